Background: an optimization exercise with open tools, aiming at small area and a short achievable clock period. Do not read the settings as production practice.
Only simulation tests tie the RTL to the original design; equivalence was not proved.
Runs are listed by start time; runs that overlapped did not see each other's results, and the first one shown may already differ from the original design.
Some runs may be left out. An edit can pass the tests and still lose a function that they never use.
Power and IR drop assume default switching activity.

==> design/flow/config.mk <==
export PLATFORM = sky130hd
export DESIGN_NAME = kmeans_cluster_store
export DESIGN_NICKNAME = kmeans_cluster_store
export VERILOG_FILES = /design/flow/design.v
export SDC_FILE = /design/flow/constraint.sdc
export NUM_CORES = 4
export LEC_CHECK = 0
export CAP_MARGIN = 20
export CORE_MARGIN = 2
export CORE_UTILIZATION = 50
export SETUP_SLACK_MARGIN = 0.2
export SLEW_MARGIN = 20
==> design/flow/constraint.sdc <==
create_clock -name core_clock -period 3.5 [get_ports {clk}]
set_input_delay 0.7000 -clock core_clock [delete_from_list [all_inputs] [get_ports {clk}]]
set_output_delay 0.7000 -clock core_clock [all_outputs]
set_load 0.01 [all_outputs]
==> design/flow/design.v <==
package kmeans_pkg;
    localparam int K_DEF      = 3;
    localparam int DATA_W_DEF = 16;
    localparam int DEPTH_DEF  = 64;
    localparam int IDX_W_DEF  = $clog2(K_DEF);
    typedef logic [IDX_W_DEF-1:0] cluster_idx_t;
endpackage
module kmeans_bank
#(
    parameter int DATA_W = kmeans_pkg::DATA_W_DEF,
    parameter int DEPTH  = kmeans_pkg::DEPTH_DEF,
    parameter int ADDR_W = $clog2(DEPTH),
    parameter int CNT_W  = ADDR_W + 1
    ,parameter int SUM_W = DATA_W + ADDR_W
) (
    input  logic              clk,
    input  logic              reset,
    input  logic              clr,
    input  logic              wr_en,
    input  logic [DATA_W-1:0] wr_data,
    input  logic [ADDR_W-1:0] rd_addr,
    output logic [DATA_W-1:0] rd_data,
    output logic [CNT_W-1:0]  count,
    output logic              full
    ,output logic [SUM_W-1:0] sum
);
    logic [DATA_W-1:0] mem [DEPTH];
    always_ff @(posedge clk) begin
        if (wr_en) begin
            mem[count[ADDR_W-1:0]] <= wr_data;
        end
    end
    always_ff @(posedge clk or negedge reset) begin
        if (!reset) begin
            count <= '0;
        end else if (clr) begin
            count <= '0;
        end else if (wr_en) begin
            count <= count + CNT_W'(1);
        end
    end
    assign full    = (count == CNT_W'(DEPTH));
    assign rd_data = mem[rd_addr];
    always_ff @(posedge clk or negedge reset) begin
        if (!reset) begin
            sum <= '0;
        end else if (clr) begin
            sum <= '0;
        end else if (wr_en) begin
            sum <= sum + SUM_W'(wr_data);
        end
    end
endmodule
module kmeans_cluster_store
#(
    parameter int K      = kmeans_pkg::K_DEF,
    parameter int DATA_W = kmeans_pkg::DATA_W_DEF,
    parameter int DEPTH  = kmeans_pkg::DEPTH_DEF,
    parameter int IDX_W  = $clog2(K),
    parameter int ADDR_W = $clog2(DEPTH),
    parameter int CNT_W  = ADDR_W + 1
    ,parameter int SUM_W = DATA_W + ADDR_W
) (
    input  logic              clk,
    input  logic              reset,
    input  logic              in_valid,
    output logic              in_ready,
    input  logic [DATA_W-1:0] in_data,
    input  logic [IDX_W-1:0]  in_idx,
    input  logic              clr,
    input  logic              rd_en,
    input  logic [IDX_W-1:0]  rd_sel,
    input  logic [ADDR_W-1:0] rd_addr,
    output logic              rd_valid,
    output logic [DATA_W-1:0] rd_data,
    output logic [CNT_W-1:0]  cnt,
    output logic [K-1:0]      full,
    output logic              err
    ,output logic [SUM_W-1:0] sum
);
    logic [K-1:0]      wr_en;
    logic [DATA_W-1:0] bank_rdata [K];
    logic [CNT_W-1:0]  bank_cnt   [K];
    logic              idx_oob;
    logic              tgt_full;
    logic              xfer;
    logic [DATA_W-1:0] sel_rdata;
    logic [CNT_W-1:0]  sel_cnt;
    logic [SUM_W-1:0]  bank_sum   [K];
    logic [SUM_W-1:0]  sel_sum;
    for (genvar k = 0; k < K; k++) begin : g_bank
        kmeans_bank #(
            .DATA_W (DATA_W),
            .DEPTH  (DEPTH),
            .ADDR_W (ADDR_W),
            .CNT_W  (CNT_W)
            ,.SUM_W (SUM_W)
        ) u_bank (
            .clk     (clk),
            .reset   (reset),
            .clr     (clr),
            .wr_en   (wr_en[k]),
            .wr_data (in_data),
            .rd_addr (rd_addr),
            .rd_data (bank_rdata[k]),
            .count   (bank_cnt[k]),
            .full    (full[k])
            ,.sum    (bank_sum[k])
        );
    end
    always_comb begin
        idx_oob   = (int'(in_idx) >= K);
        tgt_full  = 1'b0;
        sel_rdata = '0;
        sel_cnt   = '0;
        wr_en     = '0;
        sel_sum   = '0;
        for (int k = 0; k < K; k++) begin
            if (int'(in_idx) == k) begin
                tgt_full = full[k];
            end
            if (int'(rd_sel) == k) begin
                sel_rdata = bank_rdata[k];
                sel_cnt   = bank_cnt[k];
                sel_sum   = bank_sum[k];
            end
        end
        in_ready = !clr && (idx_oob || !tgt_full);
        xfer     = in_valid && in_ready;
        for (int k = 0; k < K; k++) begin
            wr_en[k] = xfer && (int'(in_idx) == k);
        end
    end
    assign cnt = sel_cnt;
    assign sum = sel_sum;
    always_ff @(posedge clk or negedge reset) begin
        if (!reset) begin
            rd_valid <= 1'b0;
            rd_data  <= '0;
            err      <= 1'b0;
        end else begin
            rd_valid <= rd_en;
            err      <= xfer && idx_oob;
            if (rd_en) begin
                rd_data <= (CNT_W'(rd_addr) < sel_cnt) ? sel_rdata : '0;
            end
        end
    end
endmodule
==> design/flow/run.sh <==
#!/bin/bash
# synth_recipe.tcl (not shown) runs the flow's synth.tcl, then flattens the netlist and writes it again
# the make line also repeats each setting of config.mk as NAME=value (left out here)
make -C /OpenROAD-flow-scripts/flow DESIGN_CONFIG=/design/flow/config.mk WORK_HOME=/design/flow/orfs CLKGATE_MAP_FILE= SYNTH_SCRIPT=/design/flow/synth_recipe.tcl finish
==> results of run 1 <==
## kinds of logic after synthesis
| family | count (synthesis) | share of synthesized area |
|---|---|---|
| AOI/OAI and AO/OA | 513 | 0.0273 |
| xor gates and xnor gates | 48 | 0.00335 |
| adders and majority gates | 62 | 0.00636 |
| buffers and inverters | 371 | 0.0161 |
| DFF | 3177 | 0.756 |
| muxes | 1009 | 0.163 |
| and+or+nand+nor | 781 | 0.0280 |
## layout by cell type, fill, tap and decap left out, types with 72 or more instances in the layout
master	n
edfxtp_1	3072
dfrtp_1	99
mux4_2	830
a21oi_1	91
nand3_1	114
o21ai_0	145
clkbuf_16	346
mux2i_1	164
clkinv_1	72
buf_12	264
buf_4	500
nor2_1	208
nand2_1	211
## stage by stage
stage	area [sq um]	setup slack, ns	utilization
floorplan	126000	0.224	-
global placement	138000	-0.531	0.553
detailed placement	138000	-0.542	0.553
CTS	149000	0.149	0.597
global route	149000	0.132	0.597
finish	149000	0.212	0.597
## per-layer routing
layer / vias to the layer above / global-route usage
met5: - / 0
met4: 0 / 0.0999
met3: 596 / 0.0455
met2: 3038 / 0.429
met1: 35000 / 0.385
li1: 26700 / -
## cell type report
class                           count  area, sq um  share of cell area
Clock buffer                      427         9080              0.0611
Timing Repair Buffer              852        10000              0.0672
Tap cell                         3330         4170              0.0280
Sequential cell                  3177        94900               0.638
Antenna cell                        6         15.0            0.000101
Multi-Input combinational cell   2413        29100               0.195
Inverter                           39          160             0.00108
Clock inverter                    170         1400             0.00940
## worst paths after layout
kind / start / end / slack [ns] / cells past startpoint
max: g_bank[1].u_bank.count[4] / in_ready / 0.21 / 7
min in group asynchronous: reset / err / 0.34 / 2
max in group asynchronous: reset / g_bank[0].u_bank.sum[2] / 2.33 / 3
min reg2reg: g_bank[1].u_bank.sum[11] / g_bank[1].u_bank.sum[11] / 0.54 / 2
max reg2reg: g_bank[1].u_bank.count[4] / rd_data[0] / 0.27 / 12
min: in_data[10] / g_bank[1].u_bank.mem[22][10] / 0.07 / 1
## report_power, final
part / switching (mW) / total, mW / internal, mW
Clock: 14.3 / 34.2 / 19.9
Sequential: 0.104 / 41.9 / 41.8
Combinational: 2.87 / 4.75 / 1.88
Total: 17.3 / 80.8 / 63.5
## flip-flops by register name, summed over array words and instances (netlist names)
register             count
g_bank.u_bank.mem     3072
g_bank.u_bank.sum       66
g_bank.u_bank.count     21
rd_data                 16
err                      1
rd_valid                 1
## worst max-delay path, stage by stage, from the launching register on
cell	delay, ns
dfrtp_1	0.39
or3_4	0.39
or3_4	0.41
nor2_1	0.11
a21oi_1	0.05
nor2_1	0.10
a311oi_1	0.06
buf_2	0.17
## what timing repair did
action,in CTS,in global routing
hold buffers,3,0
hold endpoints to repair,65,0
pin swaps,2,4
resized for setup,51,16
endpoints found under the setup margin,529,114
setup buffers,7,4
==> run_results.csv, run 1 <==
group,metric,value,unit
die,design.die.area,255000,sq um
drt,route.layer.met1.wl,139000,microns
drt,first_pass_iters,7,
timing,worst_slew_pin_slew,1.36,ns
synth,netlist_top_cells_count,"edfxtp_1, mux4_2, nor2_1",
critical_path,cp.arrival,2.59,ns
final_layout,post_layout_nonfiller_instances,10400,
clock_tree,clk_pin_slew_worst_paths,0.06,ns
clock_tree,clock_sinks,3177,
outcome,status,"finished clean",
drt,route.met3.wl,28100,microns
critical_path,timing.setup.critical_path_class,"reg2out",
final_layout,area.growth.synth_to_final,18.5,%
drt,post_drt_via_cell_ratio,6.28,
clock_tree,clock_tree.htree_level_count,5,
drt,drt-wirelength-per-cell,33.4,microns
clock_tree,cts_root_buf,"clkbuf_16",
critical_path,wp_data_required,2.80,ns
clock_tree,cts_made_buffers,340,
die,die_h,505,microns
critical_path,setup.worst_path.end_class,"output port",
synth,yosys.cell_count.top_type,"edfxtp_1",
worst_hold_path,holdCritPathClass,"in2reg",
synth,number_of_flops_mapped_to_enable_cells_by_yosys,3072,
timing,final_setup_violation_count,0,
clock_tree,tritoncts,"built",
grt,largest_net_degree_at_the_start_of_global_routing,193,
drt,top_signal_layer_used,"met4",
grt,globalRouteOverflowTotal,0,
pwr,power.density,543,nW/um^2
synth,synth.largest_area_cell,"edfxtp_1",
die,rows,183,
synth,ys_async_sr_fraction,0.0331,
synth,synth.lib_cells_used.distinct,69,
place,placed_cells,9794,
timing,min_period_over_period,0.939,
pwr,p_leak,48.6,nW
grt,grt_antenna_before_repair,21,
final_layout,final_layout_size_suffix_gt1_frac,0.315,
drt,remaining_drc_errors,0,
synth,postSynthCellCount,5961,
run,max_cap_violations,0,
timing,clock_skew,0.0778,ns
grt,grt_use_total,0.272,
clock_tree,cts_buffer_depth,4,
die,number_of_i_o_pins,82,
die,die_w,505,microns
synth,fraction_of_synthesized_cell_area_taken_by_the_top_area_cell_type,0.735,
die,placeableCoreArea,249000,sq um
clock_tree,worst_skew_pair.late_latency,0.95,ns
final_layout,filler_cell_count,18000,
pwr,vdd_ir_drop_max,0.000451,V
drt,detail_route.iter0.violations,8737,
timing,achievable-frequency,0.304,GHz
grt,global_route_wire_length_before_repair,493000,microns
synth,synth.yosys.seq_area_share,0.756,
drt,detail_route.wirelength,347000,microns
synth,synth_area_leaders,"edfxtp_1, mux4_2, dfrtp_1, mux2i_1, nor2_1",
drt,via_count,65400,
die,starting_density_of_the_core,0.504,
place,dp_hpwl,221000,microns
timing,relSlewSlack,0.0914,
place,globalplace.congestion,0.910,
synth,postSynthAreaPerCell,21.1,sq um
timing,rsz0062_at_grt,"yes",
grt,first_global_vias,65600,
drt,antenna_violating_nets_post_route,0,
timing,final_layout_worst_hold_slack,0.0701,ns
synth,count_of_synthesis_stage_warnings_from_yosys,5,
pwr,power.total,80.8,mW
timing,timing_hold_violations_final,0,
critical_path,startpoint_type,"flop",
timing,post-route-min-period,3.29,ns
timing,final-max-slew-violation-count,0,
synth,ys_dominant_reg_cell,"edfxtp_1",
final_layout,fin_nets,6916,
drt,met2WireLength,166000,microns
place,io_buffers,81,
synth,flip_flop_and_latch_count_after_synthesis,3177,
synth,netlist_area,126000,sq um
timing,totalNegativeSetupSlack,0,ns
critical_path,crit_fanout,2,
==> inputs of run 2 (changes only) <==
==> design/flow/design.v (replaced) <==
package kmeans_pkg;
    localparam int K_DEF      = 3;
    localparam int DATA_W_DEF = 16;
    localparam int DEPTH_DEF  = 64;
    localparam int IDX_W_DEF  = $clog2(K_DEF);
    typedef logic [IDX_W_DEF-1:0] cluster_idx_t;
endpackage
module kmeans_rd_aoi3 (
    input  logic [2:0] s,
    input  logic [2:0] d,
    output logic       y_n
);
    assign y_n = ~|(s & d);
endmodule
module kmeans_cluster_store
#(
    parameter int K      = kmeans_pkg::K_DEF,
    parameter int DATA_W = kmeans_pkg::DATA_W_DEF,
    parameter int DEPTH  = kmeans_pkg::DEPTH_DEF,
    parameter int IDX_W  = $clog2(K),
    parameter int ADDR_W = $clog2(DEPTH),
    parameter int CNT_W  = ADDR_W + 1
    ,parameter int SUM_W = DATA_W + ADDR_W
) (
    input  logic              clk,
    input  logic              reset,
    input  logic              in_valid,
    output logic              in_ready,
    input  logic [DATA_W-1:0] in_data,
    input  logic [IDX_W-1:0]  in_idx,
    input  logic              clr,
    input  logic              rd_en,
    input  logic [IDX_W-1:0]  rd_sel,
    input  logic [ADDR_W-1:0] rd_addr,
    output logic              rd_valid,
    output logic [DATA_W-1:0] rd_data,
    output logic [CNT_W-1:0]  cnt,
    output logic [K-1:0]      full,
    output logic              err
    ,output logic [SUM_W-1:0] sum
);
    localparam int NW = K * DEPTH;           
    localparam int NG = (NW + 2) / 3;        
    logic [DATA_W-1:0] mem [NW];
    logic [CNT_W-1:0]  count [K];
    logic [SUM_W-1:0]  acc [K];
    logic [K-1:0]      xfer_k;
    logic              xfer_oob;
    always_comb begin
        in_ready = !clr;
        for (int k = 0; k < K; k++) begin
            full[k]   = count[k][ADDR_W];
            xfer_k[k] = in_valid && !clr && (int'(in_idx) == k) && !count[k][ADDR_W];
            if (int'(in_idx) == k && count[k][ADDR_W]) in_ready = 1'b0;
        end
        xfer_oob = in_valid && !clr && (int'(in_idx) >= K);
    end
    for (genvar k = 0; k < K; k++) begin : g_cnt
        always_ff @(posedge clk or negedge reset) begin
            if (!reset) begin
                count[k] <= '0;
                acc[k]   <= '0;
            end else if (clr) begin
                count[k] <= '0;
                acc[k]   <= '0;
            end else if (xfer_k[k]) begin
                count[k] <= count[k] + CNT_W'(1);
                acc[k]   <= acc[k] + SUM_W'(in_data);
            end
        end
    end
    always_ff @(posedge clk or negedge reset) begin
        if (!reset) begin
            err <= 1'b0;
        end else begin
            err <= xfer_oob;
        end
    end
    for (genvar k = 0; k < K; k++) begin : g_bank
        for (genvar j = 0; j < DEPTH; j++) begin : g_word
            always_ff @(posedge clk) begin
                if (xfer_k[k] && count[k][ADDR_W-1:0] == ADDR_W'(j)) begin
                    mem[k*DEPTH + j] <= in_data;
                end
            end
        end
    end
    logic [3*NG-1:0]   line;
    logic [DATA_W-1:0] word;
    logic              in_range;
    logic [CNT_W-1:0]  sel_cnt;
    always_comb begin
        line = '0;
        for (int k = 0; k < K; k++) begin
            for (int j = 0; j < DEPTH; j++) begin
                line[k*DEPTH + j] = (int'(rd_sel) == k) && (int'(rd_addr) == j);
            end
        end
    end
    for (genvar b = 0; b < DATA_W; b++) begin : g_rbit
        logic [NG-1:0] part_n;
        for (genvar g = 0; g < NG; g++) begin : g_slice
            logic [2:0] d;
            for (genvar i = 0; i < 3; i++) begin : g_d
                if (3*g + i < NW) begin : g_w
                    assign d[i] = mem[3*g + i][b];
                end else begin : g_z
                    assign d[i] = 1'b0;
                end
            end
            kmeans_rd_aoi3 u_aoi (.s(line[3*g +: 3]), .d(d), .y_n(part_n[g]));
        end
        assign word[b] = ~&part_n;
    end
    always_comb begin
        sel_cnt = '0;
        for (int k = 0; k < K; k++) begin
            if (int'(rd_sel) == k) sel_cnt = count[k];
        end
        in_range = (CNT_W'(rd_addr) < sel_cnt);
    end
    always_ff @(posedge clk or negedge reset) begin
        if (!reset) begin
            rd_valid <= 1'b0;
            rd_data  <= '0;
        end else begin
            rd_valid <= rd_en;
            if (rd_en) begin
                rd_data <= in_range ? word : '0;
            end
        end
    end
    assign cnt = sel_cnt;
    always_comb begin
        sum = '0;
        for (int k = 0; k < K; k++) begin
            if (int'(rd_sel) == k) sum = acc[k];
        end
    end
endmodule
--- a/design/flow/config.mk
+++ b/design/flow/config.mk
@@ -10,3 +10,4 @@
 export CORE_UTILIZATION = 50
 export SETUP_SLACK_MARGIN = 0.2
 export SLEW_MARGIN = 20
+export SYNTH_HIERARCHICAL = 1
==> run_results.csv, run 2 <==
group,metric,value,unit
outcome,status,"finished clean",
die,number_of_i_o_pins,82,
timing,post-route-min-period,3.29,ns
pwr,internal-power,63.0,mW
timing,final_setup_violation_count,0,
critical_path,wp_data_required,4.30,ns
final_layout,postLayoutCoreUtil,0.636,
final_layout,area.growth.synth_to_final,26.3,%
pwr,power.net_switching,16.1,mW
clock_tree,clk_pin_slew_worst_paths,0.06,ns
grt,first_global_vias,69500,
synth,ys_dominant_reg_cell,"edfxtp_1",
critical_path,cp.arrival,4.09,ns
timing,worst_slew_pin_slew,1.42,ns
drt,drt-wirelength-per-cell,33.8,microns
pwr,power.density,547,nW/um^2
synth,synth_area_leaders,"edfxtp_1, a222oi_1, dfrtp_1, nand4_1, nor2_1",
critical_path,regToRegSetupSlack,0.61,ns
drt,remaining_drc_errors,0,
synth,ys_async_sr_fraction,0.0331,
die,design.die.area,233000,sq um
pwr,share_clk_of_total_power,0.441,
timing,achievable-frequency,0.304,GHz
critical_path,startpoint_type,"input port",
grt,grt_use_total,0.312,
die,starting_density_of_the_core,0.503,
drt,detail_route.iter0.violations,14300,
timing,clock_skew,0.0732,ns
critical_path,slowest_stage,"nor4_4",
place,io_buffers,81,
final_layout,final_layout_size_suffix_gt1_frac,0.259,
timing,totalNegativeSetupSlack,0,ns
synth,netlist_area,115000,sq um
timing,final-max-slew-violation-count,0,
place,globalplace.congestion,0.965,
run,max_cap_violations,0,
timing,rsz0062_at_grt,"yes",
critical_path,crit_path_cell_trace,"dlygate4sd2_1 -> buf_12 -> nand2_2 -> nor2_1 -> buf_4 -> nand2_1 -> buf_12 -> buf_4 -> nor2_1 -> buf_12 -> a222oi_1 -> nand4_1 -> nor4_4 -> buf_4 -> and4_1 -> o22ai_1",
pwr,sequential_power_share,0.529,
synth,netlist_top_cells_count,"edfxtp_1, a222oi_1, nor2_1",
synth,synth.lib_cells_used.distinct,66,
synth,synth.yosys.seq_area_share,0.828,
pwr,power.total,79.1,mW
pwr,share_comb_of_total_power,0.030,
synth,postSynthCellCount,5884,
worst_hold_path,holdCritPathClass,"in2reg",
grt,grt_antenna_before_repair,29,
synth,flip_flop_and_latch_count_after_synthesis,3177,
drt,post_drt_via_cell_ratio,6.63,
place,dp_hpwl,243000,microns
drt,via_count,72200,
clock_tree,cts_root_buf,"clkbuf_16",
critical_path,cpLargestDelayFamily,"simple AND/OR/NAND/NOR gates",
final_layout,fin_nets,7719,
die,die_h,483,microns
drt,antenna_violating_nets_post_route,0,
final_layout,most-common-layout-cells,"edfxtp_1, buf_4, a222oi_1",
synth,number_of_flops_mapped_to_enable_cells_by_yosys,3072,
timing,final_layout_worst_hold_slack,0.0693,ns
pwr,vdd_ir_drop_max,0.000404,V
clock_tree,clock_sinks,3177,
final_layout,regArea,94900,sq um
synth,synth.largest_area_cell,"edfxtp_1",
drt,first_pass_iters,10,
synth,count_of_synthesis_stage_warnings_from_yosys,10,
final_layout,layout_commonest_cell,"edfxtp_1",
grt,global_route_wire_length_before_repair,513000,microns
synth,fraction_of_synthesized_cell_area_taken_by_the_top_area_cell_type,0.805,
clock_tree,cts_buffer_depth,4,
final_layout,largest_register_ffs,3072,
pwr,p_sw_frac,0.203,
timing,min_period_over_period,0.939,
clock_tree,cts_made_buffers,334,
clock_tree,worst_skew_pair.late_latency,0.98,ns
timing,timing_hold_violations_final,0,
clock_tree,tritoncts,"built",
timing,relSlewSlack,0.0519,
final_layout,filler_cell_count,15600,
critical_path,critical_path.max_stage_delay,0.66,ns
die,rows,175,
clock_tree,clock_tree.htree_level_count,5,
die,placeableCoreArea,227000,sq um
die,die_w,483,microns
grt,globalRouteOverflowTotal,0,
critical_path,timing.setup.critical_path_class,"in2reg",
critical_path,critical_path_buf_inv_count,7,
pwr,p_leak,48.3,nW
drt,detail_route.wirelength,367000,microns
final_layout,multi_input_logic_area,19700,sq um
grt,largest_net_degree_at_the_start_of_global_routing,193,
synth,postSynthAreaPerCell,19.5,sq um
critical_path,setup.worst_path.end_class,"flop",
synth,yosys.cell_count.top_type,"edfxtp_1",
critical_path,crit_fanout,16,
-- run 2: cell types whose count changed in the layout (fill, tap and decap cells not counted), moves of 133 or more --
| cell | before | now |
|---|---|---|
| mux2i_1 | 164 | 31 |
| mux4_2 | 830 | 0 |
| buf_4 | 500 | 1098 |
| nand4_1 | 31 | 275 |
| a222oi_1 | 0 | 1024 |
| nor2_1 | 208 | 416 |
-- run 2: final timing paths --
check / from / to / cells after the start
worst max-delay path: rd_addr[1] / rd_data[0] / 16
worst min-delay path: in_data[10] / mem[64][10] / 1
worst max register to register: acc[0][0] / acc[0][20] / 10
worst min register to register: acc[2][18] / acc[2][18] / 1
max in group asynchronous: reset / count[2][1] / 2
min in group asynchronous: reset / acc[2][16] / 2
-- run 2: Yosys stat by module (local to each module, per instance) --
module | cells inside | copies in the design
kmeans_rd_aoi3 | 1 | 1024
kmeans_cluster_store | 4860 | 1
-- run 2: kinds of logic (layout without fill, tap and decap cells) --
family | after synthesis | after routing | synth area share
xor gates and xnor gates | 50 | 50 | 0.00382
adders and majority gates | 68 | 68 | 0.00763
other | 0 | 10 | 0
buffers and inverters | 147 | 2130 | 0.00503
AOI/OAI and AO/OA | 1268 | 1268 | 0.103
DFF | 3177 | 3177 | 0.828
and+or+nand+nor | 1142 | 1142 | 0.0489
muxes | 32 | 32 | 0.00280
-- run 2: per-stage QoR --
stage	instance area (sq um)	cells	worst slack [ns]
2_1_floorplan	115000	5884	0.239
3_5_place_dp	133000	10300	-1.68
4_1_cts	145000	10900	0.205
3_3_place_gp	133000	10300	-1.87
5_1_grt	145000	10900	0.123
6_report	145000	10900	0.213
-- run 2: what timing repair did --
action	4_1_cts	5_1_grt
hold endpoints to repair	70	0
setup buffers	13	0
pin swaps	33	5
endpoints found under the setup margin	39	14
hold buffers	1	0
resized for setup	85	8
gates cloned	2	0
-- run 2: power groups by stage --
stage / Sequential, mW / Clock (mW) / Combinational [mW]
CTS: 41.9 / 35.1 / 2.36
detailed placement: 42.7 / 0 / 2.30
finish: 41.9 / 34.9 / 2.41
floorplan: 42.6 / 0 / 0.608
global placement: 42.7 / 0 / 2.24
global route: 41.8 / 36.7 / 2.50
-- run 2: worst register-to-register path, cell delays in order, from the launching register on --
cell     delay (ns)
dfrtp_1        0.38
ha_1           0.21
inv_1          0.07
fa_1           0.38
and2b_1        0.22
nor3_1         0.06
o21a_1         0.26
o31a_1         0.37
o31a_1         0.38
or3_1          0.37
a21oi_1        0.16
-- run 2: final cells by class --
type | instances | share of cell area
Sequential cell | 3177 | 0.656
Multi-Input combinational cell | 2560 | 0.136
Timing Repair Buffer | 1501 | 0.107
Clock buffer | 410 | 0.0615
Tap cell | 3009 | 0.0260
Clock inverter | 173 | 0.0122
Inverter | 46 | 0.00119
Antenna cell | 10 | 0.000173
-- run 2: layer usage --
layer	vias to the layer above	global-route usage	wire length [microns]
li1	29900	-	-
met1	37000	0.437	138000
met2	4663	0.479	169000
met3	677	0.0611	41700
met4	12	0.138	18300
met5	-	0	80
==> inputs of run 3 (changes only) <==
--- a/design/flow/design.v
+++ b/design/flow/design.v
@@ -5,12 +5,52 @@
     localparam int IDX_W_DEF  = $clog2(K_DEF);
     typedef logic [IDX_W_DEF-1:0] cluster_idx_t;
 endpackage
-module kmeans_rd_aoi3 (
-    input  logic [2:0] s,
-    input  logic [2:0] d,
-    output logic       y_n
+module kmeans_rd_or8 (
+    input  logic [7:0] s,
+    input  logic [7:0] d,
+    output logic       y
 );
-    assign y_n = ~|(s & d);
+    logic [3:0] p_n;
+    for (genvar i = 0; i < 4; i++) begin : g_p
+        assign p_n[i] = ~((s[2*i] & d[2*i]) | (s[2*i+1] & d[2*i+1]));
+    end
+    assign y = ~&p_n;
+endmodule
+module kmeans_rd_nand2 (
+    input  logic [1:0] a,
+    output logic       y
+);
+    assign y = ~&a;
+endmodule
+module kmeans_rd_nor2 (
+    input  logic [1:0] a,
+    output logic       y
+);
+    assign y = ~|a;
+endmodule
+module kmeans_rd_dec #(
+    parameter int K      = 3,
+    parameter int ADDR_W = 6,
+    parameter int SEL_W  = 2,
+    parameter int LO_W   = 3
+) (
+    input  logic [SEL_W-1:0]         sel,
+    input  logic [ADDR_W-1:0]        addr,
+    output logic [K*(1<<ADDR_W)-1:0] line
+);
+    localparam int HI_W = ADDR_W - LO_W;
+    logic [K*(1<<HI_W)-1:0] hi;
+    logic [(1<<LO_W)-1:0]   lo;
+    always_comb begin
+        for (int k = 0; k < K; k++)
+            for (int h = 0; h < (1 << HI_W); h++)
+                hi[k*(1<<HI_W) + h] = (int'(sel) == k) && (int'(addr[ADDR_W-1:LO_W]) == h);
+        for (int l = 0; l < (1 << LO_W); l++)
+            lo[l] = (int'(addr[LO_W-1:0]) == l);
+        for (int i = 0; i < K*(1<<HI_W); i++)
+            for (int l = 0; l < (1 << LO_W); l++)
+                line[i*(1<<LO_W) + l] = hi[i] && lo[l];
+    end
 endmodule
 module kmeans_cluster_store
 #(
@@ -40,7 +80,9 @@
     ,output logic [SUM_W-1:0] sum
 );
     localparam int NW = K * DEPTH;           
-    localparam int NG = (NW + 2) / 3;        
+    localparam int N1 = DEPTH / 8;
+    localparam int N2 = N1 / 2;
+    localparam int N3 = N2 / 2;
     logic [DATA_W-1:0] mem [NW];
     logic [CNT_W-1:0]  count [K];
     logic [SUM_W-1:0]  acc [K];
@@ -85,32 +127,37 @@
             end
         end
     end
-    logic [3*NG-1:0]   line;
-    logic [DATA_W-1:0] word;
+    logic [NW-1:0]     line;
+    logic [DATA_W-1:0] word_n;    
+    logic [CNT_W-1:0]  sel_cnt;
     logic              in_range;
-    logic [CNT_W-1:0]  sel_cnt;
-    always_comb begin
-        line = '0;
-        for (int k = 0; k < K; k++) begin
-            for (int j = 0; j < DEPTH; j++) begin
-                line[k*DEPTH + j] = (int'(rd_sel) == k) && (int'(rd_addr) == j);
+    kmeans_rd_dec #(.K(K), .ADDR_W(ADDR_W), .SEL_W(IDX_W)) u_dec (
+        .sel  (rd_sel),
+        .addr (rd_addr),
+        .line (line)
+    );
+    for (genvar b = 0; b < DATA_W; b++) begin : g_rbit
+        logic [K-1:0] t4_n;        
+        for (genvar k = 0; k < K; k++) begin : g_rb
+            logic [N1-1:0] t1;     
+            logic [N2-1:0] t2_n;   
+            logic [N3-1:0] t3;     
+            for (genvar g = 0; g < N1; g++) begin : g_t1
+                logic [7:0] d;
+                for (genvar i = 0; i < 8; i++) begin : g_d
+                    assign d[i] = mem[k*DEPTH + 8*g + i][b];
+                end
+                kmeans_rd_or8 u (.s(line[k*DEPTH + 8*g +: 8]), .d(d), .y(t1[g]));
             end
+            for (genvar g = 0; g < N2; g++) begin : g_t2
+                kmeans_rd_nor2 u (.a(t1[2*g +: 2]), .y(t2_n[g]));
+            end
+            for (genvar g = 0; g < N3; g++) begin : g_t3
+                kmeans_rd_nand2 u (.a(t2_n[2*g +: 2]), .y(t3[g]));
+            end
+            kmeans_rd_nor2 u_t4 (.a(t3), .y(t4_n[k]));
         end
-    end
-    for (genvar b = 0; b < DATA_W; b++) begin : g_rbit
-        logic [NG-1:0] part_n;
-        for (genvar g = 0; g < NG; g++) begin : g_slice
-            logic [2:0] d;
-            for (genvar i = 0; i < 3; i++) begin : g_d
-                if (3*g + i < NW) begin : g_w
-                    assign d[i] = mem[3*g + i][b];
-                end else begin : g_z
-                    assign d[i] = 1'b0;
-                end
-            end
-            kmeans_rd_aoi3 u_aoi (.s(line[3*g +: 3]), .d(d), .y_n(part_n[g]));
-        end
-        assign word[b] = ~&part_n;
+        assign word_n[b] = &t4_n;
     end
     always_comb begin
         sel_cnt = '0;
@@ -126,7 +173,7 @@
         end else begin
             rd_valid <= rd_en;
             if (rd_en) begin
-                rd_data <= in_range ? word : '0;
+                rd_data <= ~word_n & {DATA_W{in_range}};
             end
         end
     end
==> design/flow/flow/run.sh (new file) <==
#!/bin/bash
# The standard layout (standard.sh), with one change: the buffers that
# buffer_ports puts on every input and output port are buf_4 cells instead
# of the tool's default pick (a delay buffer). The make output goes to
# flow_standard.log; ORFS keeps each step's log under orfs/logs/.
set -uo pipefail
bash standard.sh "BUFFER_PORTS_ARGS=-buffer_cell sky130_fd_sc_hd__buf_4" finish > flow_standard.log 2>&1
==> design/flow/standard.sh (new file) <==
#!/bin/bash
# synth_recipe.tcl (not shown) runs the flow's synth.tcl, then flattens the netlist and writes it again
# the make line also repeats each setting of config.mk as NAME=value (left out here)
make -C /OpenROAD-flow-scripts/flow DESIGN_CONFIG=/design/flow/config.mk WORK_HOME=/design/flow/orfs CLKGATE_MAP_FILE= SYNTH_SCRIPT=/design/flow/synth_recipe.tcl "${@:-finish}"
--- a/design/flow/config.mk
+++ b/design/flow/config.mk
@@ -7,7 +7,10 @@
 export LEC_CHECK = 0
 export CAP_MARGIN = 20
 export CORE_MARGIN = 2
-export CORE_UTILIZATION = 50
-export SETUP_SLACK_MARGIN = 0.2
+export CORE_UTILIZATION = 65
+export CTS_CLUSTER_DIAMETER = 100
+export CTS_CLUSTER_SIZE = 24
+export GPL_TIMING_DRIVEN = 0
+export SETUP_SLACK_MARGIN = 1.2
 export SLEW_MARGIN = 20
 export SYNTH_HIERARCHICAL = 1
removed: design/flow/run.sh
==> run_results.csv, run 3 <==
group,metric,value,unit
critical_path,rr_startpoint,"count[0][6]",
pwr,p_leak,45.8,nW
synth,post_synth_xor_area_fraction,0.00408,
timing,min_period_over_period,0.828,
critical_path,rr_worst_depth,11,
critical_path,critical_path_buf_inv_count,6,
final_layout,fin_nets,8088,
drt,detail_route.wirelength,365000,microns
place,dp_hpwl,201000,microns
critical_path,r2r-end,"mem[20][8]",
drt,antenna_violating_nets_post_route,0,
pwr,power.total,64.1,mW
synth,flip_flop_and_latch_count_after_synthesis,3177,
critical_path,critical_path.max_stage_delay,0.44,ns
worst_hold_path,min-delay-start,"rd_en",
clock_tree,clk_pin_slew_worst_paths,0.09,ns
synth,postSynthCellCount,6803,
run,max_cap_violations,0,
worst_hold_path,holdPathEnd,"rd_valid",
timing,clock_skew,0.0316,ns
grt,grt_use_total,0.363,
critical_path,timing.setup.critical_path_class,"in2reg",
critical_path,cpLargestDelayFamily,"simple AND/OR/NAND/NOR gates",
synth,postSynthAreaPerCell,17.3,sq um
timing,worst_slew_pin_slew,1.16,ns
synth,fraction_of_synthesized_cell_area_taken_by_the_top_area_cell_type,0.782,
synth,ys_dominant_reg_cell,"edfxtp_1",
timing,final_setup_violation_count,0,
clock_tree,worst_skew_pair.late_latency,0.87,ns
die,placeableCoreArea,181000,sq um
critical_path,setup.worst_path.end_class,"flop",
timing,final_layout_worst_hold_slack,0.0651,ns
clock_tree,tritoncts,"built",
worst_hold_path,hold-path-cell-count,1,
synth,yosys.cell_count.top_type,"edfxtp_1",
synth,synth_area_leaders,"edfxtp_1, a22oi_1, nand4_1, dfrtp_1, nor2_1",
final_layout,final_layout_size_suffix_gt1_frac,0.270,
outcome,status,"finished clean",
worst_hold_path,holdCritPathClass,"in2reg",
clock_tree,clock_tree.htree_level_count,4,
final_layout,area.growth.synth_to_final,22.9,%
drt,drt-wirelength-per-cell,34.9,microns
synth,count_of_synthesis_stage_warnings_from_yosys,11,
final_layout,filler_cell_count,9050,
synth,synth_simple_gate_area_share,0.0647,
critical_path,startpoint_type,"input port",
synth,synth_compound_area_frac,0.111,
pwr,vdd_ir_drop_max,0.000477,V
drt,first_pass_iters,9,
synth,synthMuxAreaShare,0.00281,
synth,synth.yosys.seq_area_share,0.805,
grt,largest_net_degree_at_the_start_of_global_routing,123,
die,number_of_i_o_pins,82,
synth,synth.largest_area_cell,"edfxtp_1",
final_layout,most-common-layout-cells,"edfxtp_1, a22oi_1, buf_4",
timing,final-max-slew-violation-count,0,
synth,synth-adder-area-share,0.00741,
critical_path,crit_fanout,6,
critical_path,cp.arrival,3.65,ns
die,die_h,430,microns
die,die_w,430,microns
timing,rsz0062_at_grt,"yes",
critical_path,crit_path_cell_trace,"buf_12 -> buf_8 -> buf_12 -> nand4b_1 -> buf_4 -> buf_12 -> nor3_4 -> buf_12 -> a22oi_1 -> nand4_1 -> nor2_4 -> nand2_1 -> nor2_4 -> nand4_1 -> o21ai_1 -> nor2_1",
grt,global_route_wire_length_before_repair,477000,microns
place,io_buffers,80,
clock_tree,cts_root_buf,"clkbuf_16",
timing,relSlewSlack,0.227,
synth,ys_async_sr_fraction,0.0331,
synth,synth.lib_cells_used.distinct,76,
die,design.die.area,185000,sq um
clock_tree,clock_sinks,3177,
pwr,power.density,442,nW/um^2
drt,via_count,74800,
die,rows,156,
synth,netlist_area,118000,sq um
critical_path,slowest_stage,"nand4_1",
drt,post_drt_via_cell_ratio,7.17,
timing,post-route-min-period,2.90,ns
final_layout,layout_commonest_cell,"edfxtp_1",
drt,detail_route.iter0.violations,12000,
synth,netlist_top_cells_count,"edfxtp_1, a22oi_1, nor2_1",
synth,number_of_flops_mapped_to_enable_cells_by_yosys,3072,
critical_path,regToRegSetupSlack,0.79,ns
die,starting_density_of_the_core,0.653,
critical_path,worst_path_most_repeated_cell,"buf_12",
clock_tree,cts_made_buffers,150,
grt,globalRouteOverflowTotal,0,
final_layout,largest_register_ffs,3072,
drt,remaining_drc_errors,0,
grt,grt_antenna_before_repair,11,
timing,achievable-frequency,0.345,GHz
place,globalplace.congestion,0.884,
clock_tree,cts_buffer_depth,3,
timing,timing_hold_violations_final,0,
critical_path,wp_data_required,4.25,ns
final_layout,postLayoutCoreUtil,0.803,
grt,first_global_vias,67800,
synth,synth_comb_area_leader,"compound AO/OA/AOI/OAI gates",
-- run 3: cell count changes after synthesis, sizes merged, moves of 21 or more --
| cell | before | now |
|---|---|---|
| a222oi | 1024 | 0 |
| a22oi | 0 | 1536 |
| buf | 17 | 45 |
| nand2 | 151 | 183 |
| nand4 | 275 | 421 |
| nand4bb | 0 | 23 |
| nor2 | 450 | 678 |
| nor4 | 67 | 12 |
| o22ai | 22 | 1 |
-- run 3: per-stage QoR --
| stage | std cells | instance area, sq um | setup TNS, ns | setup WS [ns] |
|---|---|---|---|---|
| detailed placement | 9302 | 125000 | -284.93 | -1.46 |
| global route | 10400 | 145000 | 0 | 0.596 |
| floorplan | 6803 | 121000 | 0 | 0.838 |
| finish | 10400 | 145000 | 0 | 0.601 |
| global placement | 9253 | 124000 | -448.56 | -1.49 |
| CTS | 9992 | 137000 | 0 | 0.741 |
-- run 3: kinds of logic after synthesis --
kind of cell / count (synthesis)
multiplexers: 33
XOR/XNOR: 55
buffers and inverters: 162
AND/OR/NAND/NOR: 1529
flip-flops: 3177
AO/OA/AOI/OAI: 1779
adder cells (fa/ha/maj): 68
-- run 3: where the power goes --
part	leakage [nW]	switching, mW	internal (mW)
clock	2.01	11.3	8.25
combinational	14.8	1.96	0.862
sequential	29.0	0.0704	41.7
total	45.8	13.3	50.8
-- run 3: how the worst max path moves through the flow --
stage | slack (ns) | cells past startpoint | endpoint | from
after floorplan | 0.84 | 12 | rd_data[15] | rd_addr[2]
after global placement | -1.49 | 11 | acc[2][20] | in_data[1]
after detailed placement | -1.46 | 13 | rd_data[14] | rd_sel[0]
after CTS | 0.74 | 4 | cnt[0] | count[1][0]
after global routing | 0.60 | 16 | rd_data[10] | rd_addr[4]
final | 0.60 | 16 | rd_data[10] | rd_addr[4]
-- run 3: cell type report --
cell class                 count  area (sq um)  area share
buffer                       122          1480      0.0102
antenna                        8          20.0    0.000138
tap                         2370          2970      0.0205
timing repair buffer        1007         12900      0.0892
sequential                  3177         94900       0.655
clock inverter                 4          43.8    0.000302
inverter                      40           156     0.00108
multi-input combinational   3491         28300       0.195
clock buffer                 216          4130      0.0285
-- run 3: repair_timing --
| action | CTS | global route |
|---|---|---|
| resized for setup | 538 | 571 |
| pin swaps | 257 | 427 |
| setup endpoints to repair | 3168 | 3090 |
| hold buffers | 1 | 0 |
| gates cloned | 23 | 31 |
| setup buffers | 446 | 404 |
| endpoints found under the hold margin | 27 | 0 |
-- run 3: layer usage --
layer	global-route usage	routed length, microns	part of all wire
met4	0.163	21200	0.058
met1	0.512	128000	0.35
met2	0.561	172000	0.47
met5	0.00442	56	0.00015
met3	0.0678	43400	0.12
-- run 3: per-module statistics from Yosys, one instance, submodules excluded, a selection --
module	cells inside	flip-flops and latches
kmeans_rd_nand2	1	0
kmeans_rd_or8	5	0
kmeans_rd_nor2	1	0
kmeans_cluster_store	4235	3177
==> inputs of run 4 (changes only) <==
==> design/flow/run.sh (new file) <==
#!/bin/bash
# synth_recipe.tcl (not shown) runs the flow's synth.tcl, then flattens the netlist and writes it again
# the make line also repeats each setting of config.mk as NAME=value (left out here)
make -C /OpenROAD-flow-scripts/flow DESIGN_CONFIG=/design/flow/config.mk WORK_HOME=/design/flow/orfs CLKGATE_MAP_FILE= SYNTH_SCRIPT=/design/flow/synth_recipe.tcl finish
removed: design/flow/flow/run.sh
removed: design/flow/standard.sh
==> run_results.csv, run 4 <==
group,metric,value,unit
clock_tree,clock_tree.htree_level_count,4,
clock_tree,tritoncts,"built",
final_layout,final_layout_size_suffix_gt1_frac,0.286,
clock_tree,cts_buffer_depth,3,
timing,clock_skew,0.0359,ns
synth,netlist_area,118000,sq um
critical_path,wp_data_required,4.24,ns
synth,netlist_top_cells_count,"edfxtp_1, a22oi_1, nor2_1",
place,globalplace.congestion,0.877,
synth,flip_flop_and_latch_count_after_synthesis,3177,
die,placeableCoreArea,181000,sq um
synth,ys_dominant_reg_cell,"edfxtp_1",
synth,synth.yosys.seq_area_share,0.805,
synth,synth.largest_area_cell,"edfxtp_1",
critical_path,timing.setup.critical_path_class,"in2reg",
clock_tree,worst_skew_pair.late_latency,0.87,ns
final_layout,largest_register_ffs,3072,
pwr,power.net_switching,13.3,mW
critical_path,critical_path.max_stage_delay,0.29,ns
grt,global_route_wire_length_before_repair,477000,microns
drt,via_count,75000,
timing,min_period_over_period,0.798,
pwr,share_clk_of_total_power,0.304,
timing,relSlewSlack,0.226,
grt,globalRouteOverflowTotal,0,
timing,worst_slew_pin_slew,1.16,ns
clock_tree,clock_sinks,3177,
clock_tree,cts_root_buf,"clkbuf_16",
grt,largest_net_degree_at_the_start_of_global_routing,129,
final_layout,filler_cell_count,8909,
pwr,power.total,64.1,mW
final_layout,layout_commonest_cell,"edfxtp_1",
drt,post_drt_via_cell_ratio,7.15,
critical_path,startpoint_type,"input port",
pwr,sequential_power_share,0.651,
critical_path,crit_fanout,7,
critical_path,setup.worst_path.end_class,"flop",
worst_hold_path,holdCritPathClass,"in2reg",
grt,first_global_vias,67900,
final_layout,fin_nets,8148,
pwr,vdd_ir_drop_max,0.000641,V
timing,achievable-frequency,0.358,GHz
run,max_cap_violations,0,
drt,first_pass_iters,6,
synth,count_of_synthesis_stage_warnings_from_yosys,11,
pwr,p_leak,46.5,nW
synth,synth.lib_cells_used.distinct,76,
drt,detail_route.iter0.violations,11900,
critical_path,crit_path_cell_trace,"buf_12 -> buf_8 -> buf_6 -> nand4bb_4 -> clkbuf_16 -> nor3_4 -> buf_12 -> a22oi_1 -> nand4_1 -> nor2_2 -> nand2_1 -> nor2_4 -> nand4_1 -> o21ai_1 -> nor2_1",
synth,number_of_flops_mapped_to_enable_cells_by_yosys,3072,
clock_tree,cts_made_buffers,150,
pwr,internal-power,50.8,mW
critical_path,slowest_stage,"nand4_1",
timing,final_layout_worst_hold_slack,0.107,ns
drt,remaining_drc_errors,0,
timing,rsz0062_at_grt,"yes",
outcome,status,"finished clean",
timing,post-route-min-period,2.79,ns
synth,postSynthCellCount,6803,
place,dp_hpwl,200000,microns
synth,fraction_of_synthesized_cell_area_taken_by_the_top_area_cell_type,0.782,
die,die_w,430,microns
synth,ys_async_sr_fraction,0.0331,
drt,detail_route.wirelength,364000,microns
place,io_buffers,80,
drt,antenna_violating_nets_post_route,0,
timing,timing_hold_violations_final,0,
die,design.die.area,185000,sq um
pwr,power.density,438,nW/um^2
die,rows,156,
drt,drt-wirelength-per-cell,34.7,microns
pwr,p_sw_frac,0.207,
timing,final-max-slew-violation-count,0,
die,starting_density_of_the_core,0.653,
clock_tree,clk_pin_slew_worst_paths,0.09,ns
synth,postSynthAreaPerCell,17.3,sq um
synth,synth_area_leaders,"edfxtp_1, a22oi_1, nand4_1, dfrtp_1, nor2_1",
critical_path,regToRegSetupSlack,0.86,ns
pwr,share_comb_of_total_power,0.045,
final_layout,area.growth.synth_to_final,24.1,%
timing,final_setup_violation_count,0,
synth,yosys.cell_count.top_type,"edfxtp_1",
grt,grt_antenna_before_repair,7,
die,die_h,430,microns
critical_path,cp.arrival,3.54,ns
final_layout,most-common-layout-cells,"edfxtp_1, a22oi_1, buf_4",
grt,grt_use_total,0.363,
die,number_of_i_o_pins,82,
-- run 4: cell counts after synthesis --
No cell type changed its count.
-- run 4: metal layers --
metal	track usage	wire length, microns	vias up
met5	0	15	-
met4	0.157	21500	2
met3	0.0675	43600	907
met2	0.568	171000	5430
met1	0.509	128000	37900
li1	-	-	30800
-- run 4: Yosys stat by module, one instance, submodules excluded, excerpt --
| module | area [sq um] | flops+latches |
|---|---|---|
| kmeans_cluster_store | 101000 | 3177 |
| kmeans_rd_or8 | 36.3 | 0 |
| kmeans_rd_nand2 | 3.75 | 0 |
| kmeans_rd_nor2 | 3.75 | 0 |
-- run 4: power groups by stage --
stage | registers (mW) | logic (mW) | clock network [mW]
floorplan | 42.6 | 0.730 | 0
global placement | 43.0 | 1.93 | 0
detailed placement | 42.6 | 2.07 | 0
CTS | 41.7 | 2.34 | 19.5
global route | 41.8 | 2.95 | 20.8
finish | 41.8 | 2.87 | 19.5
-- run 4: final cells by class --
cell class	instances	area [sq um]	area share
sequential	3177	94900	0.649
multi-input combinational	3490	28900	0.197
timing repair buffer	1068	13700	0.0938
clock buffer	215	4130	0.0282
tap	2370	2970	0.0203
buffer	122	1500	0.0103
inverter	40	156	0.00107
clock inverter	4	45.0	0.000308
antenna	6	15.0	0.000103
-- run 4: path summary, 6_finish.rpt --
kind,start,to,cells past startpoint
worst max-delay path,rd_addr[4],rd_data[9],15
worst max register to register,count[0][1],rd_data[11],13
max in group asynchronous,reset,count[1][4],3
worst min register to register,rd_data[8],rd_data[8],2
worst min-delay path,in_idx[1],err,3
min in group asynchronous,reset,acc[1][4],2
-- run 4: metrics by stage --
stage / setup TNS (ns) / utilization / instances / cell area [sq um] / worst slack, ns
after global routing: 0 / 0.810 / 10500 / 146000 / 0.712
after CTS: 0 / 0.762 / 10000 / 138000 / 0.674
after detailed placement: -1303.36 / 0.695 / 9300 / 125000 / -2.10
final: 0 / 0.810 / 10500 / 146000 / 0.707
after global placement: - / 0.689 / 9253 / 124000 / -7.60
after floorplan: 0 / - / 6803 / 121000 / 0.838
-- run 4: critical path, delay by kind of cell --
family / cells / cell delay (ns)
buffers and inverters: 5 / 0.75
and+or+nand+nor: 8 / 1.65
AOI/OAI and AO/OA: 2 / 0.42
-- run 4: timing repair --
action | 4_1_cts | 5_1_grt
endpoints found under the setup margin | 3191 | 3190
setup buffers | 473 | 437
gates resized for setup | 626 | 872
endpoints found under the hold margin | 21 | 0
gates cloned | 24 | 32
hold buffers | 1 | 0
pin swaps | 298 | 522
-- run 4: cell families after synthesis --
family / count (synthesis) / synth area share
fa+ha+maj: 68 / 0.00741
xor+xnor: 55 / 0.00408
simple gates: 1529 / 0.0647
flops: 3177 / 0.805
mux: 33 / 0.00281
buf+inv: 162 / 0.00584
compound gates: 1779 / 0.111
==> inputs of run 5 (changes only) <==
--- a/design/flow/design.v
+++ b/design/flow/design.v
@@ -16,17 +16,37 @@
     end
     assign y = ~&p_n;
 endmodule
-module kmeans_rd_nand2 (
+module kmeans_nand2 (
     input  logic [1:0] a,
     output logic       y
 );
     assign y = ~&a;
 endmodule
-module kmeans_rd_nor2 (
+module kmeans_nand3 (
+    input  logic [2:0] a,
+    output logic       y
+);
+    assign y = ~&a;
+endmodule
+module kmeans_nor2 (
     input  logic [1:0] a,
     output logic       y
 );
     assign y = ~|a;
+endmodule
+module kmeans_and3 (
+    input  logic [2:0] a,
+    output logic       y
+);
+    assign y = &a;
+endmodule
+module kmeans_rd_next (
+    input  logic [2:0] t_n,
+    input  logic       take,
+    input  logic       hold,
+    output logic       y
+);
+    assign y = (~&t_n & take) | hold;
 endmodule
 module kmeans_rd_dec #(
     parameter int K      = 3,
@@ -79,7 +99,9 @@
     output logic              err
     ,output logic [SUM_W-1:0] sum
 );
-    localparam int NW = K * DEPTH;           
+    localparam int NW   = K * DEPTH;         
+    localparam int LO_W = 3;                 
+    localparam int HI_W = ADDR_W - LO_W;
     localparam int N1 = DEPTH / 8;
     localparam int N2 = N1 / 2;
     localparam int N3 = N2 / 2;
@@ -88,12 +110,20 @@
     logic [SUM_W-1:0]  acc [K];
     logic [K-1:0]      xfer_k;
     logic              xfer_oob;
+    logic [K-1:0]      rsel;        
+    logic [ADDR_W-1:0] in_slot;     
+    logic [K-1:0]      wq_en;
+    logic [ADDR_W-1:0] wq_slot;
+    logic [DATA_W-1:0] wq_data;
     always_comb begin
         in_ready = !clr;
+        in_slot  = '0;
         for (int k = 0; k < K; k++) begin
+            if (int'(in_idx) == k) in_slot = count[k][ADDR_W-1:0];
             full[k]   = count[k][ADDR_W];
             xfer_k[k] = in_valid && !clr && (int'(in_idx) == k) && !count[k][ADDR_W];
             if (int'(in_idx) == k && count[k][ADDR_W]) in_ready = 1'b0;
+            rsel[k]   = (int'(rd_sel) == k);
         end
         xfer_oob = in_valid && !clr && (int'(in_idx) >= K);
     end
@@ -113,29 +143,59 @@
     end
     always_ff @(posedge clk or negedge reset) begin
         if (!reset) begin
-            err <= 1'b0;
+            err   <= 1'b0;
+            wq_en <= '0;
         end else begin
-            err <= xfer_oob;
-        end
+            err   <= xfer_oob;
+            wq_en <= xfer_k;
+        end
+    end
+    always_ff @(posedge clk) begin
+        wq_slot <= in_slot;
+        wq_data <= in_data;
     end
     for (genvar k = 0; k < K; k++) begin : g_bank
+        logic [(1<<LO_W)-1:0] slot_lo;
+        logic [(1<<HI_W)-1:0] slot_hi;
+        always_comb begin
+            for (int l = 0; l < (1 << LO_W); l++)
+                slot_lo[l] = (int'(wq_slot[LO_W-1:0]) == l);
+            for (int h = 0; h < (1 << HI_W); h++)
+                slot_hi[h] = (int'(wq_slot[ADDR_W-1:LO_W]) == h);
+        end
         for (genvar j = 0; j < DEPTH; j++) begin : g_word
+            logic we;
+            kmeans_and3 u_we (
+                .a({wq_en[k], slot_hi[j >> LO_W], slot_lo[j % (1 << LO_W)]}),
+                .y(we)
+            );
             always_ff @(posedge clk) begin
-                if (xfer_k[k] && count[k][ADDR_W-1:0] == ADDR_W'(j)) begin
-                    mem[k*DEPTH + j] <= in_data;
+                if (we) begin
+                    mem[k*DEPTH + j] <= wq_data;
                 end
             end
         end
     end
     logic [NW-1:0]     line;
-    logic [DATA_W-1:0] word_n;    
-    logic [CNT_W-1:0]  sel_cnt;
+    logic [DATA_W-1:0] rd_next;
     logic              in_range;
+    logic              pend_hit;    
+    logic              take_mem;    
+    logic              take_pend;   
     kmeans_rd_dec #(.K(K), .ADDR_W(ADDR_W), .SEL_W(IDX_W)) u_dec (
         .sel  (rd_sel),
         .addr (rd_addr),
         .line (line)
     );
+    always_comb begin
+        in_range = 1'b0;
+        for (int k = 0; k < K; k++) begin
+            if (rsel[k] && CNT_W'(rd_addr) < count[k]) in_range = 1'b1;
+        end
+        pend_hit  = (|(wq_en & rsel)) && (wq_slot == rd_addr);
+        take_mem  = rd_en && in_range && !pend_hit;
+        take_pend = rd_en && in_range && pend_hit;
+    end
     for (genvar b = 0; b < DATA_W; b++) begin : g_rbit
         logic [K-1:0] t4_n;        
         for (genvar k = 0; k < K; k++) begin : g_rb
@@ -150,21 +210,19 @@
                 kmeans_rd_or8 u (.s(line[k*DEPTH + 8*g +: 8]), .d(d), .y(t1[g]));
             end
             for (genvar g = 0; g < N2; g++) begin : g_t2
-                kmeans_rd_nor2 u (.a(t1[2*g +: 2]), .y(t2_n[g]));
+                kmeans_nor2 u (.a(t1[2*g +: 2]), .y(t2_n[g]));
             end
             for (genvar g = 0; g < N3; g++) begin : g_t3
-                kmeans_rd_nand2 u (.a(t2_n[2*g +: 2]), .y(t3[g]));
-            end
-            kmeans_rd_nor2 u_t4 (.a(t3), .y(t4_n[k]));
-        end
-        assign word_n[b] = &t4_n;
-    end
-    always_comb begin
-        sel_cnt = '0;
-        for (int k = 0; k < K; k++) begin
-            if (int'(rd_sel) == k) sel_cnt = count[k];
-        end
-        in_range = (CNT_W'(rd_addr) < sel_cnt);
+                kmeans_nand2 u (.a(t2_n[2*g +: 2]), .y(t3[g]));
+            end
+            kmeans_nor2 u_t4 (.a(t3), .y(t4_n[k]));
+        end
+        kmeans_rd_next u_next (
+            .t_n (t4_n),
+            .take(take_mem),
+            .hold((take_pend && wq_data[b]) || (!rd_en && rd_data[b])),
+            .y   (rd_next[b])
+        );
     end
     always_ff @(posedge clk or negedge reset) begin
         if (!reset) begin
@@ -172,16 +230,21 @@
             rd_data  <= '0;
         end else begin
             rd_valid <= rd_en;
-            if (rd_en) begin
-                rd_data <= ~word_n & {DATA_W{in_range}};
-            end
-        end
-    end
-    assign cnt = sel_cnt;
-    always_comb begin
-        sum = '0;
-        for (int k = 0; k < K; k++) begin
-            if (int'(rd_sel) == k) sum = acc[k];
-        end
-    end
-endmodule
+            rd_data  <= rd_next;
+        end
+    end
+    for (genvar b = 0; b < CNT_W; b++) begin : g_cnt_out
+        logic [K-1:0] p_n;
+        for (genvar k = 0; k < K; k++) begin : g_p
+            kmeans_nand2 u (.a({rsel[k], count[k][b]}), .y(p_n[k]));
+        end
+        kmeans_nand3 u_o (.a(p_n), .y(cnt[b]));
+    end
+    for (genvar b = 0; b < SUM_W; b++) begin : g_sum_out
+        logic [K-1:0] p_n;
+        for (genvar k = 0; k < K; k++) begin : g_p
+            kmeans_nand2 u (.a({rsel[k], acc[k][b]}), .y(p_n[k]));
+        end
+        kmeans_nand3 u_o (.a(p_n), .y(sum[b]));
+    end
+endmodule
==> design/flow/flow/run.sh (new file) <==
#!/bin/bash
# The standard layout (standard.sh), with one change: the buffers that
# buffer_ports puts on every input and output port are buf_4 cells instead
# of the tool's default pick (a delay buffer). The make output goes to
# flow_standard.log; ORFS keeps each step's log under orfs/logs/.
set -uo pipefail
bash standard.sh "BUFFER_PORTS_ARGS=-buffer_cell sky130_fd_sc_hd__buf_4" finish > flow_standard.log 2>&1
==> design/flow/standard.sh (new file) <==
#!/bin/bash
# synth_recipe.tcl (not shown) runs the flow's synth.tcl, then flattens the netlist and writes it again
# the make line also repeats each setting of config.mk as NAME=value (left out here)
make -C /OpenROAD-flow-scripts/flow DESIGN_CONFIG=/design/flow/config.mk WORK_HOME=/design/flow/orfs CLKGATE_MAP_FILE= SYNTH_SCRIPT=/design/flow/synth_recipe.tcl "${@:-finish}"
removed: design/flow/run.sh
==> run_results.csv, run 5 <==
group,metric,value,unit
drt,post_drt_via_cell_ratio,7.16,
final_layout,final_layout_size_suffix_gt1_frac,0.220,
grt,largest_net_degree_at_the_start_of_global_routing,74,
timing,final-max-slew-violation-count,0,
place,globalplace.congestion,0.875,
clock_tree,worst_skew_pair.late_latency,0.87,ns
critical_path,crit_fanout,16,
critical_path,slowest_stage,"nor2_2",
grt,grt-busiest-layer,"met2",
grt,gr-usage-met1,0.508,
outcome,status,"finished clean",
pwr,power.total,64.3,mW
place,dp_hpwl,207000,microns
critical_path,cp.arrival,3.35,ns
clock_tree,cts_root_buf,"clkbuf_16",
final_layout,layout_commonest_cell,"edfxtp_1",
timing,worst_slack,0.896,ns
synth,synth_simple_gate_area_share,0.0692,
die,design.die.area,186000,sq um
grt,grt_use_total,0.352,
worst_hold_path,holdCritPathClass,"in2reg",
drt,antenna_violating_nets_post_route,0,
synth,count_of_synthesis_stage_warnings_from_yosys,11,
synth,synth_comb_area_leader,"compound AO/OA/AOI/OAI gates",
synth,synth.lib_cells_used.distinct,77,
die,number_of_i_o_pins,82,
grt,grt_util_met2,0.538,
timing,achievable-frequency,0.384,GHz
timing,min_period_over_period,0.744,
clock_tree,tritoncts,"built",
synth,synth_compound_area_frac,0.111,
drt,detail_route.wirelength,335000,microns
pwr,p_leak,43.7,nW
clock_tree,cts_made_buffers,151,
critical_path,timing.setup.critical_path_class,"in2reg",
synth,netlist_top_cells_count,"edfxtp_1, a22oi_1, nor2_1",
final_layout,area.growth.synth_to_final,16.4,%
clock_tree,clock_tree.htree_level_count,4,
synth,synthMuxAreaShare,0.00119,
final_layout,multi_input_logic_area,28300,sq um
critical_path,setup.worst_path.end_class,"flop",
timing,final_setup_violation_count,0,
timing,timing_hold_violations_final,0,
synth,synth_area_leaders,"edfxtp_1, a22oi_1, dfrtp_1, nand4_1, nor2_1",
timing,rsz0062_at_grt,"yes",
grt,global_route_wire_length_before_repair,467000,microns
clock_tree,cts_buffer_depth,3,
drt,detail_route.iter0.violations,10500,
synth,postSynthAreaPerCell,17.4,sq um
synth,fraction_of_synthesized_cell_area_taken_by_the_top_area_cell_type,0.776,
grt,grt_antenna_before_repair,8,
pwr,vdd_ir_drop_max,0.000444,V
final_layout,most-common-layout-cells,"edfxtp_1, a22oi_1, nand4_1",
run,max_cap_violations,0,
die,rows,156,
final_layout,fin_nets,7585,
timing,worst_slew_pin_slew,0.844,ns
drt,first_pass_iters,6,
final_layout,largest_register_ffs,3072,
final_layout,regArea,95500,sq um
grt,globalRouteOverflowTotal,0,
die,placeableCoreArea,181000,sq um
drt,remaining_drc_errors,0,
drt,via_count,71000,
drt,drt-wirelength-per-cell,33.8,microns
synth,postSynthCellCount,6816,
synth,synth.yosys.seq_area_share,0.802,
synth,netlist_area,119000,sq um
die,starting_density_of_the_core,0.656,
synth,number_of_flops_mapped_to_enable_cells_by_yosys,3072,
synth,synth-adder-area-share,0.00745,
critical_path,wp_data_required,4.25,ns
grt,grt.met3_usage,0.0749,
synth,flip_flop_and_latch_count_after_synthesis,3202,
clock_tree,clk_pin_slew_worst_paths,0.09,ns
die,die_w,432,microns
critical_path,critical_path.max_stage_delay,0.24,ns
synth,ys_dominant_reg_cell,"edfxtp_1",
pwr,power.density,464,nW/um^2
place,detailedPlace.worstSlack,-1.60,ns
timing,clock_skew,0.0410,ns
final_layout,filler_cell_count,10100,
grt,first_global_vias,66900,
place,io_buffers,80,
timing,relSlewSlack,0.433,
die,die_h,432,microns
synth,yosys.cell_count.top_type,"edfxtp_1",
synth,ys_async_sr_fraction,0.0337,
timing,post-route-min-period,2.60,ns
synth,synth.largest_area_cell,"edfxtp_1",
critical_path,startpoint_type,"input port",
clock_tree,clock_sinks,3202,
synth,post_synth_xor_area_fraction,0.00427,
critical_path,worst_path_most_repeated_cell,"buf_6",
critical_path,crit_path_cell_trace,"buf_6 -> buf_6 -> buf_12 -> buf_6 -> nand4b_1 -> buf_6 -> buf_4 -> nor2_4 -> buf_12 -> a22oi_1 -> nand4_1 -> nor2_2 -> nand2_1 -> nor2_1 -> nand3_1 -> a21o_1",
run 5: cell count changes after synthesis, sizes merged, moves of 12 or more:
cell | before | now
clkbuf | 77 | 45
dfxtp | 0 | 22
mux2i | 32 | 13
xor2 | 37 | 25
nor2 | 678 | 457
o21ai | 106 | 72
nand2 | 183 | 232
nand4 | 421 | 399
a21o | 24 | 44
a22o | 0 | 17
xnor2 | 18 | 33
and3 | 13 | 202
nand3 | 80 | 108
run 5: modules after synthesis, one instance, submodules excluded, a selection:
module                times used  cells inside  area [sq um]
kmeans_cluster_store           1          3908        100000
kmeans_rd_next                16             2          12.5
kmeans_nand3                  29             1          5.00
kmeans_nor2                  240             1          3.75
kmeans_rd_or8                384             5          36.3
kmeans_nand2                 183             1          3.75
kmeans_and3                  192             1          6.26
run 5: final cells by class:
type                       count  area share
multi-input combinational   3512       0.204
timing repair buffer         492      0.0462
antenna                        9    0.000163
clock buffer                 196      0.0294
buffer                        93     0.00720
inverter                      33    0.000922
sequential                  3202       0.690
clock inverter                10    0.000822
tap                         2370      0.0214
run 5: metrics by stage:
step	setup TNS, ns	hold WS, ns	util	cell area (sq um)	cells
floorplan	0	0.404	-	120000	6816
global placement	-6750.79	0.464	0.683	124000	9266
detailed placement	-24.13	0.484	0.694	126000	9354
CTS	0	0.00937	0.746	135000	9755
global route	0	0.0182	0.763	138000	9911
finish	0	0.0495	0.764	138000	9917
run 5: power breakdown:
| group | switching (mW) | leakage (nW) | internal (mW) |
|---|---|---|---|
| Clock | 11.2 | 2.04 | 8.25 |
| Combinational | 1.79 | 12.4 | 0.878 |
| Sequential | 0.218 | 29.3 | 42.0 |
run 5: kinds of logic after synthesis:
family                   after synthesis
AO/OA/AOI/OAI                       1786
XOR/XNOR                              58
adder cells (fa/ha/maj)               69
buffers and inverters                126
flip-flops                          3202
multiplexers                          14
AND/OR/NAND/NOR                     1561
run 5: what timing repair did:
action,4_1_cts,5_1_grt
setup buffers,159,144
pin swaps,224,251
setup endpoints to repair,3135,2965
hold buffers,12,0
resized for setup,773,458
endpoints found under the hold margin,77,0
gates cloned,24,9
run 5: final timing paths:
kind	start	endpoint	slack (ns)	depth (start not counted)
max reg2reg	acc[1][0]	acc[1][20]	0.94	11
min reg2reg	acc[2][21]	acc[2][21]	0.56	2
max in group asynchronous	reset	rd_data[4]	2.27	3
max	rd_addr[3]	rd_data[3]	0.90	16
min in group asynchronous	reset	acc[2][8]	0.40	2
min	in_data[2]	wq_data[2]	0.05	1
run 5: per-layer routing:
| metal | wire length [microns] | vias to the layer above |
|---|---|---|
| met5 | 182 | - |
| li1 | - | 29900 |
| met3 | 40700 | 628 |
| met1 | 123000 | 36200 |
| met2 | 156000 | 4382 |
| met4 | 14700 | 2 |
run 5: critical path, delay by kind of cell:
kind,cells,cell delay [ns]
buf+inv,7,1.14
simple gates,7,1.13
compound gates,2,0.37
==> inputs of run 6 (changes only) <==
==> design/flow/run.sh (new file) <==
#!/bin/bash
# synth_recipe.tcl (not shown) runs the flow's synth.tcl, then flattens the netlist and writes it again
# the make line also repeats each setting of config.mk as NAME=value (left out here)
make -C /OpenROAD-flow-scripts/flow DESIGN_CONFIG=/design/flow/config.mk WORK_HOME=/design/flow/orfs CLKGATE_MAP_FILE= SYNTH_SCRIPT=/design/flow/synth_recipe.tcl finish
removed: design/flow/flow/run.sh
removed: design/flow/standard.sh
==> run_results.csv, run 6 <==
group,metric,value,unit
drt,post_drt_via_cell_ratio,7.17,
synth,flip_flop_and_latch_count_after_synthesis,3202,
timing,post-route-min-period,2.71,ns
critical_path,critical_path.max_stage_delay,0.53,ns
timing,final-max-slew-violation-count,0,
place,globalplace.congestion,0.875,
grt,global_route_wire_length_before_repair,459000,microns
grt,globalRouteOverflowTotal,0,
final_layout,multi_input_logic_area,27600,sq um
timing,worst_slew_pin_slew,0.942,ns
final_layout,filler_cell_count,10400,
drt,via_count,70600,
die,placeableCoreArea,181000,sq um
die,rows,156,
final_layout,design_area,137000,sq um
synth,count_of_synthesis_stage_warnings_from_yosys,11,
run,max_cap_violations,0,
critical_path,setup.worst_path.end_class,"flop",
grt,first_global_vias,66100,
critical_path,crit_fanout,16,
synth,ys_async_sr_fraction,0.0337,
timing,achievable-frequency,0.369,GHz
synth,postSynthCellCount,6816,
final_layout,layout_commonest_cell,"edfxtp_1",
synth,synth.largest_area_cell,"edfxtp_1",
synth,netlist_top_cells_count,"edfxtp_1, a22oi_1, nor2_1",
critical_path,crit_path_cell_trace,"buf_4 -> buf_2 -> or4_1 -> nor2_4 -> a22oi_1 -> nand4_1 -> nor2_1 -> nand2_1 -> nor2_4 -> nand3_1 -> a21o_1",
synth,synth_area_leaders,"edfxtp_1, a22oi_1, dfrtp_1, nand4_1, nor2_1",
pwr,power.density,468,nW/um^2
drt,remaining_drc_errors,0,
final_layout,fin_nets,7539,
die,die_h,432,microns
clock_tree,clock_sinks,3202,
place,post_dp_cell_area,126000,sq um
clock_tree,worst_skew_pair.late_latency,0.86,ns
drt,detail_route.wirelength,329000,microns
synth,synth.lib_cells_used.distinct,77,
critical_path,critical_path_buf_inv_count,2,
worst_hold_path,holdCritPathClass,"in2reg",
clock_tree,cts_made_buffers,152,
synth,netlist_area,119000,sq um
timing,min_period_over_period,0.775,
critical_path,startpoint_type,"input port",
clock_tree,clk_pin_slew_worst_paths,0.11,ns
timing,clock_skew,0.0292,ns
clock_tree,clock_tree.htree_level_count,4,
timing,rsz0062_at_grt,"yes",
critical_path,wp_data_required,4.24,ns
final_layout,most-common-layout-cells,"edfxtp_1, a22oi_1, nand4_1",
pwr,p_leak,43.5,nW
timing,final_layout_worst_hold_slack,0.0860,ns
drt,first_pass_iters,6,
die,die_w,432,microns
synth,number_of_flops_mapped_to_enable_cells_by_yosys,3072,
outcome,status,"finished clean",
synth,synth.yosys.seq_area_share,0.802,
clock_tree,cts_root_buf,"clkbuf_16",
final_layout,area.growth.synth_to_final,15.3,%
timing,timing_hold_violations_final,0,
critical_path,slowest_stage,"a22oi_1",
grt,largest_net_degree_at_the_start_of_global_routing,73,
drt,detail_route.iter0.violations,10900,
timing,final_setup_violation_count,0,
synth,yosys.cell_count.top_type,"edfxtp_1",
critical_path,timing.setup.critical_path_class,"in2reg",
timing,totalNegativeSetupSlack,0,ns
grt,grt_use_total,0.346,
clock_tree,cts_buffer_depth,3,
place,dp_hpwl,206000,microns
drt,antenna_violating_nets_post_route,0,
critical_path,worst_path_most_repeated_cell,"nor2_4",
die,number_of_i_o_pins,82,
final_layout,final_layout_size_suffix_gt1_frac,0.198,
die,design.die.area,186000,sq um
critical_path,cp.arrival,3.45,ns
pwr,power.total,64.2,mW
drt,drt-wirelength-per-cell,33.4,microns
clock_tree,tritoncts,"built",
pwr,vdd_ir_drop_max,0.000506,V
grt,grt_antenna_before_repair,5,
die,starting_density_of_the_core,0.656,
final_layout,regArea,95500,sq um
synth,postSynthAreaPerCell,17.4,sq um
synth,fraction_of_synthesized_cell_area_taken_by_the_top_area_cell_type,0.776,
timing,relSlewSlack,0.372,
place,io_buffers,80,
final_layout,largest_register_ffs,3072,
synth,ys_dominant_reg_cell,"edfxtp_1",
critical_path,cpLargestDelayFamily,"simple AND/OR/NAND/NOR gates",
## run 6: cell count changes in the layout (fill, tap and decap cells not counted), sizes merged, moves of 3 or more
cell and change:
dlymetal6s2s +19, clkbuf -6, nor2 -3, diode -6, buf -74, dlygate4sd3 -11, clkdlybuf4s50 +14, dlygate4sd2 +4
## run 6: area by class of cell
| class | instances | area share |
|---|---|---|
| timing repair buffer | 451 | 0.0429 |
| multi-input combinational | 3506 | 0.201 |
| tap | 2370 | 0.0216 |
| inverter | 33 | 0.000931 |
| clock buffer | 181 | 0.0295 |
| buffer | 93 | 0.00640 |
| antenna | 3 | 0.0000547 |
| clock inverter | 11 | 0.00102 |
| sequential | 3202 | 0.696 |
## run 6: path summary, 6_finish.rpt
| check | startpoint | to | slack [ns] | cells past startpoint |
|---|---|---|---|---|
| setup / recovery | rd_addr[5] | rd_data[6] | 0.79 | 11 |
| hold / removal | clr | count[0][1] | 0.09 | 2 |
| setup reg to reg | acc[1][2] | acc[1][20] | 0.83 | 10 |
| hold reg to reg | acc[2][21] | acc[2][21] | 0.50 | 1 |
| max in group asynchronous | reset | rd_data[5] | 2.31 | 3 |
| min in group asynchronous | reset | acc[2][7] | 0.39 | 2 |
## run 6: cell families after synthesis
kind of cell    Yosys count  synth area share
fa+ha+maj                69           0.00745
buf+inv                 126           0.00474
simple gates           1561            0.0692
flops                  3202             0.802
compound gates         1786             0.111
mux                      14           0.00119
xor+xnor                 58           0.00427
## run 6: per-module statistics from Yosys (local to each module, per instance), excerpt
module	copies in the design	flops+latches
kmeans_nand2	183	0
kmeans_rd_or8	384	0
kmeans_cluster_store	1	3202
kmeans_and3	192	0
kmeans_rd_next	16	0
kmeans_nand3	29	0
kmeans_nor2	240	0
## run 6: worst register-to-register path, cell delays in order (launching register included)
cell and delay [ns]:
dfrtp_1 0.42, buf_4 0.16, ha_4 0.23, nor2b_4 0.14, o31ai_4 0.24, a21oi_4 0.11, a311o_2 0.46, a2111oi_4 0.40
buf_6 0.19, o31ai_1 0.10, a21oi_1 0.16
## run 6: power by group
part	total [mW]	switching, mW	internal [mW]
clock	19.5	11.2	8.25
sequential	42.2	0.201	42.0
combinational	2.58	1.75	0.827
total	64.2	13.2	51.0
## run 6: repair_timing
item,CTS,global route
gates cloned,13,9
hold buffers,1,0
setup buffers,164,114
hold endpoints to repair,54,0
gates resized for setup,689,574
pin swaps,96,187
setup endpoints to repair,3170,3172
## run 6: metrics by stage
step / setup slack (ns) / utilization / cells
after detailed placement: -2.46 / 0.695 / 9354
after global routing: 0.735 / 0.756 / 9847
final: 0.787 / 0.756 / 9850
after floorplan: 0.825 / - / 6816
after global placement: -3.11 / 0.684 / 9266
after CTS: 0.846 / 0.740 / 9724
## run 6: layer usage
metal | routed length, microns | vias to the layer above | track usage | share of wire
met5 | 15 | - | 0 | 0.000046
met4 | 13800 | 2 | 0.127 | 0.042
met3 | 38100 | 610 | 0.0652 | 0.12
met2 | 153000 | 4231 | 0.527 | 0.46
met1 | 124000 | 36000 | 0.507 | 0.38
li1 | - | 29800 | - | -
==> inputs of run 7 (changes only) <==
--- a/design/flow/design.v
+++ b/design/flow/design.v
@@ -47,6 +47,17 @@
     output logic       y
 );
     assign y = (~&t_n & take) | hold;
+endmodule
+module kmeans_sel_dec #(
+    parameter int K     = 3,
+    parameter int SEL_W = 2
+) (
+    input  logic [SEL_W-1:0] sel,
+    output logic [K-1:0]     y
+);
+    always_comb begin
+        for (int k = 0; k < K; k++) y[k] = (int'(sel) == k);
+    end
 endmodule
 module kmeans_rd_dec #(
     parameter int K      = 3,
@@ -113,7 +124,8 @@
     logic [K-1:0]      rsel;        
     logic [ADDR_W-1:0] in_slot;     
     logic [K-1:0]      wq_en;
-    logic [ADDR_W-1:0] wq_slot;
+    logic [(1<<LO_W)-1:0] wq_lo;    
+    logic [(1<<HI_W)-1:0] wq_hi;    
     logic [DATA_W-1:0] wq_data;
     always_comb begin
         in_ready = !clr;
@@ -151,22 +163,15 @@
         end
     end
     always_ff @(posedge clk) begin
-        wq_slot <= in_slot;
+        for (int l = 0; l < (1 << LO_W); l++) wq_lo[l] <= (int'(in_slot[LO_W-1:0]) == l);
+        for (int h = 0; h < (1 << HI_W); h++) wq_hi[h] <= (int'(in_slot[ADDR_W-1:LO_W]) == h);
         wq_data <= in_data;
     end
     for (genvar k = 0; k < K; k++) begin : g_bank
-        logic [(1<<LO_W)-1:0] slot_lo;
-        logic [(1<<HI_W)-1:0] slot_hi;
-        always_comb begin
-            for (int l = 0; l < (1 << LO_W); l++)
-                slot_lo[l] = (int'(wq_slot[LO_W-1:0]) == l);
-            for (int h = 0; h < (1 << HI_W); h++)
-                slot_hi[h] = (int'(wq_slot[ADDR_W-1:LO_W]) == h);
-        end
         for (genvar j = 0; j < DEPTH; j++) begin : g_word
             logic we;
             kmeans_and3 u_we (
-                .a({wq_en[k], slot_hi[j >> LO_W], slot_lo[j % (1 << LO_W)]}),
+                .a({wq_en[k], wq_hi[j >> LO_W], wq_lo[j % (1 << LO_W)]}),
                 .y(we)
             );
             always_ff @(posedge clk) begin
@@ -176,28 +181,46 @@
             end
         end
     end
-    logic [NW-1:0]     line;
+    logic [NW-1:0]     line_a;      
+    logic [NW-1:0]     line_b;      
+    logic [K-1:0]      rsel_c;      
+    logic [K-1:0]      rsel_s0;
+    logic [K-1:0]      rsel_s1;
     logic [DATA_W-1:0] rd_next;
     logic              in_range;
     logic              pend_hit;    
     logic              take_mem;    
     logic              take_pend;   
-    kmeans_rd_dec #(.K(K), .ADDR_W(ADDR_W), .SEL_W(IDX_W)) u_dec (
+    kmeans_rd_dec #(.K(K), .ADDR_W(ADDR_W), .SEL_W(IDX_W)) u_dec_a (
         .sel  (rd_sel),
         .addr (rd_addr),
-        .line (line)
+        .line (line_a)
     );
+    kmeans_rd_dec #(.K(K), .ADDR_W(ADDR_W), .SEL_W(IDX_W)) u_dec_b (
+        .sel  (rd_sel),
+        .addr (rd_addr),
+        .line (line_b)
+    );
+    kmeans_sel_dec #(.K(K), .SEL_W(IDX_W)) u_rsel_c  (.sel(rd_sel), .y(rsel_c));
+    kmeans_sel_dec #(.K(K), .SEL_W(IDX_W)) u_rsel_s0 (.sel(rd_sel), .y(rsel_s0));
+    kmeans_sel_dec #(.K(K), .SEL_W(IDX_W)) u_rsel_s1 (.sel(rd_sel), .y(rsel_s1));
     always_comb begin
         in_range = 1'b0;
         for (int k = 0; k < K; k++) begin
-            if (rsel[k] && CNT_W'(rd_addr) < count[k]) in_range = 1'b1;
-        end
-        pend_hit  = (|(wq_en & rsel)) && (wq_slot == rd_addr);
+            if (rsel_c[k] && CNT_W'(rd_addr) < count[k]) in_range = 1'b1;
+        end
+        pend_hit  = (|(wq_en & rsel)) && wq_lo[rd_addr[LO_W-1:0]] && wq_hi[rd_addr[ADDR_W-1:LO_W]];
         take_mem  = rd_en && in_range && !pend_hit;
         take_pend = rd_en && in_range && pend_hit;
     end
     for (genvar b = 0; b < DATA_W; b++) begin : g_rbit
         logic [K-1:0] t4_n;        
+        logic [NW-1:0] line;
+        if (b < DATA_W/2) begin : g_lo
+            assign line = line_a;
+        end else begin : g_hi
+            assign line = line_b;
+        end
         for (genvar k = 0; k < K; k++) begin : g_rb
             logic [N1-1:0] t1;     
             logic [N2-1:0] t2_n;   
@@ -236,14 +259,20 @@
     for (genvar b = 0; b < CNT_W; b++) begin : g_cnt_out
         logic [K-1:0] p_n;
         for (genvar k = 0; k < K; k++) begin : g_p
-            kmeans_nand2 u (.a({rsel[k], count[k][b]}), .y(p_n[k]));
+            kmeans_nand2 u (.a({rsel_c[k], count[k][b]}), .y(p_n[k]));
         end
         kmeans_nand3 u_o (.a(p_n), .y(cnt[b]));
     end
     for (genvar b = 0; b < SUM_W; b++) begin : g_sum_out
         logic [K-1:0] p_n;
+        logic [K-1:0] rs;
+        if (b < SUM_W/2) begin : g_lo
+            assign rs = rsel_s0;
+        end else begin : g_hi
+            assign rs = rsel_s1;
+        end
         for (genvar k = 0; k < K; k++) begin : g_p
-            kmeans_nand2 u (.a({rsel[k], acc[k][b]}), .y(p_n[k]));
+            kmeans_nand2 u (.a({rs[k], acc[k][b]}), .y(p_n[k]));
         end
         kmeans_nand3 u_o (.a(p_n), .y(sum[b]));
     end
==> design/flow/flow/run.sh (new file) <==
#!/bin/bash
# The standard layout (standard.sh), with one change: the buffers that
# buffer_ports puts on every input and output port are buf_4 cells instead
# of the tool's default pick (a delay buffer). The make output goes to
# flow_standard.log; ORFS keeps each step's log under orfs/logs/.
set -uo pipefail
bash standard.sh "BUFFER_PORTS_ARGS=-buffer_cell sky130_fd_sc_hd__buf_4" finish > flow_standard.log 2>&1
==> design/flow/standard.sh (new file) <==
#!/bin/bash
# synth_recipe.tcl (not shown) runs the flow's synth.tcl, then flattens the netlist and writes it again
# the make line also repeats each setting of config.mk as NAME=value (left out here)
make -C /OpenROAD-flow-scripts/flow DESIGN_CONFIG=/design/flow/config.mk WORK_HOME=/design/flow/orfs CLKGATE_MAP_FILE= SYNTH_SCRIPT=/design/flow/synth_recipe.tcl "${@:-finish}"
--- a/design/flow/config.mk
+++ b/design/flow/config.mk
@@ -7,7 +7,7 @@
 export LEC_CHECK = 0
 export CAP_MARGIN = 20
 export CORE_MARGIN = 2
-export CORE_UTILIZATION = 65
+export CORE_UTILIZATION = 75
 export CTS_CLUSTER_DIAMETER = 100
 export CTS_CLUSTER_SIZE = 24
 export GPL_TIMING_DRIVEN = 0
removed: design/flow/run.sh
==> run_results.csv, run 7 <==
group,metric,value,unit
outcome,status,"finished clean",
critical_path,worstSetupStartpoint,"rd_addr[3]",
grt,global_route_wire_length_before_repair,482000,microns
die,die_h,405,microns
critical_path,rr_startpoint,"acc[1][1]",
timing,rsz0062_at_grt,"yes",
die,design.die.area,164000,sq um
final_layout,filler_cell_count,6931,
worst_hold_path,min-delay-start,"in_data[5]",
timing,min_period_over_period,0.767,
pwr,vdd_ir_drop_max,0.000584,V
drt,detail_route.wirelength,350000,microns
pwr,p_leak,43.4,nW
timing,final-max-slew-violation-count,0,
drt,antenna_violating_nets_post_route,0,
run,max_cap_violations,0,
place,detailedPlace.worstSlack,-1.30,ns
synth,synth.lib_cells_used.distinct,71,
timing,worst_slew_pin_slew,1.06,ns
place,dp_hpwl,225000,microns
timing,relSlewSlack,0.292,
grt,largest_net_degree_at_the_start_of_global_routing,73,
timing,timing_hold_violations_final,0,
die,rows,147,
drt,detail_route.iter0.violations,12800,
synth,synthMuxAreaShare,0.00166,
timing,achievable-frequency,0.373,GHz
clock_tree,worst_skew_pair.late_latency,0.86,ns
timing,clock_skew,0.0444,ns
grt,grt_use_total,0.416,
critical_path,wp_data_required,4.22,ns
worst_hold_path,holdCritPathClass,"in2reg",
synth,fraction_of_synthesized_cell_area_taken_by_the_top_area_cell_type,0.764,
synth,post_synth_xor_area_fraction,0.00442,
place,placed_cells,9432,
clock_tree,clock_sinks,3212,
grt,first_global_vias,70700,
clock_tree,clk_pin_slew_worst_paths,0.11,ns
critical_path,cp.arrival,3.41,ns
synth,netlist_area,121000,sq um
timing,final_layout_worst_hold_slack,0.0193,ns
final_layout,largest_register_ffs,3072,
place,io_buffers,80,
die,number_of_i_o_pins,82,
die,starting_density_of_the_core,0.754,
final_layout,post_layout_nonfiller_instances,9885,
synth,ys_async_sr_fraction,0.0336,
timing,worst_slack,0.817,ns
timing,totalNegativeSetupSlack,0,ns
synth,synth_comb_area_leader,"compound AO/OA/AOI/OAI gates",
die,die_w,405,microns
synth,synth_compound_area_frac,0.109,
synth,postSynthCellCount,7137,
die,placeableCoreArea,160000,sq um
critical_path,timing.setup.critical_path_class,"in2reg",
synth,number_of_flops_mapped_to_enable_cells_by_yosys,3072,
synth,synth.largest_area_cell,"edfxtp_1",
clock_tree,cts_made_buffers,151,
pwr,power.density,470,nW/um^2
drt,post_drt_via_cell_ratio,7.63,
drt,via_count,75400,
synth,synth.yosys.seq_area_share,0.791,
grt,grt_antenna_before_repair,18,
final_layout,fin_nets,7742,
final_layout,final_layout_size_suffix_gt1_frac,0.193,
critical_path,crit_fanout,17,
final_layout,multi_input_logic_area,28700,sq um
critical_path,startpoint_type,"input port",
synth,flip_flop_and_latch_count_after_synthesis,3212,
drt,drt-wirelength-per-cell,35.4,microns
grt,globalRouteOverflowTotal,0,
synth,synth-adder-area-share,0.00733,
clock_tree,cts_buffer_depth,3,
final_layout,most-common-layout-cells,"edfxtp_1, a22oi_1, nand4_1",
place,globalplace.congestion,0.968,
synth,synth_area_leaders,"edfxtp_1, a22oi_1, dfrtp_1, nand4_1, nor2_1",
drt,first_pass_iters,7,
synth,synth_simple_gate_area_share,0.0794,
clock_tree,cts_root_buf,"clkbuf_16",
synth,ys_dominant_reg_cell,"edfxtp_1",
synth,yosys.cell_count.top_type,"edfxtp_1",
final_layout,postLayoutCoreUtil,0.857,
timing,final_setup_violation_count,0,
final_layout,area.growth.synth_to_final,13.7,%
clock_tree,tritoncts,"built",
drt,remaining_drc_errors,0,
synth,netlist_top_cells_count,"edfxtp_1, a22oi_1, nor2_1",
final_layout,regArea,95700,sq um
final_layout,layout_commonest_cell,"edfxtp_1",
timing,post-route-min-period,2.68,ns
synth,count_of_synthesis_stage_warnings_from_yosys,12,
critical_path,setup.worst_path.end_class,"flop",
clock_tree,clock_tree.htree_level_count,4,
synth,postSynthAreaPerCell,16.9,sq um
run 7: cell types whose count changed after synthesis, moves of 13 or more:
cell,before,now
or4b_1,13,26
nor3_1,26,45
nand4bb_1,23,46
clkbuf_1,43,60
buf_2,32,54
nor2_1,451,623
run 7: critical path: stages:
cell	delay, ns
buf_6	0.23
buf_4	0.28
or4b_1	0.23
clkbuf_4	0.29
nor2_4	0.10
a22oi_1	0.27
nand4_1	0.22
nor2_2	0.26
nand2_1	0.23
nor2_4	0.28
nand3_1	0.11
a21o_1	0.18
run 7: Yosys stat by module (local to each module, per instance), excerpt:
| module | times used | flops+latches | area (sq um) |
|---|---|---|---|
| kmeans_rd_or8 | 384 | 0 | 36.3 |
| kmeans_and3 | 192 | 0 | 6.26 |
| kmeans_rd_next | 16 | 0 | 12.5 |
| kmeans_nand2 | 183 | 0 | 3.75 |
| kmeans_nand3 | 29 | 0 | 5.00 |
| kmeans_cluster_store | 1 | 3212 | 100000 |
| kmeans_nor2 | 240 | 0 | 3.75 |
run 7: where the power goes:
| group | total (mW) | internal [mW] | switching (mW) |
|---|---|---|---|
| registers | 42.3 | 42.1 | 0.235 |
| clock network | 19.4 | 8.09 | 11.3 |
| logic | 2.82 | 0.849 | 1.97 |
run 7: cell families after synthesis:
logic type / count (synthesis)
DFF: 3212
and+or+nand+nor: 1815
AOI/OAI and AO/OA: 1789
buffers and inverters: 176
adders and majority gates: 69
xor gates and xnor gates: 61
muxes: 15
run 7: layout make-up:
| cell class | instances | share of cell area |
|---|---|---|
| clock buffer | 185 | 0.0288 |
| buffer | 135 | 0.0101 |
| sequential | 3212 | 0.697 |
| tap | 2160 | 0.0197 |
| timing repair buffer | 352 | 0.0317 |
| multi-input combinational | 3749 | 0.209 |
| antenna | 37 | 0.000674 |
| clock inverter | 14 | 0.00151 |
| inverter | 41 | 0.00118 |
run 7: final timing paths:
| kind | cells past startpoint | to | slack (ns) |
|---|---|---|---|
| max in group asynchronous | 3 | rd_data[3] | 2.31 |
| hold reg to reg | 0 | mem[76][2] | 0.50 |
| hold / removal | 1 | wq_data[5] | 0.02 |
| setup / recovery | 12 | rd_data[4] | 0.82 |
| min in group asynchronous | 2 | acc[2][9] | 0.37 |
| setup reg to reg | 9 | acc[1][21] | 0.91 |
run 7: timing repair:
item                       in CTS  in global routing
gates resized for setup       686                376
cloned                          2                  6
pin swaps                     110                149
setup buffers                 131                 67
hold buffers                   11                  0
hold endpoints to repair       62                  0
setup endpoints to repair    1466                397
run 7: stage by stage:
step | total power, mW | area [sq um]
finish | 64.5 | 137000
global route | 65.6 | 137000
CTS | 64.0 | 135000
detailed placement | 45.4 | 127000
global placement | 45.2 | 125000
floorplan | 44.1 | 122000
run 7: routing by layer:
layer | vias up | wire length (microns) | global-route usage
met1 | 37300 | 116000 | 0.575
met4 | 10 | 24800 | 0.241
li1 | 30600 | - | -
met2 | 6410 | 158000 | 0.614
met5 | - | 68 | 0
met3 | 1129 | 51300 | 0.107
==> inputs of run 8 (changes only) <==
==> design/flow/flow/run.sh (replaced) <==
#!/bin/bash
# The standard layout (standard.sh), with two changes: the buffers that
# buffer_ports puts on every input and output port are buf_4 cells instead
# of the tool's default pick (a delay buffer), and the buffers that synthesis
# (ABC) inserted are removed at floorplan so that the placement-aware repair
# rebuilds the buffering. The make output goes to flow_standard.log; ORFS
# keeps each step's log under orfs/logs/.
set -uo pipefail
bash standard.sh "BUFFER_PORTS_ARGS=-buffer_cell sky130_fd_sc_hd__buf_4" REMOVE_ABC_BUFFERS=1 finish > flow_standard.log 2>&1
==> run_results.csv, run 8 <==
group,metric,value,unit
outcome,status,"finished clean",
critical_path,startpoint_type,"input port",
synth,synth_area_leaders,"edfxtp_1, a22oi_1, dfrtp_1, nand4_1, nor2_1",
pwr,vdd_ir_drop_max,0.000520,V
grt,grt_use_total,0.429,
synth,postSynthAreaPerCell,16.9,sq um
drt,detail_route.iter0.violations,15000,
final_layout,final_layout_size_suffix_gt1_frac,0.171,
final_layout,post_layout_nonfiller_instances,9815,
final_layout,fin_nets,7645,
drt,post_drt_via_cell_ratio,7.77,
critical_path,timing.setup.critical_path_class,"in2reg",
critical_path,worst_path_most_repeated_cell,"nor2_1",
synth,count_of_synthesis_stage_warnings_from_yosys,12,
synth,postSynthCellCount,7137,
synth,fraction_of_synthesized_cell_area_taken_by_the_top_area_cell_type,0.764,
synth,flip_flop_and_latch_count_after_synthesis,3212,
final_layout,layout_commonest_cell,"edfxtp_1",
run,max_cap_violations,0,
clock_tree,tritoncts,"built",
die,placeableCoreArea,160000,sq um
synth,ys_async_sr_fraction,0.0336,
synth,ys_dominant_reg_cell,"edfxtp_1",
critical_path,crit_fanout,31,
timing,clock_skew,0.0307,ns
synth,synth.lib_cells_used.distinct,71,
clock_tree,clk_pin_slew_worst_paths,0.10,ns
die,rows,147,
clock_tree,cts_buffer_depth,3,
synth,synth.largest_area_cell,"edfxtp_1",
timing,final_setup_violation_count,0,
final_layout,design_area,136000,sq um
drt,antenna_violating_nets_post_route,0,
critical_path,crit_path_cell_trace,"bufbuf_16 -> nand4bb_1 -> nor2_1 -> a22oi_1 -> nand4_1 -> nor2_1 -> nand2_1 -> nor2_1 -> nand3_2 -> a21o_1",
timing,final-max-slew-violation-count,0,
worst_hold_path,holdCritPathClass,"in2reg",
die,die_w,405,microns
place,dp_hpwl,203000,microns
final_layout,largest_register_ffs,3072,
synth,netlist_area,121000,sq um
place,placed_cells,9292,
clock_tree,worst_skew_pair.late_latency,0.82,ns
drt,drt-wirelength-per-cell,36.6,microns
critical_path,critical_path.max_stage_delay,0.46,ns
grt,first_global_vias,71200,
clock_tree,clock_sinks,3212,
pwr,power.density,476,nW/um^2
timing,relSlewSlack,0.246,
critical_path,slowest_stage,"nor2_1",
die,number_of_i_o_pins,82,
timing,achievable-frequency,0.384,GHz
clock_tree,cts_root_buf,"clkbuf_16",
synth,yosys.cell_count.top_type,"edfxtp_1",
clock_tree,clock_tree.htree_level_count,4,
drt,via_count,76300,
synth,synth.yosys.seq_area_share,0.791,
final_layout,postLayoutCoreUtil,0.846,
final_layout,multi_input_logic_area,27700,sq um
timing,rsz0062_at_grt,"yes",
final_layout,filler_cell_count,7100,
final_layout,most-common-layout-cells,"edfxtp_1, a22oi_1, nand4_1",
place,io_buffers,81,
pwr,power.total,64.5,mW
drt,detail_route.wirelength,359000,microns
critical_path,cp.arrival,3.32,ns
timing,min_period_over_period,0.745,
timing,post-route-min-period,2.61,ns
timing,worst_slew_pin_slew,1.13,ns
timing,timing_hold_violations_final,0,
synth,netlist_top_cells_count,"edfxtp_1, a22oi_1, nor2_1",
timing,final_layout_worst_hold_slack,0.0422,ns
clock_tree,cts_made_buffers,151,
grt,global_route_wire_length_before_repair,492000,microns
die,design.die.area,164000,sq um
place,globalplace.congestion,0.944,
place,post_dp_cell_area,125000,sq um
die,starting_density_of_the_core,0.754,
drt,first_pass_iters,9,
grt,largest_net_degree_at_the_start_of_global_routing,92,
critical_path,wp_data_required,4.21,ns
pwr,p_leak,42.9,nW
grt,globalRouteOverflowTotal,0,
critical_path,setup.worst_path.end_class,"flop",
synth,number_of_flops_mapped_to_enable_cells_by_yosys,3072,
final_layout,area.growth.synth_to_final,12.2,%
die,die_h,405,microns
final_layout,regArea,95700,sq um
drt,remaining_drc_errors,0,
grt,grt_antenna_before_repair,38,
[run 8: worst paths after layout]
kind | startpoint | end | slack (ns) | cells after the start
min in group asynchronous | reset | rd_valid | 0.34 | 2
min reg2reg | acc[2][21] | acc[2][21] | 0.57 | 2
max | rd_addr[4] | rd_data[8] | 0.89 | 10
min | in_data[4] | wq_data[4] | 0.04 | 1
max in group asynchronous | reset | wq_en[1] | 2.35 | 3
max reg2reg | acc[0][0] | acc[0][18] | 0.94 | 11
[run 8: cell type report]
type                    count  share of cell area
flip-flops and latches   3212               0.706
multi-input cells        3756               0.204
repair buffers            383              0.0365
clock buffers             198              0.0301
well taps                2160              0.0199
inverters                  41             0.00128
diodes                     55             0.00102
clock inverters            10            0.000701
[run 8: Yosys stat by module (local to each module, per instance), a selection]
module                cells inside  area [sq um]
kmeans_cluster_store          3908        100000
kmeans_rd_or8                    5          36.3
kmeans_rd_next                   2          12.5
kmeans_and3                      1          6.26
kmeans_nand3                     1          5.00
kmeans_nand2                     1          3.75
kmeans_nor2                      1          3.75
[run 8: cells by family (layout without fill, tap and decap cells)]
group	count (synthesis)	in the layout	synth area share
flip-flops	3212	3212	0.791
other	0	55	0
buffers and inverters	176	632	0.00680
multiplexers	15	15	0.00166
AO/OA/AOI/OAI	1789	1789	0.109
AND/OR/NAND/NOR	1815	1822	0.0794
adder cells (fa/ha/maj)	69	69	0.00733
XOR/XNOR	61	61	0.00442
[run 8: power breakdown]
| group | leakage (nW) | internal, mW | switching (mW) |
|---|---|---|---|
| Sequential | 29.4 | 42.1 | 0.219 |
| Clock | 2.03 | 8.25 | 11.2 |
| Combinational | 11.5 | 0.818 | 2.00 |
| Total | 42.9 | 51.1 | 13.4 |
[run 8: repair_timing]
item,in CTS,in global routing
hold buffers,1,0
setup buffers,188,44
pin swaps,81,69
setup endpoints to repair,1160,594
cloned,21,6
endpoints found under the hold margin,17,0
resized for setup,721,194
[run 8: layer usage]
layer / track usage / share of wire
met1: 0.569 / 0.32
met2: 0.633 / 0.45
met3: 0.145 / 0.16
met4: 0.242 / 0.070
met5: 0.00952 / 0.00096
[run 8: critical path: cells and delay by family]
kind | cells | cell delay (ns)
AOI/OAI and AO/OA | 2 | 0.49
buffers and inverters | 1 | 0.44
and+or+nand+nor | 7 | 1.64
[run 8: through the flow]
step / worst slack (ns) / TNS (ns)
floorplan: 0.189 / 0
global placement: -3.54 / -9790.29
detailed placement: -1.44 / -21.20
CTS: 1.03 / 0
global route: 0.739 / 0
finish: 0.893 / 0
==> inputs of run 9 (changes only) <==
--- a/design/flow/design.v
+++ b/design/flow/design.v
@@ -59,28 +59,24 @@
         for (int k = 0; k < K; k++) y[k] = (int'(sel) == k);
     end
 endmodule
-module kmeans_rd_dec #(
+module kmeans_rd_pre #(
     parameter int K      = 3,
     parameter int ADDR_W = 6,
     parameter int SEL_W  = 2,
     parameter int LO_W   = 3
 ) (
-    input  logic [SEL_W-1:0]         sel,
-    input  logic [ADDR_W-1:0]        addr,
-    output logic [K*(1<<ADDR_W)-1:0] line
+    input  logic [SEL_W-1:0]                 sel,
+    input  logic [ADDR_W-1:0]                addr,
+    output logic [K*(1<<(ADDR_W-LO_W))-1:0]  hi_n,
+    output logic [(1<<LO_W)-1:0]             lo_n
 );
     localparam int HI_W = ADDR_W - LO_W;
-    logic [K*(1<<HI_W)-1:0] hi;
-    logic [(1<<LO_W)-1:0]   lo;
     always_comb begin
         for (int k = 0; k < K; k++)
             for (int h = 0; h < (1 << HI_W); h++)
-                hi[k*(1<<HI_W) + h] = (int'(sel) == k) && (int'(addr[ADDR_W-1:LO_W]) == h);
+                hi_n[k*(1<<HI_W) + h] = !((int'(sel) == k) && (int'(addr[ADDR_W-1:LO_W]) == h));
         for (int l = 0; l < (1 << LO_W); l++)
-            lo[l] = (int'(addr[LO_W-1:0]) == l);
-        for (int i = 0; i < K*(1<<HI_W); i++)
-            for (int l = 0; l < (1 << LO_W); l++)
-                line[i*(1<<LO_W) + l] = hi[i] && lo[l];
+            lo_n[l] = !(int'(addr[LO_W-1:0]) == l);
     end
 endmodule
 module kmeans_cluster_store
@@ -191,16 +187,20 @@
     logic              pend_hit;    
     logic              take_mem;    
     logic              take_pend;   
-    kmeans_rd_dec #(.K(K), .ADDR_W(ADDR_W), .SEL_W(IDX_W)) u_dec_a (
+    logic [K*(1<<HI_W)-1:0] pre_hi_n;
+    logic [(1<<LO_W)-1:0]   pre_lo_n;
+    kmeans_rd_pre #(.K(K), .ADDR_W(ADDR_W), .SEL_W(IDX_W), .LO_W(LO_W)) u_pre (
         .sel  (rd_sel),
         .addr (rd_addr),
-        .line (line_a)
+        .hi_n (pre_hi_n),
+        .lo_n (pre_lo_n)
     );
-    kmeans_rd_dec #(.K(K), .ADDR_W(ADDR_W), .SEL_W(IDX_W)) u_dec_b (
-        .sel  (rd_sel),
-        .addr (rd_addr),
-        .line (line_b)
-    );
+    for (genvar i = 0; i < K*(1<<HI_W); i++) begin : g_line
+        for (genvar l = 0; l < (1 << LO_W); l++) begin : g_l
+            kmeans_nor2 u_a (.a({pre_hi_n[i], pre_lo_n[l]}), .y(line_a[i*(1<<LO_W) + l]));
+            kmeans_nor2 u_b (.a({pre_hi_n[i], pre_lo_n[l]}), .y(line_b[i*(1<<LO_W) + l]));
+        end
+    end
     kmeans_sel_dec #(.K(K), .SEL_W(IDX_W)) u_rsel_c  (.sel(rd_sel), .y(rsel_c));
     kmeans_sel_dec #(.K(K), .SEL_W(IDX_W)) u_rsel_s0 (.sel(rd_sel), .y(rsel_s0));
     kmeans_sel_dec #(.K(K), .SEL_W(IDX_W)) u_rsel_s1 (.sel(rd_sel), .y(rsel_s1));
--- a/design/flow/config.mk
+++ b/design/flow/config.mk
@@ -7,7 +7,7 @@
 export LEC_CHECK = 0
 export CAP_MARGIN = 20
 export CORE_MARGIN = 2
-export CORE_UTILIZATION = 75
+export CORE_UTILIZATION = 65
 export CTS_CLUSTER_DIAMETER = 100
 export CTS_CLUSTER_SIZE = 24
 export GPL_TIMING_DRIVEN = 0
==> run_results.csv, run 9 <==
group,metric,value,unit
clock_tree,clock_tree.htree_level_count,4,
final_layout,most-common-layout-cells,"edfxtp_1, a22oi_1, nor2_1",
grt,grt_antenna_before_repair,18,
final_layout,post_layout_nonfiller_instances,9903,
synth,fraction_of_synthesized_cell_area_taken_by_the_top_area_cell_type,0.773,
critical_path,cp.arrival,1.92,ns
drt,detail_route.wirelength,319000,microns
timing,worst_slew_pin_slew,0.975,ns
clock_tree,clock_sinks,3212,
synth,yosys.cell_count.top_type,"edfxtp_1",
grt,grt.met3_usage,0.0652,
place,dp_hpwl,201000,microns
synth,count_of_synthesis_stage_warnings_from_yosys,12,
timing,clock_skew,0.0467,ns
pwr,vdd_ir_drop_max,0.000547,V
critical_path,slowest_stage,"nor2b_2",
drt,first_pass_iters,6,
final_layout,area.growth.synth_to_final,11.8,%
critical_path,setup.worst_path.end_class,"output port",
clock_tree,tritoncts,"built",
timing,min_period_over_period,0.749,
critical_path,wp_data_required,2.80,ns
place,placed_cells,9506,
pwr,power.density,482,nW/um^2
timing,worst_slack,0.879,ns
drt,post_drt_via_cell_ratio,7.08,
pwr,p_leak,42.1,nW
clock_tree,cts_buffer_depth,3,
timing,relSlewSlack,0.350,
die,rows,157,
critical_path,crit_path_cell_trace,"buf_4 -> nor2b_2 -> a211oi_2 -> buf_4",
die,number_of_i_o_pins,82,
die,starting_density_of_the_core,0.653,
synth,number_of_flops_mapped_to_enable_cells_by_yosys,3072,
run,max_cap_violations,0,
critical_path,worst_path_most_repeated_cell,"buf_4",
timing,rsz0062_at_grt,"yes",
place,globalplace.congestion,0.867,
grt,grt-busiest-layer,"met2",
clock_tree,worst_skew_pair.late_latency,0.86,ns
timing,timing_hold_violations_final,0,
drt,via_count,70100,
timing,achievable-frequency,0.382,GHz
grt,grt_util_met2,0.531,
grt,first_global_vias,66500,
drt,drt-wirelength-per-cell,32.2,microns
synth,netlist_area,119000,sq um
die,die_w,432,microns
critical_path,critical_path.max_stage_delay,0.66,ns
synth,ys_dominant_reg_cell,"edfxtp_1",
grt,globalRouteOverflowTotal,0,
grt,gr-usage-met1,0.472,
timing,post-route-min-period,2.62,ns
synth,synth.largest_area_cell,"edfxtp_1",
grt,global_route_wire_length_before_repair,448000,microns
synth,postSynthCellCount,6987,
die,design.die.area,187000,sq um
critical_path,critical_path_buf_inv_count,2,
clock_tree,cts_root_buf,"clkbuf_16",
final_layout,largest_register_ffs,3072,
clock_tree,cts_made_buffers,152,
outcome,status,"finished clean",
place,io_buffers,81,
critical_path,timing.setup.critical_path_class,"in2out",
die,placeableCoreArea,183000,sq um
synth,synth.yosys.seq_area_share,0.801,
drt,antenna_violating_nets_post_route,0,
timing,final-max-slew-violation-count,0,
critical_path,cpLargestDelayFamily,"simple AND/OR/NAND/NOR gates",
drt,remaining_drc_errors,0,
synth,synth_area_leaders,"edfxtp_1, a22oi_1, dfrtp_1, nor2_1, nand4_1",
critical_path,crit_fanout,17,
synth,netlist_top_cells_count,"edfxtp_1, a22oi_1, nor2_1",
synth,ys_async_sr_fraction,0.0336,
synth,synth.lib_cells_used.distinct,76,
pwr,power.total,64.3,mW
final_layout,fin_nets,7546,
grt,grt_use_total,0.336,
worst_hold_path,holdCritPathClass,"in2reg",
die,die_h,432,microns
grt,largest_net_degree_at_the_start_of_global_routing,67,
place,detailedPlace.worstSlack,-1.18,ns
clock_tree,clk_pin_slew_worst_paths,0.09,ns
drt,detail_route.iter0.violations,9808,
final_layout,layout_commonest_cell,"edfxtp_1",
synth,postSynthAreaPerCell,17.1,sq um
timing,final_setup_violation_count,0,
synth,flip_flop_and_latch_count_after_synthesis,3212,
critical_path,startpoint_type,"input port",
final_layout,final_layout_size_suffix_gt1_frac,0.149,
[run 9: final cells by class]
type | instances | area, sq um
Antenna cell | 24 | 60.1
Inverter | 40 | 165
Clock inverter | 10 | 146
Multi-Input combinational cell | 3699 | 25800
Tap cell | 2385 | 2980
Fill cell | 11100 | 49300
Timing Repair Buffer | 341 | 4430
Sequential cell | 3212 | 95700
Clock buffer | 192 | 4100
[run 9: repair_timing]
item	4_1_cts	5_1_grt
hold endpoints to repair	77	0
endpoints found under the setup margin	84	164
resized for setup	480	250
hold buffers	17	0
pin swaps	74	79
setup buffers	88	53
cloned	4	8
[run 9: logic make-up after synthesis]
logic type	after synthesis	synth area share
muxes	17	0.00187
DFF	3212	0.801
buffers and inverters	82	0.00289
and+or+nand+nor	1756	0.0713
xor gates and xnor gates	57	0.00419
adders and majority gates	69	0.00743
AOI/OAI and AO/OA	1794	0.111
[run 9: power breakdown]
group	switching, mW	total, mW	internal, mW
logic	1.73	2.47	0.735
registers	0.196	42.3	42.1
clock network	11.2	19.6	8.39
[run 9: metal layers]
metal  wire length, microns  up-vias
li1                       -    29900
met1                 120000    35700
met2                 153000     3966
met3                  33300      558
met4                  12900       10
met5                     80        -
[run 9: Yosys stat by module, one instance, submodules excluded, a selection]
| module | copies in the design | cells | flip-flops and latches |
|---|---|---|---|
| kmeans_nor2 | 624 | 1 | 0 |
| kmeans_nand2 | 183 | 1 | 0 |
| kmeans_cluster_store | 1 | 3952 | 3212 |
| kmeans_rd_or8 | 384 | 5 | 0 |
| kmeans_rd_next | 16 | 2 | 0 |
| kmeans_nand3 | 29 | 1 | 0 |
| kmeans_and3 | 192 | 1 | 0 |
[run 9: path summary, 6_finish.rpt]
check,to,slack [ns],cells past startpoint,startpoint
min in group asynchronous,rd_valid,0.45,2,reset
max reg2reg,acc[2][14],0.96,11,acc[2][0]
min,rd_valid,0.13,1,rd_en
min reg2reg,acc[0][2],0.56,2,acc[0][2]
max in group asynchronous,acc[2][17],2.35,3,reset
max,in_ready,0.88,4,in_idx[1]
[run 9: stage by stage]
stage / hold WS, ns / TNS (ns) / area (sq um) / util
final: 0.132 / 0 / 133000 / 0.730
after global routing: 0.0981 / 0 / 133000 / 0.730
after CTS: 0.0681 / 0 / 132000 / 0.722
after detailed placement: 0.491 / -18.43 / 125000 / 0.684
after global placement: 0.484 / - / 123000 / 0.672
after floorplan: 0.404 / 0 / 119000 / -
==> inputs of run 10 (changes only) <==
--- a/design/flow/config.mk
+++ b/design/flow/config.mk
@@ -7,7 +7,7 @@
 export LEC_CHECK = 0
 export CAP_MARGIN = 20
 export CORE_MARGIN = 2
-export CORE_UTILIZATION = 65
+export CORE_UTILIZATION = 75
 export CTS_CLUSTER_DIAMETER = 100
 export CTS_CLUSTER_SIZE = 24
 export GPL_TIMING_DRIVEN = 0
==> run_results.csv, run 10 <==
group,metric,value,unit
timing,clock_skew,0.0439,ns
die,design.die.area,162000,sq um
drt,remaining_drc_errors,0,
synth,postSynthCellCount,6987,
synth,synth.yosys.seq_area_share,0.801,
clock_tree,cts_root_buf,"clkbuf_16",
timing,final_layout_worst_hold_slack,0.0312,ns
pwr,vdd_ir_drop_max,0.000424,V
synth,postSynthAreaPerCell,17.1,sq um
pwr,share_comb_of_total_power,0.040,
synth,synth.largest_area_cell,"edfxtp_1",
timing,achievable-frequency,0.382,GHz
final_layout,area.growth.synth_to_final,12.3,%
final_layout,largest_register_ffs,3072,
clock_tree,clock_sinks,3212,
synth,synth_area_leaders,"edfxtp_1, a22oi_1, dfrtp_1, nor2_1, nand4_1",
drt,antenna_violating_nets_post_route,0,
synth,yosys.cell_count.top_type,"edfxtp_1",
pwr,p_sw_frac,0.204,
clock_tree,cts_buffer_depth,3,
die,rows,146,
drt,drt-wirelength-per-cell,33.6,microns
final_layout,fin_nets,7546,
timing,post-route-min-period,2.62,ns
drt,post_drt_via_cell_ratio,7.58,
final_layout,most-common-layout-cells,"edfxtp_1, a22oi_1, nand4_1",
place,dp_hpwl,198000,microns
synth,fraction_of_synthesized_cell_area_taken_by_the_top_area_cell_type,0.773,
drt,detail_route.iter0.violations,12900,
drt,first_pass_iters,8,
die,placeableCoreArea,158000,sq um
grt,first_global_vias,67800,
critical_path,crit_fanout,13,
critical_path,timing.setup.critical_path_class,"in2reg",
die,starting_density_of_the_core,0.754,
synth,count_of_synthesis_stage_warnings_from_yosys,12,
place,placed_cells,9185,
timing,final-max-slew-violation-count,0,
critical_path,setup.worst_path.end_class,"flop",
place,io_buffers,81,
pwr,power.net_switching,13.1,mW
outcome,status,"finished clean",
grt,grt_antenna_before_repair,21,
synth,netlist_area,119000,sq um
run,max_cap_violations,0,
timing,min_period_over_period,0.748,
place,globalplace.congestion,0.911,
die,number_of_i_o_pins,82,
timing,rsz0062_at_grt,"yes",
synth,number_of_flops_mapped_to_enable_cells_by_yosys,3072,
clock_tree,tritoncts,"built",
synth,flip_flop_and_latch_count_after_synthesis,3212,
critical_path,cp.arrival,3.33,ns
pwr,p_leak,42.3,nW
clock_tree,worst_skew_pair.late_latency,0.84,ns
clock_tree,clk_pin_slew_worst_paths,0.11,ns
timing,relSlewSlack,0.282,
synth,ys_async_sr_fraction,0.0336,
final_layout,design_area,134000,sq um
die,die_w,403,microns
worst_hold_path,holdCritPathClass,"in2reg",
timing,worst_slew_pin_slew,1.08,ns
grt,globalRouteOverflowTotal,0,
synth,synth.lib_cells_used.distinct,76,
clock_tree,clock_tree.htree_level_count,4,
timing,final_setup_violation_count,0,
grt,largest_net_degree_at_the_start_of_global_routing,93,
die,die_h,403,microns
clock_tree,cts_made_buffers,151,
pwr,sequential_power_share,0.659,
critical_path,startpoint_type,"input port",
critical_path,wp_data_required,4.22,ns
timing,timing_hold_violations_final,0,
final_layout,post_layout_nonfiller_instances,9622,
place,post_dp_cell_area,124000,sq um
grt,global_route_wire_length_before_repair,451000,microns
place,detailedPlace.worstSlack,-1.16,ns
pwr,internal-power,51.0,mW
pwr,power.density,479,nW/um^2
grt,grt_use_total,0.387,
drt,via_count,72900,
synth,netlist_top_cells_count,"edfxtp_1, a22oi_1, nor2_1",
synth,ys_dominant_reg_cell,"edfxtp_1",
final_layout,layout_commonest_cell,"edfxtp_1",
pwr,power.total,64.1,mW
pwr,share_clk_of_total_power,0.301,
final_layout,final_layout_size_suffix_gt1_frac,0.176,
drt,detail_route.wirelength,323000,microns
timing,worst_slack,0.882,ns
-- run 10: cell types whose count changed in the layout (fill, tap and decap cells not counted), sizes merged, moves of 2 or more --
cell	previous run	this run
diode	24	63
buf	318	337
dlygate4sd3	17	2
clkbuf	194	187
clkinv	5	3
nand3	111	109
-- run 10: cell families after synthesis --
group,Yosys count,synth area share
compound gates,1794,0.111
fa+ha+maj,69,0.00743
xor+xnor,57,0.00419
simple gates,1756,0.0713
mux,17,0.00187
flops,3212,0.801
buf+inv,82,0.00289
-- run 10: per-module statistics from Yosys, one instance, submodules excluded, excerpt --
module | cells | flops+latches | area, sq um | copies in the design
kmeans_and3 | 1 | 0 | 6.26 | 192
kmeans_cluster_store | 3952 | 3212 | 100000 | 1
kmeans_nand2 | 1 | 0 | 3.75 | 183
kmeans_nand3 | 1 | 0 | 5.00 | 29
kmeans_nor2 | 1 | 0 | 3.75 | 624
kmeans_rd_next | 2 | 0 | 12.5 | 16
kmeans_rd_or8 | 5 | 0 | 36.3 | 384
-- run 10: metal layers --
metal  vias up  part of all wire  GRT usage
li1      29900                 -          -
met5         -           0.00018          0
met4         8             0.058      0.171
met1     36000              0.34      0.561
met3      1003              0.14     0.0849
met2      5999              0.46      0.583
-- run 10: worst max-delay path: stages --
cell	delay (ns)
buf_6	0.16
nand3b_1	0.29
buf_6	0.21
buf_4	0.12
nor2_2	0.09
a22oi_2	0.26
nand4_1	0.46
nor2_2	0.28
nand2_2	0.15
nor2_4	0.27
nand3_1	0.12
a21o_1	0.19
-- run 10: final timing paths --
| path | start | end | slack, ns | cells after the start |
|---|---|---|---|---|
| worst min-delay path | in_data[4] | wq_data[4] | 0.03 | 1 |
| max in group asynchronous | reset | wq_en[0] | 2.37 | 3 |
| worst max-delay path | rd_addr[0] | rd_data[15] | 0.88 | 12 |
| worst max register to register | acc[1][0] | acc[1][16] | 0.93 | 10 |
| worst min register to register | acc[0][10] | acc[0][10] | 0.55 | 2 |
| min in group asynchronous | reset | rd_data[4] | 0.33 | 2 |
-- run 10: power groups by stage --
stage          clock network, mW  registers (mW)  logic, mW
4_1_cts                     19.2            42.3       2.23
3_5_place_dp                   0            43.2       1.98
3_3_place_gp                   0            43.9       1.18
2_1_floorplan                  0            43.4      0.604
6_report                    19.3            42.3       2.53
5_1_grt                     20.5            42.3       2.60
-- run 10: area by class of cell --
type / instances / area (sq um)
antenna: 63 / 158
fill: 6928 / 24200
clock buffer: 185 / 4010
sequential: 3212 / 95700
inverter: 40 / 160
clock inverter: 9 / 134
timing repair buffer: 345 / 4600
multi-input combinational: 3696 / 26600
tap: 2072 / 2590
-- run 10: through the flow --
| step | util | setup TNS [ns] |
|---|---|---|
| floorplan | - | 0 |
| global placement | 0.773 | -9980.26 |
| global route | 0.846 | 0 |
| finish | 0.847 | 0 |
| CTS | 0.830 | 0 |
| detailed placement | 0.786 | -18.28 |
-- run 10: repair_timing --
item / 4_1_cts / 5_1_grt
hold endpoints to repair: 17 / 0
pin swaps: 84 / 162
gates resized for setup: 520 / 469
cloned: 4 / 5
setup buffers: 76 / 93
endpoints found under the setup margin: 82 / 178
hold buffers: 2 / 0
==> inputs of run 11 (changes only) <==
--- a/design/flow/design.v
+++ b/design/flow/design.v
@@ -59,6 +59,72 @@
         for (int k = 0; k < K; k++) y[k] = (int'(sel) == k);
     end
 endmodule
+module kmeans_acc_add #(
+    parameter int N = 22,
+    parameter int M = 16
+) (
+    input  logic [N-1:0] a,
+    input  logic [M-1:0] b,
+    output logic [N-1:0] y
+);
+    localparam int L = $clog2(N);
+    logic [N-1:0] g [L+1];
+    logic [N-1:0] p [L+1];
+    for (genvar i = 0; i < N; i++) begin : g_pg
+        if (i < M) begin : g_ab
+            assign g[0][i] = a[i] & b[i];
+            assign p[0][i] = a[i] ^ b[i];
+        end else begin : g_a
+            assign g[0][i] = 1'b0;
+            assign p[0][i] = a[i];
+        end
+    end
+    for (genvar l = 1; l <= L; l++) begin : g_lvl
+        for (genvar i = 0; i < N; i++) begin : g_bit
+            if (((i >> (l-1)) & 1) == 1) begin : g_node
+                localparam int J = ((i >> (l-1)) << (l-1)) - 1;
+                kmeans_pfx_node u (
+                    .gh(g[l-1][i]), .ph(p[l-1][i]), .gl(g[l-1][J]), .pl(p[l-1][J]),
+                    .g (g[l][i]),   .p (p[l][i])
+                );
+            end else begin : g_pass
+                assign g[l][i] = g[l-1][i];
+                assign p[l][i] = p[l-1][i];
+            end
+        end
+    end
+    assign y[0] = p[0][0];
+    for (genvar i = 1; i < N; i++) begin : g_sum
+        assign y[i] = p[0][i] ^ g[L][i-1];
+    end
+endmodule
+module kmeans_pfx_node (
+    input  logic gh,
+    input  logic ph,
+    input  logic gl,
+    input  logic pl,
+    output logic g,
+    output logic p
+);
+    assign g = gh | (ph & gl);
+    assign p = ph & pl;
+endmodule
+module kmeans_slot_lt #(
+    parameter int ADDR_W = 6
+) (
+    input  logic [ADDR_W-1:0] addr,
+    input  logic [ADDR_W:0]   cnt,
+    output logic              y
+);
+    assign y = ({1'b0, addr} < cnt);
+endmodule
+module kmeans_ready (
+    input  logic [2:0] blk_n,
+    input  logic       clr,
+    output logic       y
+);
+    assign y = (&blk_n) & ~clr;
+endmodule
 module kmeans_rd_pre #(
     parameter int K      = 3,
     parameter int ADDR_W = 6,
@@ -119,33 +185,44 @@
     logic              xfer_oob;
     logic [K-1:0]      rsel;        
     logic [ADDR_W-1:0] in_slot;     
+    logic [K-1:0]      full_q;      
+    logic [K-1:0]      isel_r;      
+    logic [K-1:0]      blk_n;
     logic [K-1:0]      wq_en;
     logic [(1<<LO_W)-1:0] wq_lo;    
     logic [(1<<HI_W)-1:0] wq_hi;    
     logic [DATA_W-1:0] wq_data;
     always_comb begin
-        in_ready = !clr;
         in_slot  = '0;
         for (int k = 0; k < K; k++) begin
             if (int'(in_idx) == k) in_slot = count[k][ADDR_W-1:0];
-            full[k]   = count[k][ADDR_W];
             xfer_k[k] = in_valid && !clr && (int'(in_idx) == k) && !count[k][ADDR_W];
-            if (int'(in_idx) == k && count[k][ADDR_W]) in_ready = 1'b0;
             rsel[k]   = (int'(rd_sel) == k);
         end
         xfer_oob = in_valid && !clr && (int'(in_idx) >= K);
     end
+    assign full = full_q;
+    kmeans_sel_dec #(.K(K), .SEL_W(IDX_W)) u_isel_r (.sel(in_idx), .y(isel_r));
+    for (genvar k = 0; k < K; k++) begin : g_blk
+        kmeans_nand2 u (.a({isel_r[k], full_q[k]}), .y(blk_n[k]));
+    end
+    kmeans_ready u_ready (.blk_n(blk_n), .clr(clr), .y(in_ready));
     for (genvar k = 0; k < K; k++) begin : g_cnt
+        logic [SUM_W-1:0] acc_next;
+        kmeans_acc_add #(.N(SUM_W), .M(DATA_W)) u_add (.a(acc[k]), .b(in_data), .y(acc_next));
         always_ff @(posedge clk or negedge reset) begin
             if (!reset) begin
-                count[k] <= '0;
-                acc[k]   <= '0;
+                count[k]  <= '0;
+                full_q[k] <= 1'b0;
+                acc[k]    <= '0;
             end else if (clr) begin
-                count[k] <= '0;
-                acc[k]   <= '0;
+                count[k]  <= '0;
+                full_q[k] <= 1'b0;
+                acc[k]    <= '0;
             end else if (xfer_k[k]) begin
-                count[k] <= count[k] + CNT_W'(1);
-                acc[k]   <= acc[k] + SUM_W'(in_data);
+                count[k]  <= count[k] + CNT_W'(1);
+                full_q[k] <= (count[k] == CNT_W'(DEPTH - 1));
+                acc[k]   <= acc_next;
             end
         end
     end
@@ -204,14 +281,19 @@
     kmeans_sel_dec #(.K(K), .SEL_W(IDX_W)) u_rsel_c  (.sel(rd_sel), .y(rsel_c));
     kmeans_sel_dec #(.K(K), .SEL_W(IDX_W)) u_rsel_s0 (.sel(rd_sel), .y(rsel_s0));
     kmeans_sel_dec #(.K(K), .SEL_W(IDX_W)) u_rsel_s1 (.sel(rd_sel), .y(rsel_s1));
+    logic [K-1:0] slot_ok;
+    for (genvar k = 0; k < K; k++) begin : g_lt
+        kmeans_slot_lt #(.ADDR_W(ADDR_W)) u_lt (.addr(rd_addr), .cnt(count[k]), .y(slot_ok[k]));
+    end
+    logic [K-1:0] rng_n;
+    for (genvar k = 0; k < K; k++) begin : g_rng
+        kmeans_nand2 u (.a({rsel_c[k], slot_ok[k]}), .y(rng_n[k]));
+    end
+    kmeans_nand3 u_rng (.a(rng_n), .y(in_range));
     always_comb begin
-        in_range = 1'b0;
-        for (int k = 0; k < K; k++) begin
-            if (rsel_c[k] && CNT_W'(rd_addr) < count[k]) in_range = 1'b1;
-        end
         pend_hit  = (|(wq_en & rsel)) && wq_lo[rd_addr[LO_W-1:0]] && wq_hi[rd_addr[ADDR_W-1:LO_W]];
         take_mem  = rd_en && in_range && !pend_hit;
-        take_pend = rd_en && in_range && pend_hit;
+        take_pend = rd_en && pend_hit;
     end
     for (genvar b = 0; b < DATA_W; b++) begin : g_rbit
         logic [K-1:0] t4_n;        
--- a/design/flow/config.mk
+++ b/design/flow/config.mk
@@ -7,7 +7,7 @@
 export LEC_CHECK = 0
 export CAP_MARGIN = 20
 export CORE_MARGIN = 2
-export CORE_UTILIZATION = 75
+export CORE_UTILIZATION = 65
 export CTS_CLUSTER_DIAMETER = 100
 export CTS_CLUSTER_SIZE = 24
 export GPL_TIMING_DRIVEN = 0
==> run_results.csv, run 11 <==
group,metric,value,unit
outcome,status,"finished clean",
pwr,power.total,64.5,mW
worst_hold_path,holdCritPathClass,"in2reg",
drt,detail_route.wirelength,326000,microns
final_layout,layout_commonest_cell,"edfxtp_1",
synth,postSynthAreaPerCell,17.0,sq um
place,globalplace.congestion,0.895,
pwr,p_leak,44.2,nW
die,starting_density_of_the_core,0.655,
clock_tree,clk_pin_slew_worst_paths,0.10,ns
timing,relSlewSlack,0.364,
timing,worst_slack,1.05,ns
critical_path,critical_path.max_stage_delay,0.33,ns
clock_tree,cts_made_buffers,152,
clock_tree,worst_skew_pair.late_latency,0.85,ns
timing,clock_skew,0.0325,ns
drt,drt-wirelength-per-cell,32.3,microns
critical_path,cp.arrival,3.21,ns
critical_path,slowest_stage,"nor2_1",
final_layout,design_area,136000,sq um
critical_path,rr_worst_depth,7,
critical_path,worst_path_most_repeated_cell,"nor2_1",
critical_path,crit_fanout,13,
final_layout,largest_register_ffs,3072,
grt,largest_net_degree_at_the_start_of_global_routing,95,
die,die_w,433,microns
final_layout,area.growth.synth_to_final,13.2,%
pwr,power.density,476,nW/um^2
drt,detail_route.iter0.violations,9548,
drt,first_pass_iters,5,
grt,grt_use_total,0.343,
drt,remaining_drc_errors,0,
synth,postSynthCellCount,7030,
clock_tree,clock_tree.htree_level_count,4,
clock_tree,tritoncts,"built",
critical_path,critical_path_buf_inv_count,3,
drt,antenna_violating_nets_post_route,0,
die,design.die.area,188000,sq um
critical_path,cpLargestDelayFamily,"simple AND/OR/NAND/NOR gates",
clock_tree,clock_sinks,3215,
timing,final_setup_violation_count,0,
timing,totalNegativeSetupSlack,0,ns
die,die_h,433,microns
place,post_dp_cell_area,126000,sq um
timing,min_period_over_period,0.701,
final_layout,postLayoutCoreUtil,0.741,
place,detailedPlace.worstSlack,-1.20,ns
critical_path,wp_data_required,4.25,ns
critical_path,r2r-end,"rd_data[14]",
final_layout,final_layout_size_suffix_gt1_frac,0.178,
timing,achievable-frequency,0.408,GHz
critical_path,setup.worst_path.end_class,"flop",
drt,post_drt_via_cell_ratio,7.00,
grt,grt_antenna_before_repair,16,
die,rows,157,
critical_path,crit_path_cell_trace,"buf_8 -> or3b_4 -> buf_12 -> bufbuf_16 -> nor2_1 -> a22oi_1 -> nand4_1 -> nor2_1 -> nand2_1 -> nor2_1 -> nand3_2 -> a21o_1",
clock_tree,cts_root_buf,"clkbuf_16",
worst_hold_path,min-delay-start,"rd_en",
timing,post-route-min-period,2.45,ns
timing,final-max-slew-violation-count,0,
synth,netlist_area,120000,sq um
timing,worst_slew_pin_slew,0.953,ns
final_layout,fin_nets,7657,
timing,timing_hold_violations_final,0,
critical_path,regToRegSetupSlack,1.16,ns
clock_tree,cts_buffer_depth,3,
synth,count_of_synthesis_stage_warnings_from_yosys,20,
die,number_of_i_o_pins,82,
grt,global_route_wire_length_before_repair,459000,microns
grt,globalRouteOverflowTotal,0,
timing,rsz0062_at_grt,"yes",
place,dp_hpwl,204000,microns
critical_path,rr_startpoint,"wq_lo[1]",
pwr,vdd_ir_drop_max,0.000581,V
final_layout,filler_cell_count,11000,
final_layout,most-common-layout-cells,"edfxtp_1, a22oi_1, nand4_1",
critical_path,startpoint_type,"input port",
worst_hold_path,holdPathEnd,"rd_valid",
die,placeableCoreArea,183000,sq um
place,io_buffers,81,
run,max_cap_violations,0,
critical_path,crit_cells,12,
drt,via_count,70500,
critical_path,timing.setup.critical_path_class,"in2reg",
worst_hold_path,hold-path-cell-count,1,
grt,first_global_vias,67100,
[run 11: stage by stage]
step / hold WS (ns) / std cells
final: 0.165 / 10100
after detailed placement: 0.529 / 9654
after CTS: 0.105 / 10000
after floorplan: 0.404 / 7008
after global placement: 0.525 / 9553
after global routing: 0.145 / 10100
[run 11: worst reg2reg max path, stage by stage, from the launching register on]
cell and delay, ns:
dfxtp_4 0.75, mux4_2 0.40, mux2i_4 0.09, a2111oi_4 0.32
buf_6 0.25, buf_4 0.24, a31o_2 0.17, a21o_1 0.08
[run 11: cell type report]
| cell class | count | area [sq um] | area share |
|---|---|---|---|
| antenna | 16 | 40.0 | 0.000295 |
| clock buffer | 185 | 4100 | 0.0302 |
| clock inverter | 10 | 113 | 0.000830 |
| inverter | 21 | 86.3 | 0.000636 |
| multi-input combinational | 3777 | 27300 | 0.201 |
| sequential | 3215 | 95800 | 0.706 |
| tap | 2464 | 3080 | 0.0227 |
| timing repair buffer | 393 | 5120 | 0.0377 |
[run 11: repair_timing]
action                                  4_1_cts  5_1_grt
endpoints found under the setup margin      107      125
setup buffers                               129       60
gates resized for setup                     699      258
endpoints found under the hold margin        71        0
gates cloned                                  7        3
hold buffers                                 17        0
pin swaps                                   159      103
[run 11: worst max path at each step]
stage                start          end  slack [ns]
2_1_floorplan   wq_data[0]    mem[0][0]        0.19
3_3_place_gp    rd_addr[0]   rd_data[8]       -4.96
3_5_place_dp    rd_addr[4]   rd_data[4]       -1.20
4_1_cts        count[1][1]       cnt[1]        1.04
5_1_grt         rd_addr[1]   rd_data[3]        1.07
6_report        rd_addr[0]  rd_data[12]        1.05
[run 11: routing by layer]
layer  wire, microns  GRT usage  vias up
met3           35400     0.0633      592
met5              21          0        -
li1                -          -    30000
met2          157000      0.545     3967
met4           13500      0.133        4
met1          120000      0.478    35900
[run 11: power breakdown]
| part | leakage (nW) | total, mW | internal (mW) | switching [mW] |
|---|---|---|---|---|
| Sequential | 29.4 | 42.3 | 42.1 | 0.206 |
| Combinational | 12.8 | 2.60 | 0.829 | 1.77 |
| Clock | 2.06 | 19.6 | 8.33 | 11.3 |
==> inputs of run 12 (changes only) <==
--- a/design/flow/config.mk
+++ b/design/flow/config.mk
@@ -11,6 +11,6 @@
 export CTS_CLUSTER_DIAMETER = 100
 export CTS_CLUSTER_SIZE = 24
 export GPL_TIMING_DRIVEN = 0
-export SETUP_SLACK_MARGIN = 1.2
+export SETUP_SLACK_MARGIN = 1.5
 export SLEW_MARGIN = 20
 export SYNTH_HIERARCHICAL = 1
==> run_results.csv, run 12 <==
group,metric,value,unit
timing,worst_slack,1.06,ns
drt,drt-wirelength-per-cell,32.7,microns
critical_path,setup.worst_path.end_class,"flop",
synth,postSynthCellCount,7030,
drt,detail_route.wirelength,333000,microns
die,die_w,433,microns
critical_path,cp.arrival,3.18,ns
grt,first_global_vias,67300,
critical_path,startpoint_type,"input port",
critical_path,regToRegSetupSlack,1.20,ns
critical_path,critical_path_buf_inv_count,2,
final_layout,largest_register_ffs,3072,
clock_tree,cts_made_buffers,152,
clock_tree,cts_root_buf,"clkbuf_16",
pwr,power.density,467,nW/um^2
clock_tree,cts_buffer_depth,3,
die,placeableCoreArea,183000,sq um
die,design.die.area,188000,sq um
clock_tree,clock_tree.htree_level_count,4,
final_layout,final_layout_size_suffix_gt1_frac,0.232,
grt,gr-usage-met1,0.476,
grt,globalRouteOverflowTotal,0,
drt,post_drt_via_cell_ratio,7.03,
final_layout,area.growth.synth_to_final,15.8,%
place,detailedPlace.worstSlack,-1.20,ns
grt,grt_use_total,0.344,
drt,remaining_drc_errors,0,
timing,worst_slew_pin_slew,0.932,ns
clock_tree,worst_skew_pair.late_latency,0.85,ns
die,number_of_i_o_pins,82,
die,rows,157,
outcome,status,"finished clean",
drt,first_pass_iters,9,
timing,min_period_over_period,0.696,
drt,detail_route.iter0.violations,9880,
pwr,p_leak,45.0,nW
grt,grt_antenna_before_repair,16,
drt,antenna_violating_nets_post_route,0,
grt,grt.met3_usage,0.0690,
critical_path,wp_data_required,4.24,ns
place,io_buffers,81,
grt,global_route_wire_length_before_repair,461000,microns
place,globalplace.congestion,0.895,
critical_path,cpLargestDelayFamily,"simple AND/OR/NAND/NOR gates",
critical_path,crit_path_cell_trace,"buf_12 -> nor2b_4 -> buf_12 -> nand2_8 -> nor2_2 -> a22oi_1 -> nand4_1 -> nor2_2 -> nand2_1 -> nor2_4 -> nand3_2 -> a21o_1",
critical_path,timing.setup.critical_path_class,"in2reg",
synth,netlist_area,120000,sq um
drt,via_count,71800,
worst_hold_path,holdCritPathClass,"in2reg",
synth,postSynthAreaPerCell,17.0,sq um
critical_path,critical_path.max_stage_delay,0.30,ns
pwr,vdd_ir_drop_max,0.000581,V
final_layout,fin_nets,7776,
die,die_h,433,microns
timing,clock_skew,0.0325,ns
place,dp_hpwl,204000,microns
clock_tree,tritoncts,"built",
die,starting_density_of_the_core,0.655,
timing,relSlewSlack,0.379,
clock_tree,clock_sinks,3215,
clock_tree,clk_pin_slew_worst_paths,0.09,ns
critical_path,slowest_stage,"a22oi_1",
final_layout,layout_commonest_cell,"edfxtp_1",
critical_path,crit_fanout,16,
timing,post-route-min-period,2.44,ns
grt,grt-busiest-layer,"met2",
grt,grt_util_met2,0.546,
run,max_cap_violations,0,
timing,rsz0062_at_grt,"yes",
timing,timing_hold_violations_final,0,
pwr,power.total,64.8,mW
synth,count_of_synthesis_stage_warnings_from_yosys,20,
grt,largest_net_degree_at_the_start_of_global_routing,95,
timing,final_setup_violation_count,0,
timing,final-max-slew-violation-count,0,
timing,achievable-frequency,0.410,GHz
final_layout,most-common-layout-cells,"edfxtp_1, a22oi_1, nand4_1",
run 12: cell count changes in the layout (fill, tap and decap cells not counted), sizes merged:
cell,previous run,this run
and2b,5,4
buf,371,481
bufbuf,4,3
clkbuf,186,192
clkinv,4,3
diode,16,29
inv,27,28
nand2,340,345
run 12: metal layers:
metal | vias up | routed length [microns]
met1 | 36600 | 122000
met5 | - | 192
met4 | 10 | 14600
met2 | 4216 | 161000
met3 | 650 | 36100
li1 | 30300 | -
run 12: timing repair:
item,4_1_cts,5_1_grt
pin swaps,152,276
hold buffers,17,0
hold endpoints to repair,71,0
setup buffers,142,157
gates cloned,6,13
gates resized for setup,715,712
setup endpoints to repair,2832,1657
run 12: final cells by class:
class                           count  area, sq um
Fill cell                       10600        44300
Multi-Input combinational cell   3781        28800
Inverter                           21         93.8
Clock inverter                     10          113
Antenna cell                       29         72.6
Clock buffer                      185         4100
Sequential cell                  3215        95800
Timing Repair Buffer              508         6680
Tap cell                         2464         3080
run 12: path summary, 6_finish.rpt:
| path | startpoint | endpoint | cells past startpoint |
|---|---|---|---|
| setup reg to reg | acc[1][1] | acc[1][18] | 10 |
| min in group asynchronous | reset | acc[0][19] | 2 |
| hold / removal | rd_en | rd_valid | 1 |
| max in group asynchronous | reset | rd_data[3] | 3 |
| hold reg to reg | acc[1][15] | acc[1][15] | 2 |
| setup / recovery | rd_sel[0] | rd_data[12] | 12 |
run 12: report_power, final:
group	switching (mW)	leakage, nW	internal (mW)
sequential	0.191	29.4	42.1
clock	11.3	2.06	8.33
combinational	1.89	13.6	0.979
run 12: through the flow:
stage               area, sq um  instances  hold WS, ns  setup TNS (ns)   util
floorplan                120000       7008        0.404               0      -
global placement         123000       9553        0.525               -  0.674
detailed placement       126000       9654        0.529          -31.89  0.687
CTS                      134000      10000        0.105               0  0.733
global route             139000      10200        0.154               0  0.758
finish                   139000      10200        0.170               0  0.758
==> inputs of run 13 (changes only) <==
--- a/design/flow/config.mk
+++ b/design/flow/config.mk
@@ -7,7 +7,7 @@
 export LEC_CHECK = 0
 export CAP_MARGIN = 20
 export CORE_MARGIN = 2
-export CORE_UTILIZATION = 65
+export CORE_UTILIZATION = 75
 export CTS_CLUSTER_DIAMETER = 100
 export CTS_CLUSTER_SIZE = 24
 export GPL_TIMING_DRIVEN = 0
==> run_results.csv, run 13 <==
group,metric,value,unit
outcome,status,"finished clean",
die,placeableCoreArea,159000,sq um
timing,achievable-frequency,0.392,GHz
critical_path,setup.worst_path.end_class,"flop",
pwr,vdd_ir_drop_max,0.000483,V
clock_tree,worst_skew_pair.late_latency,0.86,ns
clock_tree,cts_buffer_depth,3,
drt,first_pass_iters,7,
clock_tree,cts_made_buffers,151,
final_layout,layout_commonest_cell,"edfxtp_1",
grt,first_global_vias,69700,
grt,grt_use_total,0.406,
die,number_of_i_o_pins,82,
pwr,power.density,471,nW/um^2
pwr,power.total,64.7,mW
place,io_buffers,81,
drt,post_drt_via_cell_ratio,7.66,
grt,global_route_wire_length_before_repair,471000,microns
place,dp_hpwl,198000,microns
clock_tree,clk_pin_slew_worst_paths,0.09,ns
drt,detail_route.wirelength,343000,microns
die,starting_density_of_the_core,0.756,
timing,clock_skew,0.0456,ns
final_layout,largest_register_ffs,3072,
timing,rsz0062_at_grt,"yes",
die,die_w,404,microns
drt,antenna_violating_nets_post_route,0,
die,rows,146,
pwr,share_comb_of_total_power,0.043,
synth,postSynthCellCount,7030,
critical_path,cp.arrival,3.28,ns
critical_path,worstSetupStartpoint,"rd_sel[0]",
timing,timing_hold_violations_final,0,
timing,worst_slew_pin_slew,1.03,ns
grt,largest_net_degree_at_the_start_of_global_routing,95,
final_layout,most-common-layout-cells,"edfxtp_1, a22oi_1, nand4_1",
grt,grt_antenna_before_repair,19,
critical_path,timing.setup.critical_path_class,"in2reg",
pwr,p_leak,44.7,nW
place,globalplace.congestion,0.874,
final_layout,area.growth.synth_to_final,14.7,%
clock_tree,tritoncts,"built",
final_layout,fin_nets,7729,
timing,relSlewSlack,0.313,
worst_hold_path,min-delay-start,"rd_en",
grt,globalRouteOverflowTotal,0,
drt,detail_route.iter0.violations,12800,
critical_path,crit_fanout,18,
synth,postSynthAreaPerCell,17.0,sq um
timing,min_period_over_period,0.729,
final_layout,final_layout_size_suffix_gt1_frac,0.228,
pwr,p_sw_frac,0.206,
timing,worst_slack,0.949,ns
timing,post-route-min-period,2.55,ns
clock_tree,cts_root_buf,"clkbuf_16",
critical_path,rr_startpoint,"wq_hi[5]",
drt,drt-wirelength-per-cell,35.0,microns
synth,count_of_synthesis_stage_warnings_from_yosys,20,
clock_tree,clock_tree.htree_level_count,4,
pwr,sequential_power_share,0.654,
critical_path,startpoint_type,"input port",
clock_tree,clock_sinks,3215,
timing,final_setup_violation_count,0,
run,max_cap_violations,0,
pwr,power.net_switching,13.3,mW
synth,netlist_area,120000,sq um
worst_hold_path,holdCritPathClass,"in2reg",
pwr,internal-power,51.4,mW
die,design.die.area,163000,sq um
timing,final-max-slew-violation-count,0,
place,detailedPlace.worstSlack,-1.08,ns
pwr,share_clk_of_total_power,0.303,
drt,remaining_drc_errors,0,
drt,via_count,75100,
die,die_h,404,microns
critical_path,wp_data_required,4.23,ns
run 13: worst paths after layout:
kind                       cells past startpoint  slack, ns           to
max in group asynchronous                      3       2.34   rd_data[6]
setup reg to reg                               7       1.14  rd_data[11]
setup / recovery                              12       0.95  rd_data[14]
hold reg to reg                                2       0.56   acc[1][10]
hold / removal                                 1       0.17     rd_valid
min in group asynchronous                      2       0.33   acc[0][14]
run 13: cell type report:
class / count / area (sq um)
diodes: 53 / 133
clock buffers: 188 / 4130
clock inverters: 5 / 81.3
fillers: 6379 / 21100
inverters: 21 / 93.8
multi-input cells: 3784 / 28500
flip-flops and latches: 3215 / 95800
well taps: 2072 / 2590
repair buffers: 459 / 6110
run 13: repair_timing:
item | CTS | global route
setup buffers | 173 | 88
hold buffers | 17 | 0
endpoints found under the setup margin | 2710 | 2527
pin swaps | 190 | 242
endpoints found under the hold margin | 67 | 0
cloned | 14 | 8
resized for setup | 785 | 672
run 13: metal layers:
layer	wire, microns	part of all wire	GRT usage	up-vias
met4	22800	0.067	0.193	8
met3	49500	0.14	0.0865	1253
li1	-	-	-	30200
met2	157000	0.46	0.620	6505
met5	53	0.00015	0	-
met1	113000	0.33	0.573	37100
run 13: power by group through the flow:
stage	Sequential, mW	Combinational [mW]	Clock (mW)
finish	42.3	2.79	19.6
global route	42.3	2.83	20.8
CTS	42.3	2.39	19.4
detailed placement	43.2	1.96	0
global placement	43.9	1.18	0
floorplan	43.4	0.618	0
run 13: worst max-delay path, cell delays in order:
cell     delay, ns
buf_16        0.17
nor2b_4       0.17
buf_4         0.15
nand2_8       0.18
nor2_2        0.18
a22oi_1       0.50
nand4_1       0.28
nor2_2        0.27
nand2_1       0.15
nor2_4        0.23
nand3_2       0.09
a21o_1        0.18
run 13: through the flow:
step	setup TNS (ns)	util	hold WS, ns	instances	cell area (sq um)
2_1_floorplan	0	-	0.404	7008	120000
3_3_place_gp	-	0.775	0.526	9161	123000
3_5_place_dp	-34.59	0.788	0.525	9251	125000
4_1_cts	0	0.847	0.121	9648	134000
5_1_grt	0	0.866	0.170	9752	137000
6_report	0	0.867	0.167	9797	138000
==> inputs of run 14 (changes only) <==
--- a/design/flow/config.mk
+++ b/design/flow/config.mk
@@ -7,10 +7,10 @@
 export LEC_CHECK = 0
 export CAP_MARGIN = 20
 export CORE_MARGIN = 2
-export CORE_UTILIZATION = 75
+export CORE_UTILIZATION = 65
 export CTS_CLUSTER_DIAMETER = 100
 export CTS_CLUSTER_SIZE = 24
 export GPL_TIMING_DRIVEN = 0
-export SETUP_SLACK_MARGIN = 1.5
+export SETUP_SLACK_MARGIN = 1.0
 export SLEW_MARGIN = 20
 export SYNTH_HIERARCHICAL = 1
==> run_results.csv, run 14 <==
group,metric,value,unit
outcome,status,"finished clean",
final_layout,filler_cell_count,11500,
drt,remaining_drc_errors,0,
timing,clock_skew,0.0377,ns
final_layout,multi_input_logic_area,25400,sq um
grt,globalRouteOverflowTotal,0,
synth,postSynthAreaPerCell,17.0,sq um
critical_path,cpLargestDelayFamily,"simple AND/OR/NAND/NOR gates",
grt,grt_use_total,0.336,
grt,global_route_wire_length_before_repair,451000,microns
grt,first_global_vias,66100,
timing,rsz0062_at_grt,"yes",
place,io_buffers,81,
timing,worst_slew_pin_slew,0.934,ns
final_layout,most-common-layout-cells,"edfxtp_1, a22oi_1, nor2_1",
critical_path,cp.arrival,3.46,ns
synth,count_of_synthesis_stage_warnings_from_yosys,20,
clock_tree,clk_pin_slew_worst_paths,0.10,ns
grt,largest_net_degree_at_the_start_of_global_routing,95,
timing,relSlewSlack,0.378,
die,die_w,433,microns
run,max_cap_violations,0,
critical_path,timing.setup.critical_path_class,"in2reg",
place,dp_hpwl,204000,microns
timing,min_period_over_period,0.774,
clock_tree,tritoncts,"built",
die,design.die.area,188000,sq um
critical_path,critical_path_buf_inv_count,3,
die,rows,157,
clock_tree,clock_sinks,3215,
clock_tree,cts_buffer_depth,3,
critical_path,slowest_stage,"a22oi_1",
drt,detail_route.iter0.violations,9542,
critical_path,critical_path.max_stage_delay,0.34,ns
clock_tree,cts_made_buffers,152,
timing,post-route-min-period,2.71,ns
critical_path,crit_fanout,18,
pwr,power.total,64.2,mW
final_layout,largest_register_ffs,3072,
die,placeableCoreArea,183000,sq um
final_layout,area.growth.synth_to_final,10.2,%
drt,post_drt_via_cell_ratio,6.98,
drt,antenna_violating_nets_post_route,0,
worst_hold_path,holdCritPathClass,"in2reg",
clock_tree,cts_root_buf,"clkbuf_16",
pwr,power.density,486,nW/um^2
timing,final-max-slew-violation-count,0,
critical_path,setup.worst_path.end_class,"flop",
final_layout,layout_commonest_cell,"edfxtp_1",
drt,detail_route.wirelength,316000,microns
synth,netlist_area,120000,sq um
drt,drt-wirelength-per-cell,31.9,microns
grt,grt_antenna_before_repair,11,
critical_path,crit_path_cell_trace,"buf_12 -> or3b_4 -> buf_12 -> buf_16 -> nor2_1 -> a22oi_1 -> nand4_1 -> nor2_1 -> nand2_1 -> nor2_4 -> nand3_1 -> a21o_1",
timing,worst_slack,0.790,ns
final_layout,regArea,95800,sq um
pwr,p_leak,42.9,nW
timing,achievable-frequency,0.369,GHz
drt,first_pass_iters,6,
die,starting_density_of_the_core,0.655,
drt,via_count,69300,
final_layout,fin_nets,7495,
timing,timing_hold_violations_final,0,
synth,postSynthCellCount,7030,
critical_path,wp_data_required,4.25,ns
clock_tree,clock_tree.htree_level_count,4,
critical_path,startpoint_type,"input port",
pwr,vdd_ir_drop_max,0.000582,V
final_layout,final_layout_size_suffix_gt1_frac,0.106,
clock_tree,worst_skew_pair.late_latency,0.86,ns
timing,final_setup_violation_count,0,
die,die_h,433,microns
die,number_of_i_o_pins,82,
place,globalplace.congestion,0.895,
place,detailedPlace.worstSlack,-1.20,ns
==> run 14: routing by layer <==
metal | up-vias | global-route usage | share of wire
li1 | 29700 | - | -
met1 | 35300 | 0.473 | 0.38
met2 | 3762 | 0.535 | 0.48
met3 | 517 | 0.0608 | 0.10
met4 | 10 | 0.121 | 0.037
met5 | - | 0 | 0.00018
==> run 14: worst paths after layout <==
kind | startpoint | slack, ns | endpoint | cells after the start
worst max-delay path | rd_addr[1] | 0.79 | rd_data[8] | 12
max in group asynchronous | reset | 2.33 | rd_data[3] | 3
worst max register to register | wq_hi[3] | 0.98 | rd_data[3] | 7
worst min register to register | acc[0][15] | 0.56 | acc[0][15] | 2
min in group asynchronous | reset | 0.38 | acc[0][19] | 2
worst min-delay path | rd_en | 0.17 | rd_valid | 1
==> run 14: timing repair <==
item | CTS | global route
endpoints found under the hold margin | 71 | 0
pin swaps | 57 | 35
hold buffers | 17 | 0
setup buffers | 32 | 3
endpoints found under the setup margin | 93 | 60
gates resized for setup | 302 | 143
gates cloned | 2 | 0
==> run 14: final cells by class <==
| class | instances | area share |
|---|---|---|
| timing repair buffer | 235 | 0.0259 |
| tap | 2464 | 0.0233 |
| antenna | 15 | 0.000284 |
| clock buffer | 185 | 0.0310 |
| sequential | 3215 | 0.725 |
| clock inverter | 10 | 0.000853 |
| inverter | 21 | 0.000616 |
| multi-input combinational | 3773 | 0.193 |
==> run 14: where the power goes <==
group          internal (mW)  total, mW  switching [mW]
sequential              42.1       42.3           0.219
clock                   8.33       19.6            11.3
combinational          0.671       2.30            1.62
total                   51.1       64.2            13.1
==> run 14: per-stage QoR <==
step / area, sq um / util / cells / TNS (ns) / hold WS (ns)
2_1_floorplan: 120000 / - / 7008 / 0 / 0.404
3_3_place_gp: 123000 / 0.674 / 9553 / - / 0.525
3_5_place_dp: 126000 / 0.687 / 9654 / -31.89 / 0.529
4_1_cts: 131000 / 0.718 / 9900 / 0 / 0.105
5_1_grt: 132000 / 0.721 / 9903 / 0 / 0.141
6_report: 132000 / 0.721 / 9918 / 0 / 0.166
==> inputs of run 15 (changes only) <==
--- a/design/flow/design.v
+++ b/design/flow/design.v
@@ -175,6 +175,8 @@
     localparam int NW   = K * DEPTH;         
     localparam int LO_W = 3;                 
     localparam int HI_W = ADDR_W - LO_W;
+    localparam int RLO_W = 4;                
+    localparam int RHI_W = ADDR_W - RLO_W;
     localparam int N1 = DEPTH / 8;
     localparam int N2 = N1 / 2;
     localparam int N3 = N2 / 2;
@@ -264,18 +266,18 @@
     logic              pend_hit;    
     logic              take_mem;    
     logic              take_pend;   
-    logic [K*(1<<HI_W)-1:0] pre_hi_n;
-    logic [(1<<LO_W)-1:0]   pre_lo_n;
-    kmeans_rd_pre #(.K(K), .ADDR_W(ADDR_W), .SEL_W(IDX_W), .LO_W(LO_W)) u_pre (
+    logic [K*(1<<RHI_W)-1:0] pre_hi_n;
+    logic [(1<<RLO_W)-1:0]   pre_lo_n;
+    kmeans_rd_pre #(.K(K), .ADDR_W(ADDR_W), .SEL_W(IDX_W), .LO_W(RLO_W)) u_pre (
         .sel  (rd_sel),
         .addr (rd_addr),
         .hi_n (pre_hi_n),
         .lo_n (pre_lo_n)
     );
-    for (genvar i = 0; i < K*(1<<HI_W); i++) begin : g_line
-        for (genvar l = 0; l < (1 << LO_W); l++) begin : g_l
-            kmeans_nor2 u_a (.a({pre_hi_n[i], pre_lo_n[l]}), .y(line_a[i*(1<<LO_W) + l]));
-            kmeans_nor2 u_b (.a({pre_hi_n[i], pre_lo_n[l]}), .y(line_b[i*(1<<LO_W) + l]));
+    for (genvar i = 0; i < K*(1<<RHI_W); i++) begin : g_line
+        for (genvar l = 0; l < (1 << RLO_W); l++) begin : g_l
+            kmeans_nor2 u_a (.a({pre_hi_n[i], pre_lo_n[l]}), .y(line_a[i*(1<<RLO_W) + l]));
+            kmeans_nor2 u_b (.a({pre_hi_n[i], pre_lo_n[l]}), .y(line_b[i*(1<<RLO_W) + l]));
         end
     end
     kmeans_sel_dec #(.K(K), .SEL_W(IDX_W)) u_rsel_c  (.sel(rd_sel), .y(rsel_c));
--- a/design/flow/config.mk
+++ b/design/flow/config.mk
@@ -11,6 +11,6 @@
 export CTS_CLUSTER_DIAMETER = 100
 export CTS_CLUSTER_SIZE = 24
 export GPL_TIMING_DRIVEN = 0
-export SETUP_SLACK_MARGIN = 1.0
+export SETUP_SLACK_MARGIN = 1.2
 export SLEW_MARGIN = 20
 export SYNTH_HIERARCHICAL = 1
==> run_results.csv, run 15 <==
group,metric,value,unit
outcome,status,"finished clean",
critical_path,cpLargestDelayFamily,"simple AND/OR/NAND/NOR gates",
critical_path,crit_path_cell_trace,"buf_12 -> or4b_4 -> buf_16 -> nor2_4 -> a22oi_1 -> nand4_1 -> nor2_2 -> nand2_1 -> nor2_1 -> nand3_4 -> a21o_1",
critical_path,setup.worst_path.end_class,"flop",
grt,largest_net_degree_at_the_start_of_global_routing,95,
synth,count_of_synthesis_stage_warnings_from_yosys,20,
pwr,power.density,475,nW/um^2
die,starting_density_of_the_core,0.654,
die,design.die.area,188000,sq um
clock_tree,clock_sinks,3215,
final_layout,area.growth.synth_to_final,13.3,%
place,detailedPlace.worstSlack,-1.17,ns
critical_path,regToRegSetupSlack,1.13,ns
timing,worst_slew_pin_slew,0.994,ns
clock_tree,cts_made_buffers,152,
critical_path,timing.setup.critical_path_class,"in2reg",
timing,relSlewSlack,0.337,
place,dp_hpwl,209000,microns
synth,postSynthCellCount,7020,
die,placeableCoreArea,183000,sq um
pwr,power.total,64.5,mW
worst_hold_path,holdCritPathClass,"in2reg",
critical_path,r2r-end,"rd_data[8]",
pwr,sequential_power_share,0.656,
critical_path,startpoint_type,"input port",
worst_hold_path,min-delay-start,"in_valid",
drt,drt-wirelength-per-cell,32.9,microns
grt,global_route_wire_length_before_repair,463000,microns
critical_path,slowest_stage,"or4b_4",
worst_hold_path,hold-path-cell-count,3,
grt,grt_antenna_before_repair,18,
timing,achievable-frequency,0.405,GHz
place,io_buffers,81,
die,die_h,434,microns
critical_path,wp_data_required,4.23,ns
pwr,share_clk_of_total_power,0.304,
place,placed_cells,9655,
pwr,p_leak,44.2,nW
pwr,p_sw_frac,0.205,
timing,min_period_over_period,0.706,
pwr,power.net_switching,13.2,mW
critical_path,critical_path_buf_inv_count,2,
timing,final_setup_violation_count,0,
pwr,share_comb_of_total_power,0.040,
clock_tree,tritoncts,"built",
final_layout,fin_nets,7642,
synth,postSynthAreaPerCell,17.1,sq um
die,rows,157,
drt,first_pass_iters,6,
clock_tree,worst_skew_pair.late_latency,0.86,ns
timing,timing_hold_violations_final,0,
final_layout,final_layout_size_suffix_gt1_frac,0.171,
timing,post-route-min-period,2.47,ns
clock_tree,cts_root_buf,"clkbuf_16",
timing,final-max-slew-violation-count,0,
die,die_w,434,microns
die,number_of_i_o_pins,82,
grt,globalRouteOverflowTotal,0,
final_layout,largest_register_ffs,3072,
drt,post_drt_via_cell_ratio,7.06,
clock_tree,cts_buffer_depth,3,
pwr,internal-power,51.3,mW
synth,netlist_area,120000,sq um
timing,worst_slack,1.03,ns
critical_path,worstSetupStartpoint,"rd_addr[0]",
final_layout,most-common-layout-cells,"edfxtp_1, a22oi_1, nand4_1",
drt,remaining_drc_errors,0,
final_layout,layout_commonest_cell,"edfxtp_1",
worst_hold_path,holdPathEnd,"count[1][6]",
timing,totalNegativeSetupSlack,0,ns
clock_tree,clk_pin_slew_worst_paths,0.10,ns
timing,rsz0062_at_grt,"yes",
pwr,vdd_ir_drop_max,0.000499,V
critical_path,cp.arrival,3.20,ns
drt,via_count,71100,
timing,clock_skew,0.0301,ns
clock_tree,clock_tree.htree_level_count,4,
critical_path,critical_path.max_stage_delay,0.38,ns
critical_path,crit_fanout,22,
grt,first_global_vias,67100,
run,max_cap_violations,0,
place,globalplace.congestion,0.891,
drt,antenna_violating_nets_post_route,0,
critical_path,rr_worst_depth,12,
drt,detail_route.wirelength,332000,microns
drt,detail_route.iter0.violations,10500,
critical_path,rr_startpoint,"count[0][4]",
grt,grt_use_total,0.347,
final_layout,post_layout_nonfiller_instances,10100,
-- run 15: metrics by stage --
stage | instance area (sq um) | util | hold slack (ns)
floorplan | 120000 | - | 0.404
CTS | 134000 | 0.732 | 0.0766
global placement | 123000 | 0.674 | 0.524
global route | 136000 | 0.741 | 0.132
finish | 136000 | 0.741 | 0.145
detailed placement | 126000 | 0.688 | 0.529
-- run 15: worst reg2reg max path, stage by stage (launching register included) --
cell and delay (ns):
dfrtp_2 0.44, buf_6 0.13, inv_1 0.10, ha_4 0.21, a21o_1 0.15, a21oi_1 0.17, o22a_1 0.21, nand2_2 0.09
nand3_4 0.21, nand2_4 0.09, nor2_4 0.19, clkbuf_16 0.19, a21o_1 0.10
-- run 15: worst max-delay path by stage --
stage | endpoint | slack, ns | cells past startpoint
after global routing | in_ready | 1.09 | 3
after floorplan | mem[0][0] | 0.19 | 0
after global placement | mem[59][11] | -4.23 | 0
after detailed placement | rd_data[10] | -1.17 | 10
final | rd_data[7] | 1.03 | 11
after CTS | in_ready | 1.10 | 3
-- run 15: final cells by class --
| type | count | area (sq um) |
|---|---|---|
| flip-flops and latches | 3215 | 95800 |
| fillers | 10900 | 47500 |
| multi-input cells | 3767 | 27200 |
| repair buffers | 388 | 5380 |
| clock buffers | 192 | 4110 |
| well taps | 2464 | 3080 |
| clock inverters | 11 | 111 |
| inverters | 21 | 88.8 |
| diodes | 22 | 55.1 |
-- run 15: routing by layer --
metal	up-vias	track usage	share of wire
li1	30000	-	-
met1	36200	0.495	0.37
met2	4214	0.541	0.47
met3	634	0.0683	0.12
met4	4	0.130	0.042
met5	-	0	0.000075
-- run 15: what timing repair did --
action / 4_1_cts / 5_1_grt
setup buffers: 139 / 26
cloned: 12 / 6
hold endpoints to repair: 57 / 0
hold buffers: 17 / 0
resized for setup: 642 / 260
pin swaps: 161 / 90
setup endpoints to repair: 102 / 98
-- run 15: power groups by stage --
stage          clock [mW]  sequential [mW]  combinational (mW)
2_1_floorplan           0             43.4               0.612
3_3_place_gp            0             44.0                1.25
3_5_place_dp            0             43.2                2.07
4_1_cts              19.7             42.3                2.40
5_1_grt              20.9             42.3                2.67
6_report             19.6             42.3                2.59
==> inputs of run 16 (changes only) <==
--- a/design/flow/design.v
+++ b/design/flow/design.v
@@ -175,8 +175,6 @@
     localparam int NW   = K * DEPTH;         
     localparam int LO_W = 3;                 
     localparam int HI_W = ADDR_W - LO_W;
-    localparam int RLO_W = 4;                
-    localparam int RHI_W = ADDR_W - RLO_W;
     localparam int N1 = DEPTH / 8;
     localparam int N2 = N1 / 2;
     localparam int N3 = N2 / 2;
@@ -266,18 +264,18 @@
     logic              pend_hit;    
     logic              take_mem;    
     logic              take_pend;   
-    logic [K*(1<<RHI_W)-1:0] pre_hi_n;
-    logic [(1<<RLO_W)-1:0]   pre_lo_n;
-    kmeans_rd_pre #(.K(K), .ADDR_W(ADDR_W), .SEL_W(IDX_W), .LO_W(RLO_W)) u_pre (
+    logic [K*(1<<HI_W)-1:0] pre_hi_n;
+    logic [(1<<LO_W)-1:0]   pre_lo_n;
+    kmeans_rd_pre #(.K(K), .ADDR_W(ADDR_W), .SEL_W(IDX_W), .LO_W(LO_W)) u_pre (
         .sel  (rd_sel),
         .addr (rd_addr),
         .hi_n (pre_hi_n),
         .lo_n (pre_lo_n)
     );
-    for (genvar i = 0; i < K*(1<<RHI_W); i++) begin : g_line
-        for (genvar l = 0; l < (1 << RLO_W); l++) begin : g_l
-            kmeans_nor2 u_a (.a({pre_hi_n[i], pre_lo_n[l]}), .y(line_a[i*(1<<RLO_W) + l]));
-            kmeans_nor2 u_b (.a({pre_hi_n[i], pre_lo_n[l]}), .y(line_b[i*(1<<RLO_W) + l]));
+    for (genvar i = 0; i < K*(1<<HI_W); i++) begin : g_line
+        for (genvar l = 0; l < (1 << LO_W); l++) begin : g_l
+            kmeans_nor2 u_a (.a({pre_hi_n[i], pre_lo_n[l]}), .y(line_a[i*(1<<LO_W) + l]));
+            kmeans_nor2 u_b (.a({pre_hi_n[i], pre_lo_n[l]}), .y(line_b[i*(1<<LO_W) + l]));
         end
     end
     kmeans_sel_dec #(.K(K), .SEL_W(IDX_W)) u_rsel_c  (.sel(rd_sel), .y(rsel_c));
--- a/design/flow/config.mk
+++ b/design/flow/config.mk
@@ -7,7 +7,7 @@
 export LEC_CHECK = 0
 export CAP_MARGIN = 20
 export CORE_MARGIN = 2
-export CORE_UTILIZATION = 65
+export CORE_UTILIZATION = 60
 export CTS_CLUSTER_DIAMETER = 100
 export CTS_CLUSTER_SIZE = 24
 export GPL_TIMING_DRIVEN = 0
==> run_results.csv, run 16 <==
group,metric,value,unit
timing,clock_skew,0.0262,ns
drt,remaining_drc_errors,0,
timing,timing_hold_violations_final,0,
drt,antenna_violating_nets_post_route,0,
timing,relSlewSlack,0.364,
critical_path,slowest_stage,"a22oi_1",
critical_path,setup.worst_path.end_class,"flop",
clock_tree,cts_root_buf,"clkbuf_16",
die,placeableCoreArea,199000,sq um
synth,count_of_synthesis_stage_warnings_from_yosys,20,
final_layout,design_area,135000,sq um
die,die_h,451,microns
drt,post_drt_via_cell_ratio,6.74,
final_layout,most-common-layout-cells,"edfxtp_1, a22oi_1, nand4_1",
die,die_w,451,microns
critical_path,cp.arrival,3.24,ns
worst_hold_path,holdCritPathClass,"in2reg",
pwr,power.total,64.6,mW
final_layout,final_layout_size_suffix_gt1_frac,0.151,
final_layout,layout_commonest_cell,"edfxtp_1",
drt,detail_route.iter0.violations,9197,
final_layout,filler_cell_count,13400,
drt,via_count,69000,
pwr,vdd_ir_drop_max,0.000558,V
timing,rsz0062_at_grt,"yes",
pwr,p_leak,43.8,nW
critical_path,startpoint_type,"input port",
critical_path,crit_path_cell_trace,"buf_6 -> nand3b_1 -> buf_12 -> buf_4 -> buf_6 -> nor2_1 -> a22oi_1 -> nand4_1 -> nor2_1 -> nand2_1 -> nor2_4 -> nand3_1 -> a21o_1",
critical_path,timing.setup.critical_path_class,"in2reg",
synth,netlist_area,120000,sq um
critical_path,crit_cells,13,
die,number_of_i_o_pins,82,
grt,grt_antenna_before_repair,19,
final_layout,area.growth.synth_to_final,12.4,%
grt,global_route_wire_length_before_repair,461000,microns
final_layout,regArea,95800,sq um
timing,achievable-frequency,0.400,GHz
final_layout,largest_register_ffs,3072,
drt,first_pass_iters,6,
outcome,status,"finished clean",
synth,postSynthCellCount,7030,
critical_path,critical_path.max_stage_delay,0.34,ns
drt,drt-wirelength-per-cell,31.6,microns
drt,detail_route.wirelength,324000,microns
die,rows,164,
grt,grt_use_total,0.315,
place,globalplace.congestion,0.844,
timing,final-max-slew-violation-count,0,
clock_tree,cts_made_buffers,152,
grt,largest_net_degree_at_the_start_of_global_routing,95,
critical_path,crit_fanout,13,
clock_tree,clock_tree.htree_level_count,4,
worst_hold_path,hold-path-cell-count,3,
clock_tree,clk_pin_slew_worst_paths,0.10,ns
place,io_buffers,81,
critical_path,cpLargestDelayFamily,"simple AND/OR/NAND/NOR gates",
critical_path,critical_path_buf_inv_count,4,
place,post_dp_cell_area,126000,sq um
critical_path,wp_data_required,4.24,ns
timing,min_period_over_period,0.714,
timing,post-route-min-period,2.50,ns
clock_tree,cts_buffer_depth,3,
clock_tree,worst_skew_pair.late_latency,0.86,ns
grt,globalRouteOverflowTotal,0,
final_layout,fin_nets,7621,
place,dp_hpwl,209000,microns
timing,worst_slew_pin_slew,0.954,ns
die,starting_density_of_the_core,0.602,
clock_tree,tritoncts,"built",
synth,postSynthAreaPerCell,17.0,sq um
run,max_cap_violations,0,
pwr,power.density,479,nW/um^2
final_layout,multi_input_logic_area,26600,sq um
clock_tree,clock_sinks,3215,
final_layout,postLayoutCoreUtil,0.677,
timing,final_setup_violation_count,0,
critical_path,rr_worst_depth,13,
die,design.die.area,203000,sq um
grt,first_global_vias,66300,
-- run 16: cell types whose count changed in the layout (fill, tap and decap cells not counted), moves of 26 or more --
cell,delta
nor2_1,+70
nor2_4,-35
nor2_2,-34
a22oi_1,+32
a22oi_2,-32
nand2_2,-28
buf_12,-26
nand2_1,+26
-- run 16: through the flow --
step,worst slack (ns),std cells,hold WS [ns],setup TNS (ns)
global placement,-5.21,9745,0.522,-
floorplan,0.189,7008,0.404,0
finish,1.00,10200,0.135,0
global route,1.05,10200,0.116,0
CTS,1.10,10200,0.0758,0
detailed placement,-1.21,9846,0.529,-28.87
-- run 16: area by class of cell --
type                    count  share of cell area
diodes                     14            0.000260
clock buffers             195              0.0304
clock inverters            10             0.00111
inverters                  21            0.000659
multi-input cells        3774               0.197
flip-flops and latches   3215               0.711
well taps                2656              0.0247
repair buffers            360              0.0343
-- run 16: repair_timing --
action	in CTS	in global routing
hold buffers	17	0
hold endpoints to repair	60	0
setup buffers	115	43
endpoints found under the setup margin	173	314
resized for setup	551	198
pin swaps	105	71
cloned	3	2
-- run 16: final timing paths --
| check | startpoint | endpoint | slack [ns] |
|---|---|---|---|
| worst max-delay path | rd_addr[2] | rd_data[15] | 1.00 |
| worst min-delay path | in_valid | count[1][6] | 0.14 |
| worst max register to register | count[0][4] | rd_data[9] | 1.17 |
| worst min register to register | acc[1][14] | acc[1][14] | 0.55 |
| max in group asynchronous | reset | acc[1][15] | 2.32 |
| min in group asynchronous | reset | acc[0][6] | 0.40 |
-- run 16: worst min-delay path, delay by kind of cell --
family	cells	cell delay, ns
AND/OR/NAND/NOR	1	0.07
buffers and inverters	1	0.11
AO/OA/AOI/OAI	1	0.07
-- run 16: report_power, final --
part	switching [mW]	internal (mW)
logic	1.69	0.793
registers	0.225	42.1
clock network	11.4	8.37
-- run 16: per-layer routing --
layer	up-vias	global-route usage	part of all wire
li1	29900	-	-
met5	-	0	0.000080
met4	4	0.109	0.036
met2	3237	0.488	0.47
met1	35400	0.462	0.40
met3	460	0.0517	0.091
==> inputs of run 17 (changes only) <==
--- a/design/flow/config.mk
+++ b/design/flow/config.mk
@@ -7,7 +7,7 @@
 export LEC_CHECK = 0
 export CAP_MARGIN = 20
 export CORE_MARGIN = 2
-export CORE_UTILIZATION = 60
+export CORE_UTILIZATION = 70
 export CTS_CLUSTER_DIAMETER = 100
 export CTS_CLUSTER_SIZE = 24
 export GPL_TIMING_DRIVEN = 0
==> run_results.csv, run 17 <==
group,metric,value,unit
final_layout,postLayoutCoreUtil,0.803,
final_layout,area.growth.synth_to_final,13.7,%
die,die_w,418,microns
critical_path,cp.arrival,3.30,ns
pwr,p_leak,44.3,nW
place,io_buffers,81,
grt,globalRouteOverflowTotal,0,
drt,detail_route.wirelength,326000,microns
die,die_h,418,microns
pwr,share_comb_of_total_power,0.041,
final_layout,largest_register_ffs,3072,
final_layout,layout_commonest_cell,"edfxtp_1",
final_layout,filler_cell_count,8764,
clock_tree,cts_root_buf,"clkbuf_16",
final_layout,most-common-layout-cells,"edfxtp_1, a22oi_1, nand4_1",
pwr,power.net_switching,13.1,mW
timing,rsz0062_at_grt,"yes",
synth,postSynthCellCount,7030,
outcome,status,"finished clean",
grt,grt-busiest-layer,"met2",
clock_tree,clock_tree.htree_level_count,4,
clock_tree,tritoncts,"built",
final_layout,multi_input_logic_area,27600,sq um
die,number_of_i_o_pins,82,
critical_path,crit_path_cell_trace,"buf_8 -> nor2b_4 -> buf_12 -> buf_6 -> nand2_4 -> buf_4 -> nor2_2 -> a22oi_1 -> nand4_1 -> nor2_2 -> nand2_1 -> nor2_4 -> nand3_1 -> a21o_1",
critical_path,worst_path_most_repeated_cell,"nor2_2",
die,rows,151,
final_layout,final_layout_size_suffix_gt1_frac,0.191,
worst_hold_path,holdPathEnd,"count[1][6]",
critical_path,setup.worst_path.end_class,"flop",
pwr,internal-power,51.2,mW
critical_path,crit_fanout,16,
grt,grt_antenna_before_repair,19,
worst_hold_path,min-delay-start,"in_valid",
drt,via_count,72200,
pwr,vdd_ir_drop_max,0.000504,V
critical_path,r2r-end,"rd_data[3]",
worst_hold_path,holdCritPathClass,"in2reg",
timing,achievable-frequency,0.391,GHz
critical_path,critical_path_buf_inv_count,4,
clock_tree,cts_made_buffers,151,
timing,worst_slew_pin_slew,0.940,ns
timing,min_period_over_period,0.732,
grt,gr-usage-met1,0.497,
drt,post_drt_via_cell_ratio,7.28,
grt,global_route_wire_length_before_repair,450000,microns
timing,final-max-slew-violation-count,0,
final_layout,fin_nets,7699,
timing,final_layout_worst_hold_slack,0.145,ns
critical_path,wp_data_required,4.24,ns
grt,grt_util_met2,0.576,
drt,first_pass_iters,6,
pwr,share_clk_of_total_power,0.302,
pwr,sequential_power_share,0.657,
grt,grt_use_total,0.360,
critical_path,regToRegSetupSlack,1.11,ns
die,starting_density_of_the_core,0.706,
clock_tree,clk_pin_slew_worst_paths,0.10,ns
clock_tree,clock_sinks,3215,
pwr,p_sw_frac,0.204,
pwr,power.density,472,nW/um^2
synth,count_of_synthesis_stage_warnings_from_yosys,20,
place,globalplace.congestion,0.875,
critical_path,rr_startpoint,"count[1][2]",
die,placeableCoreArea,170000,sq um
timing,post-route-min-period,2.56,ns
timing,timing_hold_violations_final,0,
drt,detail_route.iter0.violations,10600,
place,dp_hpwl,199000,microns
critical_path,slowest_stage,"a22oi_1",
clock_tree,worst_skew_pair.late_latency,0.87,ns
critical_path,cpLargestDelayFamily,"simple AND/OR/NAND/NOR gates",
clock_tree,cts_buffer_depth,3,
run,max_cap_violations,0,
timing,clock_skew,0.0382,ns
critical_path,timing.setup.critical_path_class,"in2reg",
grt,first_global_vias,67500,
final_layout,regArea,95800,sq um
die,design.die.area,175000,sq um
critical_path,startpoint_type,"input port",
timing,relSlewSlack,0.373,
drt,remaining_drc_errors,0,
critical_path,rr_worst_depth,12,
drt,antenna_violating_nets_post_route,0,
timing,final_setup_violation_count,0,
drt,drt-wirelength-per-cell,32.9,microns
synth,postSynthAreaPerCell,17.0,sq um
worst_hold_path,hold-path-cell-count,3,
synth,netlist_area,120000,sq um
grt,grt.met3_usage,0.0660,
critical_path,critical_path.max_stage_delay,0.31,ns
grt,largest_net_degree_at_the_start_of_global_routing,95,
run 17: metal layers:
| metal | vias up | wire, microns |
|---|---|---|
| li1 | 30100 | - |
| met1 | 36400 | 114000 |
| met2 | 4849 | 158000 |
| met3 | 756 | 38100 |
| met4 | 4 | 15400 |
| met5 | - | 34 |
run 17: timing repair:
action	in CTS	in global routing
hold endpoints to repair	49	0
endpoints found under the setup margin	103	217
setup buffers	120	117
pin swaps	131	168
resized for setup	638	403
gates cloned	2	9
hold buffers	17	0
run 17: cell type report:
cell class | instances | area share
diodes | 43 | 0.000790
clock buffers | 194 | 0.0300
clock inverters | 8 | 0.000680
inverters | 21 | 0.000652
multi-input cells | 3775 | 0.203
flip-flops and latches | 3215 | 0.704
well taps | 2218 | 0.0204
repair buffers | 438 | 0.0413
run 17: worst min-delay path, delay by kind of cell:
| kind | cells | cell delay, ns |
|---|---|---|
| AO/OA/AOI/OAI | 1 | 0.08 |
| buffers and inverters | 1 | 0.12 |
| AND/OR/NAND/NOR | 1 | 0.08 |
run 17: stage by stage:
| stage | setup slack (ns) | instance area, sq um | std cells | power [mW] | setup TNS [ns] |
|---|---|---|---|---|---|
| after global routing | 0.985 | 136000 | 9873 | 65.6 | 0 |
| after detailed placement | -1.13 | 125000 | 9402 | 45.2 | -37.66 |
| after CTS | 1.05 | 133000 | 9743 | 63.9 | 0 |
| after floorplan | 0.189 | 120000 | 7008 | 44.0 | 0 |
| after global placement | -4.69 | 123000 | 9307 | 45.2 | - |
| final | 0.940 | 136000 | 9912 | 64.3 | 0 |
run 17: how the worst max path moves through the flow:
stage	startpoint	to	slack [ns]	cells after the start
4_1_cts	rd_addr[1]	rd_data[5]	1.05	13
5_1_grt	rd_sel[0]	rd_data[5]	0.98	14
2_1_floorplan	wq_data[0]	mem[0][0]	0.19	0
3_5_place_dp	rd_sel[0]	rd_data[5]	-1.13	11
6_report	rd_sel[0]	rd_data[5]	0.94	14
3_3_place_gp	rd_addr[1]	rd_data[10]	-4.69	10
run 17: power groups by stage:
stage	sequential (mW)	clock, mW	combinational, mW
2_1_floorplan	43.4	0	0.618
3_3_place_gp	44.0	0	1.19
3_5_place_dp	43.2	0	2.04
4_1_cts	42.3	19.4	2.31
5_1_grt	42.3	20.6	2.73
6_report	42.3	19.4	2.65

## re-timing with driven ports
In the flow no input, the clock included, has a driving cell. The finished layouts below were timed again as built, in two steps. Step 1 sets driving cells, clkbuf_16 on the clock port and buf_2 on the other inputs (assumed; they add their load-dependent delay and slew). Step 2 adds t to the input delays and takes it off the output delays; t is the mean of the earliest and latest rising clock arrival at the registers after step 1. Input paths then give back, and output paths get back, about the clock's delay inside the block. Three values: ideal ports, drivers, drivers and shift; two values: the first two.
| run | t, ns | setup WS [ns] | hold WS [ns] | slew at the worst register clock pin (ns) |
|---|---|---|---|---|
| run 1 | 1.022 | 0.212 / 0.100 / -0.623 | 0.070 / 0.046 / 0.539 | 0.07 / 0.07 |
| run 2 | 1.042 | 0.213 / 0.135 / -0.867 | 0.069 / 0.028 / 0.499 | 0.07 / 0.07 |
| run 3 | 0.951 | 0.601 / 0.525 / -0.338 | 0.065 / -0.009 / 0.543 | 0.11 / 0.11 |
| run 4 | 0.946 | 0.707 / 0.606 / -0.340 | 0.107 / 0.069 / 0.527 | 0.11 / 0.11 |
| run 5 | 0.944 | 0.896 / 0.856 / -0.007 | 0.049 / -0.016 / 0.556 | 0.11 / 0.11 |
| run 6 | 0.937 | 0.787 / 0.785 / -0.093 | 0.086 / 0.030 / 0.503 | 0.11 / 0.11 |
| run 7 | 0.926 | 0.817 / 0.715 / -0.211 | 0.019 / -0.044 / 0.497 | 0.11 / 0.11 |
| run 8 | 0.897 | 0.893 / 0.464 / -0.433 | 0.042 / -0.021 / 0.566 | 0.10 / 0.10 |
| run 9 | 0.929 | 0.879 / 0.818 / -0.013 | 0.132 / 0.073 / 0.561 | 0.10 / 0.10 |
| run 10 | 0.905 | 0.882 / 0.879 / 0.020 | 0.031 / -0.028 / 0.549 | 0.11 / 0.11 |
| run 11 | 0.934 | 1.046 / 1.072 / 0.143 | 0.165 / 0.094 / 0.558 | 0.11 / 0.11 |
| run 12 | 0.932 | 1.064 / 1.046 / 0.114 | 0.170 / 0.099 / 0.558 | 0.11 / 0.11 |
| run 13 | 0.924 | 0.949 / 0.859 / -0.065 | 0.167 / 0.142 / 0.561 | 0.11 / 0.11 |
| run 14 | 0.932 | 0.790 / 0.836 / -0.096 | 0.166 / 0.095 / 0.555 | 0.11 / 0.11 |
| run 15 | 0.934 | 1.030 / 0.853 / -0.081 | 0.145 / 0.081 / 0.556 | 0.11 / 0.11 |
| run 16 | 0.936 | 1.000 / 1.042 / 0.108 | 0.135 / 0.071 / 0.554 | 0.10 / 0.10 |
| run 17 | 0.947 | 0.940 / 0.966 / 0.020 | 0.145 / 0.074 / 0.557 | 0.11 / 0.11 |
With both steps, setup timing fails in 12 of these runs, where it was met with ideal ports. For run 8, which loses most, drivers alone change the setup slack by -0.429 ns; drivers and shift together by -1.326 ns.
